Source: an optimization exercise on an open RTL-to-GDS flow (aim: small area). Production flows keep margins and buffers that such runs may drop.
Where RTL was checked, it was by simulation tests only, not by an equivalence proof against the original.
Runs are listed by start time; runs that overlapped did not see each other's results, and the first one shown may already differ from the original design.
The series may have gaps, and a smaller design here may also do less where the tests do not look.
Function not checked in runs 9 to 14: the RTL went through the layout flow alone.
Power is estimated from default activity; no workload was simulated.

==> design/flow/design.v <==
`timescale 1ns/1ps
package tcp_pkg;
    localparam int NUM_FLOWS = 4;
    localparam int MAX_SEG   = 64;
endpackage
`timescale 1ns/1ps
`timescale 1ns/1ps
`timescale 1ns/1ps
`timescale 1ns/1ps
`timescale 1ns/1ps
`timescale 1ns/1ps
module tcp_engine (
     input                          clk
    ,input                          rst
    ,input                          rx_hdr_val
    ,input  logic [49:0]            rx_hdr       
    ,output logic                   rx_hdr_rdy
    ,input                          tail_wr_val
    ,input  logic [1:0]             tail_wr_flowid
    ,input  logic [31:0]            tail_wr_ptr
    ,output logic                   tx_pkt_val
    ,output logic [83:0]            tx_pkt       
    ,input                          tx_pkt_rdy
);
    logic [1:0]  p;              
    logic [1:0]  rr;             
    logic [3:0]  v;              
    logic [31:0] exp_r  [4];
    logic [31:0] head_r [4];
    logic [31:0] tail_r [4];
    logic [1:0]  o_flow;
    logic [31:0] o_seq;
    logic [31:0] o_ack;
    logic [6:0]  o_len;
    wire [31:0] exp0  = exp_r[0]  & {32{v[0]}};
    wire [31:0] head0 = head_r[0] & {32{v[0]}};
    wire [31:0] tail0 = tail_r[0];
    wire out_free = ~tx_pkt_val | tx_pkt_rdy;
    assign rx_hdr_rdy = out_free & (rx_hdr[49:48] == p);
    wire accept   = rx_hdr_val & rx_hdr_rdy;
    wire in_order = rx_hdr[47:16] == exp0;
    wire [31:0] next_exp = exp0 + {16'b0, rx_hdr[15:0] & {16{accept & in_order}}};
    wire [31:0] avail   = tail0 - head0;
    wire        ge64    = |avail[31:6];
    wire        pend    = ge64 | (|avail[5:0]);
    wire [6:0]  seg_len = {ge64, avail[5:0] & {6{~ge64}}};
    wire        my_turn = rr == p;
    wire        send    = out_free & ~accept & my_turn & pend;
    wire [31:0] next_head = head0 + {25'b0, seg_len & {7{send}}};
    wire [1:0]  wpos  = tail_wr_flowid - p - 2'd1;
    wire [31:0] wdata = tail_wr_ptr & {32{~rst}};
    always_ff @(posedge clk) begin
        for (int k = 0; k < 3; k++) begin
            exp_r[k]  <= exp_r[k+1];
            head_r[k] <= head_r[k+1];
        end
        exp_r[3]  <= next_exp;
        head_r[3] <= next_head;
        for (int k = 0; k < 4; k++) begin
            if (rst | (tail_wr_val & (wpos == 2'(k))))
                tail_r[k] <= wdata;
            else
                tail_r[k] <= tail_r[(k+1)%4];
        end
    end
    always_ff @(posedge clk) begin
        if (rst) begin
            p          <= '0;
            rr         <= '0;
            v          <= '0;
            tx_pkt_val <= 1'b0;
        end else begin
            p  <= p + 2'd1;
            v  <= {1'b1, v[3:1]};
            if (my_turn & (send | ~pend))
                rr <= rr + 2'd1;
            if (out_free)
                tx_pkt_val <= accept | send;
        end
    end
    always_ff @(posedge clk) begin
        if (out_free) begin
            o_flow <= p;
            o_seq  <= head0;
            o_ack  <= next_exp;
            o_len  <= seg_len & {7{~accept}};
        end
    end
    assign tx_pkt = {o_flow, o_seq, o_ack, 1'b1, |o_len, 9'b0, o_len};
endmodule
==> design/flow/run.sh <==
#!/bin/bash
# synth_recipe.tcl (not shown) runs the flow's synth.tcl, then flattens the netlist and writes it again
# the make line also repeats each setting of config.mk as NAME=value (left out here)
make -C /OpenROAD-flow-scripts/flow DESIGN_CONFIG=/design/flow/config.mk WORK_HOME=/design/flow/orfs CLKGATE_MAP_FILE= SYNTH_SCRIPT=/design/flow/synth_recipe.tcl finish
==> design/flow/config.mk <==
export PLATFORM = sky130hd
export DESIGN_NAME = tcp_engine
export DESIGN_NICKNAME = tcp_engine
export VERILOG_FILES = /design/flow/design.v
export SDC_FILE = /design/flow/constraint.sdc
export NUM_CORES = 4
export LEC_CHECK = 0
export CAP_MARGIN = 20
export CORE_MARGIN = 2
export CORE_UTILIZATION = 40
export SLEW_MARGIN = 20
==> design/flow/constraint.sdc <==
create_clock -name core_clock -period 8.5 [get_ports {clk}]
set_input_delay 1.7000 -clock core_clock [delete_from_list [all_inputs] [get_ports {clk}]]
set_output_delay 1.7000 -clock core_clock [all_outputs]
set_load 0.01 [all_outputs]
==> results of run 1 <==
==> layout by cell type (no fill, tap or decap), types with 20 or more instances in the layout <==
cell type | netlist | layout
a21o_1 | 20 | 20
a21oi_1 | 174 | 174
and2_1 | 53 | 53
clkbuf_16 | 0 | 49
clkdlybuf4s50_1 | 0 | 163
dfxtp_1 | 393 | 392
edfxtp_1 | 73 | 73
ha_1 | 63 | 63
inv_1 | 57 | 57
nand2_1 | 362 | 362
nand3_1 | 38 | 37
nor2_1 | 72 | 71
nor3_1 | 22 | 22
o21ai_0 | 58 | 58
xnor2_1 | 74 | 74
==> stage by stage <==
| step | area, sq um | setup WS (ns) | hold slack [ns] |
|---|---|---|---|
| finish | 21300 | 1.05 | 0.319 |
| global route | 21300 | 0.371 | 0.327 |
| CTS | 21300 | 1.04 | 0.312 |
| detailed placement | 19700 | 1.02 | 0.312 |
| global placement | 19700 | 1.07 | 0.310 |
| floorplan | 17600 | 1.00 | 0.310 |
==> sequential cells by signal, summed over array words and instances, names as in the netlist <==
signal      count
tx_pkt_val      1
rr              2
exp_r         128
p               2
v               4
o_ack          32
head_r        128
o_seq          32
o_flow          2
o_len           7
tail_r        128
==> power breakdown <==
part           internal [uW]  switching, uW
Combinational            348            470
Clock                   1210            841
Sequential              2360           50.0
Total                   3920           1360
==> per-layer routing <==
metal  wire length, um  share of wire, %
met1             20200                48
met2             19000                45
met3              2110               5.0
met4               948               2.2
met5                 0                 0
==> critical path, delay by kind of cell, from the launching register on <==
| family | cells | cell delay (ns) |
|---|---|---|
| buffers and inverters | 2 | 0.12 |
| XOR/XNOR | 2 | 0.41 |
| adder cells (fa/ha/maj) | 4 | 1.15 |
| AO/OA/AOI/OAI | 11 | 2.22 |
| flip-flops | 1 | 0.85 |
| AND/OR/NAND/NOR | 10 | 2.61 |
==> kinds of logic after synthesis <==
logic type	after synthesis	share of synthesized area [%]
AND/OR/NAND/NOR	666	17.5
flip-flops	466	57.2
AO/OA/AOI/OAI	353	12.2
buffers and inverters	138	3.23
XOR/XNOR	90	4.48
adder cells (fa/ha/maj)	66	4.82
multiplexers	9	0.512
other	2	0.0427
==> worst max-delay path by stage <==
stage / start / to / slack [ns]
global route: v[0] / head_r[3][30] / 0.37
floorplan: tx_pkt_rdy / head_r[3][30] / 1.00
global placement: v[0] / head_r[3][30] / 1.07
CTS: v[0] / head_r[3][30] / 1.04
detailed placement: v[0] / head_r[3][30] / 1.02
finish: v[0] / head_r[3][30] / 1.05
==> layout make-up <==
type	instances	area, sq um
Clock buffer	74	1450
Clock inverter	11	136
Fill cell	3976	21900
Inverter	57	214
Multi-Input combinational cell	1194	7030
Sequential cell	466	10100
Tap cell	585	732
Timing Repair Buffer	172	1700
==> results.json, run 1 <==
{
  "status": "finished clean",
  "dp.cells": 2474,
  "core_area_sq_mm": 0.0433,
  "ys_warn_count": 4,
  "row_count": 76,
  "fin_nets": 2093,
  "post-route-period-util_pct": 87.6,
  "relSlewSlack_pct": 36.6,
  "cp_data_arrival_time_ns": 7.92,
  "timing.critical_path.mode_cell": "o21ai_0",
  "first_pass_iters": 5,
  "fin_skew_ns": 0.0205,
  "synthCells": 1790,
  "grtUsageMet3_pct": 3.08,
  "cts_root_buf": "clkbuf_16",
  "grt_util_met2_pct": 29.9,
  "gp_congestion": 0.897,
  "synth.cell_area_sq_mm": 0.0176,
  "io_pins": 175,
  "required_ns": 8.98,
  "gr-usage-met1_pct": 25.0,
  "r2r_end": "head_r[3][30]",
  "grt_max_degree": 97,
  "ctsHoldBuffers": 0,
  "yosysTopAreaCell": "dfxtp_1",
  "cts_num_sinks": 466,
  "critPathMaxFanout": 42,
  "min_from": "head_r[2][8]",
  "p_total_uw": 5280,
  "drive_above_1_share_pct": 5.42,
  "post_cts_resized": 0,
  "cts_made_buffers": 47,
  "crit_type": "reg2reg",
  "yosysUniqueCellTypes": 75,
  "worstSetupStartpointType": "flop",
  "p_leak_uw": 0.00851,
  "synthTopCellsByArea": "dfxtp_1, edfxtp_1, nand2_1",
  "routed_wl_um": 42200,
  "reg2reg_depth": 29,
  "wl_per_cell_um": 16.5,
  "die_w_um": 214,
  "period_needed_ns": 7.45,
  "n_antenna_cell": 0,
  "hold_path_end": "head_r[1][8]",
  "slowest_stage": "dfxtp_2",
  "hold_class": "reg2reg",
  "synth_top_area_share_pct": 44.7,
  "io_buffers": 164,
  "ant_nets": 0,
  "grtUsageTotal_pct": 18.5,
  "dr_total_vias": 12700,
  "syn2layout_area_growth_pct": 21.1,
  "setup_violations": 0,
  "htreeDepth": 2,
  "viasPerCell": 4.97,
  "die-height_um": 214,
  "gr-max-usage-layer": "met2",
  "async_reset_ff_share_pct": 0,
  "grt_overflow_total": 0,
  "antenna_found_initial": 0,
  "endpoint_kind": "flop",
  "die-area_sq_mm": 0.0457,
  "cts_tree": "done",
  "clkLatencyLatePin_ns": 0.58,
  "path_clk_slew_ns": 0.07,
  "synth_area_per_cell_sq_um": 9.83,
  "first_global_vias": 12300,
  "rrSetupSlack_ns": 1.05,
  "fin_util_pct": 49.3,
  "p_per_area_mw_per_mm2": 248,
  "yosysMostFrequentCell": "dfxtp_1",
  "cts_buffer_depth": 3,
  "synthFlopType": "dfxtp_1",
  "finalHoldViolations": 0,
  "synth_edf_count": 73,
  "fin_cells": 2559,
  "ir_worst_vdd_mv": 0.175,
  "seq_area_frac_synth_pct": 57.2,
  "maxSlewViolCount": 0,
  "synthTopCellsByCount": "dfxtp_1, nand2_1, a21oi_1",
  "max_cap_violations": 0,
  "hpwlAfterDp_um": 30000,
  "r2r_start": "v[0]",
  "dr.first_iter.drc_count": 713,
  "slowest_delay_ns": 0.85,
  "rsz0062_at_grt": "false",
  "synth-seq-cells": 466,
  "max_freq_mhz": 134,
  "drc": 0,
  "post_cts_buffers": 0,
  "tightestPinTransition_ns": 0.951,
  "grt_first_pass_wirelength_um": 65700,
  "start_util_pct": 40.7,
  "setup-tns-final_ns": 0,
  "holdPathStages": 0
}
==> inputs of run 2 (changes only) <==
--- a/design/flow/config.mk
+++ b/design/flow/config.mk
@@ -6,6 +6,8 @@
 export NUM_CORES = 4
 export LEC_CHECK = 0
+export ABC_AREA = 1
 export CAP_MARGIN = 20
 export CORE_MARGIN = 2
 export CORE_UTILIZATION = 40
+export CTS_BUF_LIST = sky130_fd_sc_hd__clkbuf_4
 export SLEW_MARGIN = 20
==> run 2 against run 1 <==
Effect of this change: setup slack improved by 1.4 ns; sequential share of layout area fell by 0.16 points; routed wire length fell by 0.13%; critical path type unchanged; critical endpoint is now head_r[3][31].
==> results.json, run 2 <==
{
  "ir_worst_vdd_mv": 0.0956,
  "ctsHoldBuffers": 0,
  "endpoint_kind": "flop",
  "relSlewSlack_pct": 30.7,
  "start_util_pct": 40.4,
  "grt_first_pass_wirelength_um": 67300,
  "rrSetupSlack_ns": 2.42,
  "p_per_area_mw_per_mm2": 225,
  "async_reset_ff_share_pct": 0,
  "yosysUniqueCellTypes": 46,
  "syn2layout_area_growth_pct": 20.4,
  "clkLatencyLatePin_ns": 0.84,
  "path_clk_slew_ns": 0.06,
  "cts_num_sinks": 466,
  "post_cts_resized": 0,
  "drive_above_1_share_pct": 15.4,
  "cts_root_buf": "clkbuf_4",
  "yosysTopAreaCell": "dfxtp_1",
  "synthTopCellsByCount": "dfxtp_1, nand2_1, inv_1",
  "post_dp_cell_area_sq_mm": 0.0201,
  "die-area_sq_mm": 0.0461,
  "ant_nets": 0,
  "final_common_cell": "dfxtp_1",
  "cts_buffer_depth": 3,
  "wl_met2_um": 20100,
  "internal_power_uw": 3520,
  "dr_wl_met3_um": 2370,
  "row_count": 77,
  "r2r_start": "v[0]",
  "slowest_stage": "dfxtp_2",
  "grt_max_degree": 69,
  "synth.cell_area_sq_mm": 0.0178,
  "critical_path_depth": 31,
  "ys_warn_count": 4,
  "routed_wl_um": 42200,
  "critPathTopFamily": "simple AND/OR/NAND/NOR gates",
  "synthFlopType": "dfxtp_1",
  "post_cts_buffers": 0,
  "reg2reg_depth": 31,
  "seq_area_frac_synth_pct": 56.6,
  "highest_layer": "met4",
  "nFillCells": 4215,
  "swShare_pct": 27.0,
  "rsz0062_at_grt": "false",
  "synth_top_area_share_pct": 44.3,
  "die_w_um": 215,
  "crit_type": "reg2reg",
  "critPathMaxFanout": 35,
  "endpoint": "head_r[3][31]",
  "setup_violations": 0,
  "maxSlewViolCount": 0,
  "wl_met1_um": 18600,
  "timing.critical_path.mode_cell": "nand2_1",
  "timing.critical_path.buf_inv": 4,
  "synthTopCellsByArea": "dfxtp_1, edfxtp_1, nand2_1",
  "period_needed_ns": 6.08,
  "p_leak_uw": 0.0101,
  "worstSetupStartpointType": "flop",
  "status": "finished clean",
  "die-height_um": 215,
  "wl_per_cell_um": 15.2,
  "dr_total_vias": 12600,
  "setup-tns-final_ns": 0,
  "post-route-period-util_pct": 71.5,
  "r2r_end": "head_r[3][31]",
  "p_switching_uw": 1300,
  "tightestPinTransition_ns": 1.04,
  "antenna_found_initial": 2,
  "synth-seq-cells": 466,
  "max_cap_violations": 0,
  "htreeDepth": 3,
  "synth_edf_count": 73,
  "gp_congestion": 0.951,
  "drc": 0,
  "fin_skew_ns": 0.0471,
  "cp_data_arrival_time_ns": 6.76,
  "power_frac_seq_pct": 49.8,
  "dr.first_iter.drc_count": 552,
  "layout_common_cells": "dfxtp_1, nand2_1, inv_1",
  "synthCells": 1845,
  "io_buffers": 164,
  "finalInstanceArea_sq_mm": 0.0214,
  "hold_class": "reg2reg",
  "slowest_delay_ns": 0.78,
  "clockPowerShare_pct": 35.0,
  "io_pins": 175,
  "max_freq_mhz": 165,
  "hpwlAfterDp_um": 31400,
  "finalHoldViolations": 0,
  "combPwrFrac_pct": 15.1,
  "first_pass_iters": 5,
  "required_ns": 9.18,
  "grt_overflow_total": 0,
  "largest_registers": "exp_r x128, head_r x128, tail_r x128",
  "synth_area_per_cell_sq_um": 9.63,
  "first_global_vias": 13300,
  "cts_made_buffers": 112,
  "core_area_sq_mm": 0.0440,
  "fin_nets": 2256,
  "viasPerCell": 4.56,
  "cts_tree": "done",
  "hold_ws_ns": 0.308,
  "yosysMostFrequentCell": "dfxtp_1",
  "grtUsageTotal_pct": 18.5,
  "cp-startpoint": "v[0]"
}
==> run 2: changes by cell type in the layout (fill, tap and decap cells not counted), moves of 27 or more <==
cell,previous run,this run
a21oi_1,174,47
and2_1,53,2
clkbuf_16,49,0
clkbuf_4,0,158
clkinv_1,0,27
inv_1,57,265
mux2_2,0,126
nor2_1,71,156
o21ai_0,58,14
xnor2_1,74,19
xor2_1,16,74
==> run 2: area by class of cell <==
cell class                      instances  area, sq um  area share [%]
Tap cell                              592          741            3.46
Clock buffer                          158         1190            5.54
Multi-Input combinational cell       1074         6530            30.5
Antenna cell                            4         10.0          0.0468
Clock inverter                         32          143           0.667
Sequential cell                       466        10100            47.0
Timing Repair Buffer                  169         1680            7.85
Inverter                              278         1040            4.88
==> run 2: worst min-delay path by stage <==
stage	end	depth (start not counted)	startpoint
6_report	head_r[0][29]	0	head_r[1][29]
5_1_grt	head_r[0][23]	0	head_r[1][23]
3_5_place_dp	exp_r[0][13]	0	exp_r[1][13]
2_1_floorplan	exp_r[0][0]	0	exp_r[1][0]
3_3_place_gp	exp_r[1][10]	0	exp_r[2][10]
4_1_cts	head_r[0][31]	0	head_r[1][31]
==> run 2: logic make-up (layout without fill, tap and decap cells) <==
group,count (synthesis),after routing,synth area share (%)
compound gates,86,86,2.65
xor+xnor,93,93,4.58
fa+ha+maj,66,66,4.77
buf+inv,313,637,6.91
flops,466,466,56.6
mux,126,126,7.98
other cells,2,14,0.0423
simple gates,693,693,16.5
==> run 2: metrics by stage <==
step / power, uW / utilization, % / std cells / setup WS (ns)
6_report: 4820 / 48.6 / 2773 / 2.42
5_1_grt: 5100 / 48.6 / 2773 / 1.84
4_1_cts: 4900 / 48.6 / 2769 / 2.38
3_5_place_dp: 3180 / 45.6 / 2579 / 1.99
3_3_place_gp: 3180 / 45.6 / 2579 / 2.14
2_1_floorplan: 2910 / - / 1853 / 1.54
==> run 2: per-layer routing <==
metal | GRT usage, % | vias to the layer above
met3 | 4.80 | 77
li1 | - | 6420
met4 | 7.66 | 0
met2 | 31.1 | 341
met5 | 0 | -
met1 | 22.7 | 5802
==> run 2: power by group through the flow <==
stage          registers, uW  clock network, uW  logic (uW)
6_report                2400               1690         730
5_1_grt                 2410               1880         812
4_1_cts                 2400               1770         733
3_5_place_dp            2450                  0         729
3_3_place_gp            2450                  0         728
2_1_floorplan           2450                  0         457
==> inputs of run 3 (changes only) <==
--- a/design/flow/config.mk
+++ b/design/flow/config.mk
@@ -6,8 +6,9 @@
 export NUM_CORES = 4
 export LEC_CHECK = 0
-export ABC_AREA = 1
 export CAP_MARGIN = 20
 export CORE_MARGIN = 2
 export CORE_UTILIZATION = 40
-export CTS_BUF_LIST = sky130_fd_sc_hd__clkbuf_4
+export CTS_BUF_LIST = sky130_fd_sc_hd__clkbuf_16
+export CTS_CLUSTER_DIAMETER = 80
+export CTS_CLUSTER_SIZE = 30
 export SLEW_MARGIN = 20
==> run 3 against run 2 <==
Effect of this change: still clean on timing, DRC and antenna; clock power shrank 24%; non-clock buffer count is 3 higher; critical path depth is 2 lower; clock skew rose by 0.0015 ns; final area decreased by 4.2%; sequential power hardly changed; cell count down 9.4%; worst hold slack got worse by 0.0024 ns; first-iteration DRC count rose by 38%; setup slack lost 1.4 ns; critical endpoint is now head_r[3][30].
==> results.json, run 3 <==
{
  "status": "finished clean",
  "die_w_um": 214,
  "slowest_stage": "dfxtp_2",
  "layout_common_cells": "dfxtp_1, nand2_1, a21oi_1",
  "slowest_delay_ns": 0.87,
  "cts_root_buf": "clkbuf_16",
  "grt_overflow_total": 0,
  "min_from": "exp_r[1][29]",
  "synthTopCellsByArea": "dfxtp_1, edfxtp_1, nand2_1",
  "setup-tns-final_ns": 0,
  "ir_worst_vdd_mv": 0.143,
  "critPathTopFamily": "simple AND/OR/NAND/NOR gates",
  "largest_registers": "exp_r x128, head_r x128, tail_r x128",
  "synth.cell_area_sq_mm": 0.0176,
  "endpoint_kind": "flop",
  "r2r_start": "v[0]",
  "fin_cells": 2513,
  "row_count": 76,
  "yosysTopAreaCell": "dfxtp_1",
  "finalInstanceArea_sq_mm": 0.0205,
  "first_global_vias": 12000,
  "synth_top_area_share_pct": 44.7,
  "crit_type": "reg2reg",
  "cts_tree": "done",
  "die-height_um": 214,
  "seq_area_frac_synth_pct": 57.2,
  "wl_per_cell_um": 16.6,
  "fin_nets": 2068,
  "max_cap_violations": 0,
  "synthCells": 1790,
  "gp_congestion": 0.897,
  "drc": 0,
  "cts_made_buffers": 22,
  "setup_violations": 0,
  "ant_nets": 0,
  "fin_util_pct": 47.4,
  "yosysUniqueCellTypes": 75,
  "grt_first_pass_wirelength_um": 64500,
  "timing.critical_path.mode_cell": "nor4_1",
  "synth_area_per_cell_sq_um": 9.83,
  "post_dp_cell_area_sq_mm": 0.0197,
  "synth-seq-cells": 466,
  "p_per_area_mw_per_mm2": 220,
  "io_pins": 175,
  "n_antenna_cell": 0,
  "drive_above_1_share_pct": 3.48,
  "core_area_sq_mm": 0.0433,
  "grt_max_degree": 97,
  "rsz0062_at_grt": "false",
  "cts_buffer_depth": 3,
  "post_cts_buffers": 0,
  "final_common_cell": "dfxtp_1",
  "dr.first_iter.drc_count": 762,
  "clkLatencyLatePin_ns": 0.58,
  "htreeDepth": 1,
  "required_ns": 8.95,
  "hold_class": "reg2reg",
  "dp.cells": 2474,
  "synthFlopType": "dfxtp_1",
  "cp_data_arrival_time_ns": 7.93,
  "p_total_uw": 4510,
  "p_leak_uw": 0.00812,
  "hpwlAfterDp_um": 30000,
  "syn2layout_area_growth_pct": 16.4,
  "dr_total_vias": 12600,
  "die-area_sq_mm": 0.0457,
  "tightestPinTransition_ns": 0.940,
  "post_cts_resized": 0,
  "ctsHoldBuffers": 0,
  "io_buffers": 164,
  "finalHoldViolations": 0,
  "grtUsageTotal_pct": 17.9,
  "timing.critical_path.buf_inv": 2,
  "synthTopCellsByCount": "dfxtp_1, nand2_1, a21oi_1",
  "ys_warn_count": 4,
  "worstSetupStartpointType": "flop",
  "async_reset_ff_share_pct": 0,
  "yosysMostFrequentCell": "dfxtp_1",
  "critPathMaxFanout": 42,
  "fin_skew_ns": 0.0486,
  "post-route-period-util_pct": 88.0,
  "cp-startpoint": "v[0]",
  "start_util_pct": 40.7,
  "path_clk_slew_ns": 0.11,
  "max_freq_mhz": 134,
  "maxSlewViolCount": 0,
  "routed_wl_um": 41700,
  "antenna_found_initial": 0,
  "relSlewSlack_pct": 37.4,
  "synth_edf_count": 73,
  "viasPerCell": 5.01,
  "period_needed_ns": 7.48,
  "first_pass_iters": 5,
  "cts_num_sinks": 466
}
run 3: cell families (layout without fill, tap and decap cells):
logic type | after synthesis | in the layout | share of synthesized area [%]
and+or+nand+nor | 666 | 666 | 17.5
DFF | 466 | 466 | 57.2
AOI/OAI and AO/OA | 353 | 353 | 12.2
buffers and inverters | 138 | 268 | 3.23
xor gates and xnor gates | 90 | 90 | 4.48
adders and majority gates | 66 | 66 | 4.82
muxes | 9 | 9 | 0.512
other | 2 | 10 | 0.0427
run 3: cell type report:
cell class | count | area (sq um)
multi-input combinational | 1194 | 7030
inverter | 57 | 214
tap | 585 | 732
clock inverter | 16 | 184
fill | 4046 | 22800
sequential | 466 | 10100
clock buffer | 23 | 576
timing repair buffer | 172 | 1700
run 3: worst paths after layout:
kind | end | slack [ns] | cells past startpoint
setup / recovery | head_r[3][30] | 1.02 | 29
hold reg to reg | exp_r[0][29] | 0.31 | 0
setup reg to reg | head_r[3][30] | 1.02 | 29
hold / removal | exp_r[0][29] | 0.31 | 0
run 3: power by group:
part	total (uW)	leakage (uW)	internal, uW	switching [uW]
logic	817	0.00371	348	469
clock network	1290	0.000388	557	728
registers	2410	0.00402	2360	50.1
total	4510	0.00812	3270	1250
run 3: layer usage:
layer  GRT usage [%]  share of wire (%)
met5               0                  0
met4            5.05                2.2
met3            2.18                4.4
met2            29.4                 45
met1            24.9                 48
run 3: worst reg2reg max path: cells and delay by family, from the launching register on:
family                   cells  cell delay (ns)
AO/OA/AOI/OAI               10             2.17
XOR/XNOR                     1             0.10
adder cells (fa/ha/maj)      4             1.15
buffers and inverters        2             0.12
flip-flops                   1             0.87
multiplexers                 1             0.13
AND/OR/NAND/NOR             11             2.84
run 3: through the flow:
stage | worst slack (ns) | hold WS (ns)
after floorplan | 1.00 | 0.310
after global placement | 1.07 | 0.310
after detailed placement | 1.02 | 0.312
after CTS | 0.997 | 0.313
after global routing | 0.331 | 0.320
final | 1.02 | 0.306
==> inputs of run 4 (changes only) <==
--- a/design/flow/config.mk
+++ b/design/flow/config.mk
@@ -9,6 +9,6 @@
 export CORE_MARGIN = 2
 export CORE_UTILIZATION = 40
-export CTS_BUF_LIST = sky130_fd_sc_hd__clkbuf_16
-export CTS_CLUSTER_DIAMETER = 80
-export CTS_CLUSTER_SIZE = 30
+export CTS_BUF_LIST = sky130_fd_sc_hd__clkbuf_8
+export CTS_CLUSTER_DIAMETER = 60
+export CTS_CLUSTER_SIZE = 20
 export SLEW_MARGIN = 20
==> run 4 against run 3 <==
Effect of this change: global-route usage rose by 0.39 points; combinational power barely moved; critical path type unchanged; synthesized cell count did not move; sequential power barely moved.
==> results.json, run 4 <==
{
  "status": "finished clean",
  "critPathMaxFanout": 42,
  "final_common_cell": "dfxtp_1",
  "cts_buffer_depth": 3,
  "max_freq_mhz": 135,
  "yosysTopAreaCell": "dfxtp_1",
  "gp_congestion": 0.897,
  "async_reset_ff_share_pct": 0,
  "ant_nets": 0,
  "endpoint_kind": "flop",
  "synth-seq-cells": 466,
  "p_per_area_mw_per_mm2": 220,
  "post-route-period-util_pct": 87.3,
  "io_pins": 175,
  "setup-tns-final_ns": 0,
  "first_global_vias": 12100,
  "row_count": 76,
  "fin_nets": 2081,
  "dr_total_vias": 12700,
  "period_needed_ns": 7.42,
  "largest_registers": "exp_r x128, head_r x128, tail_r x128",
  "die_w_um": 214,
  "routed_wl_um": 42000,
  "drc": 0,
  "relSlewSlack_pct": 36.9,
  "yosysMostFrequentCell": "dfxtp_1",
  "io_buffers": 164,
  "synth.cell_area_sq_mm": 0.0176,
  "viasPerCell": 4.99,
  "cts_root_buf": "clkbuf_8",
  "maxSlewViolCount": 0,
  "synth_area_per_cell_sq_um": 9.83,
  "path_clk_slew_ns": 0.11,
  "antenna_found_initial": 0,
  "synthFlopType": "dfxtp_1",
  "first_pass_iters": 5,
  "hpwlAfterDp_um": 30000,
  "setup_violations": 0,
  "ir_worst_vdd_mv": 0.133,
  "p_leak_uw": 0.00815,
  "post_dp_cell_area_sq_mm": 0.0197,
  "dr.first_iter.drc_count": 782,
  "grt_max_degree": 97,
  "grt_first_pass_wirelength_um": 65100,
  "fin_skew_ns": 0.0492,
  "clkLatencyLatePin_ns": 0.62,
  "die-area_sq_mm": 0.0457,
  "synthCells": 1790,
  "worstSetupStartpointType": "flop",
  "drive_above_1_share_pct": 4.66,
  "core_area_sq_mm": 0.0433,
  "post_cts_resized": 0,
  "wl_per_cell_um": 16.6,
  "cp_data_arrival_time_ns": 7.91,
  "seq_area_frac_synth_pct": 57.2,
  "cts_num_sinks": 466,
  "hold_class": "reg2reg",
  "layout_common_cells": "dfxtp_1, nand2_1, a21oi_1",
  "nFillCells": 4061,
  "n_antenna_cell": 0,
  "start_util_pct": 40.7,
  "tightestPinTransition_ns": 0.945,
  "required_ns": 8.99,
  "post_cts_buffers": 0,
  "yosysUniqueCellTypes": 75,
  "grtUsageTotal_pct": 18.3,
  "grt_overflow_total": 0,
  "cts_made_buffers": 35,
  "synthTopCellsByArea": "dfxtp_1, edfxtp_1, nand2_1",
  "syn2layout_area_growth_pct": 16.6,
  "ctsHoldBuffers": 0,
  "timing.critical_path.mode_cell": "o21ai_0",
  "max_cap_violations": 0,
  "finalHoldViolations": 0,
  "synth_top_area_share_pct": 44.7,
  "crit_type": "reg2reg",
  "slowest_delay_ns": 0.86,
  "cts_tree": "done",
  "rsz0062_at_grt": "false",
  "htreeDepth": 2,
  "die-height_um": 214,
  "finalInstanceArea_sq_mm": 0.0205,
  "synthTopCellsByCount": "dfxtp_1, nand2_1, a21oi_1",
  "ys_warn_count": 4,
  "synth_edf_count": 73,
  "slowest_stage": "dfxtp_2"
}
run 4: changes by cell type in the layout (fill, tap and decap cells not counted), sizes merged:
cell | previous run | this run
clkinv | 6 | 8
clkbuf | 23 | 38
bufinv | 1 | 2
clkinvlp | 0 | 3
inv | 66 | 69
run 4: cell families (layout without fill, tap and decap cells):
kind of cell	Yosys count	in the layout	synth area share, %
adder cells (fa/ha/maj)	66	66	4.82
XOR/XNOR	90	90	4.48
multiplexers	9	9	0.512
buffers and inverters	138	292	3.23
other	2	10	0.0427
flip-flops	466	466	57.2
AO/OA/AOI/OAI	353	353	12.2
AND/OR/NAND/NOR	666	666	17.5
run 4: worst paths after layout:
check / from / end / slack (ns) / depth (start not counted)
worst min-delay path: head_r[3][3] / head_r[2][3] / 0.31 / 0
worst max register to register: v[0] / head_r[3][30] / 1.08 / 29
worst min register to register: head_r[3][3] / head_r[2][3] / 0.31 / 0
worst max-delay path: v[0] / head_r[3][30] / 1.08 / 29
run 4: critical path, delay by kind of cell (launching register included):
family                   cells  cell delay (ns)
XOR/XNOR                     2             0.40
AO/OA/AOI/OAI               11             2.19
AND/OR/NAND/NOR             10             2.59
adder cells (fa/ha/maj)      4             1.15
buffers and inverters        2             0.12
flip-flops                   1             0.86
run 4: final cells by class:
type | count | area, sq um | area share (%)
Sequential cell | 466 | 10100 | 49.0
Multi-Input combinational cell | 1194 | 7030 | 34.3
Timing Repair Buffer | 172 | 1700 | 8.28
Tap cell | 585 | 732 | 3.57
Clock buffer | 38 | 523 | 2.55
Clock inverter | 25 | 262 | 1.27
Inverter | 57 | 214 | 1.04
run 4: layer usage:
layer	routed length [um]	vias to the layer above	share of wire, %	global-route usage, %
met5	0	-	0	0
met4	940	0	2.2	5.68
met3	2220	57	5.3	3.43
met2	18800	316	45	29.4
met1	20000	5945	48	25.0
li1	-	6336	-	-
run 4: report_power, final:
| group | switching [uW] | internal [uW] |
|---|---|---|
| registers | 50.1 | 2360 |
| clock network | 763 | 514 |
| logic | 470 | 348 |
run 4: metrics by stage:
step                setup slack [ns]  instances  util [%]  hold slack [ns]  power [uW]
global route                   0.363       2537      47.4            0.300        4720
finish                          1.08       2537      47.4            0.307        4510
floorplan                       1.00       1798         -            0.310        2940
global placement                1.07       2474      45.6            0.310        3280
CTS                             1.03       2537      47.4            0.292        4550
detailed placement              1.02       2474      45.6            0.312        3280
==> inputs of run 5 (changes only) <==
--- a/design/flow/design.v
+++ b/design/flow/design.v
@@ -30,22 +30,31 @@
     logic [31:0] tail_r [4];
     logic [1:0]  o_flow;
-    logic [31:0] o_seq;
-    logic [31:0] o_ack;
-    logic [6:0]  o_len;
+    logic [6:0]  o_len;          
+    logic        adv_q;          
     wire [31:0] exp0  = exp_r[0]  & {32{v[0]}};
     wire [31:0] head0 = head_r[0] & {32{v[0]}};
     wire [31:0] tail0 = tail_r[0];
-    wire out_free = ~tx_pkt_val | tx_pkt_rdy;
-    assign rx_hdr_rdy = out_free & (rx_hdr[49:48] == p);
+    wire out_done = ~tx_pkt_val | tx_pkt_rdy;
+    wire apply    = adv_q & out_done & (o_flow == p);
+    wire can_load = out_done & ~adv_q;
+    assign rx_hdr_rdy = can_load & (rx_hdr[49:48] == p);
     wire accept   = rx_hdr_val & rx_hdr_rdy;
     wire in_order = rx_hdr[47:16] == exp0;
-    wire [31:0] next_exp = exp0 + {16'b0, rx_hdr[15:0] & {16{accept & in_order}}};
-    wire [31:0] avail   = tail0 - head0;
-    wire        ge64    = |avail[31:6];
-    wire        pend    = ge64 | (|avail[5:0]);
-    wire [6:0]  seg_len = {ge64, avail[5:0] & {6{~ge64}}};
+    wire [16:0] exp_lo   = {1'b0, exp0[15:0]} + {1'b0, rx_hdr[15:0] & {16{accept & in_order}}};
+    wire [31:0] next_exp = {exp0[31:16] + {15'b0, exp_lo[16]}, exp_lo[15:0]};
+    wire [25:0] th    = tail0[31:6];
+    wire [25:0] hh_n  = ~head0[31:6];
+    wire [6:0]  dlo   = {1'b0, tail0[5:0]} - {1'b0, head0[5:0]};
+    wire [5:0]  d     = dlo[5:0];
+    wire        b     = dlo[6];
+    wire [25:0] hx    = th ^ hh_n;
+    wire [25:0] ho    = th | hh_n;
+    wire        hi_eq = (hx[0] == ~b) & (hx[25:1] == ho[24:0]);
+    wire        ge64    = ~hi_eq;
+    wire        pend    = ge64 | (|d);
+    wire [6:0]  seg_len = {ge64, d & {6{~ge64}}};
     wire        my_turn = rr == p;
-    wire        send    = out_free & ~accept & my_turn & pend;
-    wire [31:0] next_head = head0 + {25'b0, seg_len & {7{send}}};
+    wire        send    = can_load & ~accept & my_turn & pend;
+    wire [31:0] next_head = head0 + {25'b0, o_len & {7{apply}}};
     wire [1:0]  wpos  = tail_wr_flowid - p - 2'd1;
     wire [31:0] wdata = tail_wr_ptr & {32{~rst}};
@@ -69,4 +78,5 @@
             rr         <= '0;
             v          <= '0;
+            adv_q      <= 1'b0;
             tx_pkt_val <= 1'b0;
         end else begin
@@ -75,16 +85,19 @@
             if (my_turn & (send | ~pend))
                 rr <= rr + 2'd1;
-            if (out_free)
+            if (send)
+                adv_q <= 1'b1;
+            else if (apply)
+                adv_q <= 1'b0;
+            if (out_done)
                 tx_pkt_val <= accept | send;
         end
     end
     always_ff @(posedge clk) begin
-        if (out_free) begin
+        if (can_load) begin
             o_flow <= p;
-            o_seq  <= head0;
-            o_ack  <= next_exp;
             o_len  <= seg_len & {7{~accept}};
         end
     end
-    assign tx_pkt = {o_flow, o_seq, o_ack, 1'b1, |o_len, 9'b0, o_len};
+    wire [1:0] o_pos = o_flow - p;
+    assign tx_pkt = {o_flow, head_r[o_pos], exp_r[o_pos], 1'b1, |o_len, 9'b0, o_len};
 endmodule
--- a/design/flow/config.mk
+++ b/design/flow/config.mk
@@ -9,6 +9,6 @@
 export CORE_MARGIN = 2
 export CORE_UTILIZATION = 40
-export CTS_BUF_LIST = sky130_fd_sc_hd__clkbuf_8
-export CTS_CLUSTER_DIAMETER = 60
-export CTS_CLUSTER_SIZE = 20
+export CTS_BUF_LIST = sky130_fd_sc_hd__clkbuf_16
+export CTS_CLUSTER_DIAMETER = 80
+export CTS_CLUSTER_SIZE = 30
 export SLEW_MARGIN = 20
==> run 5 against run 4 <==
Effect of this change: global-route usage decreased by 0.45 points; highest routed layer unchanged; routed wire length decreased by 9.0%; clock power decreased by 7%; synthesized area decreased by 8.1%; setup slack improved by 1.0 ns; core utilization increased by 0.14 points.
==> results.json, run 5 <==
{
  "status": "finished clean",
  "hold_class": "reg2reg",
  "drc": 0,
  "dr_wl_met3_um": 1520,
  "synth_area_per_cell_sq_um": 10.1,
  "drive_above_1_share_pct": 8.19,
  "path_cells": "clkdlybuf4s50_1, xnor2_1, nand2_1, or4_1, a21oi_1, nand4_1, buf_4, nor3_1, ha_1, fa_1, a21oi_1, nor3_1, nor3_1, o311a_1, o31ai_1, ha_1, ha_1, nand3_1, or3_1, a21boi_0",
  "critPathTopFamily": "simple AND/OR/NAND/NOR gates",
  "synth.cell_area_sq_mm": 0.0162,
  "synthCells": 1608,
  "syn2layout_area_growth_pct": 17.1,
  "slowest_stage": "or4_1",
  "nFillCells": 3746,
  "timing.critical_path.buf_inv": 2,
  "slowest_delay_ns": 0.66,
  "required_ns": 8.95,
  "die-area_sq_mm": 0.0421,
  "yosysUniqueCellTypes": 64,
  "min_from": "head_r[3][10]",
  "maxSlewViolCount": 0,
  "final_common_cell": "dfxtp_1",
  "synth_edf_count": 9,
  "period_needed_ns": 6.41,
  "cts_num_sinks": 403,
  "io_pins": 175,
  "fin_cells": 2259,
  "worstSetupStartpointType": "input port",
  "viasPerCell": 5.06,
  "endpoint_kind": "flop",
  "dp.cells": 2224,
  "yosysMostFrequentCell": "dfxtp_1",
  "start_util_pct": 40.6,
  "wl_met2_um": 17700,
  "highest_layer": "met4",
  "ant_nets": 0,
  "wl_met1_um": 18200,
  "setup_violations": 0,
  "dr.first_iter.drc_count": 684,
  "cts_made_buffers": 21,
  "ys_warn_count": 4,
  "p_leak_uw": 0.00702,
  "gp_congestion": 0.852,
  "grtUsageTotal_pct": 17.9,
  "critPathMaxFanout": 16,
  "n_antenna_cell": 0,
  "grt_max_degree": 117,
  "rrSetupSlack_ns": 3.03,
  "seq_area_frac_synth_pct": 50.4,
  "grt_first_pass_wirelength_um": 59900,
  "first_pass_iters": 5,
  "die_w_um": 205,
  "async_reset_ff_share_pct": 0,
  "fin_nets": 1873,
  "cts_tree": "done",
  "regArea_sq_mm": 0.00816,
  "largest_registers": "exp_r x128, head_r x128, tail_r x128",
  "hold_path_end": "head_r[2][10]",
  "synth-seq-cells": 403,
  "max_cap_violations": 0,
  "synthTopCellsByArea": "dfxtp_1, mux4_2, nand2_1",
  "ir_worst_vdd_mv": 0.219,
  "post_cts_resized": 0,
  "path_clk_slew_ns": 0.11,
  "hpwlAfterDp_um": 26500,
  "die-height_um": 205,
  "synthFlopType": "dfxtp_1",
  "dr_total_vias": 11400,
  "r2r_start": "v[0]",
  "cts_buffer_depth": 3,
  "multiInputGateArea_sq_mm": 0.00743,
  "wl_per_cell_um": 16.9,
  "htreeDepth": 1,
  "crit_type": "in2reg",
  "rsz0062_at_grt": "false",
  "synthTopCellsByCount": "dfxtp_1, nand2_1, a21oi_1",
  "setup-tns-final_ns": 0,
  "fin_skew_ns": 0.0317,
  "yosysTopAreaCell": "dfxtp_1",
  "tightestPinTransition_ns": 1.04,
  "p_per_area_mw_per_mm2": 208,
  "ctsHoldBuffers": 0,
  "row_count": 73,
  "reg2reg_depth": 18,
  "holdPathStages": 0,
  "core_area_sq_mm": 0.0398,
  "r2r_end": "exp_r[3][30]",
  "grt_overflow_total": 0,
  "finalHoldViolations": 0,
  "clkLatencyLatePin_ns": 0.55,
  "max_freq_mhz": 156,
  "layout_common_cells": "dfxtp_1, nand2_1, clkdlybuf4s50_1",
  "synth_top_area_share_pct": 48.8,
  "relSlewSlack_pct": 30.3,
  "post-route-period-util_pct": 75.4,
  "first_global_vias": 11100,
  "post_cts_buffers": 0,
  "antenna_found_initial": 0,
  "cts_root_buf": "clkbuf_16",
  "cp_data_arrival_time_ns": 6.86,
  "io_buffers": 164,
  "routed_wl_um": 38200
}
-- run 5: worst max path at each step --
stage / startpoint / end / slack, ns / depth (start not counted)
floorplan: rx_hdr[48] / exp_r[3][26] / 2.73 / 19
global placement: rx_hdr[48] / exp_r[3][28] / 1.55 / 20
detailed placement: rx_hdr[48] / exp_r[3][26] / 1.48 / 20
CTS: rx_hdr[48] / exp_r[3][30] / 2.00 / 20
global route: rx_hdr[48] / exp_r[3][30] / 1.49 / 20
finish: rx_hdr[48] / exp_r[3][30] / 2.09 / 20
-- run 5: worst reg2reg max path, cell delays in order (launching register included) --
cell and delay (ns):
dfxtp_2 0.69, buf_4 0.62, a22oi_1 0.20, nor4_1 0.40, nand4_1 0.14, buf_4 0.22
nor3_1 0.18, ha_1 0.22, fa_1 0.22, a21oi_1 0.10, nor3_1 0.24, nor3_1 0.14
o311a_1 0.39, o31ai_1 0.44, ha_1 0.24, ha_1 0.23, nand3_1 0.21, or3_1 0.35
a21boi_0 0.17
-- run 5: logic make-up (layout without fill, tap and decap cells) --
family          after synthesis  count (layout)  synth area share (%)
other cells                   2              10                0.0464
mux                          66              66                  9.05
simple gates                552             552                  16.1
compound gates              256             256                  9.58
xor+xnor                    105             105                  5.73
flops                       403             403                  50.4
buf+inv                     162             280                  4.10
fa+ha+maj                    62              62                  4.93
-- run 5: power breakdown --
| group | total (uW) | internal (uW) | switching (uW) |
|---|---|---|---|
| registers | 2020 | 1980 | 45.2 |
| logic | 732 | 333 | 399 |
| clock network | 1190 | 524 | 669 |
| total | 3950 | 2840 | 1110 |
-- run 5: through the flow --
| step | instance area (sq um) | worst slack [ns] | hold WS, ns | util, % | power (uW) |
|---|---|---|---|---|---|
| 6_report | 18900 | 2.09 | 0.344 | 47.6 | 3950 |
| 5_1_grt | 18900 | 1.49 | 0.334 | 47.6 | 4130 |
| 4_1_cts | 18900 | 2.00 | 0.342 | 47.6 | 4010 |
| 3_5_place_dp | 18200 | 1.48 | 0.331 | 45.7 | 2820 |
| 3_3_place_gp | 18200 | 1.55 | 0.327 | 45.7 | 2810 |
| 2_1_floorplan | 16200 | 2.73 | 0.326 | - | 2560 |
-- run 5: routing by layer --
| metal | track usage (%) | vias up |
|---|---|---|
| met5 | 0 | - |
| met3 | 2.04 | 42 |
| met1 | 25.4 | 5462 |
| met4 | 4.24 | 0 |
| li1 | - | 5705 |
| met2 | 29.2 | 230 |
-- run 5: final cells by class --
cell class | count | area share, %
repair buffers | 171 | 8.95
inverters | 74 | 1.47
well taps | 525 | 3.47
flip-flops and latches | 403 | 43.1
multi-input cells | 1051 | 39.2
clock inverters | 14 | 1.04
clock buffers | 21 | 2.77
==> inputs of run 6 (changes only) <==
==> design/flow/flow/run.sh (new file) <==
#!/bin/bash
# The standard layout, with the port buffers made from the smallest buffer cell.
set -euo pipefail
bash standard.sh BUFFER_PORTS_ARGS="-buffer_cell sky130_fd_sc_hd__buf_1" finish > standard_flow.log 2>&1
==> design/flow/standard.sh (new file) <==
#!/bin/bash
# synth_recipe.tcl (not shown) runs the flow's synth.tcl, then flattens the netlist and writes it again
# the make line also repeats each setting of config.mk as NAME=value (left out here)
make -C /OpenROAD-flow-scripts/flow DESIGN_CONFIG=/design/flow/config.mk WORK_HOME=/design/flow/orfs CLKGATE_MAP_FILE= SYNTH_SCRIPT=/design/flow/synth_recipe.tcl "${@:-finish}"
removed: design/flow/run.sh
==> run 6 against run 5 <==
Effect of this change: still clean on timing, DRC and antenna; core utilization down 2.5 points; worst hold slack worse by 0.015 ns; non-clock buffer count increased by 3; global-route usage is 0.13 points lower; first-iteration DRC count decreased by 1.0%.
==> results.json, run 6 <==
{
  "period_needed_ns": 6.07,
  "rrSetupSlack_ns": 3.04,
  "crit_type": "in2reg",
  "clkLatencyLatePin_ns": 0.56,
  "ir_worst_vdd_mv": 0.137,
  "io_pins": 175,
  "ant_nets": 0,
  "viasPerCell": 5.11,
  "critPathMaxFanout": 16,
  "synth_area_per_cell_sq_um": 10.1,
  "regArea_sq_mm": 0.00816,
  "synth.cell_area_sq_mm": 0.0162,
  "cp-startpoint": "rx_hdr[48]",
  "post_cts_buffers": 0,
  "worstSetupStartpointType": "input port",
  "p_leak_uw": 0.00663,
  "max_freq_mhz": 165,
  "relSlewSlack_pct": 30.3,
  "ctsHoldBuffers": 0,
  "io_buffers": 164,
  "first_pass_iters": 5,
  "path_clk_slew_ns": 0.11,
  "grt_overflow_total": 0,
  "cts_root_buf": "clkbuf_16",
  "largest_registers": "exp_r x128, head_r x128, tail_r x128",
  "hpwlAfterDp_um": 26500,
  "yosysMostFrequentCell": "dfxtp_1",
  "min_from": "exp_r[1][5]",
  "core_area_sq_mm": 0.0398,
  "fin_skew_ns": 0.0235,
  "post_cts_resized": 0,
  "setup-tns-final_ns": 0,
  "drc": 0,
  "multiInputGateArea_sq_mm": 0.00743,
  "fin_nets": 1876,
  "p_per_area_mw_per_mm2": 216,
  "synth_edf_count": 9,
  "seq_area_frac_synth_pct": 50.4,
  "cp_data_arrival_time_ns": 6.56,
  "synthCells": 1608,
  "cts_tree": "done",
  "r2r_start": "p[0]",
  "final_common_cell": "dfxtp_1",
  "n_antenna_cell": 0,
  "antenna_found_initial": 2,
  "yosysUniqueCellTypes": 64,
  "synth-seq-cells": 403,
  "start_util_pct": 40.6,
  "routed_wl_um": 37900,
  "finalHoldViolations": 0,
  "rsz0062_at_grt": "false",
  "setup_violations": 0,
  "maxSlewViolCount": 0,
  "synth_top_area_share_pct": 48.8,
  "tightestPinTransition_ns": 1.05,
  "fin_cells": 2264,
  "gp_congestion": 0.869,
  "synthTopCellsByCount": "dfxtp_1, nand2_1, a21oi_1",
  "wl_per_cell_um": 16.7,
  "status": "finished clean",
  "synthFlopType": "dfxtp_1",
  "die-area_sq_mm": 0.0421,
  "slowest_stage": "or4_1",
  "grt_first_pass_wirelength_um": 59600,
  "ys_warn_count": 4,
  "grt_max_degree": 113,
  "required_ns": 8.99,
  "drive_above_1_share_pct": 8.40,
  "dp.cells": 2226,
  "hold_class": "reg2reg",
  "endpoint_kind": "flop",
  "nFillCells": 3858,
  "synthTopCellsByArea": "dfxtp_1, mux4_2, nand2_1",
  "max_cap_violations": 0,
  "dr.first_iter.drc_count": 677,
  "row_count": 73,
  "async_reset_ff_share_pct": 0,
  "cts_made_buffers": 21,
  "dr_total_vias": 11600,
  "yosysTopAreaCell": "dfxtp_1",
  "layout_common_cells": "dfxtp_1, nand2_1, buf_1",
  "htreeDepth": 1,
  "slowest_delay_ns": 0.65,
  "first_global_vias": 11200,
  "grtUsageTotal_pct": 17.7,
  "cts_buffer_depth": 3,
  "die-height_um": 205,
  "path_cells": "buf_1, xnor2_1, nand2_1, or4_1, a21oi_1, nand4_1, buf_4, nor3_1, ha_1, fa_1, a21oi_1, nor3_1, nor3_1, o311a_1, o31ai_1, ha_1, ha_1, nand3_1, or3_1, a21boi_0",
  "cts_num_sinks": 403,
  "die_w_um": 205,
  "post-route-period-util_pct": 71.4,
  "syn2layout_area_growth_pct": 10.9
}
## run 6: power breakdown
group | switching [uW] | internal, uW
combinational | 398 | 274
clock | 664 | 516
sequential | 44.1 | 1980
total | 1110 | 2770
## run 6: logic make-up (layout without fill, tap and decap cells)
logic type,Yosys count,in the layout,synth area share (%)
fa+ha+maj,62,62,4.93
compound gates,256,256,9.58
other cells,2,10,0.0464
simple gates,552,552,16.1
xor+xnor,105,105,5.73
mux,66,66,9.05
flops,403,403,50.4
buf+inv,162,285,4.10
## run 6: worst paths after layout
| check | endpoint | depth (start not counted) |
|---|---|---|
| max | exp_r[3][26] | 20 |
| min | exp_r[0][5] | 0 |
| max reg2reg | exp_r[3][26] | 19 |
| min reg2reg | exp_r[0][5] | 0 |
## run 6: critical path, delay by kind of cell
kind / cells / cell delay (ns)
buf+inv: 2 / 0.30
xor+xnor: 1 / 0.18
compound gates: 5 / 1.40
simple gates: 8 / 2.07
fa+ha+maj: 4 / 0.90
## run 6: metrics by stage
stage | cell area, sq um | total power (uW) | utilization [%] | setup WS [ns] | hold WS [ns]
detailed placement | 17200 | 2750 | 43.2 | 1.80 | 0.331
CTS | 17900 | 3930 | 45.0 | 2.37 | 0.334
global placement | 17200 | 2750 | 43.2 | 1.94 | 0.327
finish | 17900 | 3880 | 45.0 | 2.43 | 0.329
global route | 17900 | 4070 | 45.0 | 2.03 | 0.337
floorplan | 16200 | 2560 | - | 2.73 | 0.326
## run 6: final cells by class
type,instances,share of cell area (%)
Timing Repair Buffer,174,3.98
Inverter,74,1.55
Clock inverter,16,0.970
Multi-Input combinational cell,1051,41.4
Tap cell,525,3.66
Clock buffer,21,2.93
Sequential cell,403,45.5
## run 6: routing by layer
| layer | up-vias | track usage, % | share of wire [%] |
|---|---|---|---|
| li1 | 5713 | - | - |
| met1 | 5588 | 24.4 | 47 |
| met2 | 228 | 29.0 | 46 |
| met3 | 42 | 3.13 | 5.2 |
| met4 | 4 | 4.06 | 1.9 |
| met5 | - | 0 | 0.071 |
==> inputs of run 7 (changes only) <==
--- a/design/flow/design.v
+++ b/design/flow/design.v
@@ -32,10 +32,10 @@
     logic [6:0]  o_len;          
     logic        adv_q;          
-    wire [31:0] exp0  = exp_r[0]  & {32{v[0]}};
-    wire [31:0] head0 = head_r[0] & {32{v[0]}};
+    wire [31:0] exp0  = exp_r[0];
+    wire [31:0] head0 = head_r[0];
     wire [31:0] tail0 = tail_r[0];
     wire out_done = ~tx_pkt_val | tx_pkt_rdy;
     wire apply    = adv_q & out_done & (o_flow == p);
-    wire can_load = out_done & ~adv_q;
+    wire can_load = out_done & ~adv_q & v[0];
     assign rx_hdr_rdy = can_load & (rx_hdr[49:48] == p);
     wire accept   = rx_hdr_val & rx_hdr_rdy;
@@ -64,6 +64,6 @@
             head_r[k] <= head_r[k+1];
         end
-        exp_r[3]  <= next_exp;
-        head_r[3] <= next_head;
+        exp_r[3]  <= next_exp  & {32{v[0]}};
+        head_r[3] <= next_head & {32{v[0]}};
         for (int k = 0; k < 4; k++) begin
             if (rst | (tail_wr_val & (wpos == 2'(k))))
@@ -83,5 +83,5 @@
             p  <= p + 2'd1;
             v  <= {1'b1, v[3:1]};
-            if (my_turn & (send | ~pend))
+            if (v[0] & my_turn & (send | ~pend))
                 rr <= rr + 2'd1;
             if (send)
==> design/flow/flow/run.sh (replaced) <==
#!/bin/bash
# The standard layout (standard.sh) with two changes:
#  - synthesis is ORFS's synth.tcl unchanged except that ABC maps the
#    combinational logic with flow/abc.script (area-oriented, delay relaxed);
#    registers, their names and cell types are those of the standard synthesis;
#  - the port buffers are the smallest buffer cell.
set -euo pipefail
here=$(pwd)
sed 's#^\([[:space:]]*\)log_cmd abc {\*}\$abc_args#\1set abc_args [lreplace $abc_args 1 1 '"$here"'/flow/abc.script]\n\1log_cmd abc {*}$abc_args#' \
    "$FLOW_HOME/scripts/synth.tcl" > "$here/synth_area.tcl"
grep -q "flow/abc.script" "$here/synth_area.tcl"
sed 's#source \$::env(SCRIPTS_DIR)/synth.tcl#source '"$here"'/synth_area.tcl#' \
    "$here/synth_recipe.tcl" > "$here/synth_recipe_area.tcl"
grep -q "synth_area.tcl" "$here/synth_recipe_area.tcl"
bash standard.sh SYNTH_SCRIPT="$here/synth_recipe_area.tcl" \
    BUFFER_PORTS_ARGS="-buffer_cell sky130_fd_sc_hd__buf_1" finish > standard_flow.log 2>&1
==> design/flow/flow/abc.script (new file) <==
&get -n
&st
&dch
&nf -R 1000
&put
topo
stime -c
==> run 7 against run 6 <==
Effect of this change: non-clock buffer count increased by 1; worst hold slack improved by 0.012 ns; cell count decreased by 8.0%; synthesized cell count decreased by 11%; still clean; sequential share of layout area increased by 5.6 points; register-to-register slack got worse by 0.77 ns; largest cell class unchanged; combinational power decreased by 62%; count of clock-buffer cells in the layout decreased by 2; global-route usage increased by 0.46 points.
==> results.json, run 7 <==
{
  "status": "finished clean",
  "fin_nets": 1770,
  "grt_max_degree": 65,
  "final_common_cell": "dfxtp_1",
  "syn2layout_area_growth_pct": 13.3,
  "p_switching_uw": 818,
  "die-height_um": 192,
  "synth-seq-cells": 403,
  "cts_num_sinks": 403,
  "synth_edf_count": 9,
  "ant_nets": 0,
  "synth_area_per_cell_sq_um": 9.88,
  "worstSetupStartpointType": "input port",
  "power_frac_seq_pct": 60.5,
  "synthFlopType": "dfxtp_1",
  "io_buffers": 164,
  "crit_type": "in2reg",
  "synthTopCellsByCount": "dfxtp_1, nand2_1, o21ai_0",
  "row_count": 68,
  "dp.cells": 2054,
  "internal_power_uw": 2470,
  "hpwlAfterDp_um": 22800,
  "die-area_sq_mm": 0.0367,
  "first_pass_iters": 9,
  "hold_class": "reg2reg",
  "gp_congestion": 0.802,
  "yosysMostFrequentCell": "dfxtp_1",
  "cts_tree": "done",
  "n_antenna_cell": 0,
  "synthTopCellsByArea": "dfxtp_1, nand2_1, o21ai_0",
  "finalHoldViolations": 0,
  "drive_above_1_share_pct": 2.89,
  "clkLatencyLatePin_ns": 0.53,
  "rsz0062_at_grt": "false",
  "ctsHoldBuffers": 0,
  "ys_warn_count": 4,
  "grt_first_pass_wirelength_um": 53700,
  "p_leak_uw": 0.00629,
  "clockPowerShare_pct": 31.8,
  "first_global_vias": 10400,
  "wl_per_cell_um": 16.1,
  "tightestPinTransition_ns": 0.915,
  "dr_total_vias": 10600,
  "period_needed_ns": 6.90,
  "p_per_area_mw_per_mm2": 206,
  "htreeDepth": 1,
  "post-route-period-util_pct": 81.2,
  "largest_registers": "exp_r x128, head_r x128, tail_r x128",
  "post_dp_cell_area_sq_mm": 0.0154,
  "synth.cell_area_sq_mm": 0.0141,
  "maxSlewViolCount": 0,
  "swShare_pct": 24.9,
  "seq_area_frac_synth_pct": 57.9,
  "yosysTopAreaCell": "dfxtp_1",
  "core_area_sq_mm": 0.0346,
  "viasPerCell": 5.09,
  "relSlewSlack_pct": 39.0,
  "io_pins": 175,
  "synth_top_area_share_pct": 56.0,
  "routed_wl_um": 33600,
  "grt_overflow_total": 0,
  "antenna_found_initial": 0,
  "path_clk_slew_ns": 0.11,
  "slowest_delay_ns": 0.49,
  "endpoint_kind": "flop",
  "die_w_um": 192,
  "dr.first_iter.drc_count": 709,
  "finalInstanceArea_sq_mm": 0.0160,
  "fin_skew_ns": 0.0215,
  "post_cts_resized": 0,
  "start_util_pct": 40.7,
  "setup_violations": 0,
  "ir_worst_vdd_mv": 0.126,
  "drc": 0,
  "cts_root_buf": "clkbuf_16",
  "cts_made_buffers": 19,
  "cp_data_arrival_time_ns": 7.34,
  "synthCells": 1426,
  "combPwrFrac_pct": 7.7,
  "critPathMaxFanout": 16,
  "layout_common_cells": "dfxtp_1, nand2_1, buf_1",
  "required_ns": 8.94,
  "fin_cells": 2083,
  "grtUsageTotal_pct": 18.2,
  "timing.critical_path.mode_cell": "o21ai_0",
  "max_freq_mhz": 145,
  "post_cts_buffers": 0,
  "max_cap_violations": 0,
  "slowest_stage": "nor3_1",
  "async_reset_ff_share_pct": 0,
  "setup-tns-final_ns": 0,
  "cts_buffer_depth": 3,
  "yosysUniqueCellTypes": 36
}
-- run 7: cell types whose count changed in the layout (fill, tap and decap cells not counted), sizes merged, moves of 12 or more --
cell,previous run,this run
a31o,12,0
o21ai,32,157
a31oi,1,15
a222oi,0,64
nor3,36,21
a21oi,148,50
xnor2,54,27
inv,84,7
nand2,303,333
a22oi,15,0
and2,57,29
mux4,64,0
clkinv,4,48
nor4bb,12,0
-- run 7: logic make-up (layout without fill, tap and decap cells) --
logic type	count (synthesis)	count (layout)	share of synthesized area, %
AO/OA/AOI/OAI	303	303	13.5
buffers and inverters	55	249	1.73
AND/OR/NAND/NOR	513	513	15.7
other	2	10	0.0533
flip-flops	403	403	57.9
XOR/XNOR	89	89	5.53
adder cells (fa/ha/maj)	61	61	5.58
-- run 7: worst paths after layout --
path                 from      endpoint  slack [ns]  depth (start not counted)
max            tx_pkt_rdy  exp_r[3][29]        1.60                         27
min          head_r[2][6]  head_r[1][6]        0.34                          0
max reg2reg          v[0]  exp_r[3][29]        2.27                         26
min reg2reg  head_r[2][6]  head_r[1][6]        0.34                          0
-- run 7: power groups by stage --
| stage | registers (uW) | logic [uW] | clock network [uW] |
|---|---|---|---|
| after global routing | 2000 | 288 | 1150 |
| after global placement | 2030 | 253 | 0 |
| final | 1990 | 254 | 1050 |
| after floorplan | 2030 | 158 | 0 |
| after CTS | 1990 | 257 | 1080 |
| after detailed placement | 2030 | 256 | 0 |
-- run 7: metrics by stage --
stage | power, uW | utilization [%] | worst slack [ns] | hold WS (ns)
final | 3290 | 46.1 | 1.60 | 0.342
after detailed placement | 2290 | 44.5 | 1.10 | 0.336
after global routing | 3430 | 46.1 | 0.828 | 0.349
after global placement | 2280 | 44.4 | 1.38 | 0.333
after floorplan | 2180 | - | 1.50 | 0.330
after CTS | 3330 | 46.1 | 1.62 | 0.345
-- run 7: worst max-delay path: cells and delay by family --
family,cells,cell delay [ns]
AOI/OAI and AO/OA,8,1.52
buffers and inverters,3,0.37
and+or+nand+nor,13,2.93
adders and majority gates,3,0.79
-- run 7: layer usage --
layer  track usage [%]  vias up  wire [um]  share of wire, %
li1                  -     5372          -                 -
met1              24.4     4955      15900                47
met5                 0        -          0                 0
met3              2.25       39       1540               4.6
met4              4.11        0        603               1.8
met2              31.3      237      15600                46
-- run 7: final cells by class --
type                    count  area (sq um)
fillers                  3367         18700
flip-flops and latches    403          8160
multi-input cells         976          5800
repair buffers            175           698
well taps                 455           569
clock buffers              19           475
inverters                  45           170
clock inverters            10           100
==> inputs of run 8 (changes only) <==
--- a/design/flow/config.mk
+++ b/design/flow/config.mk
@@ -9,6 +9,6 @@
 export CORE_MARGIN = 2
 export CORE_UTILIZATION = 40
-export CTS_BUF_LIST = sky130_fd_sc_hd__clkbuf_16
-export CTS_CLUSTER_DIAMETER = 80
-export CTS_CLUSTER_SIZE = 30
+export CTS_BUF_LIST = sky130_fd_sc_hd__clkbuf_8
+export CTS_CLUSTER_DIAMETER = 60
+export CTS_CLUSTER_SIZE = 20
 export SLEW_MARGIN = 20
==> run 8 against run 7 <==
Effect of this change: clock power increased by 9.5%; core utilization grew 0.41 points; fmax increased by 0.94%; total power increased by 3.2%; combinational power hardly changed; setup slack gained 0.064 ns; critical path type unchanged; largest power group unchanged; highest routed layer unchanged.
==> results.json, run 8 <==
{
  "viasPerCell": 5.09,
  "tightestPinTransition_ns": 0.913,
  "dp.cells": 2054,
  "grt_first_pass_wirelength_um": 54200,
  "fin_skew_ns": 0.0376,
  "row_count": 68,
  "ant_nets": 0,
  "synth-seq-cells": 403,
  "cts_root_buf": "clkbuf_8",
  "antenna_found_initial": 0,
  "synth_top_area_share_pct": 56.0,
  "synth_comb_area_leader": "simple AND/OR/NAND/NOR gates",
  "final_common_cell": "dfxtp_1",
  "post_dp_cell_area_sq_mm": 0.0154,
  "max_cap_violations": 0,
  "synthSimpleGateAreaFrac_pct": 15.7,
  "hold_class": "reg2reg",
  "fin_util_pct": 46.5,
  "start_util_pct": 40.7,
  "fin_cells": 2111,
  "max_freq_mhz": 146,
  "routed_wl_um": 34000,
  "rsz0062_at_grt": "false",
  "cts_num_sinks": 403,
  "synthFlopType": "dfxtp_1",
  "synthTopCellsByArea": "dfxtp_1, nand2_1, o21ai_0",
  "post_cts_resized": 0,
  "io_buffers": 164,
  "p_per_area_mw_per_mm2": 211,
  "io_pins": 175,
  "synthCells": 1426,
  "yosysTopAreaCell": "dfxtp_1",
  "post-route-period-util_pct": 80.4,
  "dr.first_iter.drc_count": 811,
  "period_needed_ns": 6.83,
  "syn2layout_area_growth_pct": 14.3,
  "cts_tree": "done",
  "path_clk_slew_ns": 0.12,
  "ctsHoldBuffers": 0,
  "setup-tns-final_ns": 0,
  "grtUsageTotal_pct": 18.4,
  "die_w_um": 192,
  "regArea_sq_mm": 0.00816,
  "synth_adder_area_share_pct": 5.58,
  "worstSetupStartpointType": "input port",
  "yosysMostFrequentCell": "dfxtp_1",
  "drc": 0,
  "finalHoldViolations": 0,
  "clkLatencyLatePin_ns": 0.63,
  "htreeDepth": 1,
  "synth.cell_area_sq_mm": 0.0141,
  "cts_made_buffers": 31,
  "grt_max_degree": 65,
  "relSlewSlack_pct": 39.1,
  "synth_area_per_cell_sq_um": 9.88,
  "critPathMaxFanout": 16,
  "dr_total_vias": 10700,
  "synth_edf_count": 9,
  "status": "finished clean",
  "first_global_vias": 10500,
  "ys_warn_count": 4,
  "ir_worst_vdd_mv": 0.126,
  "async_reset_ff_share_pct": 0,
  "largest_registers": "exp_r x128, head_r x128, tail_r x128",
  "multiInputGateArea_sq_mm": 0.00580,
  "fin_nets": 1782,
  "post_cts_buffers": 0,
  "n_antenna_cell": 0,
  "grt_overflow_total": 0,
  "crit_type": "in2reg",
  "layout_common_cells": "dfxtp_1, nand2_1, buf_1",
  "synthXorXnorAreaFrac_pct": 5.53,
  "wl_per_cell_um": 16.1,
  "nFillCells": 3385,
  "p_leak_uw": 0.00636,
  "endpoint_kind": "flop",
  "setup_violations": 0,
  "finalInstanceArea_sq_mm": 0.0161,
  "core_area_sq_mm": 0.0346,
  "hpwlAfterDp_um": 22800,
  "cts_buffer_depth": 3,
  "die-height_um": 192,
  "die-area_sq_mm": 0.0367,
  "drive_above_1_share_pct": 4.53,
  "synthMuxAreaShare_pct": 0,
  "synth_compound_area_share_pct": 13.5,
  "yosysUniqueCellTypes": 36,
  "maxSlewViolCount": 0,
  "required_ns": 9.03,
  "seq_area_frac_synth_pct": 57.9,
  "synthTopCellsByCount": "dfxtp_1, nand2_1, o21ai_0",
  "gp_congestion": 0.802,
  "first_pass_iters": 7,
  "cp_data_arrival_time_ns": 7.37
}
-- run 8: cell counts after synthesis --
No cell type changed its count.
-- run 8: kinds of logic (layout without fill, tap and decap cells) --
group / after synthesis / count (layout)
simple gates: 513 / 513
flops: 403 / 403
compound gates: 303 / 303
xor+xnor: 89 / 89
fa+ha+maj: 61 / 61
buf+inv: 55 / 277
other cells: 2 / 10
-- run 8: per-layer routing --
| metal | part of all wire, % | track usage [%] |
|---|---|---|
| met1 | 47 | 24.6 |
| met2 | 46 | 31.1 |
| met3 | 5.4 | 2.50 |
| met4 | 1.9 | 4.76 |
| met5 | 0 | 0 |
-- run 8: final timing paths --
check,start,end,slack (ns),cells past startpoint
min reg2reg,exp_r[1][28],exp_r[0][28],0.34,0
max reg2reg,v[0],exp_r[3][29],2.25,26
max,tx_pkt_rdy,exp_r[3][29],1.67,27
min,exp_r[1][28],exp_r[0][28],0.34,0
-- run 8: worst max-delay path, cell delays in order --
cell	delay, ns
buf_1	0.06
nand2b_1	0.14
nand2_1	0.08
nor4_1	0.47
nand2_1	0.39
nor3_1	0.27
buf_4	0.23
and2_0	0.15
ha_1	0.17
clkinv_1	0.08
fa_1	0.40
o21ai_0	0.32
a31oi_1	0.19
nor2_1	0.11
o21ai_0	0.15
o21ai_0	0.28
and3_1	0.22
o21a_1	0.13
o21ai_0	0.08
nand2b_1	0.12
ha_1	0.22
and4_1	0.25
and3_1	0.18
nand2_1	0.08
nor3_1	0.50
a31oi_1	0.17
a211oi_1	0.23
-- run 8: stage by stage --
stage	hold slack, ns	setup WS, ns	total power (uW)
2_1_floorplan	0.330	1.50	2180
3_3_place_gp	0.333	1.38	2280
3_5_place_dp	0.336	1.10	2290
4_1_cts	0.341	1.75	3440
5_1_grt	0.342	0.948	3550
6_report	0.338	1.67	3400
-- run 8: final cells by class --
cell class / count / area share (%)
Clock buffer: 31 / 2.65
Clock inverter: 26 / 1.81
Inverter: 45 / 1.06
Multi-Input combinational cell: 976 / 36.0
Sequential cell: 403 / 50.6
Tap cell: 455 / 3.53
Timing Repair Buffer: 175 / 4.33
-- run 8: report_power, final --
group / switching [uW] / internal [uW] / total [uW]
clock network: 681 / 471 / 1150
logic: 178 / 76.1 / 254
registers: 27.1 / 1960 / 1990
==> inputs of run 9 (changes only) <==
--- a/design/flow/design.v
+++ b/design/flow/design.v
@@ -28,5 +28,5 @@
     logic [31:0] exp_r  [4];
     logic [31:0] head_r [4];
-    logic [31:0] tail_r [4];
+    logic [30:0] tail_r [4];    
     logic [1:0]  o_flow;
     logic [6:0]  o_len;          
@@ -34,5 +34,5 @@
     wire [31:0] exp0  = exp_r[0];
     wire [31:0] head0 = head_r[0];
-    wire [31:0] tail0 = tail_r[0];
+    wire [30:0] tail0 = tail_r[0];
     wire out_done = ~tx_pkt_val | tx_pkt_rdy;
     wire apply    = adv_q & out_done & (o_flow == p);
@@ -43,12 +43,12 @@
     wire [16:0] exp_lo   = {1'b0, exp0[15:0]} + {1'b0, rx_hdr[15:0] & {16{accept & in_order}}};
     wire [31:0] next_exp = {exp0[31:16] + {15'b0, exp_lo[16]}, exp_lo[15:0]};
-    wire [25:0] th    = tail0[31:6];
-    wire [25:0] hh_n  = ~head0[31:6];
+    wire [24:0] th    = tail0[30:6];
+    wire [24:0] hh_n  = ~head0[30:6];
     wire [6:0]  dlo   = {1'b0, tail0[5:0]} - {1'b0, head0[5:0]};
     wire [5:0]  d     = dlo[5:0];
     wire        b     = dlo[6];
-    wire [25:0] hx    = th ^ hh_n;
-    wire [25:0] ho    = th | hh_n;
-    wire        hi_eq = (hx[0] == ~b) & (hx[25:1] == ho[24:0]);
+    wire [24:0] hx    = th ^ hh_n;
+    wire [24:0] ho    = th | hh_n;
+    wire        hi_eq = (hx[0] == ~b) & (hx[24:1] == ho[23:0]);
     wire        ge64    = ~hi_eq;
     wire        pend    = ge64 | (|d);
@@ -58,5 +58,5 @@
     wire [31:0] next_head = head0 + {25'b0, o_len & {7{apply}}};
     wire [1:0]  wpos  = tail_wr_flowid - p - 2'd1;
-    wire [31:0] wdata = tail_wr_ptr & {32{~rst}};
+    wire [30:0] wdata = tail_wr_ptr[30:0] & {31{~rst}};
     always_ff @(posedge clk) begin
         for (int k = 0; k < 3; k++) begin
--- a/design/flow/config.mk
+++ b/design/flow/config.mk
@@ -9,6 +9,6 @@
 export CORE_MARGIN = 2
 export CORE_UTILIZATION = 40
-export CTS_BUF_LIST = sky130_fd_sc_hd__clkbuf_8
-export CTS_CLUSTER_DIAMETER = 60
-export CTS_CLUSTER_SIZE = 20
+export CTS_BUF_LIST = sky130_fd_sc_hd__clkbuf_16
+export CTS_CLUSTER_DIAMETER = 80
+export CTS_CLUSTER_SIZE = 30
 export SLEW_MARGIN = 20
==> run 9 against run 8 <==
Effect of this change: critical path depth increased by 2; setup slack lost 0.33 ns; synthesized cell count down 0.84%; core utilization fell by 0.38 points; sequential power barely moved; routed wire length shrank 1.7%; clock power shrank 3%; cell count is 1.8% lower; final area is 1.3% lower; synthesized area decreased by 1.1%; worst hold slack improved by 0.0093 ns; non-clock buffer count fell by 1; largest power group unchanged; highest routed layer unchanged.
==> results.json, run 9 <==
{
  "status": "finished clean",
  "ctsHoldBuffers": 0,
  "grtUsageTotal_pct": 18.2,
  "cts_tree": "done",
  "internal_power_uw": 2480,
  "synthTopCellsByArea": "dfxtp_1, nand2_1, o21ai_0",
  "power_frac_seq_pct": 59.2,
  "synth_adder_area_share_pct": 5.55,
  "synth.cell_area_sq_mm": 0.0139,
  "combPwrFrac_pct": 7.5,
  "dr.first_iter.drc_count": 667,
  "ir_worst_vdd_mv": 0.156,
  "critPathTopFamily": "simple AND/OR/NAND/NOR gates",
  "finalHoldViolations": 0,
  "wl_per_cell_um": 16.1,
  "drive_above_1_share_pct": 3.21,
  "synthSimpleGateAreaFrac_pct": 15.6,
  "tightestPinTransition_ns": 0.915,
  "fin_util_pct": 46.1,
  "rsz0062_at_grt": "false",
  "period_needed_ns": 7.16,
  "synth_edf_count": 9,
  "gp_congestion": 0.911,
  "dr_total_vias": 10600,
  "hpwlAfterDp_um": 22700,
  "endpoint_kind": "flop",
  "synth_top_area_share_pct": 56.0,
  "hold_class": "reg2reg",
  "finalWorstSetupSlack_ns": 1.34,
  "swShare_pct": 25.3,
  "p_total_uw": 3320,
  "p_switching_uw": 843,
  "yosysTopAreaCell": "dfxtp_1",
  "p_per_area_mw_per_mm2": 209,
  "largest_registers": "exp_r x128, head_r x128, tail_r x124",
  "clockPowerShare_pct": 33.3,
  "post_cts_buffers": 0,
  "cts_made_buffers": 20,
  "synthXorXnorAreaFrac_pct": 5.28,
  "layout_common_cells": "dfxtp_1, nand2_1, buf_1",
  "n_antenna_cell": 0,
  "synthCells": 1414,
  "required_ns": 8.97,
  "async_reset_ff_share_pct": 0,
  "clkLatencyLatePin_ns": 0.55,
  "cts_num_sinks": 399,
  "cts_root_buf": "clkbuf_16",
  "io_buffers": 163,
  "grt_max_degree": 65,
  "synthTopCellsByCount": "dfxtp_1, nand2_1, o21ai_0",
  "drc": 0,
  "post_cts_resized": 0,
  "relSlewSlack_pct": 39.0,
  "path_clk_slew_ns": 0.10,
  "slowest_stage": "nor4_1",
  "grt_first_pass_wirelength_um": 53200,
  "critPathMaxFanout": 16,
  "grt_overflow_total": 0,
  "setup_violations": 0,
  "synth_compound_area_share_pct": 13.6,
  "syn2layout_area_growth_pct": 14.1,
  "setup-tns-final_ns": 0,
  "synth_comb_area_leader": "simple AND/OR/NAND/NOR gates",
  "antenna_found_initial": 0,
  "first_global_vias": 10100,
  "die-height_um": 191,
  "synth-seq-cells": 399,
  "yosysUniqueCellTypes": 33,
  "start_util_pct": 40.4,
  "first_pass_iters": 7,
  "synthFlopType": "dfxtp_1",
  "cp_data_arrival_time_ns": 7.63,
  "max_freq_mhz": 140,
  "die_w_um": 191,
  "worstSetupStartpointType": "input port",
  "slowest_delay_ns": 0.46,
  "routed_wl_um": 33400,
  "die-area_sq_mm": 0.0363,
  "ys_warn_count": 4,
  "row_count": 68,
  "viasPerCell": 5.11,
  "crit_type": "in2reg",
  "yosysMostFrequentCell": "dfxtp_1",
  "synth_area_per_cell_sq_um": 9.85,
  "synthMuxAreaShare_pct": 0,
  "timing.critical_path.buf_inv": 4,
  "fin_nets": 1757,
  "cts_buffer_depth": 3,
  "io_pins": 175,
  "p_leak_uw": 0.00629,
  "seq_area_frac_synth_pct": 58.0,
  "ant_nets": 0,
  "core_area_sq_mm": 0.0345,
  "max_cap_violations": 0,
  "post-route-period-util_pct": 84.2,
  "final_common_cell": "dfxtp_1",
  "fin_skew_ns": 0.0224,
  "place_ws_ns": 0.849,
  "maxSlewViolCount": 0,
  "htreeDepth": 1
}
==> run 9: changes by cell type after synthesis, sizes merged, moves of 3 or more <==
| cell | change |
|---|---|
| clkinv | +4 |
| xnor2 | -6 |
| nor2 | +3 |
| nor3 | -5 |
| dfxtp | -4 |
| and2 | +3 |
| nand2 | -6 |
==> run 9: power groups by stage <==
| stage | Combinational, uW | Clock, uW | Sequential, uW |
|---|---|---|---|
| floorplan | 154 | 0 | 2000 |
| global placement | 247 | 0 | 2010 |
| detailed placement | 253 | 0 | 2010 |
| CTS | 254 | 1160 | 1970 |
| global route | 283 | 1220 | 1970 |
| finish | 250 | 1110 | 1970 |
==> run 9: final timing paths <==
kind / end / slack, ns / cells past startpoint / start
min: head_r[0][26] / 0.35 / 0 / head_r[1][26]
max reg2reg: exp_r[3][31] / 1.95 / 28 / v[0]
min reg2reg: head_r[0][26] / 0.35 / 0 / head_r[1][26]
max: exp_r[3][31] / 1.34 / 29 / tx_pkt_rdy
==> run 9: through the flow <==
stage,area (sq um),hold WS (ns),std cells
2_1_floorplan,14000,0.330,1422
3_3_place_gp,15200,0.333,2040
3_5_place_dp,15200,0.337,2041
4_1_cts,15900,0.342,2073
5_1_grt,15900,0.346,2073
6_report,15900,0.347,2073
==> run 9: final cells by class <==
type	instances	area, sq um
Tap cell	455	569
Clock inverter	12	158
Sequential cell	399	8080
Timing Repair Buffer	174	702
Multi-Input combinational cell	964	5710
Fill cell	3395	18600
Inverter	49	185
Clock buffer	20	500
==> run 9: routing by layer <==
| layer | track usage (%) | wire, um |
|---|---|---|
| met5 | 0 | 0 |
| met2 | 30.5 | 15500 |
| met3 | 2.48 | 1730 |
| met1 | 24.6 | 15400 |
| met4 | 5.19 | 760 |
==> run 9: logic make-up after synthesis <==
group / count (synthesis)
fa+ha+maj: 60
simple gates: 506
flops: 399
compound gates: 304
other cells: 2
xor+xnor: 84
buf+inv: 59
==> inputs of run 10 (changes only) <==
--- a/design/flow/flow/run.sh
+++ b/design/flow/flow/run.sh
@@ -4,5 +4,6 @@
 #    combinational logic with flow/abc.script (area-oriented, delay relaxed);
 #    registers, their names and cell types are those of the standard synthesis;
-#  - the port buffers are the smallest buffer cell.
+#  - the port buffers are the smallest buffer cell;
+#  - clock tree synthesis inserts no dummy loads.
 set -euo pipefail
 here=$(pwd)
@@ -14,3 +15,5 @@
 grep -q "synth_area.tcl" "$here/synth_recipe_area.tcl"
 bash standard.sh SYNTH_SCRIPT="$here/synth_recipe_area.tcl" \
-    BUFFER_PORTS_ARGS="-buffer_cell sky130_fd_sc_hd__buf_1" finish > standard_flow.log 2>&1
+    BUFFER_PORTS_ARGS="-buffer_cell sky130_fd_sc_hd__buf_1" \
+    CTS_ARGS="-sink_clustering_enable -repair_clock_nets -sink_clustering_size 30 -sink_clustering_max_diameter 80 -buf_list sky130_fd_sc_hd__clkbuf_16 -dont_use_dummy_load" \
+    finish > standard_flow.log 2>&1
==> run 10 against run 9 <==
Effect of this change: final area down 0.99%; sequential cell count did not move; sequential power barely moved; clock power decreased by 12%; via count shrank 0.52%; largest power group unchanged.
==> results.json, run 10 <==
{
  "status": "finished clean",
  "worstSetupStartpointType": "input port",
  "period_needed_ns": 7.20,
  "yosysUniqueCellTypes": 33,
  "nFillCells": 3413,
  "cts_made_buffers": 20,
  "cts_num_sinks": 399,
  "clockPowerShare_pct": 30.6,
  "routed_wl_um": 33400,
  "synthTopCellsByCount": "dfxtp_1, nand2_1, o21ai_0",
  "largest_registers": "exp_r x128, head_r x128, tail_r x124",
  "ctsHoldBuffers": 0,
  "p_per_area_mw_per_mm2": 203,
  "synth_edf_count": 9,
  "htreeDepth": 1,
  "cts_root_buf": "clkbuf_16",
  "async_reset_ff_share_pct": 0,
  "power_frac_seq_pct": 61.6,
  "syn2layout_area_growth_pct": 13.0,
  "synthFlopType": "dfxtp_1",
  "slowest_stage": "nor4_1",
  "gr-max-usage-layer": "met2",
  "tightestPinTransition_ns": 0.913,
  "endpoint_kind": "flop",
  "ir_worst_vdd_mv": 0.150,
  "grt_util_met2_pct": 30.5,
  "io_pins": 175,
  "n_antenna_cell": 0,
  "max_cap_violations": 0,
  "place_ws_ns": 0.849,
  "relSlewSlack_pct": 39.1,
  "dr.first_iter.drc_count": 685,
  "ant_nets": 0,
  "gp_congestion": 0.911,
  "grtUsageMet3_pct": 2.41,
  "hold_class": "reg2reg",
  "critPathMaxFanout": 16,
  "viasPerCell": 5.11,
  "fin_cells": 2061,
  "cts_buffer_depth": 3,
  "synth_top_area_share_pct": 56.0,
  "row_count": 68,
  "p_leak_uw": 0.00621,
  "cp_data_arrival_time_ns": 7.65,
  "post_cts_buffers": 0,
  "synthCells": 1414,
  "seq_area_frac_synth_pct": 58.0,
  "antenna_found_initial": 0,
  "fin_nets": 1757,
  "start_util_pct": 40.4,
  "synth.cell_area_sq_mm": 0.0139,
  "cts_tree": "done",
  "internal_power_uw": 2440,
  "maxSlewViolCount": 0,
  "yosysTopAreaCell": "dfxtp_1",
  "fin_util_pct": 45.7,
  "synth_area_per_cell_sq_um": 9.85,
  "setup_violations": 0,
  "die-height_um": 191,
  "slowest_delay_ns": 0.46,
  "rsz0062_at_grt": "false",
  "required_ns": 8.95,
  "yosysMostFrequentCell": "dfxtp_1",
  "gr-usage-met1_pct": 24.6,
  "die-area_sq_mm": 0.0363,
  "reg2reg_depth": 28,
  "grt_max_degree": 65,
  "setup-tns-final_ns": 0,
  "wl_per_cell_um": 16.2,
  "post_cts_resized": 0,
  "p_total_uw": 3190,
  "crit_type": "in2reg",
  "p_switching_uw": 756,
  "core_area_sq_mm": 0.0345,
  "first_pass_iters": 8,
  "final_common_cell": "dfxtp_1",
  "fin_skew_ns": 0.0637,
  "grt_overflow_total": 0,
  "layout_common_cells": "dfxtp_1, nand2_1, buf_1",
  "path_clk_slew_ns": 0.10,
  "drc": 0,
  "first_global_vias": 10100,
  "die_w_um": 191,
  "grt_first_pass_wirelength_um": 53100,
  "grtUsageTotal_pct": 18.2,
  "dr_total_vias": 10500,
  "synthTopCellsByArea": "dfxtp_1, nand2_1, o21ai_0",
  "ys_warn_count": 4,
  "post-route-period-util_pct": 84.7,
  "hpwlAfterDp_um": 22700,
  "holdPathStages": 0,
  "max_freq_mhz": 139,
  "finalHoldViolations": 0,
  "swShare_pct": 23.7,
  "dp.cells": 2041,
  "finalWorstSetupSlack_ns": 1.30,
  "drive_above_1_share_pct": 2.55,
  "io_buffers": 163,
  "clkLatencyLatePin_ns": 0.55,
  "synth-seq-cells": 399,
  "combPwrFrac_pct": 7.8
}
[run 10: path summary, 6_finish.rpt]
| check | start | to | slack, ns |
|---|---|---|---|
| worst max-delay path | tx_pkt_rdy | exp_r[3][31] | 1.30 |
| worst max register to register | v[0] | exp_r[3][31] | 1.95 |
| worst min-delay path | head_r[1][13] | head_r[0][13] | 0.31 |
| worst min register to register | head_r[1][13] | head_r[0][13] | 0.31 |
[run 10: worst max-delay path, delay by kind of cell]
family | cells | cell delay (ns)
AO/OA/AOI/OAI | 8 | 1.38
buffers and inverters | 4 | 0.45
adder cells (fa/ha/maj) | 3 | 0.77
AND/OR/NAND/NOR | 14 | 3.33
[run 10: per-layer routing]
layer | up-vias | wire length (um) | part of all wire, %
li1 | 5318 | - | -
met1 | 4903 | 15400 | 46
met2 | 270 | 15400 | 46
met3 | 47 | 1860 | 5.6
met4 | 0 | 811 | 2.4
met5 | - | 0 | 0
[run 10: layout make-up]
type | instances | area, sq um | share of cell area [%]
timing repair buffer | 174 | 702 | 4.46
multi-input combinational | 964 | 5710 | 36.3
tap | 455 | 569 | 3.62
sequential | 399 | 8080 | 51.3
inverter | 49 | 185 | 1.18
clock buffer | 20 | 500 | 3.18
[run 10: power by group through the flow]
stage	clock network (uW)	registers, uW	logic (uW)
CTS	1020	1970	254
floorplan	0	2000	154
global placement	0	2010	247
finish	975	1970	250
global route	1090	1970	283
detailed placement	0	2010	253
[run 10: through the flow]
stage / hold WS (ns) / instance area (sq um)
after floorplan: 0.330 / 14000
after global placement: 0.333 / 15200
after detailed placement: 0.337 / 15200
after CTS: 0.315 / 15700
after global routing: 0.320 / 15700
final: 0.313 / 15700
[run 10: cells by family (layout without fill, tap and decap cells)]
logic type                 count (synthesis)  count (layout)  synth area share (%)
AOI/OAI and AO/OA                        304             304                  13.6
DFF                                      399             399                  58.0
and+or+nand+nor                          506             506                  15.6
other                                      2              10                0.0539
adders and majority gates                 60              60                  5.55
xor gates and xnor gates                  84              84                  5.28
buffers and inverters                     59             243                  1.86
==> inputs of run 11 (changes only) <==
--- a/design/flow/flow/run.sh
+++ b/design/flow/flow/run.sh
@@ -4,6 +4,5 @@
 #    combinational logic with flow/abc.script (area-oriented, delay relaxed);
 #    registers, their names and cell types are those of the standard synthesis;
-#  - the port buffers are the smallest buffer cell;
-#  - clock tree synthesis inserts no dummy loads.
+#  - the port buffers are the smallest buffer cell.
 set -euo pipefail
 here=$(pwd)
@@ -15,5 +14,3 @@
 grep -q "synth_area.tcl" "$here/synth_recipe_area.tcl"
 bash standard.sh SYNTH_SCRIPT="$here/synth_recipe_area.tcl" \
-    BUFFER_PORTS_ARGS="-buffer_cell sky130_fd_sc_hd__buf_1" \
-    CTS_ARGS="-sink_clustering_enable -repair_clock_nets -sink_clustering_size 30 -sink_clustering_max_diameter 80 -buf_list sky130_fd_sc_hd__clkbuf_16 -dont_use_dummy_load" \
-    finish > standard_flow.log 2>&1
+    BUFFER_PORTS_ARGS="-buffer_cell sky130_fd_sc_hd__buf_1" finish > standard_flow.log 2>&1
--- a/design/flow/config.mk
+++ b/design/flow/config.mk
@@ -8,5 +8,5 @@
 export CAP_MARGIN = 20
 export CORE_MARGIN = 2
-export CORE_UTILIZATION = 40
+export CORE_UTILIZATION = 65
 export CTS_BUF_LIST = sky130_fd_sc_hd__clkbuf_16
 export CTS_CLUSTER_DIAMETER = 80
==> run 11 against run 10 <==
Effect of this change: worst hold slack better by 0.038 ns; critical path type unchanged; critical path depth unchanged; die area down 38%; largest cell class unchanged; fmax up 2.2%; still clean.
==> results.json, run 11 <==
{
  "antenna_found_initial": 0,
  "die_w_um": 150,
  "ir_worst_vdd_mv": 0.167,
  "fin_skew_ns": 0.0194,
  "hold_class": "reg2reg",
  "crit_type": "in2reg",
  "required_ns": 8.87,
  "yosysUniqueCellTypes": 33,
  "final_common_cell": "dfxtp_1",
  "synth_edf_count": 9,
  "p_leak_uw": 0.00619,
  "synth_area_per_cell_sq_um": 9.85,
  "gp_congestion": 0.824,
  "fin_cells": 1881,
  "p_total_uw": 3120,
  "p_per_area_mw_per_mm2": 202,
  "row_count": 53,
  "core_area_sq_mm": 0.0210,
  "fin_util_pct": 73.5,
  "cp_data_arrival_time_ns": 7.42,
  "finalHoldViolations": 0,
  "post_cts_resized": 0,
  "synthTopCellsByArea": "dfxtp_1, nand2_1, o21ai_0",
  "relSlewSlack_pct": 31.3,
  "cts_buffer_depth": 3,
  "max_freq_mhz": 142,
  "period_needed_ns": 7.05,
  "setup-tns-final_ns": 0,
  "endpoint_kind": "flop",
  "hold_ws_ns": 0.351,
  "synthCells": 1414,
  "rrSetupSlack_ns": 2.07,
  "grt_overflow_total": 0,
  "worstSetupStartpointType": "input port",
  "status": "finished clean",
  "cts_root_buf": "clkbuf_16",
  "timing.critical_path.mode_cell": "o21ai_0",
  "dr.first_iter.drc_count": 712,
  "io_buffers": 163,
  "slowest_delay_ns": 0.49,
  "viasPerCell": 5.59,
  "ys_warn_count": 4,
  "synthTopCellsByCount": "dfxtp_1, nand2_1, o21ai_0",
  "tightestPinTransition_ns": 1.02,
  "synth-seq-cells": 399,
  "drive_above_1_share_pct": 2.43,
  "seq_area_frac_synth_pct": 58.0,
  "n_antenna_cell": 0,
  "routed_wl_um": 30100,
  "grt_first_pass_wirelength_um": 47500,
  "max_cap_violations": 0,
  "path_clk_slew_ns": 0.11,
  "start_util_pct": 66.3,
  "critPathMaxFanout": 16,
  "fin_nets": 1753,
  "grt_max_degree": 65,
  "post-route-period-util_pct": 82.9,
  "synthFlopType": "dfxtp_1",
  "clkLatencyLatePin_ns": 0.51,
  "synth.cell_area_sq_mm": 0.0139,
  "first_global_vias": 9756,
  "async_reset_ff_share_pct": 0,
  "setup_violations": 0,
  "layout_common_cells": "dfxtp_1, nand2_1, buf_1",
  "largest_registers": "exp_r x128, head_r x128, tail_r x124",
  "first_pass_iters": 9,
  "wl_per_cell_um": 16.0,
  "synth_top_area_share_pct": 56.0,
  "post_cts_buffers": 0,
  "syn2layout_area_growth_pct": 10.9,
  "slowest_stage": "nor4_1",
  "cts_tree": "done",
  "yosysMostFrequentCell": "dfxtp_1",
  "die-area_sq_mm": 0.0226,
  "cts_num_sinks": 399,
  "io_pins": 175,
  "dp.cells": 1860,
  "htreeDepth": 1,
  "cts_made_buffers": 17,
  "maxSlewViolCount": 0,
  "dr_total_vias": 10500,
  "ant_nets": 0,
  "rsz0062_at_grt": "false",
  "ctsHoldBuffers": 0,
  "hpwlAfterDp_um": 20100,
  "yosysTopAreaCell": "dfxtp_1",
  "drc": 0,
  "grtUsageTotal_pct": 26.0,
  "die-height_um": 150
}
-- run 11: final timing paths --
check	startpoint	endpoint	depth (start not counted)
setup / recovery	tx_pkt_rdy	exp_r[3][30]	29
hold / removal	head_r[1][24]	head_r[0][24]	0
setup reg to reg	v[0]	exp_r[3][30]	28
hold reg to reg	head_r[1][24]	head_r[0][24]	0
-- run 11: per-layer routing --
layer  global-route usage [%]  share of wire (%)  vias up
met5                        0                  0        -
met1                     35.2                 45     4888
met2                     45.1                 48      287
met3                     2.79                5.7       38
li1                         -                  -     5310
met4                     5.66                1.7        0
-- run 11: cells by family after synthesis --
| kind of cell | Yosys count | synth area share, % |
|---|---|---|
| flops | 399 | 58.0 |
| fa+ha+maj | 60 | 5.55 |
| other cells | 2 | 0.0539 |
| compound gates | 304 | 13.6 |
| simple gates | 506 | 15.6 |
| xor+xnor | 84 | 5.28 |
| buf+inv | 59 | 1.86 |
-- run 11: critical path: cells and delay by family --
| kind | cells | cell delay (ns) |
|---|---|---|
| adder cells (fa/ha/maj) | 3 | 0.73 |
| AO/OA/AOI/OAI | 6 | 1.09 |
| XOR/XNOR | 1 | 0.16 |
| buffers and inverters | 3 | 0.38 |
| AND/OR/NAND/NOR | 16 | 3.31 |
-- run 11: power by group --
| part | internal [uW] | leakage, uW | switching (uW) |
|---|---|---|---|
| clock | 370 | 0.000230 | 544 |
| sequential | 1940 | 0.00325 | 26.0 |
| combinational | 73.2 | 0.00271 | 170 |
| total | 2380 | 0.00619 | 740 |
-- run 11: area by class of cell --
| type | count | area (sq um) |
|---|---|---|
| clock buffer | 17 | 425 |
| clock inverter | 4 | 31.3 |
| fill | 1614 | 5560 |
| inverter | 49 | 184 |
| multi-input combinational | 964 | 5710 |
| sequential | 399 | 8080 |
| tap | 275 | 344 |
| timing repair buffer | 173 | 687 |
-- run 11: metrics by stage --
step / instance area, sq um / setup WS (ns)
6_report: 15500 / 1.45
5_1_grt: 15500 / 0.961
4_1_cts: 15500 / 1.45
3_5_place_dp: 15000 / 0.933
3_3_place_gp: 15000 / 1.09
2_1_floorplan: 14000 / 1.05
==> inputs of run 12 (changes only) <==
--- a/design/flow/config.mk
+++ b/design/flow/config.mk
@@ -6,9 +6,9 @@
 export NUM_CORES = 4
 export LEC_CHECK = 0
-export CAP_MARGIN = 20
+export CAP_MARGIN = 0
 export CORE_MARGIN = 2
-export CORE_UTILIZATION = 65
+export CORE_UTILIZATION = 40
 export CTS_BUF_LIST = sky130_fd_sc_hd__clkbuf_16
 export CTS_CLUSTER_DIAMETER = 80
 export CTS_CLUSTER_SIZE = 30
-export SLEW_MARGIN = 20
+export SLEW_MARGIN = 0
==> run 12 against run 11 <==
Effect of this change: sequential cell count is the same; clock skew grew 0.010 ns; cell count grew 10%; sequential share of layout area shrank 1.4 points; setup slack lost 0.15 ns; core utilization shrank 27 points; critical path type unchanged; critical endpoint is now exp_r[3][31]; largest cell class unchanged.
==> results.json, run 12 <==
{
  "largest_registers": "exp_r x128, head_r x128, tail_r x124",
  "routed_wl_um": 33400,
  "cts_tree": "done",
  "synthSimpleGateAreaFrac_pct": 15.6,
  "yosysMostFrequentCell": "dfxtp_1",
  "io_buffers": 163,
  "cp_data_arrival_time_ns": 7.67,
  "fin_nets": 1756,
  "synthCells": 1414,
  "ys_warn_count": 4,
  "path_clk_slew_ns": 0.11,
  "synth.cell_area_sq_mm": 0.0139,
  "finalHoldViolations": 0,
  "fin_skew_ns": 0.0298,
  "first_global_vias": 9985,
  "grtUsageTotal_pct": 18.2,
  "holdPathStages": 0,
  "combPwrFrac_pct": 7.5,
  "io_pins": 175,
  "syn2layout_area_growth_pct": 14.1,
  "synth_compound_area_share_pct": 13.6,
  "layout_common_cells": "dfxtp_1, nand2_1, buf_1",
  "cts_root_buf": "clkbuf_16",
  "required_ns": 8.97,
  "maxSlewViolCount": 0,
  "post_cts_resized": 0,
  "p_total_uw": 3340,
  "yosysUniqueCellTypes": 33,
  "clkLatencyLatePin_ns": 0.54,
  "timing.critical_path.buf_inv": 4,
  "die-height_um": 191,
  "final_common_cell": "dfxtp_1",
  "synthFlopType": "dfxtp_1",
  "rsz0062_at_grt": "false",
  "start_util_pct": 40.4,
  "core_area_sq_mm": 0.0345,
  "drive_above_1_share_pct": 3.03,
  "hold_path_end": "exp_r[1][12]",
  "synth-seq-cells": 399,
  "post-route-period-util_pct": 84.7,
  "synthTopCellsByArea": "dfxtp_1, nand2_1, o21ai_0",
  "crit_type": "in2reg",
  "max_cap_violations": 0,
  "grt_max_degree": 65,
  "fin_util_pct": 46.1,
  "synth_adder_area_share_pct": 5.55,
  "post_dp_cell_area_sq_mm": 0.0152,
  "internal_power_uw": 2500,
  "finalInstanceArea_sq_mm": 0.0159,
  "viasPerCell": 5.09,
  "relSlewSlack_pct": 26.2,
  "die_w_um": 191,
  "wl_per_cell_um": 16.1,
  "status": "finished clean",
  "min_from": "exp_r[2][12]",
  "hpwlAfterDp_um": 22600,
  "setup_violations": 0,
  "ctsHoldBuffers": 0,
  "synthMuxAreaShare_pct": 0,
  "row_count": 68,
  "grt_first_pass_wirelength_um": 53100,
  "p_per_area_mw_per_mm2": 210,
  "synth_edf_count": 9,
  "slowest_stage": "nor4_1",
  "grt_overflow_total": 0,
  "cts_buffer_depth": 3,
  "synthXorXnorAreaFrac_pct": 5.28,
  "first_pass_iters": 6,
  "ir_worst_vdd_mv": 0.141,
  "synth_top_area_share_pct": 56.0,
  "critPathTopFamily": "simple AND/OR/NAND/NOR gates",
  "endpoint_kind": "flop",
  "htreeDepth": 1,
  "rrSetupSlack_ns": 1.87,
  "setup-tns-final_ns": 0,
  "post_cts_buffers": 0,
  "period_needed_ns": 7.20,
  "reg2reg_depth": 28,
  "cts_num_sinks": 399,
  "seq_area_frac_synth_pct": 58.0,
  "clockPowerShare_pct": 33.5,
  "die-area_sq_mm": 0.0363,
  "p_switching_uw": 839,
  "swShare_pct": 25.1,
  "synthTopCellsByCount": "dfxtp_1, nand2_1, o21ai_0",
  "r2r_end": "exp_r[3][31]",
  "max_freq_mhz": 139,
  "ant_nets": 0,
  "antenna_found_initial": 0,
  "async_reset_ff_share_pct": 0,
  "n_antenna_cell": 0,
  "p_leak_uw": 0.00629,
  "yosysTopAreaCell": "dfxtp_1",
  "synth_comb_area_leader": "simple AND/OR/NAND/NOR gates",
  "r2r_start": "v[0]",
  "slowest_delay_ns": 0.46,
  "worstSetupStartpointType": "input port",
  "dr.first_iter.drc_count": 654,
  "dr_total_vias": 10500,
  "drc": 0,
  "critPathMaxFanout": 16,
  "tightestPinTransition_ns": 1.10,
  "hold_class": "reg2reg",
  "synth_area_per_cell_sq_um": 9.85,
  "gp_congestion": 0.911,
  "cts_made_buffers": 20,
  "power_frac_seq_pct": 59.0
}
run 12: cell counts after synthesis:
No cell type changed its count.
run 12: area by class of cell:
type | count | area, sq um
timing repair buffer | 173 | 687
tap | 455 | 569
fill | 3391 | 18600
inverter | 49 | 184
clock inverter | 11 | 139
sequential | 399 | 8080
multi-input combinational | 964 | 5710
clock buffer | 21 | 526
run 12: cells by family (layout without fill, tap and decap cells):
family          count (synthesis)  after routing
other cells                     2             10
fa+ha+maj                      60             60
compound gates                304            304
simple gates                  506            506
buf+inv                        59            254
xor+xnor                       84             84
flops                         399            399
run 12: through the flow:
stage,setup WS (ns),cells,hold WS [ns]
final,1.30,2072,0.332
after global routing,0.754,2072,0.340
after CTS,1.34,2072,0.340
after detailed placement,0.853,2040,0.337
after global placement,0.845,2040,0.333
after floorplan,1.05,1422,0.330
run 12: worst max-delay path by stage:
stage          startpoint            to  slack, ns  cells past startpoint
3_3_place_gp   tx_pkt_rdy  exp_r[3][31]       0.85                     29
5_1_grt        tx_pkt_rdy  exp_r[3][31]       0.75                     29
4_1_cts        tx_pkt_rdy  exp_r[3][31]       1.34                     29
6_report       tx_pkt_rdy  exp_r[3][31]       1.30                     29
2_1_floorplan  tx_pkt_rdy  exp_r[3][31]       1.05                     27
3_5_place_dp   tx_pkt_rdy  exp_r[3][31]       0.85                     29
run 12: power groups by stage:
stage	sequential, uW	clock (uW)	combinational (uW)
after floorplan	2000	0	154
after global placement	2010	0	247
after detailed placement	2010	0	253
after CTS	1970	1160	253
after global routing	1970	1220	282
final	1970	1120	250
run 12: layer usage:
metal | track usage (%) | vias up | routed length [um]
met5 | 0 | - | 0
met1 | 25.1 | 4908 | 15400
met4 | 4.47 | 0 | 738
li1 | - | 5326 | -
met2 | 30.4 | 268 | 15500
met3 | 2.17 | 42 | 1770
==> inputs of run 13 (changes only) <==
--- a/design/flow/flow/run.sh
+++ b/design/flow/flow/run.sh
@@ -4,5 +4,6 @@
 #    combinational logic with flow/abc.script (area-oriented, delay relaxed);
 #    registers, their names and cell types are those of the standard synthesis;
-#  - the port buffers are the smallest buffer cell.
+#  - the port buffers are the smallest buffer cell;
+#  - clock tree synthesis inserts no dummy loads.
 set -euo pipefail
 here=$(pwd)
@@ -14,3 +15,5 @@
 grep -q "synth_area.tcl" "$here/synth_recipe_area.tcl"
 bash standard.sh SYNTH_SCRIPT="$here/synth_recipe_area.tcl" \
-    BUFFER_PORTS_ARGS="-buffer_cell sky130_fd_sc_hd__buf_1" finish > standard_flow.log 2>&1
+    BUFFER_PORTS_ARGS="-buffer_cell sky130_fd_sc_hd__buf_1" \
+    CTS_ARGS="-sink_clustering_enable -repair_clock_nets -sink_clustering_size 18 -sink_clustering_max_diameter 60 -buf_list sky130_fd_sc_hd__clkbuf_8 -dont_use_dummy_load" \
+    finish > standard_flow.log 2>&1
--- a/design/flow/config.mk
+++ b/design/flow/config.mk
@@ -6,5 +6,5 @@
 export NUM_CORES = 4
 export LEC_CHECK = 0
-export CAP_MARGIN = 0
+export CAP_MARGIN = 20
 export CORE_MARGIN = 2
 export CORE_UTILIZATION = 40
@@ -12,3 +12,3 @@
 export CTS_CLUSTER_DIAMETER = 80
 export CTS_CLUSTER_SIZE = 30
-export SLEW_MARGIN = 0
+export SLEW_MARGIN = 20
==> run 13 against run 12 <==
Effect of this change: sequential cell count unchanged; fmax increased by 1.4%; die area unchanged; worst hold slack got worse by 0.055 ns; non-clock buffer count increased by 1; final area decreased by 1.4%; sequential share of layout area increased by 0.72 points; count of clock-buffer cells in the layout increased by 10; largest cell class unchanged; combinational power about the same; via count increased by 0.16%; sequential power about the same; register-to-register slack improved by 0.07 ns.
==> results.json, run 13 <==
{
  "status": "finished clean",
  "r2r_start": "v[0]",
  "timing.critical_path.buf_inv": 4,
  "clkLatencyLatePin_ns": 0.62,
  "path_clk_slew_ns": 0.10,
  "power_frac_seq_pct": 63.5,
  "grt_overflow_total": 0,
  "final_common_cell": "dfxtp_1",
  "worstSetupStartpointType": "input port",
  "cp-startpoint": "tx_pkt_rdy",
  "first_global_vias": 10100,
  "seq_area_frac_synth_pct": 58.0,
  "ctsHoldBuffers": 0,
  "tightestPinTransition_ns": 0.917,
  "max_cap_violations": 0,
  "synthSimpleGateAreaFrac_pct": 15.6,
  "combPwrFrac_pct": 8.1,
  "synth_adder_area_share_pct": 5.55,
  "synthCells": 1414,
  "rrSetupSlack_ns": 1.94,
  "internal_power_uw": 2340,
  "rsz0062_at_grt": "false",
  "cp_data_arrival_time_ns": 7.62,
  "async_reset_ff_share_pct": 0,
  "p_switching_uw": 758,
  "synth_top_area_share_pct": 56.0,
  "gp_congestion": 0.911,
  "setup-tns-final_ns": 0,
  "required_ns": 9.02,
  "reg2reg_depth": 28,
  "row_count": 68,
  "finalWorstSetupSlack_ns": 1.40,
  "grt_max_degree": 65,
  "io_buffers": 163,
  "finalInstanceArea_sq_mm": 0.0157,
  "core_area_sq_mm": 0.0345,
  "io_pins": 175,
  "synthMuxAreaShare_pct": 0,
  "ys_warn_count": 4,
  "dr.first_iter.drc_count": 669,
  "grt_first_pass_wirelength_um": 53300,
  "p_per_area_mw_per_mm2": 198,
  "fin_skew_ns": 0.0765,
  "post-route-period-util_pct": 83.5,
  "max_freq_mhz": 141,
  "synth_edf_count": 9,
  "start_util_pct": 40.4,
  "slowest_delay_ns": 0.45,
  "yosysTopAreaCell": "dfxtp_1",
  "largest_registers": "exp_r x128, head_r x128, tail_r x124",
  "endpoint_kind": "flop",
  "slowest_stage": "nor4_1",
  "die-area_sq_mm": 0.0363,
  "drive_above_1_share_pct": 3.22,
  "min_from": "head_r[1][7]",
  "htreeDepth": 1,
  "die-height_um": 191,
  "grtUsageTotal_pct": 18.2,
  "synth_compound_area_share_pct": 13.6,
  "swShare_pct": 24.5,
  "critPathTopFamily": "simple AND/OR/NAND/NOR gates",
  "ant_nets": 0,
  "synthTopCellsByCount": "dfxtp_1, nand2_1, o21ai_0",
  "synth-seq-cells": 399,
  "period_needed_ns": 7.10,
  "synth.cell_area_sq_mm": 0.0139,
  "synthTopCellsByArea": "dfxtp_1, nand2_1, o21ai_0",
  "critPathMaxFanout": 16,
  "layout_common_cells": "dfxtp_1, nand2_1, buf_1",
  "ir_worst_vdd_mv": 0.138,
  "crit_type": "in2reg",
  "dr_total_vias": 10600,
  "syn2layout_area_growth_pct": 12.5,
  "synthFlopType": "dfxtp_1",
  "first_pass_iters": 9,
  "regArea_sq_mm": 0.00808,
  "synth_area_per_cell_sq_um": 9.85,
  "setup_violations": 0,
  "cts_tree": "done",
  "cts_made_buffers": 31,
  "holdPathStages": 0,
  "post_cts_resized": 0,
  "viasPerCell": 5.10,
  "nFillCells": 3435,
  "cts_root_buf": "clkbuf_8",
  "r2r_end": "exp_r[3][31]",
  "finalHoldViolations": 0,
  "hold_class": "reg2reg",
  "drc": 0,
  "antenna_found_initial": 0,
  "fin_util_pct": 45.5,
  "maxSlewViolCount": 0,
  "hold_path_end": "head_r[0][7]",
  "relSlewSlack_pct": 38.9,
  "post_cts_buffers": 0,
  "synth_comb_area_leader": "simple AND/OR/NAND/NOR gates",
  "n_antenna_cell": 0,
  "yosysMostFrequentCell": "dfxtp_1",
  "cts_buffer_depth": 3,
  "multiInputGateArea_sq_mm": 0.00571,
  "post_dp_cell_area_sq_mm": 0.0152,
  "synthXorXnorAreaFrac_pct": 5.28,
  "routed_wl_um": 33600,
  "hpwlAfterDp_um": 22700,
  "wl_per_cell_um": 16.2,
  "fin_cells": 2072,
  "die_w_um": 191,
  "p_leak_uw": 0.00619,
  "dp.cells": 2041,
  "clockPowerShare_pct": 28.4,
  "fin_nets": 1768,
  "cts_num_sinks": 399,
  "place_ws_ns": 0.849,
  "yosysUniqueCellTypes": 33
}
-- run 13: cell counts after synthesis --
No cell type changed its count.
-- run 13: cell type report --
class / instances / area share [%]
inverters: 49 / 1.18
multi-input cells: 964 / 36.4
clock buffers: 31 / 2.72
well taps: 455 / 3.63
flip-flops and latches: 399 / 51.5
repair buffers: 174 / 4.48
-- run 13: stage by stage --
stage | total power (uW) | hold WS (ns)
floorplan | 2160 | 0.330
global placement | 2260 | 0.333
detailed placement | 2260 | 0.337
CTS | 3140 | 0.281
global route | 3240 | 0.296
finish | 3100 | 0.277
-- run 13: kinds of logic (layout without fill, tap and decap cells) --
group           count (synthesis)  after routing
simple gates                  506            506
flops                         399            399
compound gates                304            304
xor+xnor                       84             84
fa+ha+maj                      60             60
buf+inv                        59            254
other cells                     2             10
-- run 13: routing by layer --
| layer | part of all wire, % | track usage (%) | vias to the layer above |
|---|---|---|---|
| met5 | 0 | 0 | - |
| met4 | 2.8 | 5.40 | 0 |
| met3 | 5.1 | 2.54 | 55 |
| met2 | 46 | 30.5 | 271 |
| met1 | 46 | 24.5 | 4900 |
| li1 | - | - | 5335 |
-- run 13: how the worst max path moves through the flow --
stage / cells past startpoint / slack [ns] / endpoint
floorplan: 27 / 1.05 / exp_r[3][31]
global placement: 29 / 0.85 / exp_r[3][31]
detailed placement: 29 / 0.85 / exp_r[3][31]
CTS: 29 / 1.49 / exp_r[3][31]
global route: 29 / 0.87 / exp_r[3][31]
finish: 29 / 1.40 / exp_r[3][31]
-- run 13: power groups by stage --
stage | sequential, uW | combinational (uW) | clock (uW)
after floorplan | 2000 | 154 | 0
after global placement | 2010 | 247 | 0
after detailed placement | 2010 | 253 | 0
after CTS | 1970 | 254 | 923
after global routing | 1970 | 283 | 988
final | 1970 | 250 | 880
==> inputs of run 14 (changes only) <==
--- a/design/flow/flow/run.sh
+++ b/design/flow/flow/run.sh
@@ -16,4 +16,4 @@
 bash standard.sh SYNTH_SCRIPT="$here/synth_recipe_area.tcl" \
     BUFFER_PORTS_ARGS="-buffer_cell sky130_fd_sc_hd__buf_1" \
-    CTS_ARGS="-sink_clustering_enable -repair_clock_nets -sink_clustering_size 18 -sink_clustering_max_diameter 60 -buf_list sky130_fd_sc_hd__clkbuf_8 -dont_use_dummy_load" \
+    CTS_ARGS="-sink_clustering_enable -repair_clock_nets -sink_clustering_size 30 -sink_clustering_max_diameter 80 -buf_list {sky130_fd_sc_hd__clkbuf_4 sky130_fd_sc_hd__clkbuf_8 sky130_fd_sc_hd__clkbuf_16} -dont_use_dummy_load" \
     finish > standard_flow.log 2>&1
==> run 14 against run 13 <==
Effect of this change: still clean; fmax decreased by 1.4%; via count decreased by 0.22%; clock power increased by 11%; sequential cell count unchanged; non-clock buffer count unchanged; synthesized area unchanged; final area increased by 0.47%; critical path depth unchanged; largest cell class unchanged; register-to-register slack about the same; highest routed layer unchanged; count of clock-buffer cells in the layout decreased by 11; worst hold slack improved by 0.036 ns; cell count decreased by 0.53%.
==> results.json, run 14 <==
{
  "cts_made_buffers": 20,
  "grtUsageTotal_pct": 18.2,
  "first_global_vias": 10100,
  "max_freq_mhz": 139,
  "seq_area_frac_synth_pct": 58.0,
  "endpoint_kind": "flop",
  "grtUsageMet3_pct": 2.41,
  "setup-tns-final_ns": 0,
  "ir_worst_vdd_mv": 0.150,
  "grt_util_met2_pct": 30.5,
  "worstSetupStartpointType": "input port",
  "synth-seq-cells": 399,
  "r2r_end": "exp_r[3][31]",
  "drc": 0,
  "start_util_pct": 40.4,
  "swShare_pct": 23.7,
  "period_needed_ns": 7.20,
  "io_pins": 175,
  "rsz0062_at_grt": "false",
  "post_cts_buffers": 0,
  "largest_registers": "exp_r x128, head_r x128, tail_r x124",
  "gp_congestion": 0.911,
  "clockPowerShare_pct": 30.6,
  "synth_area_per_cell_sq_um": 9.85,
  "reg2reg_depth": 28,
  "p_total_uw": 3190,
  "synthCells": 1414,
  "max_cap_violations": 0,
  "die_w_um": 191,
  "synth_edf_count": 9,
  "combPwrFrac_pct": 7.8,
  "min_from": "head_r[1][13]",
  "post_cts_resized": 0,
  "synthTopCellsByCount": "dfxtp_1, nand2_1, o21ai_0",
  "slowest_stage": "nor4_1",
  "cts_root_buf": "clkbuf_16",
  "fin_nets": 1757,
  "rrSetupSlack_ns": 1.95,
  "gr-usage-met1_pct": 24.6,
  "internal_power_uw": 2440,
  "yosysMostFrequentCell": "dfxtp_1",
  "relSlewSlack_pct": 39.1,
  "finalHoldViolations": 0,
  "setup_violations": 0,
  "row_count": 68,
  "crit_type": "in2reg",
  "r2r_start": "v[0]",
  "maxSlewViolCount": 0,
  "grt_overflow_total": 0,
  "critPathMaxFanout": 16,
  "cts_num_sinks": 399,
  "io_buffers": 163,
  "first_pass_iters": 8,
  "core_area_sq_mm": 0.0345,
  "wl_per_cell_um": 16.2,
  "power_frac_seq_pct": 61.6,
  "yosysTopAreaCell": "dfxtp_1",
  "drive_above_1_share_pct": 2.55,
  "grt_first_pass_wirelength_um": 53100,
  "clkLatencyLatePin_ns": 0.55,
  "hold_ws_ns": 0.313,
  "viasPerCell": 5.11,
  "tightestPinTransition_ns": 0.913,
  "path_clk_slew_ns": 0.10,
  "slowest_delay_ns": 0.46,
  "cts_buffer_depth": 3,
  "p_leak_uw": 0.00621,
  "die-height_um": 191,
  "dr.first_iter.drc_count": 685,
  "syn2layout_area_growth_pct": 13.0,
  "p_per_area_mw_per_mm2": 203,
  "die-area_sq_mm": 0.0363,
  "grt_max_degree": 65,
  "htreeDepth": 1,
  "required_ns": 8.95,
  "synth_top_area_share_pct": 56.0,
  "fin_skew_ns": 0.0637,
  "ctsHoldBuffers": 0,
  "yosysUniqueCellTypes": 33,
  "antenna_found_initial": 0,
  "ys_warn_count": 4,
  "synthTopCellsByArea": "dfxtp_1, nand2_1, o21ai_0",
  "post-route-period-util_pct": 84.7,
  "synthFlopType": "dfxtp_1",
  "hold_path_end": "head_r[0][13]",
  "cp_data_arrival_time_ns": 7.65,
  "hpwlAfterDp_um": 22700,
  "hold_class": "reg2reg",
  "ant_nets": 0,
  "layout_common_cells": "dfxtp_1, nand2_1, buf_1",
  "final_common_cell": "dfxtp_1",
  "n_antenna_cell": 0,
  "async_reset_ff_share_pct": 0,
  "p_switching_uw": 756,
  "synth.cell_area_sq_mm": 0.0139,
  "holdPathStages": 0,
  "status": "finished clean",
  "cts_tree": "done",
  "routed_wl_um": 33400,
  "gr-max-usage-layer": "met2",
  "dr_total_vias": 10500
}
-- run 14: cell counts after synthesis --
Identical to the previous run, type by type.
-- run 14: logic make-up after synthesis --
| family | count (synthesis) | synth area share (%) |
|---|---|---|
| xor+xnor | 84 | 5.28 |
| other cells | 2 | 0.0539 |
| fa+ha+maj | 60 | 5.55 |
| simple gates | 506 | 15.6 |
| flops | 399 | 58.0 |
| compound gates | 304 | 13.6 |
| buf+inv | 59 | 1.86 |
-- run 14: layer usage --
layer  vias up  wire length (um)
met3        47              1860
met5         -                 0
met4         0               811
li1       5318                 -
met1      4903             15400
met2       270             15400
-- run 14: power groups by stage --
stage          registers (uW)  clock network [uW]  logic (uW)
6_report                 1970                 975         250
5_1_grt                  1970                1090         283
4_1_cts                  1970                1020         254
3_5_place_dp             2010                   0         253
3_3_place_gp             2010                   0         247
2_1_floorplan            2000                   0         154
-- run 14: area by class of cell --
class	count	area, sq um
Fill cell	3413	18700
Sequential cell	399	8080
Multi-Input combinational cell	964	5710
Timing Repair Buffer	174	702
Tap cell	455	569
Clock buffer	20	500
Inverter	49	185
-- run 14: how the worst max path moves through the flow --
stage | start | to | slack [ns] | cells after the start
3_3_place_gp | tx_pkt_rdy | exp_r[3][31] | 0.85 | 29
6_report | tx_pkt_rdy | exp_r[3][31] | 1.30 | 29
2_1_floorplan | tx_pkt_rdy | exp_r[3][31] | 1.05 | 27
3_5_place_dp | tx_pkt_rdy | exp_r[3][31] | 0.85 | 29
5_1_grt | tx_pkt_rdy | exp_r[3][31] | 0.76 | 29
4_1_cts | tx_pkt_rdy | exp_r[3][31] | 1.39 | 29
-- run 14: per-stage QoR --
step	util, %	cells	area (sq um)	setup WS (ns)
after floorplan	-	1422	14000	1.05
final	45.7	2061	15700	1.30
after global routing	45.7	2061	15700	0.761
after global placement	44.2	2040	15200	0.845
after CTS	45.7	2061	15700	1.39
after detailed placement	44.2	2041	15200	0.849
-- run 14: worst max-delay path, delay by kind of cell --
| kind | cells | cell delay, ns |
|---|---|---|
| buffers and inverters | 4 | 0.45 |
| adders and majority gates | 3 | 0.77 |
| and+or+nand+nor | 14 | 3.33 |
| AOI/OAI and AO/OA | 8 | 1.38 |
==> inputs of run 15 (changes only) <==
--- a/design/flow/design.v
+++ b/design/flow/design.v
@@ -25,5 +25,5 @@
     logic [1:0]  p;              
     logic [1:0]  rr;             
-    logic [3:0]  v;              
+    logic        clean;          
     logic [31:0] exp_r  [4];
     logic [31:0] head_r [4];
@@ -37,5 +37,5 @@
     wire out_done = ~tx_pkt_val | tx_pkt_rdy;
     wire apply    = adv_q & out_done & (o_flow == p);
-    wire can_load = out_done & ~adv_q & v[0];
+    wire can_load = out_done & ~adv_q & clean;
     assign rx_hdr_rdy = can_load & (rx_hdr[49:48] == p);
     wire accept   = rx_hdr_val & rx_hdr_rdy;
@@ -64,6 +64,6 @@
             head_r[k] <= head_r[k+1];
         end
-        exp_r[3]  <= next_exp  & {32{v[0]}};
-        head_r[3] <= next_head & {32{v[0]}};
+        exp_r[3]  <= next_exp  & {32{clean}};
+        head_r[3] <= next_head & {32{clean}};
         for (int k = 0; k < 4; k++) begin
             if (rst | (tail_wr_val & (wpos == 2'(k))))
@@ -77,11 +77,12 @@
             p          <= '0;
             rr         <= '0;
-            v          <= '0;
+            clean      <= 1'b0;
             adv_q      <= 1'b0;
             tx_pkt_val <= 1'b0;
         end else begin
             p  <= p + 2'd1;
-            v  <= {1'b1, v[3:1]};
-            if (v[0] & my_turn & (send | ~pend))
+            if (p == 2'd3)
+                clean <= 1'b1;
+            if (clean & my_turn & (send | ~pend))
                 rr <= rr + 2'd1;
             if (send)
--- a/design/flow/flow/run.sh
+++ b/design/flow/flow/run.sh
@@ -16,4 +16,4 @@
 bash standard.sh SYNTH_SCRIPT="$here/synth_recipe_area.tcl" \
     BUFFER_PORTS_ARGS="-buffer_cell sky130_fd_sc_hd__buf_1" \
-    CTS_ARGS="-sink_clustering_enable -repair_clock_nets -sink_clustering_size 30 -sink_clustering_max_diameter 80 -buf_list {sky130_fd_sc_hd__clkbuf_4 sky130_fd_sc_hd__clkbuf_8 sky130_fd_sc_hd__clkbuf_16} -dont_use_dummy_load" \
+    CTS_ARGS="-sink_clustering_enable -repair_clock_nets -sink_clustering_size 30 -sink_clustering_max_diameter 80 -buf_list sky130_fd_sc_hd__clkbuf_16 -dont_use_dummy_load" \
     finish > standard_flow.log 2>&1
--- a/design/flow/config.mk
+++ b/design/flow/config.mk
@@ -8,5 +8,5 @@
 export CAP_MARGIN = 20
 export CORE_MARGIN = 2
-export CORE_UTILIZATION = 40
+export CORE_UTILIZATION = 65
 export CTS_BUF_LIST = sky130_fd_sc_hd__clkbuf_16
 export CTS_CLUSTER_DIAMETER = 80
==> run 15 against run 14 <==
Effect of this change: die area decreased by 38%; critical endpoint is now exp_r[3][30]; routed wire length decreased by 9.9%; highest routed layer unchanged; synthesized cell count decreased by 0.57%; sequential cell count decreased by 3; synthesized area unchanged; sequential share of layout area increased by 0.63 points; non-clock buffer count increased by 1; via count decreased by 0.12%; count of clock-buffer cells in the layout decreased by 3.
==> results.json, run 15 <==
{
  "r2r_start": "exp_r[0][29]",
  "ctsHoldBuffers": 0,
  "layout_common_cells": "dfxtp_1, nand2_1, buf_1",
  "post_dp_cell_area_sq_mm": 0.0150,
  "holdPathStages": 0,
  "grt_first_pass_wirelength_um": 47600,
  "gp_congestion": 0.809,
  "r2r_end": "exp_r[3][30]",
  "slowest_stage": "nor4_1",
  "slowest_delay_ns": 0.43,
  "viasPerCell": 5.63,
  "finalInstanceArea_sq_mm": 0.0154,
  "rsz0062_at_grt": "false",
  "post_cts_resized": 0,
  "io_pins": 175,
  "ant_nets": 0,
  "die-height_um": 150,
  "dr.first_iter.drc_count": 732,
  "wl_per_cell_um": 16.1,
  "synthTopCellsByArea": "dfxtp_1, nand2_1, o21ai_0",
  "p_leak_uw": 0.00613,
  "timing.critical_path.buf_inv": 2,
  "max_cap_violations": 0,
  "period_needed_ns": 6.98,
  "crit_type": "in2reg",
  "cts_tree": "done",
  "grt_overflow_total": 0,
  "syn2layout_area_growth_pct": 10.8,
  "required_ns": 8.90,
  "cts_root_buf": "clkbuf_16",
  "dp.cells": 1854,
  "row_count": 53,
  "start_util_pct": 66.3,
  "p_per_area_mw_per_mm2": 201,
  "synthTopCellsByCount": "dfxtp_1, nand2_1, o21ai_0",
  "clockPowerShare_pct": 28.7,
  "hpwlAfterDp_um": 20600,
  "timing.critical_path.mode_cell": "nand2_1",
  "synth.cell_area_sq_mm": 0.0139,
  "async_reset_ff_share_pct": 0,
  "synth_top_area_share_pct": 55.6,
  "finalHoldViolations": 0,
  "clkLatencyLatePin_ns": 0.51,
  "internal_power_uw": 2370,
  "endpoint_kind": "flop",
  "yosysUniqueCellTypes": 35,
  "combPwrFrac_pct": 8.5,
  "die-area_sq_mm": 0.0226,
  "core_area_sq_mm": 0.0210,
  "maxSlewViolCount": 0,
  "antenna_found_initial": 0,
  "synth-seq-cells": 396,
  "ys_warn_count": 4,
  "post-route-period-util_pct": 82.1,
  "synth_edf_count": 9,
  "grtUsageTotal_pct": 26.0,
  "first_global_vias": 9643,
  "post_cts_buffers": 0,
  "swShare_pct": 23.7,
  "power_frac_seq_pct": 62.8,
  "cts_num_sinks": 396,
  "path_clk_slew_ns": 0.10,
  "ir_worst_vdd_mv": 0.176,
  "p_switching_uw": 737,
  "reg2reg_depth": 29,
  "seq_area_frac_synth_pct": 57.5,
  "htreeDepth": 1,
  "yosysTopAreaCell": "dfxtp_1",
  "hold_path_end": "head_r[2][3]",
  "synthFlopType": "dfxtp_1",
  "fin_skew_ns": 0.0330,
  "hold_class": "reg2reg",
  "cp_data_arrival_time_ns": 7.38,
  "worstSetupStartpointType": "input port",
  "cts_made_buffers": 17,
  "tightestPinTransition_ns": 1.03,
  "rrSetupSlack_ns": 2.40,
  "setup_violations": 0,
  "routed_wl_um": 30100,
  "relSlewSlack_pct": 31.0,
  "dr_total_vias": 10500,
  "die_w_um": 150,
  "final_common_cell": "dfxtp_1",
  "fin_cells": 1871,
  "largest_registers": "exp_r x128, head_r x128, tail_r x124",
  "synth_area_per_cell_sq_um": 9.91,
  "n_antenna_cell": 0,
  "critPathTopFamily": "simple AND/OR/NAND/NOR gates",
  "fin_nets": 1748,
  "min_from": "head_r[3][3]",
  "cts_buffer_depth": 3,
  "setup-tns-final_ns": 0,
  "hold_ws_ns": 0.337,
  "status": "finished clean",
  "drive_above_1_share_pct": 2.38,
  "grt_max_degree": 63,
  "yosysMostFrequentCell": "dfxtp_1",
  "critPathMaxFanout": 5,
  "max_freq_mhz": 143,
  "drc": 0,
  "io_buffers": 163,
  "first_pass_iters": 9,
  "synthCells": 1406
}
## run 15: cell count changes after synthesis, moves of 4 or more
cell | before | now
nand4_1 | 19 | 12
xor2_1 | 63 | 45
xnor2_1 | 21 | 38
clkinv_1 | 49 | 45
nand3_1 | 12 | 17
nand2_1 | 327 | 295
nand2b_1 | 3 | 33
## run 15: per-layer routing
metal | up-vias | global-route usage, % | share of wire [%]
li1 | 5281 | - | -
met1 | 4913 | 36.7 | 46
met2 | 306 | 43.5 | 47
met3 | 25 | 2.82 | 6.0
met4 | 0 | 5.47 | 1.5
met5 | - | 0 | 0
## run 15: worst reg2reg max path: cells and delay by family (launching register included)
family	cells	cell delay (ns)
xor+xnor	1	0.35
compound gates	6	1.19
fa+ha+maj	3	0.76
flops	1	0.39
simple gates	18	3.23
buf+inv	1	0.08
## run 15: per-stage QoR
step           setup WS, ns  utilization (%)  total power, uW
3_5_place_dp           1.07             71.4             2260
5_1_grt               0.980             73.4             3230
6_report               1.52             73.4             3110
4_1_cts                1.57             73.4             3130
2_1_floorplan          1.39                -             2150
3_3_place_gp           1.23             71.4             2250
## run 15: logic make-up after synthesis
| family | synth area share (%) |
|---|---|
| flops | 57.5 |
| fa+ha+maj | 5.64 |
| buf+inv | 1.75 |
| other cells | 0.0539 |
| simple gates | 16.1 |
| xor+xnor | 5.22 |
| compound gates | 13.7 |
## run 15: final cells by class
cell class | count | area (sq um)
Clock buffer | 17 | 425
Tap cell | 275 | 344
Inverter | 45 | 169
Fill cell | 1611 | 5580
Timing Repair Buffer | 175 | 703
Sequential cell | 396 | 8020
Multi-Input combinational cell | 963 | 5780
## run 15: worst max path at each step
stage	start	end	slack, ns	cells past startpoint
6_report	tx_pkt_rdy	exp_r[3][30]	1.52	30
3_5_place_dp	rx_hdr[45]	exp_r[3][30]	1.07	30
4_1_cts	rx_hdr[45]	exp_r[3][30]	1.57	30
5_1_grt	tx_pkt_rdy	exp_r[3][30]	0.98	30
3_3_place_gp	rx_hdr[45]	exp_r[3][30]	1.23	30
2_1_floorplan	tx_pkt_rdy	exp_r[3][30]	1.39	29
## run 15: power by group through the flow
stage	Sequential [uW]	Clock [uW]	Combinational [uW]
finish	1950	890	265
global route	1960	973	297
CTS	1950	909	267
detailed placement	2000	0	266
global placement	1990	0	259
floorplan	1990	0	164
==> inputs of run 16 (changes only) <==
--- a/design/flow/flow/run.sh
+++ b/design/flow/flow/run.sh
@@ -16,4 +16,4 @@
 bash standard.sh SYNTH_SCRIPT="$here/synth_recipe_area.tcl" \
     BUFFER_PORTS_ARGS="-buffer_cell sky130_fd_sc_hd__buf_1" \
-    CTS_ARGS="-sink_clustering_enable -repair_clock_nets -sink_clustering_size 30 -sink_clustering_max_diameter 80 -buf_list sky130_fd_sc_hd__clkbuf_16 -dont_use_dummy_load" \
+    CTS_ARGS="-sink_clustering_enable -repair_clock_nets -sink_clustering_size 18 -sink_clustering_max_diameter 60 -buf_list sky130_fd_sc_hd__clkbuf_8 -dont_use_dummy_load" \
     finish > standard_flow.log 2>&1
==> run 16 against run 15 <==
Effect of this change: synthesized cell count unchanged; combinational power about the same; fmax increased by 0.18%; routed wire length increased by 0.52%; sequential share of layout area increased by 0.13 points; worst hold slack got worse by 0.015 ns; setup slack improved by 0.012 ns; non-clock buffer count unchanged; final area decreased by 0.26%; critical endpoint unchanged; largest cell class unchanged; highest routed layer unchanged.
==> results.json, run 16 <==
{
  "status": "finished clean",
  "first_global_vias": 9705,
  "finalHoldViolations": 0,
  "rrSetupSlack_ns": 2.35,
  "ys_warn_count": 4,
  "path_clk_slew_ns": 0.10,
  "row_count": 53,
  "critPathMaxFanout": 5,
  "async_reset_ff_share_pct": 0,
  "cp_data_arrival_time_ns": 7.44,
  "cts_made_buffers": 28,
  "viasPerCell": 5.62,
  "synth_area_per_cell_sq_um": 9.91,
  "p_leak_uw": 0.00612,
  "clockPowerShare_pct": 27.3,
  "regArea_sq_mm": 0.00802,
  "slowest_delay_ns": 0.44,
  "synth_compound_area_share_pct": 13.7,
  "synth.cell_area_sq_mm": 0.0139,
  "min_from": "head_r[2][6]",
  "reg2reg_depth": 28,
  "swShare_pct": 24.5,
  "yosysMostFrequentCell": "dfxtp_1",
  "gp_congestion": 0.809,
  "post_cts_buffers": 0,
  "start_util_pct": 66.3,
  "internal_power_uw": 2300,
  "ir_worst_vdd_mv": 0.141,
  "grt_max_degree": 63,
  "cts_tree": "done",
  "nFillCells": 1614,
  "synthCells": 1406,
  "synth_comb_area_leader": "simple AND/OR/NAND/NOR gates",
  "hold_class": "reg2reg",
  "hold_path_end": "head_r[1][6]",
  "htreeDepth": 1,
  "multiInputGateArea_sq_mm": 0.00578,
  "grt_first_pass_wirelength_um": 47800,
  "required_ns": 8.97,
  "synthTopCellsByCount": "dfxtp_1, nand2_1, o21ai_0",
  "synth_adder_area_share_pct": 5.64,
  "ant_nets": 0,
  "relSlewSlack_pct": 32.8,
  "tightestPinTransition_ns": 1.00,
  "die_w_um": 150,
  "finalInstanceArea_sq_mm": 0.0154,
  "synthTopCellsByArea": "dfxtp_1, nand2_1, o21ai_0",
  "r2r_end": "exp_r[3][30]",
  "p_switching_uw": 747,
  "core_area_sq_mm": 0.0210,
  "worstSetupStartpointType": "input port",
  "die-height_um": 150,
  "p_per_area_mw_per_mm2": 198,
  "drive_above_1_share_pct": 3.05,
  "fin_nets": 1759,
  "drc": 0,
  "slowest_stage": "nor4_1",
  "syn2layout_area_growth_pct": 10.5,
  "cts_root_buf": "clkbuf_8",
  "first_pass_iters": 10,
  "die-area_sq_mm": 0.0226,
  "post-route-period-util_pct": 82.0,
  "clkLatencyLatePin_ns": 0.57,
  "synth-seq-cells": 396,
  "post_cts_resized": 0,
  "synth_top_area_share_pct": 55.6,
  "power_frac_seq_pct": 64.0,
  "cts_num_sinks": 396,
  "setup_violations": 0,
  "synthFlopType": "dfxtp_1",
  "hpwlAfterDp_um": 20600,
  "synthSimpleGateAreaFrac_pct": 16.1,
  "synthMuxAreaShare_pct": 0,
  "grt_overflow_total": 0,
  "cts_buffer_depth": 3,
  "max_freq_mhz": 143,
  "antenna_found_initial": 0,
  "yosysTopAreaCell": "dfxtp_1",
  "layout_common_cells": "dfxtp_1, nand2_1, buf_1",
  "final_common_cell": "dfxtp_1",
  "n_antenna_cell": 0,
  "dr.first_iter.drc_count": 727,
  "maxSlewViolCount": 0,
  "wl_per_cell_um": 16.1,
  "period_needed_ns": 6.97,
  "synth_edf_count": 9,
  "endpoint_kind": "flop",
  "setup-tns-final_ns": 0,
  "ctsHoldBuffers": 0,
  "seq_area_frac_synth_pct": 57.5,
  "r2r_start": "p[1]",
  "post_dp_cell_area_sq_mm": 0.0150,
  "io_buffers": 163,
  "io_pins": 175,
  "dr_total_vias": 10600,
  "cp-startpoint": "tx_pkt_rdy",
  "yosysUniqueCellTypes": 35,
  "fin_skew_ns": 0.0347,
  "timing.critical_path.mode_cell": "nand2_1",
  "grtUsageTotal_pct": 26.1,
  "holdPathStages": 0,
  "synthXorXnorAreaFrac_pct": 5.22,
  "crit_type": "in2reg",
  "combPwrFrac_pct": 8.7,
  "hold_ws_ns": 0.321,
  "rsz0062_at_grt": "false",
  "largest_registers": "exp_r x128, head_r x128, tail_r x124",
  "routed_wl_um": 30300,
  "max_cap_violations": 0
}
==> run 16: cell types whose count changed in the layout (fill, tap and decap cells not counted), sizes merged <==
cell    before  now
clkbuf      18   29
==> run 16: stage by stage <==
stage | setup WS, ns | util (%) | total power, uW | std cells
4_1_cts | 1.64 | 73.2 | 3070 | 1882
5_1_grt | 1.04 | 73.2 | 3170 | 1882
6_report | 1.53 | 73.2 | 3050 | 1882
2_1_floorplan | 1.39 | - | 2150 | 1414
3_5_place_dp | 1.07 | 71.4 | 2260 | 1854
3_3_place_gp | 1.23 | 71.4 | 2250 | 1854
==> run 16: worst max-delay path by stage <==
stage / to / slack [ns] / cells past startpoint
after CTS: exp_r[3][30] / 1.64 / 30
after global placement: exp_r[3][30] / 1.23 / 30
after global routing: exp_r[3][30] / 1.04 / 30
after floorplan: exp_r[3][30] / 1.39 / 29
final: exp_r[3][30] / 1.53 / 30
after detailed placement: exp_r[3][30] / 1.07 / 30
==> run 16: kinds of logic after synthesis <==
kind of cell	Yosys count
simple gates	504
flops	396
compound gates	305
xor+xnor	83
fa+ha+maj	61
buf+inv	55
other cells	2
==> run 16: worst max-delay path, delay by kind of cell <==
family | cells | cell delay, ns
adder cells (fa/ha/maj) | 3 | 0.76
buffers and inverters | 2 | 0.14
AND/OR/NAND/NOR | 19 | 3.60
AO/OA/AOI/OAI | 6 | 1.22
==> run 16: cell type report <==
class                           instances  share of cell area, %
Inverter                               45                   1.10
Timing Repair Buffer                  175                   4.57
Multi-Input combinational cell        963                   37.5
Tap cell                              275                   2.23
Clock buffer                           28                   2.50
Sequential cell                       396                   52.1
==> run 16: per-layer routing <==
metal,track usage (%),wire length (um),up-vias
met5,0,0,-
met4,5.47,548,0
met3,3.21,1690,39
met2,43.3,13900,311
met1,37.0,14100,4924
li1,-,-,5302
==> run 16: power by group through the flow <==
stage,Sequential (uW),Clock [uW],Combinational (uW)
final,1950,832,266
after global routing,1960,917,298
after CTS,1950,848,267
after detailed placement,2000,0,266
after global placement,1990,0,259
after floorplan,1990,0,164
==> inputs of run 17 (changes only) <==
--- a/design/flow/flow/run.sh
+++ b/design/flow/flow/run.sh
@@ -1,7 +1,9 @@
 #!/bin/bash
-# The standard layout (standard.sh) with two changes:
+# The standard layout (standard.sh) with these changes:
 #  - synthesis is ORFS's synth.tcl unchanged except that ABC maps the
-#    combinational logic with flow/abc.script (area-oriented, delay relaxed);
-#    registers, their names and cell types are those of the standard synthesis;
+#    combinational logic with flow/abc.script (area-oriented, delay relaxed),
+#    adders are left to Yosys's default lowering and ABC (no Kogge-Stone
+#    extra map, no full-adder extraction); registers, their names and cell
+#    types are those of the standard synthesis;
 #  - the port buffers are the smallest buffer cell;
 #  - clock tree synthesis inserts no dummy loads.
@@ -15,4 +17,5 @@
 grep -q "synth_area.tcl" "$here/synth_recipe_area.tcl"
 bash standard.sh SYNTH_SCRIPT="$here/synth_recipe_area.tcl" \
+    ADDER_MAP_FILE= SYNTH_OPERATIONS_ARGS=-noshare \
     BUFFER_PORTS_ARGS="-buffer_cell sky130_fd_sc_hd__buf_1" \
     CTS_ARGS="-sink_clustering_enable -repair_clock_nets -sink_clustering_size 18 -sink_clustering_max_diameter 60 -buf_list sky130_fd_sc_hd__clkbuf_8 -dont_use_dummy_load" \
--- a/design/flow/config.mk
+++ b/design/flow/config.mk
@@ -9,6 +9,3 @@
 export CORE_MARGIN = 2
 export CORE_UTILIZATION = 65
-export CTS_BUF_LIST = sky130_fd_sc_hd__clkbuf_16
-export CTS_CLUSTER_DIAMETER = 80
-export CTS_CLUSTER_SIZE = 30
 export SLEW_MARGIN = 20
==> run 17 against run 16 <==
Effect of this change: still clean; combinational power is 7.5% lower; register-to-register slack worse by 0.30 ns; cell count is 2.2% lower; fmax grew 2.8%; sequential share of layout area increased by 1.8 points; routed wire length shrank 7.2%; setup slack gained 0.19 ns; critical path type unchanged; critical endpoint is now exp_r[3][31]; highest routed layer unchanged.
==> results.json, run 17 <==
{
  "synthFlopType": "dfxtp_1",
  "nFillCells": 1559,
  "endpoint_kind": "flop",
  "grt_util_met2_pct": 41.6,
  "core_area_sq_mm": 0.0202,
  "post-route-period-util_pct": 79.8,
  "finalHoldViolations": 0,
  "ant_nets": 0,
  "setup-tns-final_ns": 0,
  "max_freq_mhz": 148,
  "grt_overflow_total": 0,
  "start_util_pct": 66.3,
  "n_antenna_cell": 0,
  "io_pins": 175,
  "max_cap_violations": 0,
  "die_w_um": 148,
  "async_reset_ff_share_pct": 0,
  "hold_class": "reg2reg",
  "fin_nets": 1661,
  "layout_common_cells": "dfxtp_1, nand2_1, buf_1",
  "cp_data_arrival_time_ns": 7.24,
  "first_global_vias": 9456,
  "synthCells": 1369,
  "synth_area_per_cell_sq_um": 9.80,
  "ys_warn_count": 4,
  "die-area_sq_mm": 0.0218,
  "cts_made_buffers": 28,
  "cts_num_sinks": 396,
  "yosysUniqueCellTypes": 42,
  "place_ws_ns": 1.16,
  "worstSetupStartpointType": "input port",
  "viasPerCell": 5.53,
  "final_common_cell": "dfxtp_1",
  "antenna_found_initial": 0,
  "status": "finished clean",
  "io_buffers": 163,
  "finalWorstSetupSlack_ns": 1.72,
  "syn2layout_area_growth_pct": 10.9,
  "cp-startpoint": "tx_pkt_rdy",
  "clkLatencyLatePin_ns": 0.58,
  "synth_top_area_share_pct": 57.7,
  "p_leak_uw": 0.00570,
  "rsz0062_at_grt": "false",
  "setup_violations": 0,
  "cts_root_buf": "clkbuf_8",
  "drc": 0,
  "first_pass_iters": 7,
  "grtUsageTotal_pct": 25.5,
  "period_needed_ns": 6.78,
  "grtUsageMet3_pct": 2.65,
  "min_from": "head_r[3][11]",
  "fin_skew_ns": 0.0444,
  "synthTopCellsByCount": "dfxtp_1, nand2_1, o21ai_0",
  "maxSlewViolCount": 0,
  "grt_max_degree": 65,
  "synth.cell_area_sq_mm": 0.0134,
  "critPathMaxFanout": 28,
  "gr-max-usage-layer": "met2",
  "hold_ws_ns": 0.313,
  "tightestPinTransition_ns": 0.801,
  "ir_worst_vdd_mv": 0.136,
  "wl_per_cell_um": 15.3,
  "drive_above_1_share_pct": 3.18,
  "hpwlAfterDp_um": 18400,
  "ctsHoldBuffers": 0,
  "synth_edf_count": 9,
  "row_count": 52,
  "required_ns": 8.96,
  "grt_first_pass_wirelength_um": 46000,
  "gr-usage-met1_pct": 36.8,
  "relSlewSlack_pct": 46.6,
  "synthTopCellsByArea": "dfxtp_1, nand2_1, o21ai_0",
  "p_per_area_mw_per_mm2": 204,
  "r2r_start": "p[0]",
  "largest_registers": "exp_r x128, head_r x128, tail_r x124",
  "synth-seq-cells": 396,
  "dr.first_iter.drc_count": 794,
  "cts_buffer_depth": 3,
  "gp_congestion": 0.807,
  "dr_total_vias": 10200,
  "yosysMostFrequentCell": "dfxtp_1",
  "htreeDepth": 1,
  "post_cts_resized": 0,
  "cts_tree": "done",
  "seq_area_frac_synth_pct": 59.7,
  "crit_type": "in2reg",
  "path_clk_slew_ns": 0.11,
  "post_cts_buffers": 0,
  "die-height_um": 148,
  "routed_wl_um": 28100,
  "yosysTopAreaCell": "dfxtp_1"
}
## run 17: cell types whose count changed after synthesis, moves of 6 or more
cell,previous run,this run
xor2_1,45,62
ha_1,58,0
nor3_1,18,32
and4_1,6,0
and2_0,30,4
nand2b_1,33,43
clkinv_1,45,19
nor2_1,60,52
a21oi_1,55,64
nor2b_1,4,14
nand4_1,12,6
nor3b_1,0,6
## run 17: worst max-delay path: stages
cell      delay, ns
buf_1          0.06
nand2b_1       0.14
nand2_1        0.08
nor4_1         0.49
nand2_1        0.33
nor3_2         0.23
buf_4          0.30
nand2_1        0.10
xor2_1         0.21
nor2_1         0.07
a31oi_1        0.29
o21ai_0        0.25
a31oi_1        0.49
nor3_1         0.09
nor4_1         0.45
nor2b_1        0.16
nand2_1        0.14
clkinv_1       0.11
and3_1         0.24
and3_1         0.23
and3_1         0.24
and3_1         0.24
and3_1         0.25
nand4_1        0.12
xor2_1         0.15
nor2_1         0.05
## run 17: through the flow
stage	instance area [sq um]	instances	total power [uW]	util (%)
after global routing	14900	1840	3160	73.6
after floorplan	13500	1377	2150	-
after CTS	14900	1840	3060	73.6
after global placement	14500	1812	2240	71.7
after detailed placement	14500	1812	2250	71.7
final	14900	1840	3030	73.6
## run 17: worst paths after layout
check | end | slack, ns | cells past startpoint
worst max-delay path | exp_r[3][31] | 1.72 | 26
worst min-delay path | head_r[2][11] | 0.31 | 0
worst max register to register | head_r[3][31] | 2.05 | 24
worst min register to register | head_r[2][11] | 0.31 | 0
## run 17: final cells by class
class | count | area [sq um] | share of cell area, %
multi-input cells | 952 | 5370 | 36.1
flip-flops and latches | 396 | 8020 | 53.9
well taps | 270 | 338 | 2.27
repair buffers | 175 | 703 | 4.72
inverters | 19 | 71.3 | 0.479
clock buffers | 28 | 385 | 2.59
## run 17: where the power goes
part | internal, uW | leakage [uW] | switching, uW
Clock | 295 | 0.000201 | 535
Combinational | 74.9 | 0.00227 | 171
Sequential | 1930 | 0.00323 | 32.1
## run 17: layer usage
metal	vias up	wire length, um	part of all wire (%)
met5	-	0	0
met4	0	499	1.8
met3	31	1760	6.3
met2	329	12800	45
met1	4620	13100	46
li1	5196	-	-
## run 17: cells by family after synthesis
logic type      count (synthesis)  synth area share (%)
other cells                     2                0.0560
fa+ha+maj                       5                 0.373
xor+xnor                      101                  6.59
flops                         396                  59.7
compound gates                325                  15.2
simple gates                  509                  16.8
mux                             2                 0.158
buf+inv                        29                  1.09
==> inputs of run 18 (changes only) <==
--- a/design/flow/flow/run.sh
+++ b/design/flow/flow/run.sh
@@ -19,4 +19,4 @@
     ADDER_MAP_FILE= SYNTH_OPERATIONS_ARGS=-noshare \
     BUFFER_PORTS_ARGS="-buffer_cell sky130_fd_sc_hd__buf_1" \
-    CTS_ARGS="-sink_clustering_enable -repair_clock_nets -sink_clustering_size 18 -sink_clustering_max_diameter 60 -buf_list sky130_fd_sc_hd__clkbuf_8 -dont_use_dummy_load" \
+    CTS_ARGS="-sink_clustering_enable -repair_clock_nets -sink_clustering_size 12 -sink_clustering_max_diameter 50 -buf_list sky130_fd_sc_hd__clkbuf_4 -dont_use_dummy_load" \
     finish > standard_flow.log 2>&1
==> run 18 against run 17 <==
Effect of this change: still clean on timing, DRC and antenna; highest routed layer unchanged; non-clock buffer count unchanged; sequential share of layout area increased by 0.30 points; register-to-register slack about the same; routed wire length grew 0.77%.
==> results.json, run 18 <==
{
  "cp_data_arrival_time_ns": 7.23,
  "cts_buffer_depth": 3,
  "tightestPinTransition_ns": 0.801,
  "first_pass_iters": 8,
  "setup_violations": 0,
  "hpwlAfterDp_um": 18400,
  "synthXorXnorAreaFrac_pct": 6.59,
  "grtUsageTotal_pct": 25.8,
  "async_reset_ff_share_pct": 0,
  "gp_congestion": 0.807,
  "ir_worst_vdd_mv": 0.139,
  "first_global_vias": 9526,
  "io_pins": 175,
  "ys_warn_count": 4,
  "ant_nets": 0,
  "synth_comb_area_leader": "simple AND/OR/NAND/NOR gates",
  "r2r_end": "head_r[3][31]",
  "die_w_um": 148,
  "critPathMaxFanout": 28,
  "synth.cell_area_sq_mm": 0.0134,
  "syn2layout_area_growth_pct": 10.3,
  "crit_type": "in2reg",
  "cts_num_sinks": 396,
  "worstSetupStartpointType": "input port",
  "rrSetupSlack_ns": 2.05,
  "synth_edf_count": 9,
  "maxSlewViolCount": 0,
  "antenna_found_initial": 1,
  "io_buffers": 163,
  "yosysMostFrequentCell": "dfxtp_1",
  "die-height_um": 148,
  "endpoint_kind": "flop",
  "seq_area_frac_synth_pct": 59.7,
  "final_common_cell": "dfxtp_1",
  "required_ns": 9.03,
  "synth-seq-cells": 396,
  "hold_path_end": "head_r[2][0]",
  "viasPerCell": 5.54,
  "grt_max_degree": 65,
  "rsz0062_at_grt": "false",
  "clkLatencyLatePin_ns": 0.66,
  "grt_overflow_total": 0,
  "synthCells": 1369,
  "min_from": "head_r[3][0]",
  "r2r_start": "p[0]",
  "core_area_sq_mm": 0.0202,
  "synthFlopType": "dfxtp_1",
  "max_cap_violations": 0,
  "synth_compound_area_share_pct": 15.2,
  "synth_area_per_cell_sq_um": 9.80,
  "p_per_area_mw_per_mm2": 199,
  "wl_per_cell_um": 15.3,
  "largest_registers": "exp_r x128, head_r x128, tail_r x124",
  "setup-tns-final_ns": 0,
  "status": "finished clean",
  "layout_common_cells": "dfxtp_1, nand2_1, buf_1",
  "dr_total_vias": 10300,
  "htreeDepth": 2,
  "post_cts_resized": 0,
  "synthTopCellsByCount": "dfxtp_1, nand2_1, o21ai_0",
  "drc": 0,
  "path_clk_slew_ns": 0.11,
  "cts_root_buf": "clkbuf_4",
  "max_freq_mhz": 149,
  "period_needed_ns": 6.71,
  "start_util_pct": 66.3,
  "grt_first_pass_wirelength_um": 46200,
  "fin_nets": 1673,
  "nFillCells": 1580,
  "fin_util_pct": 73.2,
  "p_leak_uw": 0.00568,
  "reg2reg_depth": 24,
  "finalHoldViolations": 0,
  "row_count": 52,
  "drive_above_1_share_pct": 3.92,
  "dr.first_iter.drc_count": 788,
  "yosysUniqueCellTypes": 42,
  "synthSimpleGateAreaFrac_pct": 16.8,
  "post-route-period-util_pct": 78.9,
  "cts_tree": "done",
  "post_cts_buffers": 0,
  "ctsHoldBuffers": 0,
  "synth_adder_area_share_pct": 0.373,
  "routed_wl_um": 28300,
  "die-area_sq_mm": 0.0218,
  "holdPathStages": 0,
  "fin_skew_ns": 0.0733,
  "yosysTopAreaCell": "dfxtp_1",
  "cts_made_buffers": 40,
  "relSlewSlack_pct": 46.6,
  "synthMuxAreaShare_pct": 0.158,
  "synthTopCellsByArea": "dfxtp_1, nand2_1, o21ai_0",
  "synth_top_area_share_pct": 57.7,
  "hold_class": "reg2reg"
}
-- run 18: cells by family after synthesis --
kind of cell / after synthesis
AND/OR/NAND/NOR: 509
flip-flops: 396
AO/OA/AOI/OAI: 325
adder cells (fa/ha/maj): 5
multiplexers: 2
XOR/XNOR: 101
buffers and inverters: 29
other: 2
-- run 18: worst max-delay path by stage --
stage	start	end	depth (start not counted)
final	tx_pkt_rdy	exp_r[3][31]	26
after global routing	tx_pkt_rdy	exp_r[3][31]	26
after CTS	tx_pkt_rdy	exp_r[3][31]	26
after detailed placement	tx_pkt_rdy	exp_r[3][30]	26
after global placement	tx_pkt_rdy	exp_r[3][31]	26
after floorplan	tx_pkt_rdy	exp_r[3][30]	24
-- run 18: power breakdown --
group / internal (uW) / switching, uW / total, uW / leakage, uW
clock network: 219 / 528 / 746 / 0.000184
logic: 74.9 / 172 / 247 / 0.00227
registers: 1930 / 32.2 / 1960 / 0.00323
-- run 18: worst max-delay path, cell delays in order --
cell and delay, ns:
buf_1 0.07, nand2b_1 0.14, nand2_1 0.09, nor4_1 0.47, nand2_1 0.32, nor3_2 0.23
buf_4 0.30, nand2_1 0.10, xor2_1 0.21, nor2_1 0.07, a31oi_1 0.28, o21ai_0 0.25
a31oi_1 0.49, nor3_1 0.09, nor4_1 0.46, nor2b_1 0.16, nand2_1 0.14, clkinv_1 0.11
and3_1 0.24, and3_1 0.23, and3_1 0.24, and3_1 0.24, and3_1 0.25, nand4_1 0.12
xor2_1 0.15, nor2_1 0.05
-- run 18: per-layer routing --
metal | track usage, % | share of wire, %
met5 | 0 | 0
met4 | 7.45 | 1.8
met3 | 3.49 | 6.1
met2 | 41.5 | 45
met1 | 36.8 | 47
-- run 18: area by class of cell --
cell class,count,area (sq um),share of cell area [%]
sequential,396,8020,54.2
multi-input combinational,952,5370,36.3
timing repair buffer,175,703,4.75
tap,270,338,2.28
clock buffer,40,300,2.03
inverter,19,71.3,0.482
antenna,1,2.50,0.0169
-- run 18: through the flow --
stage	setup slack (ns)	cell area [sq um]	hold WS, ns	instances	total power [uW]
2_1_floorplan	0.951	13500	0.330	1377	2150
3_3_place_gp	1.31	14500	0.332	1812	2240
3_5_place_dp	1.16	14500	0.336	1812	2250
4_1_cts	1.84	14800	0.287	1852	2980
5_1_grt	1.32	14800	0.286	1853	3090
6_report	1.79	14800	0.287	1853	2950
==> inputs of run 19 (changes only) <==
--- a/design/flow/flow/run.sh
+++ b/design/flow/flow/run.sh
@@ -19,4 +19,4 @@
     ADDER_MAP_FILE= SYNTH_OPERATIONS_ARGS=-noshare \
     BUFFER_PORTS_ARGS="-buffer_cell sky130_fd_sc_hd__buf_1" \
-    CTS_ARGS="-sink_clustering_enable -repair_clock_nets -sink_clustering_size 12 -sink_clustering_max_diameter 50 -buf_list sky130_fd_sc_hd__clkbuf_4 -dont_use_dummy_load" \
+    CTS_ARGS="-sink_clustering_enable -repair_clock_nets -sink_clustering_size 18 -sink_clustering_max_diameter 60 -buf_list sky130_fd_sc_hd__clkbuf_8 -dont_use_dummy_load" \
     finish > standard_flow.log 2>&1
--- a/design/flow/config.mk
+++ b/design/flow/config.mk
@@ -8,4 +8,4 @@
 export CAP_MARGIN = 20
 export CORE_MARGIN = 2
-export CORE_UTILIZATION = 65
+export CORE_UTILIZATION = 75
 export SLEW_MARGIN = 20
==> run 19 against run 18 <==
Effect of this change: setup slack lost 0.18 ns; register-to-register slack lost 0.23 ns; still clean on timing, DRC and antenna; synthesized area is the same; non-clock buffer count shrank 1; highest routed layer unchanged; sequential share of layout area is essentially flat; global-route usage grew 4.8 points; clock skew shrank 0.021 ns; critical endpoint is now head_r[3][31]; cell count shrank 3.3%; combinational power is essentially flat; sequential power is essentially flat; first-iteration DRC count grew 22%; critical path depth shrank 2; critical path type unchanged.
==> results.json, run 19 <==
{
  "slowest_stage": "and3_1",
  "cts_tree": "done",
  "gp_congestion": 0.839,
  "io_buffers": 163,
  "grt_max_degree": 65,
  "max_freq_mhz": 145,
  "p_per_area_mw_per_mm2": 204,
  "async_reset_ff_share_pct": 0,
  "cp_data_arrival_time_ns": 7.39,
  "slowest_delay_ns": 0.46,
  "synth_adder_area_share_pct": 0.373,
  "post-route-period-util_pct": 81.1,
  "path_clk_slew_ns": 0.11,
  "cts_made_buffers": 26,
  "multiInputGateArea_sq_mm": 0.00537,
  "cp-startpoint": "tx_pkt_rdy",
  "grtUsageTotal_pct": 30.6,
  "internal_power_uw": 2280,
  "setup_violations": 0,
  "p_switching_uw": 738,
  "finalWorstSetupSlack_ns": 1.61,
  "die-height_um": 138,
  "grt_first_pass_wirelength_um": 46500,
  "synth_top_area_share_pct": 57.7,
  "clockPowerShare_pct": 26.8,
  "synthSimpleGateAreaFrac_pct": 16.8,
  "antenna_found_initial": 0,
  "p_leak_uw": 0.00568,
  "io_pins": 175,
  "relSlewSlack_pct": 43.9,
  "yosysTopAreaCell": "dfxtp_1",
  "cts_root_buf": "clkbuf_8",
  "power_frac_seq_pct": 65.0,
  "synth_edf_count": 9,
  "dr_total_vias": 10600,
  "period_needed_ns": 6.89,
  "synthXorXnorAreaFrac_pct": 6.59,
  "rrSetupSlack_ns": 1.82,
  "wl_per_cell_um": 16.5,
  "min_from": "head_r[2][2]",
  "setup-tns-final_ns": 0,
  "fin_skew_ns": 0.0527,
  "synth_area_per_cell_sq_um": 9.80,
  "htreeDepth": 1,
  "worstSetupStartpointType": "input port",
  "synth.cell_area_sq_mm": 0.0134,
  "synth_comb_area_leader": "simple AND/OR/NAND/NOR gates",
  "ys_warn_count": 4,
  "dr.first_iter.drc_count": 962,
  "cts_buffer_depth": 3,
  "ant_nets": 0,
  "die-area_sq_mm": 0.0190,
  "syn2layout_area_growth_pct": 10.2,
  "clkLatencyLatePin_ns": 0.56,
  "tightestPinTransition_ns": 0.842,
  "r2r_start": "p[0]",
  "hpwlAfterDp_um": 19500,
  "first_global_vias": 9799,
  "drive_above_1_share_pct": 3.00,
  "post_cts_resized": 0,
  "die_w_um": 138,
  "yosysUniqueCellTypes": 42,
  "synth_compound_area_share_pct": 15.2,
  "start_util_pct": 77.1,
  "ctsHoldBuffers": 0,
  "seq_area_frac_synth_pct": 59.7,
  "hold_class": "reg2reg",
  "combPwrFrac_pct": 8.2,
  "required_ns": 9.00,
  "cts_num_sinks": 396,
  "viasPerCell": 5.94,
  "max_cap_violations": 0,
  "fin_nets": 1658,
  "regArea_sq_mm": 0.00802,
  "yosysMostFrequentCell": "dfxtp_1",
  "synthCells": 1369,
  "layout_common_cells": "dfxtp_1, nand2_1, buf_1",
  "drc": 0,
  "holdPathStages": 0,
  "grt_overflow_total": 0,
  "ir_worst_vdd_mv": 0.228,
  "nFillCells": 1023,
  "path_cells": "buf_1, nand2b_1, and3_1, nand3_1, nor3_1, nor2_1, or2_0, a31oi_1, clkinv_1, or3_1, a21o_1, nand2_1, and2_0, nor2b_1, and3_1, and3_1, nor2b_1, and3_1, and3_1, and3_1, and3_1, and3_1, a21oi_1, nor3_1",
  "row_count": 48,
  "synthTopCellsByCount": "dfxtp_1, nand2_1, o21ai_0",
  "synthFlopType": "dfxtp_1",
  "n_antenna_cell": 0,
  "finalHoldViolations": 0,
  "place_ws_ns": 1.17,
  "swShare_pct": 24.5,
  "rsz0062_at_grt": "false",
  "final_common_cell": "dfxtp_1",
  "synth-seq-cells": 396,
  "reg2reg_depth": 24,
  "post_cts_buffers": 0,
  "r2r_end": "head_r[3][31]",
  "crit_type": "in2reg",
  "endpoint_kind": "flop",
  "critPathMaxFanout": 15,
  "maxSlewViolCount": 0,
  "first_pass_iters": 9,
  "timing.critical_path.mode_cell": "and3_1",
  "synthTopCellsByArea": "dfxtp_1, nand2_1, o21ai_0",
  "routed_wl_um": 29500,
  "largest_registers": "exp_r x128, head_r x128, tail_r x124",
  "status": "finished clean",
  "core_area_sq_mm": 0.0174,
  "synthMuxAreaShare_pct": 0.158,
  "hold_path_end": "head_r[1][2]"
}
[run 19: cell counts after synthesis]
Identical to the previous run, type by type.
[run 19: critical path: cells and delay by family]
family	cells	cell delay (ns)
and+or+nand+nor	19	4.95
buffers and inverters	2	0.20
AOI/OAI and AO/OA	3	0.51
[run 19: per-layer routing]
layer | up-vias | wire [um] | track usage [%]
li1 | 5177 | - | -
met1 | 4954 | 12700 | 41.7
met2 | 440 | 13800 | 51.2
met3 | 65 | 2130 | 3.61
met4 | 0 | 881 | 10.0
met5 | - | 0 | 0
[run 19: power groups by stage]
stage               logic, uW  registers, uW  clock network, uW
floorplan                 156           1990                  0
global placement          238           2000                  0
detailed placement        246           2000                  0
CTS                       246           1960                812
global route              277           1970                877
finish                    248           1960                807
[run 19: cells by family (layout without fill, tap and decap cells)]
| family | Yosys count | after routing |
|---|---|---|
| buffers and inverters | 29 | 219 |
| DFF | 396 | 396 |
| and+or+nand+nor | 509 | 509 |
| adders and majority gates | 5 | 5 |
| AOI/OAI and AO/OA | 325 | 325 |
| other | 2 | 10 |
| xor gates and xnor gates | 101 | 101 |
| muxes | 2 | 2 |
[run 19: metrics by stage]
stage / power [uW] / area [sq um] / utilization (%) / instances / hold slack (ns)
3_3_place_gp: 2240 / 14400 / 82.9 / 1766 / 0.333
4_1_cts: 3020 / 14800 / 84.9 / 1792 / 0.325
2_1_floorplan: 2150 / 13500 / - / 1377 / 0.330
5_1_grt: 3120 / 14800 / 84.9 / 1792 / 0.321
3_5_place_dp: 2250 / 14400 / 82.9 / 1766 / 0.335
6_report: 3010 / 14800 / 84.9 / 1792 / 0.332
[run 19: cell type report]
type | count | share of cell area, %
Sequential cell | 396 | 54.2
Inverter | 19 | 0.482
Clock buffer | 26 | 2.42
Timing Repair Buffer | 174 | 4.70
Multi-Input combinational cell | 952 | 36.3
Tap cell | 225 | 1.90
[run 19: worst max-delay path by stage]
stage	end	slack, ns
after floorplan	exp_r[3][30]	0.95
after global placement	exp_r[3][31]	1.44
after CTS	head_r[3][31]	1.71
final	head_r[3][31]	1.61
after detailed placement	head_r[3][31]	1.17
after global routing	head_r[3][31]	1.13
==> inputs of run 20 (changes only) <==
--- a/design/flow/flow/run.sh
+++ b/design/flow/flow/run.sh
@@ -19,4 +19,4 @@
     ADDER_MAP_FILE= SYNTH_OPERATIONS_ARGS=-noshare \
     BUFFER_PORTS_ARGS="-buffer_cell sky130_fd_sc_hd__buf_1" \
-    CTS_ARGS="-sink_clustering_enable -repair_clock_nets -sink_clustering_size 18 -sink_clustering_max_diameter 60 -buf_list sky130_fd_sc_hd__clkbuf_8 -dont_use_dummy_load" \
+    CTS_ARGS="-sink_clustering_enable -repair_clock_nets -sink_clustering_size 14 -sink_clustering_max_diameter 50 -buf_list sky130_fd_sc_hd__clkbuf_8 -dont_use_dummy_load" \
     finish > standard_flow.log 2>&1
==> run 20 against run 19 <==
Effect of this change: still clean; fmax fell by 2.2%; register-to-register slack improved by 0.10 ns; sequential cell count did not move; final area rose by 0.84%; clock power rose by 15%; count of clock-buffer cells in the layout rose by 9; clock skew fell by 0.0058 ns; critical path depth rose by 2; combinational power barely moved; worst hold slack got worse by 0.0089 ns; via count rose by 0.86%; sequential power barely moved; largest power group unchanged.
==> results.json, run 20 <==
{
  "status": "finished clean",
  "cts_made_buffers": 35,
  "synth_area_per_cell_sq_um": 9.80,
  "largest_registers": "exp_r x128, head_r x128, tail_r x124",
  "cp_data_arrival_time_ns": 7.47,
  "synth-seq-cells": 396,
  "seq_area_frac_synth_pct": 59.7,
  "grtUsageMet3_pct": 5.56,
  "dr.first_iter.drc_count": 1077,
  "dr_total_vias": 10700,
  "hold_class": "reg2reg",
  "antenna_found_initial": 0,
  "grt_util_met2_pct": 53.6,
  "ir_worst_vdd_mv": 0.164,
  "core_area_sq_mm": 0.0174,
  "synthTopCellsByCount": "dfxtp_1, nand2_1, o21ai_0",
  "grtUsageTotal_pct": 31.8,
  "viasPerCell": 5.96,
  "required_ns": 8.93,
  "finalWorstSetupSlack_ns": 1.46,
  "fin_util_pct": 85.6,
  "n_antenna_cell": 0,
  "post-route-period-util_pct": 82.9,
  "cts_tree": "done",
  "rsz0062_at_grt": "false",
  "fin_skew_ns": 0.0469,
  "max_cap_violations": 0,
  "layout_common_cells": "dfxtp_1, nand2_1, buf_1",
  "hpwlAfterDp_um": 19500,
  "reg2reg_depth": 24,
  "post_cts_buffers": 0,
  "drc": 0,
  "row_count": 48,
  "rrSetupSlack_ns": 1.92,
  "fin_nets": 1667,
  "critPathMaxFanout": 28,
  "gr-usage-met1_pct": 41.3,
  "synth.cell_area_sq_mm": 0.0134,
  "dp.cells": 1766,
  "ys_warn_count": 4,
  "worstSetupStartpointType": "input port",
  "crit_type": "in2reg",
  "synth_top_area_share_pct": 57.7,
  "synthFlopType": "dfxtp_1",
  "ctsHoldBuffers": 0,
  "htreeDepth": 2,
  "cts_buffer_depth": 3,
  "tightestPinTransition_ns": 0.850,
  "relSlewSlack_pct": 43.3,
  "p_per_area_mw_per_mm2": 210,
  "ant_nets": 0,
  "gr-max-usage-layer": "met2",
  "drive_above_1_share_pct": 3.55,
  "path_clk_slew_ns": 0.09,
  "async_reset_ff_share_pct": 0,
  "first_global_vias": 10100,
  "clkLatencyLatePin_ns": 0.54,
  "yosysMostFrequentCell": "dfxtp_1",
  "fin_cells": 1801,
  "place_ws_ns": 1.17,
  "holdPathStages": 0,
  "finalHoldViolations": 0,
  "first_pass_iters": 9,
  "post_cts_resized": 0,
  "io_buffers": 163,
  "die_w_um": 138,
  "setup_violations": 0,
  "grt_max_degree": 65,
  "start_util_pct": 77.1,
  "min_from": "head_r[2][5]",
  "syn2layout_area_growth_pct": 11.1,
  "p_leak_uw": 0.00574,
  "synthCells": 1369,
  "synthTopCellsByArea": "dfxtp_1, nand2_1, o21ai_0",
  "r2r_start": "p[0]",
  "synth_edf_count": 9,
  "r2r_end": "head_r[3][31]",
  "grt_overflow_total": 0,
  "endpoint_kind": "flop",
  "wl_per_cell_um": 16.9,
  "max_freq_mhz": 142,
  "grt_first_pass_wirelength_um": 47800,
  "die-height_um": 138,
  "hold_path_end": "head_r[1][5]",
  "gp_congestion": 0.839,
  "period_needed_ns": 7.04,
  "final_common_cell": "dfxtp_1",
  "maxSlewViolCount": 0,
  "setup-tns-final_ns": 0,
  "routed_wl_um": 30400,
  "die-area_sq_mm": 0.0190,
  "cts_num_sinks": 396,
  "cts_root_buf": "clkbuf_8",
  "yosysUniqueCellTypes": 42,
  "io_pins": 175,
  "yosysTopAreaCell": "dfxtp_1"
}
[run 20: cell counts after synthesis]
No cell type changed its count.
[run 20: worst max-delay path: stages]
cell and delay (ns):
buf_1 0.06, nand2b_1 0.15, nand2_1 0.08, nor4_1 0.47, nand2_1 0.35, nor3_2 0.25
buf_4 0.30, nand2_1 0.15, xor2_1 0.25, nor2_1 0.09, a31oi_1 0.26, o21ai_0 0.26
a31oi_1 0.51, nor3_1 0.09, nor4_1 0.52, nor2b_1 0.16, nand2_1 0.14, clkinv_1 0.10
and3_1 0.25, and3_1 0.24, and3_1 0.24, and3_1 0.24, and3_1 0.26, nand4_1 0.12
xor2_1 0.15, nor2_1 0.05
[run 20: kinds of logic after synthesis]
kind of cell    share of synthesized area, %
xor+xnor                                6.59
fa+ha+maj                              0.373
buf+inv                                 1.09
mux                                    0.158
flops                                   59.7
other cells                           0.0560
compound gates                          15.2
simple gates                            16.8
[run 20: metrics by stage]
| stage | cell area, sq um | power, uW | hold slack (ns) |
|---|---|---|---|
| 2_1_floorplan | 13500 | 2150 | 0.330 |
| 3_3_place_gp | 14400 | 2240 | 0.333 |
| 3_5_place_dp | 14400 | 2250 | 0.335 |
| 4_1_cts | 14900 | 3140 | 0.326 |
| 5_1_grt | 14900 | 3250 | 0.319 |
| 6_report | 14900 | 3140 | 0.323 |
[run 20: worst max-delay path by stage]
stage                from            end  cells past startpoint
3_5_place_dp   tx_pkt_rdy  head_r[3][31]                     24
3_3_place_gp   tx_pkt_rdy   exp_r[3][31]                     26
4_1_cts        tx_pkt_rdy   exp_r[3][31]                     26
6_report       tx_pkt_rdy   exp_r[3][31]                     26
2_1_floorplan  tx_pkt_rdy   exp_r[3][30]                     24
5_1_grt        tx_pkt_rdy   exp_r[3][31]                     26
[run 20: layout make-up]
cell class / count / area [sq um]
timing repair buffer: 174 / 696
inverter: 19 / 71.3
multi-input combinational: 952 / 5370
clock buffer: 35 / 482
tap: 225 / 282
fill: 987 / 2500
sequential: 396 / 8020
[run 20: metal layers]
metal / part of all wire, % / up-vias
met5: 0 / -
met4: 2.5 / 0
met3: 8.8 / 61
met2: 48 / 490
met1: 41 / 4969
li1: - / 5207
[run 20: power breakdown]
part           internal [uW]  switching [uW]  leakage, uW  total, uW
registers               1930            33.5      0.00323       1960
clock network            370             559     0.000252        929
logic                   74.8             175      0.00226        249
total                   2370             767      0.00574       3140
==> inputs of run 21 (changes only) <==
--- a/design/flow/flow/run.sh
+++ b/design/flow/flow/run.sh
@@ -19,4 +19,4 @@
     ADDER_MAP_FILE= SYNTH_OPERATIONS_ARGS=-noshare \
     BUFFER_PORTS_ARGS="-buffer_cell sky130_fd_sc_hd__buf_1" \
-    CTS_ARGS="-sink_clustering_enable -repair_clock_nets -sink_clustering_size 14 -sink_clustering_max_diameter 50 -buf_list sky130_fd_sc_hd__clkbuf_8 -dont_use_dummy_load" \
+    CTS_ARGS="-sink_clustering_enable -repair_clock_nets -sink_clustering_size 10 -sink_clustering_max_diameter 40 -buf_list sky130_fd_sc_hd__clkbuf_4 -dont_use_dummy_load" \
     finish > standard_flow.log 2>&1
==> run 21 against run 20 <==
Effect of this change: clock power decreased by 14%; routed wire length fell by 2.7%; first-iteration DRC count decreased by 9.1%; via count up 0.62%; count of clock-buffer cells in the layout grew 12; worst hold slack lost 0.037 ns; sequential cell count did not move; critical path type unchanged.
==> results.json, run 21 <==
{
  "synth_edf_count": 9,
  "cts_buffer_depth": 3,
  "cts_root_buf": "clkbuf_4",
  "maxSlewViolCount": 0,
  "final_common_cell": "dfxtp_1",
  "hold_class": "reg2reg",
  "critPathMaxFanout": 28,
  "io_pins": 175,
  "cp-startpoint": "tx_pkt_rdy",
  "synthFlopType": "dfxtp_1",
  "synthTopCellsByArea": "dfxtp_1, nand2_1, o21ai_0",
  "core_area_sq_mm": 0.0174,
  "largest_registers": "exp_r x128, head_r x128, tail_r x124",
  "routed_wl_um": 29600,
  "drc": 0,
  "cp_data_arrival_time_ns": 7.43,
  "hpwlAfterDp_um": 19500,
  "critPathTopFamily": "simple AND/OR/NAND/NOR gates",
  "synth-seq-cells": 396,
  "finalInstanceArea_sq_mm": 0.0148,
  "die-area_sq_mm": 0.0190,
  "drive_above_1_share_pct": 4.28,
  "gp_congestion": 0.839,
  "crit_type": "in2reg",
  "die-height_um": 138,
  "fin_skew_ns": 0.0874,
  "yosysUniqueCellTypes": 42,
  "antenna_found_initial": 1,
  "fin_nets": 1679,
  "cts_num_sinks": 396,
  "synth_area_per_cell_sq_um": 9.80,
  "syn2layout_area_growth_pct": 10.2,
  "synth.cell_area_sq_mm": 0.0134,
  "seq_area_frac_synth_pct": 59.7,
  "dr.first_iter.drc_count": 979,
  "required_ns": 9.09,
  "period_needed_ns": 6.84,
  "cts_tree": "done",
  "dp.cells": 1766,
  "r2r_start": "p[0]",
  "synthTopCellsByCount": "dfxtp_1, nand2_1, o21ai_0",
  "place_ws_ns": 1.17,
  "max_freq_mhz": 146,
  "clkLatencyLatePin_ns": 0.70,
  "finalHoldViolations": 0,
  "row_count": 48,
  "p_per_area_mw_per_mm2": 204,
  "start_util_pct": 77.1,
  "setup-tns-final_ns": 0,
  "grt_max_degree": 65,
  "grt_first_pass_wirelength_um": 46700,
  "min_from": "exp_r[2][5]",
  "worstSetupStartpointType": "input port",
  "rsz0062_at_grt": "false",
  "slowest_stage": "nor4_1",
  "ir_worst_vdd_mv": 0.184,
  "async_reset_ff_share_pct": 0,
  "io_buffers": 163,
  "endpoint_kind": "flop",
  "ant_nets": 0,
  "post_cts_resized": 0,
  "finalWorstSetupSlack_ns": 1.66,
  "fin_cells": 1814,
  "dr_total_vias": 10800,
  "htreeDepth": 2,
  "yosysMostFrequentCell": "dfxtp_1",
  "cts_made_buffers": 47,
  "post_dp_cell_area_sq_mm": 0.0144,
  "relSlewSlack_pct": 42.7,
  "timing.critical_path.mode_cell": "and3_1",
  "synth_top_area_share_pct": 57.7,
  "wl_per_cell_um": 16.3,
  "first_global_vias": 9885,
  "ys_warn_count": 4,
  "ctsHoldBuffers": 0,
  "first_pass_iters": 9,
  "post-route-period-util_pct": 80.5,
  "viasPerCell": 5.95,
  "yosysTopAreaCell": "dfxtp_1",
  "p_leak_uw": 0.00571,
  "grtUsageTotal_pct": 30.9,
  "nFillCells": 1044,
  "layout_common_cells": "dfxtp_1, nand2_1, buf_1",
  "timing.critical_path.buf_inv": 3,
  "die_w_um": 138,
  "setup_violations": 0,
  "grt_overflow_total": 0,
  "slowest_delay_ns": 0.55,
  "post_cts_buffers": 0,
  "max_cap_violations": 0,
  "status": "finished clean",
  "tightestPinTransition_ns": 0.859,
  "path_clk_slew_ns": 0.10,
  "synthCells": 1369
}
run 21: changes by cell type in the layout (fill, tap and decap cells not counted), sizes merged:
cell	delta
clkbuf	+12
diode	+1
run 21: per-layer routing:
| metal | vias up | global-route usage (%) | part of all wire, % |
|---|---|---|---|
| li1 | 5248 | - | - |
| met1 | 5012 | 41.4 | 43 |
| met2 | 468 | 51.2 | 47 |
| met3 | 65 | 4.49 | 8.0 |
| met4 | 0 | 11.5 | 2.4 |
| met5 | - | 0 | 0 |
run 21: cells by family (layout without fill, tap and decap cells):
kind of cell | count (synthesis) | after routing | share of synthesized area (%)
other | 2 | 11 | 0.0560
XOR/XNOR | 101 | 101 | 6.59
multiplexers | 2 | 2 | 0.158
AO/OA/AOI/OAI | 325 | 325 | 15.2
AND/OR/NAND/NOR | 509 | 509 | 16.8
buffers and inverters | 29 | 240 | 1.09
flip-flops | 396 | 396 | 59.7
adder cells (fa/ha/maj) | 5 | 5 | 0.373
run 21: cell type report:
| class | instances | area (sq um) | share of cell area [%] |
|---|---|---|---|
| sequential | 396 | 8020 | 54.2 |
| multi-input combinational | 952 | 5370 | 36.3 |
| timing repair buffer | 174 | 696 | 4.70 |
| clock buffer | 47 | 353 | 2.39 |
| tap | 225 | 282 | 1.90 |
| inverter | 19 | 71.3 | 0.482 |
| antenna | 1 | 2.50 | 0.0169 |
run 21: metrics by stage:
step / hold slack, ns / utilization, % / power [uW]
after floorplan: 0.330 / - / 2150
after global placement: 0.333 / 82.9 / 2240
after detailed placement: 0.335 / 82.9 / 2250
after CTS: 0.274 / 84.9 / 3020
after global routing: 0.286 / 84.9 / 3130
final: 0.286 / 84.9 / 3010
run 21: worst reg2reg max path, stage by stage (launching register included):
cell      delay [ns]
dfxtp_1         0.64
xor2_1          0.50
nor2_4          0.08
and3_1          0.33
and3_1          0.28
nor3_1          0.26
nor2_1          0.08
or2_0           0.28
a31oi_1         0.20
clkinv_1        0.13
or3_1           0.38
a21o_1          0.20
nand2_1         0.07
and2_0          0.28
nor2b_1         0.34
and3_1          0.29
and3_1          0.22
nor2b_1         0.31
and3_1          0.29
and3_1          0.28
and3_1          0.27
and3_1          0.31
and3_1          0.29
and3_1          0.19
nor3_1          0.04
run 21: path summary, 6_finish.rpt:
kind         cells after the start  slack, ns             to
max                             26       1.66   exp_r[3][30]
min                              0       0.29    exp_r[1][5]
max reg2reg                     24       1.89  head_r[3][31]
min reg2reg                      0       0.29    exp_r[1][5]
run 21: where the power goes:
part	leakage (uW)	switching, uW	total, uW	internal, uW
Combinational	0.00226	173	247	74.8
Clock	0.000216	548	803	255
Sequential	0.00323	33.3	1960	1930
Total	0.00571	754	3010	2260

[separate check: timing with driven ports]
No port has a modelled driver above. Below, the same layouts with a new extraction and two added sets of constraints. Step 1 (the two cells are an assumption about what drives the block):
set clk [get_ports {clk}]
set_driving_cell -lib_cell sky130_fd_sc_hd__clkbuf_16 $clk
set_driving_cell -lib_cell sky130_fd_sc_hd__buf_2 [delete_from_list [all_inputs] $clk]
Step 2, shift: input delay + t, output delay - t, t = (earliest + latest rising clock arrival at the registers) / 2. This alone moves slack from input paths to output paths. Slacks: ideal / step 1 / step 2; pairs: ideal / step 1.
| run | shift t [ns] | slack for setup (ns) | worst setup path at the end |
|---|---|---|---|
| run 1 | 0.623 | 1.053 / 1.053 / 1.053 | register to register |
| run 2 | 0.861 | 2.423 / 2.423 / 1.971 | input to register |
| run 3 | 0.609 | 1.018 / 1.018 / 1.018 | register to register |
| run 4 | 0.652 | 1.076 / 1.076 / 1.076 | register to register |
| run 5 | 0.583 | 2.088 / 2.112 / 1.529 | input to register |
| run 6 | 0.599 | 2.427 / 2.454 / 1.854 | input to register |
| run 7 | 0.575 | 1.601 / 1.623 / 1.049 | input to register |
| run 8 | 0.659 | 1.665 / 1.682 / 1.023 | input to register |
| run 9 | 0.589 | 1.340 / 1.363 / 0.775 | input to register |
| run 10 | 0.567 | 1.299 / 1.322 / 0.755 | input to register |
| run 11 | 0.552 | 1.451 / 1.469 / 0.917 | input to register |
| run 12 | 0.570 | 1.300 / 1.323 / 0.753 | input to register |
| run 13 | 0.635 | 1.400 / 1.422 / 0.788 | input to register |
| run 14 | 0.567 | 1.299 / 1.322 / 0.755 | input to register |
| run 15 | 0.540 | 1.517 / 1.541 / 1.001 | input to register |
| run 16 | 0.599 | 1.530 / 1.549 / 0.950 | input to register |
| run 17 | 0.603 | 1.721 / 1.742 / 1.139 | input to register |
| run 18 | 0.659 | 1.791 / 1.810 / 1.151 | input to register |
| run 19 | 0.582 | 1.609 / 1.618 / 1.036 | input to register |
| run 20 | 0.562 | 1.456 / 1.469 / 0.906 | input to register |
| run 21 | 0.688 | 1.661 / 1.671 / 0.984 | input to register |
After both steps setup and hold are still met in every run listed. For run 21, which loses most, drivers alone change the setup slack by +0.010 ns; drivers and shift together by -0.677 ns.
